Source: an optimization exercise on an open RTL-to-GDS flow (aim: a short achievable clock period and few clock cycles per item). Production flows keep margins and buffers that such runs may drop. The RTL was checked by simulation tests, not by an equivalence proof against the original design. The runs stand in the order in which they began. Some may have run side by side, so a run need not build on the results above it, and the first need not be the original design. Some runs may be left out. An edit can pass the tests and still lose a function that they never use. Power figures rest on the tool's default switching activity, not on a simulated workload.

--- flow/run.sh ---
#!/bin/bash
# synth_recipe.tcl (not shown) runs the flow's synth.tcl, then flattens the netlist and writes it again
# the make line also repeats each setting of config.mk as NAME=value (left out here)
make -C /OpenROAD-flow-scripts/flow DESIGN_CONFIG=/design/flow/config.mk WORK_HOME=/design/flow/orfs CLKGATE_MAP_FILE= SYNTH_SCRIPT=/design/flow/synth_recipe.tcl finish
--- flow/config.mk ---
export PLATFORM = sky130hd
export DESIGN_NAME = cpu_top
export DESIGN_NICKNAME = cpu_top
export VERILOG_FILES = /design/flow/design.v
export SDC_FILE = /design/flow/constraint.sdc
export NUM_CORES = 4
export LEC_CHECK = 0
export CAP_MARGIN = 20
export CORE_MARGIN = 2
export CORE_UTILIZATION = 40
export SLEW_MARGIN = 20
--- flow/constraint.sdc ---
create_clock -name core_clock -period 6.0 [get_ports {clk}]
set_input_delay 1.2000 -clock core_clock [delete_from_list [all_inputs] [get_ports {clk}]]
set_output_delay 1.2000 -clock core_clock [all_outputs]
set_load 0.01 [all_outputs]
--- flow/design.v ---
`timescale 1ns/1ps
package cpu_isa_pkg;
    typedef logic [16-1:0]          data_t;
    typedef logic [$clog2(16)-1:0]  reg_id_t;
    typedef logic [8-1:0]          imm_t;
    typedef logic [8-1:0]           pc_t;
    typedef logic [8-1:0]           inst_id_t;
    typedef logic [3-1:0]           op_t;
    localparam op_t OP_ST      = 3'd0;
    localparam op_t OP_CMP_GT  = 3'd1;
    localparam op_t OP_ADD_IMM = 3'd2;
    localparam op_t OP_ADD     = 3'd3;
    localparam op_t OP_SHL     = 3'd4;
    localparam op_t OP_SHR     = 3'd5;
    localparam op_t OP_MUL     = 3'd6;
endpackage
`timescale 1ns/1ps
package cpu_uarch_pkg;
    typedef logic [16-1:0] reg_mask_t;
    typedef enum logic {
        FETCH_RUN,
        FETCH_DONE
    } fetch_state_t;
endpackage
`timescale 1ns/1ps
module reg_file (
    input  logic                  clk,
    input  logic                  rst_n,
    input  cpu_isa_pkg::reg_id_t  rd_addr0,
    input  cpu_isa_pkg::reg_id_t  rd_addr1,
    output cpu_isa_pkg::data_t    rd_data0,
    output cpu_isa_pkg::data_t    rd_data1,
    input  logic                  alu_wb_vld,
    input  cpu_isa_pkg::reg_id_t  alu_wb_reg,
    input  cpu_isa_pkg::data_t    alu_wb_data,
    input  logic                  mul_wb_vld,
    input  cpu_isa_pkg::reg_id_t  mul_wb_reg,
    input  cpu_isa_pkg::data_t    mul_wb_data
);
    cpu_isa_pkg::data_t regs [0:16-1];
    assign rd_data0 = regs[rd_addr0];
    assign rd_data1 = regs[rd_addr1];
    always_ff @(posedge clk or negedge rst_n) begin
        if (!rst_n) begin
            for (int i = 0; i < 16; i++) begin
                regs[i] <= '0;
            end
        end else begin
            if (alu_wb_vld) begin
                regs[alu_wb_reg] <= alu_wb_data;
            end
            if (mul_wb_vld) begin
                regs[mul_wb_reg] <= mul_wb_data;
            end
        end
    end
endmodule
`timescale 1ns/1ps
module int_unit (
    input  logic                   clk,
    input  logic                   rst_n,
    input  logic                   iss_int_vld,
    input  logic                   iss_mul_vld,
    input  cpu_isa_pkg::op_t       iss_op,
    input  cpu_isa_pkg::inst_id_t  iss_id,
    input  cpu_isa_pkg::reg_id_t   iss_dst,
    input  cpu_isa_pkg::imm_t      iss_imm,
    input  cpu_isa_pkg::data_t     iss_a,
    input  cpu_isa_pkg::data_t     iss_b,
    output logic                   alu_wb_vld,
    output cpu_isa_pkg::reg_id_t   alu_wb_reg,
    output cpu_isa_pkg::data_t     alu_wb_data,
    output logic                   write_mem_vld,
    output cpu_isa_pkg::inst_id_t  write_mem_id,
    output cpu_isa_pkg::data_t     write_mem_addr,
    output cpu_isa_pkg::data_t     write_mem_data
);
    localparam int SHAMT_BIT = $clog2(16);
    logic [SHAMT_BIT-1:0] shamt;
    cpu_isa_pkg::data_t                result;
    assign shamt = iss_b[SHAMT_BIT-1:0];
    always_comb begin
        case (iss_op)
            cpu_isa_pkg::OP_CMP_GT:  result = (iss_a > iss_b) ? cpu_isa_pkg::data_t'(1) : '0;
            cpu_isa_pkg::OP_ADD_IMM: result = iss_a + cpu_isa_pkg::data_t'(iss_imm);
            cpu_isa_pkg::OP_ADD:     result = iss_a + iss_b;
            cpu_isa_pkg::OP_SHL:     result = iss_a << shamt;
            cpu_isa_pkg::OP_SHR:     result = iss_a >> shamt;
            default:    result = '0;
        endcase
    end
    always_ff @(posedge clk or negedge rst_n) begin
        if (!rst_n) begin
            alu_wb_vld    <= 1'b0;
            write_mem_vld <= 1'b0;
        end else begin
            alu_wb_vld    <= iss_int_vld && (iss_op != cpu_isa_pkg::OP_ST);
            write_mem_vld <= iss_int_vld && (iss_op == cpu_isa_pkg::OP_ST);
        end
    end
    always_ff @(posedge clk) begin
        if (iss_int_vld) begin
            alu_wb_reg     <= iss_dst;
            alu_wb_data    <= result;
            write_mem_id   <= iss_id;
            write_mem_addr <= iss_a;
            write_mem_data <= iss_b;
        end
    end
endmodule
`timescale 1ns/1ps
module mul_unit (
    input  logic                  clk,
    input  logic                  rst_n,
    input  logic                   iss_int_vld,
    input  logic                   iss_mul_vld,
    input  cpu_isa_pkg::op_t       iss_op,
    input  cpu_isa_pkg::inst_id_t  iss_id,
    input  cpu_isa_pkg::reg_id_t   iss_dst,
    input  cpu_isa_pkg::imm_t      iss_imm,
    input  cpu_isa_pkg::data_t     iss_a,
    input  cpu_isa_pkg::data_t     iss_b,
    output logic                  mul_wb_vld,
    output cpu_isa_pkg::reg_id_t  mul_wb_reg,
    output cpu_isa_pkg::data_t    mul_wb_data
);
    localparam int STAGES = 2;
    logic              s1_vld;
    cpu_isa_pkg::reg_id_t           s1_dst;
    cpu_isa_pkg::data_t             s1_a;
    cpu_isa_pkg::data_t             s1_b;
    cpu_isa_pkg::data_t             product;
    logic [STAGES-2:0] vld_q;
    cpu_isa_pkg::reg_id_t           dst_q  [0:STAGES-2];
    cpu_isa_pkg::data_t             prod_q [0:STAGES-2];
    assign product = s1_a * s1_b;
    always_ff @(posedge clk or negedge rst_n) begin
        if (!rst_n) begin
            s1_vld <= 1'b0;
            vld_q  <= '0;
        end else begin
            s1_vld   <= iss_mul_vld;
            vld_q[0] <= s1_vld;
            for (int i = 1; i < STAGES - 1; i++) begin
                vld_q[i] <= vld_q[i-1];
            end
        end
    end
    always_ff @(posedge clk) begin
        if (iss_mul_vld) begin
            s1_dst <= iss_dst;
            s1_a   <= iss_a;
            s1_b   <= iss_b;
        end
        dst_q[0]  <= s1_dst;
        prod_q[0] <= product;
        for (int i = 1; i < STAGES - 1; i++) begin
            dst_q[i]  <= dst_q[i-1];
            prod_q[i] <= prod_q[i-1];
        end
    end
    assign mul_wb_vld  = vld_q[STAGES-2];
    assign mul_wb_reg  = dst_q[STAGES-2];
    assign mul_wb_data = prod_q[STAGES-2];
endmodule
`timescale 1ns/1ps
module issue_ctrl (
    input  logic                   clk,
    input  logic                   rst_n,
    input  logic                   inst_vld,
    input  logic                   inst_last,
    input  cpu_isa_pkg::op_t       inst_op,
    input  cpu_isa_pkg::inst_id_t  inst_id,
    input  cpu_isa_pkg::reg_id_t   inst_dst_reg,
    input  cpu_isa_pkg::reg_id_t   inst_src_reg0,
    input  cpu_isa_pkg::reg_id_t   inst_src_reg1,
    input  cpu_isa_pkg::imm_t      inst_imm,
    output logic                   inst_rdy,
    output logic                   fetch_vld,
    output cpu_isa_pkg::pc_t       fetch_pc,
    output cpu_isa_pkg::inst_id_t  fetch_id,
    output cpu_isa_pkg::reg_id_t   rd_addr0,
    output cpu_isa_pkg::reg_id_t   rd_addr1,
    input  cpu_isa_pkg::data_t     rd_data0,
    input  cpu_isa_pkg::data_t     rd_data1,
    input  logic                   alu_wb_vld,
    input  cpu_isa_pkg::reg_id_t   alu_wb_reg,
    input  logic                   mul_wb_vld,
    input  cpu_isa_pkg::reg_id_t   mul_wb_reg,
    output logic                   exec_finish,
    output logic                   iss_int_vld,
    output logic                   iss_mul_vld,
    output cpu_isa_pkg::op_t       iss_op,
    output cpu_isa_pkg::inst_id_t  iss_id,
    output cpu_isa_pkg::reg_id_t   iss_dst,
    output cpu_isa_pkg::imm_t      iss_imm,
    output cpu_isa_pkg::data_t     iss_a,
    output cpu_isa_pkg::data_t     iss_b
);
    cpu_uarch_pkg::fetch_state_t state;
    cpu_isa_pkg::pc_t          pc_q;
    cpu_isa_pkg::inst_id_t     id_q;
    cpu_uarch_pkg::reg_mask_t    pending;
    cpu_uarch_pkg::reg_mask_t    set_mask;
    cpu_uarch_pkg::reg_mask_t    clr_mask;
    logic         is_store;
    logic         hazard;
    logic         accept;
    assign is_store = (inst_op == cpu_isa_pkg::OP_ST);
    assign hazard   = pending[inst_src_reg0] || pending[inst_src_reg1] ||
                      (!is_store && pending[inst_dst_reg]);
    assign inst_rdy = inst_vld && !hazard;
    assign accept   = inst_vld && inst_rdy;
    assign fetch_vld = (state == cpu_uarch_pkg::FETCH_RUN) && (!inst_vld || (accept && !inst_last));
    assign fetch_pc  = pc_q;
    assign fetch_id  = id_q;
    assign rd_addr0 = inst_src_reg0;
    assign rd_addr1 = inst_src_reg1;
    assign iss_int_vld = accept && (inst_op != cpu_isa_pkg::OP_MUL);
    assign iss_mul_vld = accept && (inst_op == cpu_isa_pkg::OP_MUL);
    assign iss_op  = inst_op;
    assign iss_id  = inst_id;
    assign iss_dst = inst_dst_reg;
    assign iss_imm = inst_imm;
    assign iss_a   = rd_data0;
    assign iss_b   = rd_data1;
    always_comb begin
        set_mask = '0;
        clr_mask = '0;
        if (accept && !is_store) begin
            set_mask[inst_dst_reg] = 1'b1;
        end
        if (alu_wb_vld) begin
            clr_mask[alu_wb_reg] = 1'b1;
        end
        if (mul_wb_vld) begin
            clr_mask[mul_wb_reg] = 1'b1;
        end
    end
    always_ff @(posedge clk or negedge rst_n) begin
        if (!rst_n) begin
            pc_q <= '0;
            id_q <= '0;
        end else if (fetch_vld) begin
            pc_q <= pc_q + 1'b1;
            id_q <= id_q + 1'b1;
        end
    end
    always_ff @(posedge clk or negedge rst_n) begin
        if (!rst_n) begin
            state       <= cpu_uarch_pkg::FETCH_RUN;
            pending     <= '0;
            exec_finish <= 1'b0;
        end else begin
            if (state == cpu_uarch_pkg::FETCH_RUN && accept && inst_last) begin
                state <= cpu_uarch_pkg::FETCH_DONE;
            end
            pending <= (pending & ~clr_mask) | set_mask;
            if (state == cpu_uarch_pkg::FETCH_DONE && pending == '0) begin
                exec_finish <= 1'b1;
            end
        end
    end
endmodule
`timescale 1ns/1ps
module cpu_top (
    input  logic                   clk,
    input  logic                   rst_n,
    input  logic                   inst_vld,
    input  logic                   inst_last,
    input  cpu_isa_pkg::op_t       inst_op,
    input  cpu_isa_pkg::inst_id_t  inst_id,
    input  cpu_isa_pkg::reg_id_t   inst_dst_reg,
    input  cpu_isa_pkg::reg_id_t   inst_src_reg0,
    input  cpu_isa_pkg::reg_id_t   inst_src_reg1,
    input  cpu_isa_pkg::imm_t      inst_imm,
    output logic                   fetch_vld,
    output cpu_isa_pkg::pc_t       fetch_pc,
    output cpu_isa_pkg::inst_id_t  fetch_id,
    output logic                   inst_rdy,
    output logic                   write_mem_vld,
    output cpu_isa_pkg::inst_id_t  write_mem_id,
    output cpu_isa_pkg::data_t     write_mem_addr,
    output cpu_isa_pkg::data_t     write_mem_data,
    output logic                   exec_finish
);
    cpu_isa_pkg::reg_id_t rd_addr0;
    cpu_isa_pkg::reg_id_t rd_addr1;
    cpu_isa_pkg::data_t   rd_data0;
    cpu_isa_pkg::data_t   rd_data1;
    logic    alu_wb_vld;
    cpu_isa_pkg::reg_id_t alu_wb_reg;
    cpu_isa_pkg::data_t   alu_wb_data;
    logic    mul_wb_vld;
    cpu_isa_pkg::reg_id_t mul_wb_reg;
    cpu_isa_pkg::data_t   mul_wb_data;
    logic                   iss_int_vld;
    logic                   iss_mul_vld;
    cpu_isa_pkg::op_t                    iss_op;
    cpu_isa_pkg::inst_id_t               iss_id;
    cpu_isa_pkg::reg_id_t                iss_dst;
    cpu_isa_pkg::imm_t                   iss_imm;
    cpu_isa_pkg::data_t                  iss_a;
    cpu_isa_pkg::data_t                  iss_b;
    issue_ctrl u_issue_ctrl (
        .clk           (clk),
        .rst_n         (rst_n),
        .inst_vld      (inst_vld),
        .inst_last     (inst_last),
        .inst_op       (inst_op),
        .inst_id       (inst_id),
        .inst_dst_reg  (inst_dst_reg),
        .inst_src_reg0 (inst_src_reg0),
        .inst_src_reg1 (inst_src_reg1),
        .inst_imm      (inst_imm),
        .inst_rdy      (inst_rdy),
        .fetch_vld     (fetch_vld),
        .fetch_pc      (fetch_pc),
        .fetch_id      (fetch_id),
        .rd_addr0      (rd_addr0),
        .rd_addr1      (rd_addr1),
        .rd_data0      (rd_data0),
        .rd_data1      (rd_data1),
        .alu_wb_vld    (alu_wb_vld),
        .alu_wb_reg    (alu_wb_reg),
        .mul_wb_vld    (mul_wb_vld),
        .mul_wb_reg    (mul_wb_reg),
        .exec_finish   (exec_finish),
        .iss_int_vld   (iss_int_vld),
        .iss_mul_vld   (iss_mul_vld),
        .iss_op        (iss_op),
        .iss_id        (iss_id),
        .iss_dst       (iss_dst),
        .iss_imm       (iss_imm),
        .iss_a         (iss_a),
        .iss_b         (iss_b)
    );
    reg_file u_reg_file (
        .clk         (clk),
        .rst_n       (rst_n),
        .rd_addr0    (rd_addr0),
        .rd_addr1    (rd_addr1),
        .rd_data0    (rd_data0),
        .rd_data1    (rd_data1),
        .alu_wb_vld  (alu_wb_vld),
        .alu_wb_reg  (alu_wb_reg),
        .alu_wb_data (alu_wb_data),
        .mul_wb_vld  (mul_wb_vld),
        .mul_wb_reg  (mul_wb_reg),
        .mul_wb_data (mul_wb_data)
    );
    int_unit u_int_unit (
        .clk            (clk),
        .rst_n          (rst_n),
        .iss_int_vld   (iss_int_vld),
        .iss_mul_vld   (iss_mul_vld),
        .iss_op        (iss_op),
        .iss_id        (iss_id),
        .iss_dst       (iss_dst),
        .iss_imm       (iss_imm),
        .iss_a         (iss_a),
        .iss_b         (iss_b),
        .alu_wb_vld     (alu_wb_vld),
        .alu_wb_reg     (alu_wb_reg),
        .alu_wb_data    (alu_wb_data),
        .write_mem_vld  (write_mem_vld),
        .write_mem_id   (write_mem_id),
        .write_mem_addr (write_mem_addr),
        .write_mem_data (write_mem_data)
    );
    mul_unit u_mul_unit (
        .clk         (clk),
        .rst_n       (rst_n),
        .iss_int_vld   (iss_int_vld),
        .iss_mul_vld   (iss_mul_vld),
        .iss_op        (iss_op),
        .iss_id        (iss_id),
        .iss_dst       (iss_dst),
        .iss_imm       (iss_imm),
        .iss_a         (iss_a),
        .iss_b         (iss_b),
        .mul_wb_vld  (mul_wb_vld),
        .mul_wb_reg  (mul_wb_reg),
        .mul_wb_data (mul_wb_data)
    );
endmodule
==> results.yml, run 1 <==
status:
  status: "no timing/DRC/antenna violations"
yosys:
  ys_warn_count: 7
  async_flop_share_pct: 71.7
  yosys.cell_types.count: 89
  yosys.area.top_type: "dfrtp_1"
  netlist_area_um2: 28500
  yosys-top-cells-count: "326 x mux2i_1, 294 x dfrtp_1, 279 x nor2_1, 251 x a21oi_1, 239 x nand2_1"
  synth_flop_cell: "dfrtp_1"
  yosys_register_bits: 410
  synth_edf_count: 96
  synth_area_leaders: "dfrtp_1 26%, mux2i_1 11%, edfxtp_1 10%"
  synthMostInstantiatedCell: "mux2i_1"
  syn_area_per_cell_um2: 9.50
  synth.top_cell.area_share_pct: 25.8
  syn_inst: 3005
  ys_seq_area_share_pct: 37.3
layout:
  drive_gt1_share_pct: 11.0
  final_cell_area_um2: 32700
  diodes: 0
  nets: 3265
  utilization_pct: 46.4
  area_growth_pct: 14.5
  fill_cells: 6737
  largest_register: "u_reg_file.regs"
  largest_reg_flops: 256
floorplanning:
  row_count: 97
  fp.coreArea_um2: 70400
  fp.dieW_um: 271
  ios: 95
  start_util_pct: 40.5
  fp.dieH_um: 271
  dieArea_um2: 73500
critical_path:
  end_kind: "output pin"
  slowest_stage: "clkdlybuf4s50_1"
  worstPathCellList: "clkdlybuf4s50_1, mux4_1, mux4_2, a2111oi_4, nand2b_2, a21o_4, inv_6, clkdlybuf4s50_1"
  cpMostUsedCell: "clkdlybuf4s50_1"
  crit_fanout: 11
  cp.arrival_ns: 4.53
  slowest_delay_ns: 0.76
  critPathKind: "in2out"
  worstRegToRegCells: 17
  required_ns: 4.80
  crit_family: "buffers and inverters"
  worst-path-buf-inv: 3
  cp_num_cells: 8
  critPathLaunchType: "input port"
detailed_routing:
  dr_total_vias: 25369
  route.detailed.wl_per_inst_um: 28.7
  antenna_left: 0
  route.detailed.drc: 0
  via_per_inst: 6.29
  drt_iter0_drc: 3151
  routed_wl_um: 116000
  dr.pass1.iters: 6
sta:
  fin_crit_sh_pct: 95.4
  worst_slack_ns: 0.275
  slew_viol_final: 0
  finalSetupTns_ns: 0
  worst_pin_slew_ns: 1.04
  max_freq_mhz: 175
  rsz0062_at_grt: "false"
  fin_crit_ns: 5.73
  finalHoldViolations: 0
  finClkSkew_ns: 0.0377
  slew_headroom_pct: 30.9
  setup_viol: 0
clocking:
  cts_buffers: 48
  cts.sinks: 410
  cts-root-buf: "clkbuf_16"
  clk_pin_slew_ns: 0.06
  clockBufferDepth: 3
  cts_tree: "done"
  cts_max_level: 2
  clock_latency_ns: 0.62
grt:
  grt_start_max_net_pins: 145
  grt_overflow: 0
  grt_pass1_wl_um: 170000
  grt_pass1_vias: 24861
  track_usage_pct: 31.1
  antenna_found_initial: 1
power_and_ir_drop:
  swShare_pct: 40.4
  p_clk_share_pct: 24.2
  ir_worst_vdd_v: 0.000237
  p_comb_share_pct: 35.7
  seqPwrFrac_pct: 40.1
  p_leak_uw: 0.0149
  p_total_uw: 13300
  internal-power_uw: 7930
  p_per_area_nw_per_um2: 407
  p_switching_uw: 5360
place:
  gp_congestion: 1.02
  dp_slack_ns: 0.0510
  placed_area_um2: 30900
  io_buffer_count: 94
  dp_hpwl_um: 80200
job:
  max-cap-violations: 0
min_path:
  hold_path.class: "reg2reg"
  worstHoldPathCells: 0
-- through the flow --
stage               cells  hold WS, ns
floorplan            3005        0.323
global placement     3939        0.326
detailed placement   3939        0.332
CTS                  4029        0.320
global route         4032        0.348
finish               4032        0.328
-- power groups by stage --
stage / sequential [uW] / clock [uW] / combinational, uW
2_1_floorplan: 4510 / 0 / 3330
4_1_cts: 5260 / 3250 / 4700
6_report: 5330 / 3220 / 4740
5_1_grt: 5400 / 3370 / 5190
3_5_place_dp: 5290 / 0 / 4660
3_3_place_gp: 5290 / 0 / 4570
-- layout by cell type (no fill, tap or decap), types with 9 or more instances in the layout --
cell type and n:
a31oi_1 19, nor2b_1 32, a221oi_1 24, inv_1 151, clkbuf_16 51, nand4_1 25, mux2i_1 326, nand3_1 65
o21ai_0 105, buf_4 140, o22a_1 15, dfrtp_1 294, edfxtp_1 96, ha_1 97, nor2_1 279, mux4_2 14
xor2_1 13, a21o_1 9, dfxtp_1 20, nand2b_1 18, fa_1 81, o22ai_1 10, a32oi_1 21, and2_1 83
nor3b_1 10, o32ai_1 9, nand2_2 11, mux2_2 32, nand2_1 228, a22oi_1 95, nor3_1 22, o221ai_1 10
nand3b_1 16, xnor2_1 59, a21oi_1 251, clkdlybuf4s50_1 85, and3_1 13, a22o_1 35
-- layer usage --
metal / up-vias / global-route usage [%] / routed length, um
met4: 0 / 14.9 / 6670
li1: 10843 / - / -
met3: 391 / 6.97 / 12000
met2: 1612 / 47.4 / 50700
met1: 12523 / 41.9 / 46500
met5: - / 0 / 0
-- final timing paths --
kind | startpoint | slack, ns | endpoint
setup reg to reg | u_mul_unit.s1_a[6] | 0.39 | u_mul_unit.prod_q[0][15]
hold reg to reg | u_mul_unit.s1_dst[1] | 0.33 | u_mul_unit.dst_q[0][1]
max in group asynchronous | rst_n | 3.99 | u_issue_ctrl.id_q[3]
setup / recovery | inst_dst_reg[0] | 0.27 | fetch_vld
hold / removal | u_mul_unit.s1_dst[1] | 0.33 | u_mul_unit.dst_q[0][1]
min in group asynchronous | rst_n | 0.61 | u_reg_file.regs[1][14]
-- worst reg2reg max path, cell delays in order (launching register included) --
cell,delay (ns)
edfxtp_1,0.63
and2_1,0.30
fa_1,0.53
inv_1,0.05
fa_1,0.40
fa_1,0.52
fa_1,0.56
inv_1,0.05
fa_1,0.47
inv_1,0.05
fa_1,0.48
inv_1,0.05
ha_1,0.33
and2_1,0.19
o21ai_0,0.14
nand2_1,0.11
o41ai_2,0.46
xnor2_1,0.15
-- final cells by class --
type	instances	area, um^2	area share (%)
repair buffers	241	2100	6.41
clock buffers	61	1350	4.14
clock inverters	29	373	1.14
inverters	158	598	1.83
well taps	940	1180	3.60
multi-input cells	2193	16500	50.3
flip-flops and latches	410	10600	32.5
-- kinds of logic (layout without fill, tap and decap cells) --
| kind of cell | Yosys count | after routing | share of synthesized area (%) |
|---|---|---|---|
| AO/OA/AOI/OAI | 708 | 708 | 16.4 |
| XOR/XNOR | 72 | 72 | 2.21 |
| multiplexers | 376 | 376 | 14.2 |
| buffers and inverters | 402 | 489 | 5.60 |
| AND/OR/NAND/NOR | 859 | 859 | 14.4 |
| flip-flops | 410 | 410 | 37.3 |
| adder cells (fa/ha/maj) | 178 | 178 | 9.93 |
-- repair_timing --
action / CTS / global route
setup buffers: 0 / 3
setup endpoints to repair: 1 / 1
pin swaps: 0 / 0
hold buffers: 0 / 0
gates resized for setup: 1 / 0
Testbench counts, summed over its fixed seeds: cycles 30,707, insts 22,445.
==> run 2: changes to the inputs <==
==> flow/design.v (replaced) <==
`timescale 1ns/1ps
package cpu_isa_pkg;
    typedef logic [16-1:0]          data_t;
    typedef logic [$clog2(16)-1:0]  reg_id_t;
    typedef logic [8-1:0]          imm_t;
    typedef logic [8-1:0]           pc_t;
    typedef logic [8-1:0]           inst_id_t;
    typedef logic [3-1:0]           op_t;
    localparam op_t OP_ST      = 3'd0;
    localparam op_t OP_CMP_GT  = 3'd1;
    localparam op_t OP_ADD_IMM = 3'd2;
    localparam op_t OP_ADD     = 3'd3;
    localparam op_t OP_SHL     = 3'd4;
    localparam op_t OP_SHR     = 3'd5;
    localparam op_t OP_MUL     = 3'd6;
endpackage
`timescale 1ns/1ps
package cpu_uarch_pkg;
    typedef logic [16-1:0] reg_mask_t;
    typedef enum logic {
        FETCH_RUN,
        FETCH_DONE
    } fetch_state_t;
endpackage
`timescale 1ns/1ps
module reg_file (
    input  logic                  clk,
    input  logic                  rst_n,
    input  cpu_isa_pkg::reg_id_t  rd_addr0,
    input  cpu_isa_pkg::reg_id_t  rd_addr1,
    output cpu_isa_pkg::data_t    rd_data0,
    output cpu_isa_pkg::data_t    rd_data1,
    input  logic                  alu_wb_vld,
    input  cpu_isa_pkg::reg_id_t  alu_wb_reg,
    input  cpu_isa_pkg::data_t    alu_wb_data,
    input  logic                  mul_wb_vld,
    input  cpu_isa_pkg::reg_id_t  mul_wb_reg,
    input  cpu_isa_pkg::data_t    mul_wb_data
);
    cpu_isa_pkg::data_t regs [0:16-1];
    assign rd_data0 = regs[rd_addr0];
    assign rd_data1 = regs[rd_addr1];
    always_ff @(posedge clk or negedge rst_n) begin
        if (!rst_n) begin
            for (int i = 0; i < 16; i++) begin
                regs[i] <= '0;
            end
        end else begin
            if (mul_wb_vld) begin
                regs[mul_wb_reg] <= mul_wb_data;
            end
            if (alu_wb_vld) begin
                regs[alu_wb_reg] <= alu_wb_data;
            end
        end
    end
endmodule
`timescale 1ns/1ps
module ks_add16 (
    input  logic [15:0] a,
    input  logic [15:0] b,
    output logic [15:0] s
);
    logic [15:0] p0, g[0:4], p[0:4];
    assign p0   = a ^ b;
    assign g[0] = a & b;
    assign p[0] = p0;
    for (genvar l = 0; l < 4; l++) begin : g_lvl
        for (genvar i = 0; i < 16; i++) begin : g_bit
            if (i >= (1 << l)) begin : g_op
                assign g[l+1][i] = g[l][i] | (p[l][i] & g[l][i - (1 << l)]);
                assign p[l+1][i] = p[l][i] & p[l][i - (1 << l)];
            end else begin : g_pass
                assign g[l+1][i] = g[l][i];
                assign p[l+1][i] = p[l][i];
            end
        end
    end
    assign s = p0 ^ {g[4][14:0], 1'b0};
endmodule
module gt16 (
    input  logic [15:0] a,
    input  logic [15:0] b,
    output logic        gt
);
    logic [15:0] g[0:4], p[0:4];
    assign g[0] = a & ~b;
    assign p[0] = a | ~b;
    for (genvar l = 0; l < 4; l++) begin : g_lvl
        for (genvar i = 0; i < 16; i++) begin : g_bit
            if (i >= (1 << l)) begin : g_op
                assign g[l+1][i] = g[l][i] | (p[l][i] & g[l][i - (1 << l)]);
                assign p[l+1][i] = p[l][i] & p[l][i - (1 << l)];
            end else begin : g_pass
                assign g[l+1][i] = g[l][i];
                assign p[l+1][i] = p[l][i];
            end
        end
    end
    assign gt = g[4][15];
endmodule
module int_unit (
    input  logic                   clk,
    input  logic                   rst_n,
    input  logic                   ex_int_vld,
    input  logic                   ex_st,
    input  logic                   ex_wr,
    input  logic [3:0]             ex_fn,    
    input  cpu_isa_pkg::inst_id_t  ex_id,
    input  cpu_isa_pkg::reg_id_t   ex_dst,
    input  cpu_isa_pkg::data_t     ex_a_add,
    input  cpu_isa_pkg::data_t     ex_b_add,
    input  cpu_isa_pkg::data_t     ex_a_sh,
    input  logic [3:0]             ex_b_sh,
    input  cpu_isa_pkg::data_t     ex_a_st,
    input  cpu_isa_pkg::data_t     ex_b_st,
    output logic                   alu_wb_vld,
    output cpu_isa_pkg::reg_id_t   alu_wb_reg,
    output cpu_isa_pkg::data_t     alu_wb_data,
    output logic                   write_mem_vld,
    output cpu_isa_pkg::inst_id_t  write_mem_id,
    output cpu_isa_pkg::data_t     write_mem_addr,
    output cpu_isa_pkg::data_t     write_mem_data
);
    localparam int SHAMT_BIT = $clog2(16);
    logic [SHAMT_BIT-1:0] shamt;
    cpu_isa_pkg::data_t   sum, shl, shr, result;
    logic                 gt;
    assign shamt = ex_b_sh;
    assign shl   = ex_a_sh << shamt;
    assign shr   = ex_a_sh >> shamt;
    ks_add16 u_add (.a(ex_a_add), .b(ex_b_add), .s(sum));
    gt16     u_gt  (.a(ex_a_add), .b(ex_b_add), .gt(gt));
    always_comb begin
        result = ({16{ex_fn[0]}} & sum) |
                 ({16{ex_fn[1]}} & shl) |
                 ({16{ex_fn[2]}} & shr);
        result[0] = result[0] | (ex_fn[3] & gt);
    end
    always_ff @(posedge clk or negedge rst_n) begin
        if (!rst_n) begin
            alu_wb_vld    <= 1'b0;
            write_mem_vld <= 1'b0;
        end else begin
            alu_wb_vld    <= ex_int_vld && ex_wr;
            write_mem_vld <= ex_int_vld && ex_st;
        end
    end
    always_ff @(posedge clk) begin
        alu_wb_reg  <= ex_dst;
        alu_wb_data <= result;
    end
    always_ff @(posedge clk) begin
        if (ex_st) begin
            write_mem_id   <= ex_id;
            write_mem_addr <= ex_a_st;
            write_mem_data <= ex_b_st;
        end
    end
endmodule
`timescale 1ns/1ps
module mul_unit (
    input  logic                  clk,
    input  logic                  rst_n,
    input  logic                  iss_mul_vld,
    input  cpu_isa_pkg::reg_id_t  iss_dst,
    input  cpu_isa_pkg::data_t    iss_a,
    input  cpu_isa_pkg::data_t    iss_b,
    output logic                  m2_vld,
    output cpu_isa_pkg::reg_id_t  m2_dst,
    output logic                  mul_wb_vld,
    output cpu_isa_pkg::reg_id_t  mul_wb_reg,
    output cpu_isa_pkg::data_t    mul_wb_data
);
    cpu_isa_pkg::data_t a;
    cpu_isa_pkg::data_t b;
    logic [7:0] one, two, neg;
    assign a = iss_a;
    assign b = iss_b;
    logic p0;
    logic p1;
    logic p2;
    logic p3;
    logic p4;
    logic p5;
    logic p6;
    logic p7;
    logic p8;
    logic p9;
    logic p10;
    logic p11;
    logic p12;
    logic p13;
    logic p14;
    logic p15;
    logic p16;
    logic p17;
    logic p18;
    logic p19;
    logic p20;
    logic p21;
    logic p22;
    logic p23;
    logic p24;
    logic p25;
    logic p26;
    logic p27;
    logic p28;
    logic p29;
    logic p30;
    logic p31;
    logic p32;
    logic p33;
    logic p34;
    logic p35;
    logic p36;
    logic p37;
    logic p38;
    logic p39;
    logic p40;
    logic p41;
    logic p42;
    logic p43;
    logic p44;
    logic p45;
    logic p46;
    logic p47;
    logic p48;
    logic p49;
    logic p50;
    logic p51;
    logic p52;
    logic p53;
    logic p54;
    logic p55;
    logic p56;
    logic p57;
    logic p58;
    logic p59;
    logic p60;
    logic p61;
    logic p62;
    logic p63;
    logic p64;
    logic p65;
    logic p66;
    logic p67;
    logic p68;
    logic p69;
    logic p70;
    logic p71;
    logic t72;
    logic t73;
    logic t74;
    logic t75;
    logic t76;
    logic t77;
    logic t78;
    logic t79;
    logic t80;
    logic t81;
    logic t82;
    logic t83;
    logic t84;
    logic t85;
    logic t86;
    logic t87;
    logic t88;
    logic t89;
    logic t90;
    logic t91;
    logic t92;
    logic t93;
    logic t94;
    logic t95;
    logic t96;
    logic t97;
    logic t98;
    logic t99;
    logic t100;
    logic t101;
    logic t102;
    logic t103;
    logic t104;
    logic t105;
    logic t106;
    logic t107;
    logic t108;
    logic t109;
    logic t110;
    logic t111;
    logic t112;
    logic t113;
    logic t114;
    logic t115;
    logic t116;
    logic t117;
    logic t118;
    logic t119;
    logic t120;
    logic t121;
    logic t122;
    logic t123;
    logic t124;
    logic t125;
    logic t126;
    logic t127;
    logic t128;
    logic t129;
    logic t130;
    logic t131;
    logic r_c0_0;
    logic r_c0_1;
    logic r_c1_0;
    logic r_c2_0;
    logic r_c2_1;
    logic r_c2_2;
    logic r_c3_0;
    logic r_c3_1;
    logic r_c4_0;
    logic r_c4_1;
    logic r_c4_2;
    logic r_c4_3;
    logic r_c5_0;
    logic r_c5_1;
    logic r_c5_2;
    logic r_c6_0;
    logic r_c6_1;
    logic r_c6_2;
    logic r_c6_3;
    logic r_c7_0;
    logic r_c7_1;
    logic r_c7_2;
    logic r_c7_3;
    logic r_c8_0;
    logic r_c8_1;
    logic r_c8_2;
    logic r_c8_3;
    logic r_c9_0;
    logic r_c9_1;
    logic r_c9_2;
    logic r_c9_3;
    logic r_c10_0;
    logic r_c10_1;
    logic r_c10_2;
    logic r_c10_3;
    logic r_c11_0;
    logic r_c11_1;
    logic r_c11_2;
    logic r_c11_3;
    logic r_c12_0;
    logic r_c12_1;
    logic r_c12_2;
    logic r_c12_3;
    logic r_c13_0;
    logic r_c13_1;
    logic r_c13_2;
    logic r_c13_3;
    logic r_c14_0;
    logic r_c14_1;
    logic r_c14_2;
    logic r_c14_3;
    logic r_c15_0;
    logic r_c15_1;
    logic r_c15_2;
    logic r_c15_3;
    logic t132;
    logic t133;
    logic t134;
    logic t135;
    logic t136;
    logic t137;
    logic t138;
    logic t139;
    logic t140;
    logic t141;
    logic t142;
    logic t143;
    logic t144;
    logic t145;
    logic t146;
    logic t147;
    logic t148;
    logic t149;
    logic t150;
    logic t151;
    logic t152;
    logic t153;
    logic t154;
    logic t155;
    logic t156;
    logic t157;
    logic t158;
    logic t159;
    logic t160;
    logic t161;
    logic t162;
    logic t163;
    logic t164;
    logic t165;
    logic t166;
    logic t167;
    logic t168;
    logic t169;
    logic t170;
    logic t171;
    logic t172;
    logic t173;
    logic t174;
    logic t175;
    logic t176;
    logic t177;
    logic t178;
    logic t179;
    logic t180;
    logic t181;
    logic t182;
    logic t183;
    cpu_isa_pkg::data_t row0;
    cpu_isa_pkg::data_t row1;
    cpu_isa_pkg::data_t sum;
    assign one[0] = b[0] ^ 1'b0;
    assign two[0] = (b[1] & ~b[0] & ~1'b0) | (~b[1] & b[0] & 1'b0);
    assign neg[0] = b[1];
    assign p0 = ((one[0] & a[0]) | (two[0] & 1'b0)) ^ neg[0];
    assign p1 = ((one[0] & a[1]) | (two[0] & a[0])) ^ neg[0];
    assign p2 = ((one[0] & a[2]) | (two[0] & a[1])) ^ neg[0];
    assign p3 = ((one[0] & a[3]) | (two[0] & a[2])) ^ neg[0];
    assign p4 = ((one[0] & a[4]) | (two[0] & a[3])) ^ neg[0];
    assign p5 = ((one[0] & a[5]) | (two[0] & a[4])) ^ neg[0];
    assign p6 = ((one[0] & a[6]) | (two[0] & a[5])) ^ neg[0];
    assign p7 = ((one[0] & a[7]) | (two[0] & a[6])) ^ neg[0];
    assign p8 = ((one[0] & a[8]) | (two[0] & a[7])) ^ neg[0];
    assign p9 = ((one[0] & a[9]) | (two[0] & a[8])) ^ neg[0];
    assign p10 = ((one[0] & a[10]) | (two[0] & a[9])) ^ neg[0];
    assign p11 = ((one[0] & a[11]) | (two[0] & a[10])) ^ neg[0];
    assign p12 = ((one[0] & a[12]) | (two[0] & a[11])) ^ neg[0];
    assign p13 = ((one[0] & a[13]) | (two[0] & a[12])) ^ neg[0];
    assign p14 = ((one[0] & a[14]) | (two[0] & a[13])) ^ neg[0];
    assign p15 = ((one[0] & a[15]) | (two[0] & a[14])) ^ neg[0];
    assign one[1] = b[2] ^ b[1];
    assign two[1] = (b[3] & ~b[2] & ~b[1]) | (~b[3] & b[2] & b[1]);
    assign neg[1] = b[3];
    assign p16 = ((one[1] & a[0]) | (two[1] & 1'b0)) ^ neg[1];
    assign p17 = ((one[1] & a[1]) | (two[1] & a[0])) ^ neg[1];
    assign p18 = ((one[1] & a[2]) | (two[1] & a[1])) ^ neg[1];
    assign p19 = ((one[1] & a[3]) | (two[1] & a[2])) ^ neg[1];
    assign p20 = ((one[1] & a[4]) | (two[1] & a[3])) ^ neg[1];
    assign p21 = ((one[1] & a[5]) | (two[1] & a[4])) ^ neg[1];
    assign p22 = ((one[1] & a[6]) | (two[1] & a[5])) ^ neg[1];
    assign p23 = ((one[1] & a[7]) | (two[1] & a[6])) ^ neg[1];
    assign p24 = ((one[1] & a[8]) | (two[1] & a[7])) ^ neg[1];
    assign p25 = ((one[1] & a[9]) | (two[1] & a[8])) ^ neg[1];
    assign p26 = ((one[1] & a[10]) | (two[1] & a[9])) ^ neg[1];
    assign p27 = ((one[1] & a[11]) | (two[1] & a[10])) ^ neg[1];
    assign p28 = ((one[1] & a[12]) | (two[1] & a[11])) ^ neg[1];
    assign p29 = ((one[1] & a[13]) | (two[1] & a[12])) ^ neg[1];
    assign one[2] = b[4] ^ b[3];
    assign two[2] = (b[5] & ~b[4] & ~b[3]) | (~b[5] & b[4] & b[3]);
    assign neg[2] = b[5];
    assign p30 = ((one[2] & a[0]) | (two[2] & 1'b0)) ^ neg[2];
    assign p31 = ((one[2] & a[1]) | (two[2] & a[0])) ^ neg[2];
    assign p32 = ((one[2] & a[2]) | (two[2] & a[1])) ^ neg[2];
    assign p33 = ((one[2] & a[3]) | (two[2] & a[2])) ^ neg[2];
    assign p34 = ((one[2] & a[4]) | (two[2] & a[3])) ^ neg[2];
    assign p35 = ((one[2] & a[5]) | (two[2] & a[4])) ^ neg[2];
    assign p36 = ((one[2] & a[6]) | (two[2] & a[5])) ^ neg[2];
    assign p37 = ((one[2] & a[7]) | (two[2] & a[6])) ^ neg[2];
    assign p38 = ((one[2] & a[8]) | (two[2] & a[7])) ^ neg[2];
    assign p39 = ((one[2] & a[9]) | (two[2] & a[8])) ^ neg[2];
    assign p40 = ((one[2] & a[10]) | (two[2] & a[9])) ^ neg[2];
    assign p41 = ((one[2] & a[11]) | (two[2] & a[10])) ^ neg[2];
    assign one[3] = b[6] ^ b[5];
    assign two[3] = (b[7] & ~b[6] & ~b[5]) | (~b[7] & b[6] & b[5]);
    assign neg[3] = b[7];
    assign p42 = ((one[3] & a[0]) | (two[3] & 1'b0)) ^ neg[3];
    assign p43 = ((one[3] & a[1]) | (two[3] & a[0])) ^ neg[3];
    assign p44 = ((one[3] & a[2]) | (two[3] & a[1])) ^ neg[3];
    assign p45 = ((one[3] & a[3]) | (two[3] & a[2])) ^ neg[3];
    assign p46 = ((one[3] & a[4]) | (two[3] & a[3])) ^ neg[3];
    assign p47 = ((one[3] & a[5]) | (two[3] & a[4])) ^ neg[3];
    assign p48 = ((one[3] & a[6]) | (two[3] & a[5])) ^ neg[3];
    assign p49 = ((one[3] & a[7]) | (two[3] & a[6])) ^ neg[3];
    assign p50 = ((one[3] & a[8]) | (two[3] & a[7])) ^ neg[3];
    assign p51 = ((one[3] & a[9]) | (two[3] & a[8])) ^ neg[3];
    assign one[4] = b[8] ^ b[7];
    assign two[4] = (b[9] & ~b[8] & ~b[7]) | (~b[9] & b[8] & b[7]);
    assign neg[4] = b[9];
    assign p52 = ((one[4] & a[0]) | (two[4] & 1'b0)) ^ neg[4];
    assign p53 = ((one[4] & a[1]) | (two[4] & a[0])) ^ neg[4];
    assign p54 = ((one[4] & a[2]) | (two[4] & a[1])) ^ neg[4];
    assign p55 = ((one[4] & a[3]) | (two[4] & a[2])) ^ neg[4];
    assign p56 = ((one[4] & a[4]) | (two[4] & a[3])) ^ neg[4];
    assign p57 = ((one[4] & a[5]) | (two[4] & a[4])) ^ neg[4];
    assign p58 = ((one[4] & a[6]) | (two[4] & a[5])) ^ neg[4];
    assign p59 = ((one[4] & a[7]) | (two[4] & a[6])) ^ neg[4];
    assign one[5] = b[10] ^ b[9];
    assign two[5] = (b[11] & ~b[10] & ~b[9]) | (~b[11] & b[10] & b[9]);
    assign neg[5] = b[11];
    assign p60 = ((one[5] & a[0]) | (two[5] & 1'b0)) ^ neg[5];
    assign p61 = ((one[5] & a[1]) | (two[5] & a[0])) ^ neg[5];
    assign p62 = ((one[5] & a[2]) | (two[5] & a[1])) ^ neg[5];
    assign p63 = ((one[5] & a[3]) | (two[5] & a[2])) ^ neg[5];
    assign p64 = ((one[5] & a[4]) | (two[5] & a[3])) ^ neg[5];
    assign p65 = ((one[5] & a[5]) | (two[5] & a[4])) ^ neg[5];
    assign one[6] = b[12] ^ b[11];
    assign two[6] = (b[13] & ~b[12] & ~b[11]) | (~b[13] & b[12] & b[11]);
    assign neg[6] = b[13];
    assign p66 = ((one[6] & a[0]) | (two[6] & 1'b0)) ^ neg[6];
    assign p67 = ((one[6] & a[1]) | (two[6] & a[0])) ^ neg[6];
    assign p68 = ((one[6] & a[2]) | (two[6] & a[1])) ^ neg[6];
    assign p69 = ((one[6] & a[3]) | (two[6] & a[2])) ^ neg[6];
    assign one[7] = b[14] ^ b[13];
    assign two[7] = (b[15] & ~b[14] & ~b[13]) | (~b[15] & b[14] & b[13]);
    assign neg[7] = b[15];
    assign p70 = ((one[7] & a[0]) | (two[7] & 1'b0)) ^ neg[7];
    assign p71 = ((one[7] & a[1]) | (two[7] & a[0])) ^ neg[7];
    assign t72 = p10 ^ p24;
    assign t73 = p10 & p24;
    assign t74 = p11 ^ p25;
    assign t75 = p11 & p25;
    assign t76 = p12 ^ p26 ^ p38;
    assign t77 = (p12 & p26) | (p12 & p38) | (p26 & p38);
    assign t78 = p48 ^ p56;
    assign t79 = p48 & p56;
    assign t80 = p13 ^ p27 ^ p39;
    assign t81 = (p13 & p27) | (p13 & p39) | (p27 & p39);
    assign t82 = p49 ^ p57;
    assign t83 = p49 & p57;
    assign t84 = p14 ^ p28 ^ p40;
    assign t85 = (p14 & p28) | (p14 & p40) | (p28 & p40);
    assign t86 = p50 ^ p58 ^ p64;
    assign t87 = (p50 & p58) | (p50 & p64) | (p58 & p64);
    assign t88 = p68 ^ p70;
    assign t89 = p68 & p70;
    assign t90 = p15 ^ p29 ^ p41;
    assign t91 = (p15 & p29) | (p15 & p41) | (p29 & p41);
    assign t92 = p51 ^ p59 ^ p65;
    assign t93 = (p51 & p59) | (p51 & p65) | (p59 & p65);
    assign t94 = p69 ^ p71;
    assign t95 = p69 & p71;
    assign t96 = p6 ^ p20;
    assign t97 = p6 & p20;
    assign t98 = p7 ^ p21;
    assign t99 = p7 & p21;
    assign t100 = p8 ^ p22 ^ p34;
    assign t101 = (p8 & p22) | (p8 & p34) | (p22 & p34);
    assign t102 = p44 ^ p52;
    assign t103 = p44 & p52;
    assign t104 = p9 ^ p23 ^ p35;
    assign t105 = (p9 & p23) | (p9 & p35) | (p23 & p35);
    assign t106 = p45 ^ p53;
    assign t107 = p45 & p53;
    assign t108 = t72 ^ p36 ^ p46;
    assign t109 = (t72 & p36) | (t72 & p46) | (p36 & p46);
    assign t110 = p54 ^ p60 ^ neg[5];
    assign t111 = (p54 & p60) | (p54 & neg[5]) | (p60 & neg[5]);
    assign t112 = t73 ^ t74 ^ p37;
    assign t113 = (t73 & t74) | (t73 & p37) | (t74 & p37);
    assign t114 = p47 ^ p55 ^ p61;
    assign t115 = (p47 & p55) | (p47 & p61) | (p55 & p61);
    assign t116 = t75 ^ t76 ^ t78;
    assign t117 = (t75 & t76) | (t75 & t78) | (t76 & t78);
    assign t118 = p62 ^ p66 ^ neg[6];
    assign t119 = (p62 & p66) | (p62 & neg[6]) | (p66 & neg[6]);
    assign t120 = t77 ^ t79 ^ t80;
    assign t121 = (t77 & t79) | (t77 & t80) | (t79 & t80);
    assign t122 = t82 ^ p63 ^ p67;
    assign t123 = (t82 & p63) | (t82 & p67) | (p63 & p67);
    assign t124 = t81 ^ t83 ^ t84;
    assign t125 = (t81 & t83) | (t81 & t84) | (t83 & t84);
    assign t126 = t86 ^ t88 ^ neg[7];
    assign t127 = (t86 & t88) | (t86 & neg[7]) | (t88 & neg[7]);
    assign t128 = t85 ^ t87 ^ t89;
    assign t129 = (t85 & t87) | (t85 & t89) | (t87 & t89);
    assign t130 = t90 ^ t92 ^ t94;
    assign t131 = (t90 & t92) | (t90 & t94) | (t92 & t94);
    always_ff @(posedge clk) begin
        r_c0_0 <= p0;
        r_c0_1 <= neg[0];
        r_c1_0 <= p1;
        r_c2_0 <= p2;
        r_c2_1 <= p16;
        r_c2_2 <= neg[1];
        r_c3_0 <= p3;
        r_c3_1 <= p17;
        r_c4_0 <= p4;
        r_c4_1 <= p18;
        r_c4_2 <= p30;
        r_c4_3 <= neg[2];
        r_c5_0 <= p5;
        r_c5_1 <= p19;
        r_c5_2 <= p31;
        r_c6_0 <= t96;
        r_c6_1 <= p32;
        r_c6_2 <= p42;
        r_c6_3 <= neg[3];
        r_c7_0 <= t97;
        r_c7_1 <= t98;
        r_c7_2 <= p33;
        r_c7_3 <= p43;
        r_c8_0 <= t99;
        r_c8_1 <= t100;
        r_c8_2 <= t102;
        r_c8_3 <= neg[4];
        r_c9_0 <= t101;
        r_c9_1 <= t103;
        r_c9_2 <= t104;
        r_c9_3 <= t106;
        r_c10_0 <= t105;
        r_c10_1 <= t107;
        r_c10_2 <= t108;
        r_c10_3 <= t110;
        r_c11_0 <= t109;
        r_c11_1 <= t111;
        r_c11_2 <= t112;
        r_c11_3 <= t114;
        r_c12_0 <= t113;
        r_c12_1 <= t115;
        r_c12_2 <= t116;
        r_c12_3 <= t118;
        r_c13_0 <= t117;
        r_c13_1 <= t119;
        r_c13_2 <= t120;
        r_c13_3 <= t122;
        r_c14_0 <= t121;
        r_c14_1 <= t123;
        r_c14_2 <= t124;
        r_c14_3 <= t126;
        r_c15_0 <= t125;
        r_c15_1 <= t127;
        r_c15_2 <= t128;
        r_c15_3 <= t130;
    end
    assign t132 = r_c4_0 ^ r_c4_1;
    assign t133 = r_c4_0 & r_c4_1;
    assign t134 = r_c5_0 ^ r_c5_1;
    assign t135 = r_c5_0 & r_c5_1;
    assign t136 = r_c6_0 ^ r_c6_1 ^ r_c6_2;
    assign t137 = (r_c6_0 & r_c6_1) | (r_c6_0 & r_c6_2) | (r_c6_1 & r_c6_2);
    assign t138 = r_c7_0 ^ r_c7_1 ^ r_c7_2;
    assign t139 = (r_c7_0 & r_c7_1) | (r_c7_0 & r_c7_2) | (r_c7_1 & r_c7_2);
    assign t140 = r_c8_0 ^ r_c8_1 ^ r_c8_2;
    assign t141 = (r_c8_0 & r_c8_1) | (r_c8_0 & r_c8_2) | (r_c8_1 & r_c8_2);
    assign t142 = r_c9_0 ^ r_c9_1 ^ r_c9_2;
    assign t143 = (r_c9_0 & r_c9_1) | (r_c9_0 & r_c9_2) | (r_c9_1 & r_c9_2);
    assign t144 = r_c10_0 ^ r_c10_1 ^ r_c10_2;
    assign t145 = (r_c10_0 & r_c10_1) | (r_c10_0 & r_c10_2) | (r_c10_1 & r_c10_2);
    assign t146 = r_c11_0 ^ r_c11_1 ^ r_c11_2;
    assign t147 = (r_c11_0 & r_c11_1) | (r_c11_0 & r_c11_2) | (r_c11_1 & r_c11_2);
    assign t148 = r_c12_0 ^ r_c12_1 ^ r_c12_2;
    assign t149 = (r_c12_0 & r_c12_1) | (r_c12_0 & r_c12_2) | (r_c12_1 & r_c12_2);
    assign t150 = r_c13_0 ^ r_c13_1 ^ r_c13_2;
    assign t151 = (r_c13_0 & r_c13_1) | (r_c13_0 & r_c13_2) | (r_c13_1 & r_c13_2);
    assign t152 = r_c14_0 ^ r_c14_1 ^ r_c14_2;
    assign t153 = (r_c14_0 & r_c14_1) | (r_c14_0 & r_c14_2) | (r_c14_1 & r_c14_2);
    assign t154 = r_c15_0 ^ r_c15_1 ^ r_c15_2;
    assign t155 = (r_c15_0 & r_c15_1) | (r_c15_0 & r_c15_2) | (r_c15_1 & r_c15_2);
    assign t156 = r_c2_0 ^ r_c2_1;
    assign t157 = r_c2_0 & r_c2_1;
    assign t158 = r_c3_0 ^ r_c3_1;
    assign t159 = r_c3_0 & r_c3_1;
    assign t160 = t132 ^ r_c4_2 ^ r_c4_3;
    assign t161 = (t132 & r_c4_2) | (t132 & r_c4_3) | (r_c4_2 & r_c4_3);
    assign t162 = t133 ^ t134 ^ r_c5_2;
    assign t163 = (t133 & t134) | (t133 & r_c5_2) | (t134 & r_c5_2);
    assign t164 = t135 ^ t136 ^ r_c6_3;
    assign t165 = (t135 & t136) | (t135 & r_c6_3) | (t136 & r_c6_3);
    assign t166 = t137 ^ t138 ^ r_c7_3;
    assign t167 = (t137 & t138) | (t137 & r_c7_3) | (t138 & r_c7_3);
    assign t168 = t139 ^ t140 ^ r_c8_3;
    assign t169 = (t139 & t140) | (t139 & r_c8_3) | (t140 & r_c8_3);
    assign t170 = t141 ^ t142 ^ r_c9_3;
    assign t171 = (t141 & t142) | (t141 & r_c9_3) | (t142 & r_c9_3);
    assign t172 = t143 ^ t144 ^ r_c10_3;
    assign t173 = (t143 & t144) | (t143 & r_c10_3) | (t144 & r_c10_3);
    assign t174 = t145 ^ t146 ^ r_c11_3;
    assign t175 = (t145 & t146) | (t145 & r_c11_3) | (t146 & r_c11_3);
    assign t176 = t147 ^ t148 ^ r_c12_3;
    assign t177 = (t147 & t148) | (t147 & r_c12_3) | (t148 & r_c12_3);
    assign t178 = t149 ^ t150 ^ r_c13_3;
    assign t179 = (t149 & t150) | (t149 & r_c13_3) | (t150 & r_c13_3);
    assign t180 = t151 ^ t152 ^ r_c14_3;
    assign t181 = (t151 & t152) | (t151 & r_c14_3) | (t152 & r_c14_3);
    assign t182 = t153 ^ t154 ^ r_c15_3;
    assign t183 = (t153 & t154) | (t153 & r_c15_3) | (t154 & r_c15_3);
    assign row0 = {t181, t179, t177, t175, t173, t171, t169, t167, t165, t163, t161, t159, t157, t156, r_c1_0, r_c0_0};
    assign row1 = {t182, t180, t178, t176, t174, t172, t170, t168, t166, t164, t162, t160, t158, r_c2_2, 1'b0, r_c0_1};
    ks_add16 u_add (.a(row0), .b(row1), .s(sum));
    always_ff @(posedge clk or negedge rst_n) begin
        if (!rst_n) begin
            m2_vld     <= 1'b0;
            mul_wb_vld <= 1'b0;
        end else begin
            m2_vld     <= iss_mul_vld;
            mul_wb_vld <= m2_vld;
        end
    end
    always_ff @(posedge clk) begin
        m2_dst      <= iss_dst;
        mul_wb_reg  <= m2_dst;
        mul_wb_data <= sum;
    end
endmodule
`timescale 1ns/1ps
module fwd_mux #(parameter int W = 16) (
    input  logic [W-1:0] op,
    input  logic         s_alu,
    input  logic         s_mul,
    input  logic [W-1:0] v_alu,
    input  logic [W-1:0] v_mul,
    output logic [W-1:0] y
);
    assign y = ({W{!s_alu && !s_mul}} & op) | ({W{s_alu}} & v_alu) | ({W{s_mul}} & v_mul);
endmodule
module issue_ctrl (
    input  logic                   clk,
    input  logic                   rst_n,
    input  logic                   inst_vld,
    input  logic                   inst_last,
    input  cpu_isa_pkg::op_t       inst_op,
    input  cpu_isa_pkg::inst_id_t  inst_id,
    input  cpu_isa_pkg::reg_id_t   inst_dst_reg,
    input  cpu_isa_pkg::reg_id_t   inst_src_reg0,
    input  cpu_isa_pkg::reg_id_t   inst_src_reg1,
    input  cpu_isa_pkg::imm_t      inst_imm,
    output logic                   inst_rdy,
    output logic                   fetch_vld,
    output cpu_isa_pkg::pc_t       fetch_pc,
    output cpu_isa_pkg::inst_id_t  fetch_id,
    output cpu_isa_pkg::reg_id_t   rd_addr0,
    output cpu_isa_pkg::reg_id_t   rd_addr1,
    input  cpu_isa_pkg::data_t     rd_data0,
    input  cpu_isa_pkg::data_t     rd_data1,
    input  logic                   alu_wb_vld,
    input  cpu_isa_pkg::reg_id_t   alu_wb_reg,
    input  cpu_isa_pkg::data_t     alu_wb_data,
    input  logic                   mul_wb_vld,
    input  cpu_isa_pkg::reg_id_t   mul_wb_reg,
    input  cpu_isa_pkg::data_t     mul_wb_data,
    input  logic                   m2_vld,
    input  cpu_isa_pkg::reg_id_t   m2_dst,
    output logic                   exec_finish,
    output logic                   ex_int_vld,
    output logic                   ex_mul_vld,
    output logic                   ex_st,
    output logic                   ex_wr,
    output logic [3:0]             ex_fn,
    output cpu_isa_pkg::inst_id_t  ex_id,
    output cpu_isa_pkg::reg_id_t   ex_dst,
    output cpu_isa_pkg::data_t     ex_a_add,
    output cpu_isa_pkg::data_t     ex_b_add,
    output cpu_isa_pkg::data_t     ex_a_sh,
    output logic [3:0]             ex_b_sh,
    output cpu_isa_pkg::data_t     ex_a_mul,
    output cpu_isa_pkg::data_t     ex_b_mul,
    output cpu_isa_pkg::data_t     ex_a_st,
    output cpu_isa_pkg::data_t     ex_b_st
);
    typedef struct packed {
        logic                  last;
        logic                  st;
        logic                  mul;
        logic                  addi;
        logic [3:0]            fn;      
        cpu_isa_pkg::inst_id_t id;
        cpu_isa_pkg::reg_id_t  dst;
        cpu_isa_pkg::reg_id_t  s0;
        cpu_isa_pkg::reg_id_t  s1;
        cpu_isa_pkg::imm_t     imm;
    } qent_t;
    qent_t       in_ent;
    qent_t       q0, q1, q2;
    logic        v0, v1, v2;     
    logic        fetch_en;
    logic        last_seen;
    cpu_isa_pkg::pc_t pc_q;
    logic        arrive;
    logic        arrive_last;
    logic        stall;
    logic        pop;
    always_comb begin
        in_ent.last = inst_last;
        in_ent.st   = (inst_op == cpu_isa_pkg::OP_ST);
        in_ent.mul  = (inst_op == cpu_isa_pkg::OP_MUL);
        in_ent.addi = (inst_op == cpu_isa_pkg::OP_ADD_IMM);
        in_ent.fn[0] = (inst_op == cpu_isa_pkg::OP_ADD_IMM) || (inst_op == cpu_isa_pkg::OP_ADD);
        in_ent.fn[1] = (inst_op == cpu_isa_pkg::OP_SHL);
        in_ent.fn[2] = (inst_op == cpu_isa_pkg::OP_SHR);
        in_ent.fn[3] = (inst_op == cpu_isa_pkg::OP_CMP_GT);
        in_ent.id   = inst_id;
        in_ent.dst  = inst_dst_reg;
        in_ent.s0   = inst_src_reg0;
        in_ent.s1   = inst_src_reg1;
        in_ent.imm  = inst_imm;
    end
    assign inst_rdy    = 1'b1;
    assign arrive      = inst_vld;
    assign arrive_last = inst_vld && inst_last;
    assign fetch_vld   = fetch_en && !arrive_last;
    assign fetch_pc    = pc_q;
    assign fetch_id    = pc_q;
    logic q0_vld;
    logic use1;
    logic hit_ex0, hit_ex1;
    assign q0_vld = v0;
    assign use1   = !q0.addi;
    assign hit_ex0 = ex_wr && (ex_dst == q0.s0);
    assign hit_ex1 = ex_wr && (ex_dst == q0.s1);
    assign stall   = q0_vld && ex_mul_vld &&
                     ((ex_dst == q0.s0) || (use1 && (ex_dst == q0.s1)));
    assign pop     = q0_vld && !stall;
    assign rd_addr0 = q0.s0;
    assign rd_addr1 = q0.s1;
    cpu_isa_pkg::data_t byp0, byp1;
    always_comb begin
        if (alu_wb_vld && alu_wb_reg == q0.s0)      byp0 = alu_wb_data;
        else if (mul_wb_vld && mul_wb_reg == q0.s0) byp0 = mul_wb_data;
        else                                        byp0 = rd_data0;
        if (q0.addi)                                byp1 = cpu_isa_pkg::data_t'(q0.imm);
        else if (alu_wb_vld && alu_wb_reg == q0.s1) byp1 = alu_wb_data;
        else if (mul_wb_vld && mul_wb_reg == q0.s1) byp1 = mul_wb_data;
        else                                        byp1 = rd_data1;
    end
    logic q0_add, q0_sh;
    logic fwd_a_alu, fwd_b_alu, fwd_a_mul, fwd_b_mul;
    assign q0_add = q0.fn[0] || q0.fn[3];
    assign q0_sh  = q0.fn[1] || q0.fn[2];
    assign fwd_a_alu = hit_ex0 && !ex_mul_vld;
    assign fwd_b_alu = hit_ex1 && !ex_mul_vld && use1;
    assign fwd_a_mul = !hit_ex0 && m2_vld && (m2_dst == q0.s0);
    assign fwd_b_mul = !hit_ex1 && m2_vld && (m2_dst == q0.s1) && use1;
    cpu_isa_pkg::data_t opa_add, opb_add, opa_sh, opa_mul, opb_mul, opa_st, opb_st;
    logic [3:0]         opb_sh;
    logic sa_add_alu, sa_add_mul, sb_add_alu, sb_add_mul;
    logic sa_sh_alu,  sa_sh_mul,  sb_sh_alu,  sb_sh_mul;
    logic sa_mul_alu, sa_mul_mul, sb_mul_alu, sb_mul_mul;
    logic sa_st_alu,  sa_st_mul,  sb_st_alu,  sb_st_mul;
    logic                 ex_last;
    always_ff @(posedge clk) begin
        if (q0_add) begin
            opa_add    <= byp0;
            opb_add    <= byp1;
        end
        if (q0_sh) begin
            opa_sh     <= byp0;
            opb_sh     <= byp1[3:0];
        end
        if (q0.mul) begin
            opa_mul    <= byp0;
            opb_mul    <= byp1;
        end
        if (q0.st) begin
            opa_st     <= byp0;
            opb_st     <= byp1;
        end
        sa_add_alu <= fwd_a_alu && q0_add;
        sa_add_mul <= fwd_a_mul && q0_add;
        sb_add_alu <= fwd_b_alu && q0_add;
        sb_add_mul <= fwd_b_mul && q0_add;
        sa_sh_alu  <= fwd_a_alu && q0_sh;
        sa_sh_mul  <= fwd_a_mul && q0_sh;
        sb_sh_alu  <= fwd_b_alu && q0_sh;
        sb_sh_mul  <= fwd_b_mul && q0_sh;
        sa_mul_alu <= fwd_a_alu && q0.mul;
        sa_mul_mul <= fwd_a_mul && q0.mul;
        sb_mul_alu <= fwd_b_alu && q0.mul;
        sb_mul_mul <= fwd_b_mul && q0.mul;
        sa_st_alu  <= fwd_a_alu && q0.st;
        sa_st_mul  <= fwd_a_mul && q0.st;
        sb_st_alu  <= fwd_b_alu && q0.st;
        sb_st_mul  <= fwd_b_mul && q0.st;
        ex_fn      <= q0.fn;
        ex_id      <= q0.id;
        ex_dst     <= q0.dst;
    end
    always_ff @(posedge clk or negedge rst_n) begin
        if (!rst_n) begin
            ex_int_vld <= 1'b0;
            ex_mul_vld <= 1'b0;
            ex_st      <= 1'b0;
            ex_wr      <= 1'b0;
            ex_last    <= 1'b0;
        end else begin
            ex_int_vld <= pop && !q0.mul;
            ex_mul_vld <= pop && q0.mul;
            ex_st      <= pop && q0.st;
            ex_wr      <= pop && !q0.st;
            ex_last    <= pop && q0.last;
        end
    end
    fwd_mux #(16) u_fa_add (.op(opa_add), .s_alu(sa_add_alu), .s_mul(sa_add_mul), .v_alu(alu_wb_data), .v_mul(mul_wb_data), .y(ex_a_add));
    fwd_mux #(16) u_fb_add (.op(opb_add), .s_alu(sb_add_alu), .s_mul(sb_add_mul), .v_alu(alu_wb_data), .v_mul(mul_wb_data), .y(ex_b_add));
    fwd_mux #(16) u_fa_sh  (.op(opa_sh),  .s_alu(sa_sh_alu),  .s_mul(sa_sh_mul),  .v_alu(alu_wb_data), .v_mul(mul_wb_data), .y(ex_a_sh));
    fwd_mux #(4)  u_fb_sh  (.op(opb_sh),  .s_alu(sb_sh_alu),  .s_mul(sb_sh_mul),  .v_alu(alu_wb_data[3:0]), .v_mul(mul_wb_data[3:0]), .y(ex_b_sh));
    fwd_mux #(16) u_fa_mul (.op(opa_mul), .s_alu(sa_mul_alu), .s_mul(sa_mul_mul), .v_alu(alu_wb_data), .v_mul(mul_wb_data), .y(ex_a_mul));
    fwd_mux #(16) u_fb_mul (.op(opb_mul), .s_alu(sb_mul_alu), .s_mul(sb_mul_mul), .v_alu(alu_wb_data), .v_mul(mul_wb_data), .y(ex_b_mul));
    fwd_mux #(16) u_fa_st  (.op(opa_st),  .s_alu(sa_st_alu),  .s_mul(sa_st_mul),  .v_alu(alu_wb_data), .v_mul(mul_wb_data), .y(ex_a_st));
    fwd_mux #(16) u_fb_st  (.op(opb_st),  .s_alu(sb_st_alu),  .s_mul(sb_st_mul),  .v_alu(alu_wb_data), .v_mul(mul_wb_data), .y(ex_b_st));
    logic v0_n, v1_n, v2_n;
    always_comb begin
        if (pop) begin
            v0_n = v1 || arrive;
            v1_n = v2 || (v1 && arrive);
            v2_n = v2 && arrive;
        end else begin
            v0_n = v0 || arrive;
            v1_n = v1 || (v0 && arrive);
            v2_n = v2 || (v1 && arrive);
        end
    end
    always_ff @(posedge clk) begin
        if (pop) begin
            q0 <= v1 ? q1 : in_ent;
            q1 <= v2 ? q2 : in_ent;
            q2 <= in_ent;
        end else begin
            if (!v0) q0 <= in_ent;
            if (!v1) q1 <= in_ent;
            if (!v2) q2 <= in_ent;
        end
    end
    always_ff @(posedge clk or negedge rst_n) begin
        if (!rst_n) begin
            v0          <= 1'b0;
            v1          <= 1'b0;
            v2          <= 1'b0;
            fetch_en    <= 1'b1;
            last_seen   <= 1'b0;
            pc_q        <= '0;
            exec_finish <= 1'b0;
        end else begin
            v0        <= v0_n;
            v1        <= v1_n;
            v2        <= v2_n;
            last_seen <= last_seen || arrive_last;
            fetch_en  <= !last_seen && !arrive_last && (!v1_n || (!v2_n && !fetch_vld));
            if (fetch_vld) pc_q <= pc_q + 1'b1;
            if (ex_last) exec_finish <= 1'b1;
        end
    end
endmodule
`timescale 1ns/1ps
module cpu_top (
    input  logic                   clk,
    input  logic                   rst_n,
    input  logic                   inst_vld,
    input  logic                   inst_last,
    input  cpu_isa_pkg::op_t       inst_op,
    input  cpu_isa_pkg::inst_id_t  inst_id,
    input  cpu_isa_pkg::reg_id_t   inst_dst_reg,
    input  cpu_isa_pkg::reg_id_t   inst_src_reg0,
    input  cpu_isa_pkg::reg_id_t   inst_src_reg1,
    input  cpu_isa_pkg::imm_t      inst_imm,
    output logic                   fetch_vld,
    output cpu_isa_pkg::pc_t       fetch_pc,
    output cpu_isa_pkg::inst_id_t  fetch_id,
    output logic                   inst_rdy,
    output logic                   write_mem_vld,
    output cpu_isa_pkg::inst_id_t  write_mem_id,
    output cpu_isa_pkg::data_t     write_mem_addr,
    output cpu_isa_pkg::data_t     write_mem_data,
    output logic                   exec_finish
);
    cpu_isa_pkg::reg_id_t rd_addr0;
    cpu_isa_pkg::reg_id_t rd_addr1;
    cpu_isa_pkg::data_t   rd_data0;
    cpu_isa_pkg::data_t   rd_data1;
    logic                 alu_wb_vld;
    cpu_isa_pkg::reg_id_t alu_wb_reg;
    cpu_isa_pkg::data_t   alu_wb_data;
    logic                 mul_wb_vld;
    cpu_isa_pkg::reg_id_t mul_wb_reg;
    cpu_isa_pkg::data_t   mul_wb_data;
    logic                 m2_vld;
    cpu_isa_pkg::reg_id_t m2_dst;
    logic                  ex_int_vld;
    logic                  ex_mul_vld;
    logic                  ex_st;
    logic                  ex_wr;
    logic [3:0]            ex_fn;
    cpu_isa_pkg::inst_id_t ex_id;
    cpu_isa_pkg::reg_id_t  ex_dst;
    cpu_isa_pkg::data_t    ex_a_add, ex_b_add, ex_a_sh, ex_a_mul, ex_b_mul, ex_a_st, ex_b_st;
    logic [3:0]            ex_b_sh;
    issue_ctrl u_issue_ctrl (
        .clk           (clk),
        .rst_n         (rst_n),
        .inst_vld      (inst_vld),
        .inst_last     (inst_last),
        .inst_op       (inst_op),
        .inst_id       (inst_id),
        .inst_dst_reg  (inst_dst_reg),
        .inst_src_reg0 (inst_src_reg0),
        .inst_src_reg1 (inst_src_reg1),
        .inst_imm      (inst_imm),
        .inst_rdy      (inst_rdy),
        .fetch_vld     (fetch_vld),
        .fetch_pc      (fetch_pc),
        .fetch_id      (fetch_id),
        .rd_addr0      (rd_addr0),
        .rd_addr1      (rd_addr1),
        .rd_data0      (rd_data0),
        .rd_data1      (rd_data1),
        .alu_wb_vld    (alu_wb_vld),
        .alu_wb_reg    (alu_wb_reg),
        .alu_wb_data   (alu_wb_data),
        .mul_wb_vld    (mul_wb_vld),
        .mul_wb_reg    (mul_wb_reg),
        .mul_wb_data   (mul_wb_data),
        .m2_vld        (m2_vld),
        .m2_dst        (m2_dst),
        .exec_finish   (exec_finish),
        .ex_int_vld    (ex_int_vld),
        .ex_mul_vld    (ex_mul_vld),
        .ex_st         (ex_st),
        .ex_wr         (ex_wr),
        .ex_fn         (ex_fn),
        .ex_id         (ex_id),
        .ex_dst        (ex_dst),
        .ex_a_add      (ex_a_add),
        .ex_b_add      (ex_b_add),
        .ex_a_sh       (ex_a_sh),
        .ex_b_sh       (ex_b_sh),
        .ex_a_mul      (ex_a_mul),
        .ex_b_mul      (ex_b_mul),
        .ex_a_st       (ex_a_st),
        .ex_b_st       (ex_b_st)
    );
    reg_file u_reg_file (
        .clk         (clk),
        .rst_n       (rst_n),
        .rd_addr0    (rd_addr0),
        .rd_addr1    (rd_addr1),
        .rd_data0    (rd_data0),
        .rd_data1    (rd_data1),
        .alu_wb_vld  (alu_wb_vld),
        .alu_wb_reg  (alu_wb_reg),
        .alu_wb_data (alu_wb_data),
        .mul_wb_vld  (mul_wb_vld),
        .mul_wb_reg  (mul_wb_reg),
        .mul_wb_data (mul_wb_data)
    );
    int_unit u_int_unit (
        .clk            (clk),
        .rst_n          (rst_n),
        .ex_int_vld     (ex_int_vld),
        .ex_st          (ex_st),
        .ex_wr          (ex_wr),
        .ex_fn          (ex_fn),
        .ex_id          (ex_id),
        .ex_dst         (ex_dst),
        .ex_a_add       (ex_a_add),
        .ex_b_add       (ex_b_add),
        .ex_a_sh        (ex_a_sh),
        .ex_b_sh        (ex_b_sh),
        .ex_a_st        (ex_a_st),
        .ex_b_st        (ex_b_st),
        .alu_wb_vld     (alu_wb_vld),
        .alu_wb_reg     (alu_wb_reg),
        .alu_wb_data    (alu_wb_data),
        .write_mem_vld  (write_mem_vld),
        .write_mem_id   (write_mem_id),
        .write_mem_addr (write_mem_addr),
        .write_mem_data (write_mem_data)
    );
    mul_unit u_mul_unit (
        .clk         (clk),
        .rst_n       (rst_n),
        .iss_mul_vld (ex_mul_vld),
        .iss_dst     (ex_dst),
        .iss_a       (ex_a_mul),
        .iss_b       (ex_b_mul),
        .m2_vld      (m2_vld),
        .m2_dst      (m2_dst),
        .mul_wb_vld  (mul_wb_vld),
        .mul_wb_reg  (mul_wb_reg),
        .mul_wb_data (mul_wb_data)
    );
endmodule
--- a/flow/config.mk
+++ b/flow/config.mk
@@ -5,7 +5,9 @@
 export SDC_FILE = /design/flow/constraint.sdc
 export NUM_CORES = 4
 export LEC_CHECK = 0
+export ABC_CLOCK_PERIOD_IN_PS = 2700
 export CAP_MARGIN = 20
 export CORE_MARGIN = 2
 export CORE_UTILIZATION = 40
+export SETUP_SLACK_MARGIN = 3.3
 export SLEW_MARGIN = 20
==> run 2 against run 1 <==
Against the previous run: maximum frequency is 96% higher; clock-buffer cell count rose by 54; critical path type is now reg2reg; core utilization grew 5.9 points; global-route usage rose by 3.4 points; largest cell class unchanged.
==> results.yml, run 2 <==
sta:
  slew_viol_final: 0
  fin_crit_sh_pct: 48.7
  whs_ns: 0.333
  finalSetupTns_ns: 0
  rsz0062_at_grt: "true"
  finClkSkew_ns: 0.0574
  fin_crit_ns: 2.92
  slew_headroom_pct: 28.6
  worst_pin_slew_ns: 1.07
  finalHoldViolations: 0
  max_freq_mhz: 342
  setup_viol: 0
min_path:
  hold_path.class: "reg2reg"
  hold_start: "u_issue_ctrl.q0[26]"
clocking:
  clockBufferDepth: 3
  ctsHoldBuffers: 0
  cts_max_level: 3
  cts.sinks: 670
  cts_tree: "done"
  clock_latency_ns: 0.70
  cts-root-buf: "clkbuf_16"
  clk_pin_slew_ns: 0.06
  cts_buffers: 78
layout:
  fill_cells: 8506
  final_common_cell: "nor2_1"
  utilization_pct: 52.3
  area_growth_pct: 30.1
  largest_register: "u_reg_file.regs"
  drive_gt1_share_pct: 26.3
  final_cell_area_um2: 50400
  nets: 4605
  final_cell_mix: "380 x nor2_1, 348 x nand2_1, 333 x buf_4"
  fin_cells: 5804
  largest_reg_flops: 256
place:
  placed_cells: 5259
  placed_area_um2: 40800
  gp_congestion: 1.04
  dp_hpwl_um: 107000
  io_buffer_count: 93
grt:
  grt_overflow: 0
  grt_start_max_net_pins: 145
  track_usage_pct: 34.5
  grt_pass1_vias: 33414
  antenna_found_initial: 7
  grt_pass1_wl_um: 247000
yosys:
  yosys.area.top_type: "dfrtp_1"
  synth_flop_cell: "dfrtp_1"
  syn_area_per_cell_um2: 9.28
  yosys-top-cells-count: "416 x nor2_1, 376 x nand2_1, 371 x a21oi_1, 326 x mux2i_1, 278 x dfrtp_1"
  ys_seq_area_share_pct: 43.2
  netlist_area_um2: 38700
  synth.top_cell.area_share_pct: 18.0
  yosys.cell_types.count: 81
  yosys_register_bits: 670
  ys_warn_count: 11
  syn_inst: 4175
  synthMostInstantiatedCell: "nor2_1"
  synth_area_leaders: "dfrtp_1 18%, edfxtp_1 15%, dfxtp_1 10%"
  synth_edf_count: 192
  async_flop_share_pct: 41.6
detailed_routing:
  routed_wl_um: 182000
  dr_total_vias: 37170
  antenna_left: 0
  dr.pass1.iters: 8
  via_per_inst: 6.40
  route.detailed.wl_per_inst_um: 31.3
  route.detailed.drc: 0
  drt_iter0_drc: 5667
floorplanning:
  row_count: 114
  fp.dieW_um: 315
  start_util_pct: 40.2
  dieArea_um2: 99300
  fp.dieH_um: 315
  fp.coreArea_um2: 96300
  ios: 95
critical_path:
  cp-endpoint: "u_mul_unit.mul_wb_data[14]"
  required_ns: 6.53
  crit_fanout: 3
  reg2reg_from: "u_mul_unit.r_c9_0"
  cp.arrival_ns: 3.45
  critPathKind: "reg2reg"
  reg2reg_to: "u_mul_unit.mul_wb_data[14]"
  cp-startpoint: "u_mul_unit.r_c9_0"
  worstRegToRegCells: 11
  critPathLaunchType: "register"
  end_kind: "register"
  rrSetupSlack_ns: 3.08
status:
  status: "no timing/DRC/antenna violations"
power_and_ir_drop:
  ir_worst_vdd_v: 0.000281
  p_per_area_nw_per_um2: 359
  p_leak_uw: 0.0210
job:
  max-cap-violations: 0
-- run 2: where the power goes --
group / switching, uW / leakage (uW) / total (uW) / internal [uW]
logic: 3610 / 0.0126 / 6320 / 2710
registers: 1200 / 0.00707 / 6810 / 5610
clock network: 2110 / 0.00128 / 4940 / 2830
total: 6910 / 0.0210 / 18100 / 11200
-- run 2: worst min path at each step --
stage	to	slack [ns]	cells past startpoint
after CTS	u_issue_ctrl.ex_id[6]	0.34	0
after global placement	u_issue_ctrl.ex_id[0]	0.32	0
after floorplan	u_issue_ctrl.ex_dst[0]	0.32	0
after global routing	u_issue_ctrl.ex_id[6]	0.35	0
after detailed placement	u_issue_ctrl.ex_id[7]	0.33	0
final	u_issue_ctrl.ex_id[6]	0.33	0
-- run 2: stage by stage --
stage	worst slack, ns	power [uW]
after detailed placement	1.81	11300
after global placement	1.84	11300
after floorplan	3.23	9280
after CTS	3.07	17200
final	3.08	18100
after global routing	2.97	18600
-- run 2: kinds of logic after synthesis --
group	count (synthesis)	share of synthesized area, %
buffers and inverters	538	5.67
XOR/XNOR	87	2.00
adder cells (fa/ha/maj)	116	4.39
AO/OA/AOI/OAI	1303	21.8
multiplexers	422	11.4
other	1	0.00968
AND/OR/NAND/NOR	1038	11.5
flip-flops	670	43.2
-- run 2: routing by layer --
metal  routed length [um]  GRT usage [%]
met4                12900           19.6
met5                  287          0.532
met3                21900           9.68
met2                76000           50.0
met1                70400           46.0
-- run 2: worst max-delay path, cell delays in order (launching register included) --
cell,delay (ns)
dfxtp_1,0.30
inv_1,0.05
fa_1,0.55
inv_1,0.06
fa_1,0.50
ha_4,0.21
or3_4,0.34
a21oi_2,0.11
o21a_1,0.17
o31a_1,0.19
mux2i_1,0.19
nand2_1,0.11
-- run 2: final cells by class --
type	count	area, um^2	area share [%]
Clock inverter	29	419	0.832
Multi-Input combinational cell	2981	22500	44.7
Timing Repair inverter	1	3.75	0.00745
Timing Repair Buffer	594	6180	12.3
Antenna cell	5	12.5	0.0248
Inverter	133	544	1.08
Tap cell	1276	1600	3.17
Sequential cell	670	16900	33.5
Clock buffer	115	2230	4.43
-- run 2: timing repair --
item                       in CTS  in global routing
setup endpoints to repair     376                239
setup buffers                 223                132
gates cloned                   29                 12
gates resized for setup       529                320
pin swaps                     102                152
hold endpoints to repair        0                  0
Testbench counts for the RTL of run 2, summed over its fixed seeds: cycles 23,890, insts 22,445.
==> run 3: changes to the inputs <==
--- a/flow/design.v
+++ b/flow/design.v
@@ -28,8 +28,12 @@
     input  logic                  rst_n,
     input  cpu_isa_pkg::reg_id_t  rd_addr0,
     input  cpu_isa_pkg::reg_id_t  rd_addr1,
+    input  cpu_isa_pkg::reg_id_t  rd_addr2,
+    input  cpu_isa_pkg::reg_id_t  rd_addr3,
     output cpu_isa_pkg::data_t    rd_data0,
     output cpu_isa_pkg::data_t    rd_data1,
+    output cpu_isa_pkg::data_t    rd_data2,
+    output cpu_isa_pkg::data_t    rd_data3,
     input  logic                  alu_wb_vld,
     input  cpu_isa_pkg::reg_id_t  alu_wb_reg,
     input  cpu_isa_pkg::data_t    alu_wb_data,
@@ -40,6 +44,8 @@
     cpu_isa_pkg::data_t regs [0:16-1];
     assign rd_data0 = regs[rd_addr0];
     assign rd_data1 = regs[rd_addr1];
+    assign rd_data2 = regs[rd_addr2];
+    assign rd_data3 = regs[rd_addr3];
     always_ff @(posedge clk or negedge rst_n) begin
         if (!rst_n) begin
             for (int i = 0; i < 16; i++) begin
@@ -140,23 +146,18 @@
     always_ff @(posedge clk or negedge rst_n) begin
         if (!rst_n) begin
             alu_wb_vld    <= 1'b0;
-            write_mem_vld <= 1'b0;
         end else begin
             alu_wb_vld    <= ex_int_vld && ex_wr;
-            write_mem_vld <= ex_int_vld && ex_st;
         end
     end
     always_ff @(posedge clk) begin
         alu_wb_reg  <= ex_dst;
         alu_wb_data <= result;
     end
-    always_ff @(posedge clk) begin
-        if (ex_st) begin
-            write_mem_id   <= ex_id;
-            write_mem_addr <= ex_a_st;
-            write_mem_data <= ex_b_st;
-        end
-    end
+    assign write_mem_vld  = ex_st;
+    assign write_mem_id   = ex_id;
+    assign write_mem_addr = ex_a_st;
+    assign write_mem_data = ex_b_st;
 endmodule
 `timescale 1ns/1ps
 module mul_unit (
@@ -713,6 +714,51 @@
 );
     assign y = ({W{!s_alu && !s_mul}} & op) | ({W{s_alu}} & v_alu) | ({W{s_mul}} & v_mul);
 endmodule
+module dec_cand (
+    input  cpu_isa_pkg::reg_id_t   s0,
+    input  cpu_isa_pkg::reg_id_t   s1,
+    input  logic                   addi,
+    input  cpu_isa_pkg::imm_t      imm,
+    input  cpu_isa_pkg::data_t     rd_data0,
+    input  cpu_isa_pkg::data_t     rd_data1,
+    input  logic                   alu_wb_vld,
+    input  cpu_isa_pkg::reg_id_t   alu_wb_reg,
+    input  cpu_isa_pkg::data_t     alu_wb_data,
+    input  logic                   mul_wb_vld,
+    input  cpu_isa_pkg::reg_id_t   mul_wb_reg,
+    input  cpu_isa_pkg::data_t     mul_wb_data,
+    input  logic                   ex_wr,
+    input  logic                   ex_mul_vld,
+    input  cpu_isa_pkg::reg_id_t   ex_dst,
+    input  logic                   m2_vld,
+    input  cpu_isa_pkg::reg_id_t   m2_dst,
+    output cpu_isa_pkg::data_t     byp0,
+    output cpu_isa_pkg::data_t     byp1,
+    output logic                   fwd_a_alu,
+    output logic                   fwd_b_alu,
+    output logic                   fwd_a_mul,
+    output logic                   fwd_b_mul,
+    output logic                   stall
+);
+    logic use1, hit_ex0, hit_ex1;
+    assign use1    = !addi;
+    assign hit_ex0 = ex_wr && (ex_dst == s0);
+    assign hit_ex1 = ex_wr && (ex_dst == s1) && use1;
+    assign stall   = ex_mul_vld && (hit_ex0 || hit_ex1);
+    assign fwd_a_alu = hit_ex0 && !ex_mul_vld;
+    assign fwd_b_alu = hit_ex1 && !ex_mul_vld;
+    assign fwd_a_mul = !hit_ex0 && m2_vld && (m2_dst == s0);
+    assign fwd_b_mul = !hit_ex1 && m2_vld && (m2_dst == s1) && use1;
+    always_comb begin
+        if (alu_wb_vld && alu_wb_reg == s0)      byp0 = alu_wb_data;
+        else if (mul_wb_vld && mul_wb_reg == s0) byp0 = mul_wb_data;
+        else                                     byp0 = rd_data0;
+        if (addi)                                byp1 = cpu_isa_pkg::data_t'(imm);
+        else if (alu_wb_vld && alu_wb_reg == s1) byp1 = alu_wb_data;
+        else if (mul_wb_vld && mul_wb_reg == s1) byp1 = mul_wb_data;
+        else                                     byp1 = rd_data1;
+    end
+endmodule
 module issue_ctrl (
     input  logic                   clk,
     input  logic                   rst_n,
@@ -730,8 +776,12 @@
     output cpu_isa_pkg::inst_id_t  fetch_id,
     output cpu_isa_pkg::reg_id_t   rd_addr0,
     output cpu_isa_pkg::reg_id_t   rd_addr1,
+    output cpu_isa_pkg::reg_id_t   rd_addr2,
+    output cpu_isa_pkg::reg_id_t   rd_addr3,
     input  cpu_isa_pkg::data_t     rd_data0,
     input  cpu_isa_pkg::data_t     rd_data1,
+    input  cpu_isa_pkg::data_t     rd_data2,
+    input  cpu_isa_pkg::data_t     rd_data3,
     input  logic                   alu_wb_vld,
     input  cpu_isa_pkg::reg_id_t   alu_wb_reg,
     input  cpu_isa_pkg::data_t     alu_wb_data,
@@ -770,15 +820,13 @@
         cpu_isa_pkg::imm_t     imm;
     } qent_t;
     qent_t       in_ent;
-    qent_t       q0, q1, q2;
-    logic        v0, v1, v2;     
+    qent_t       q0, q1, q2, q3;
+    logic        v0, v1, v2, v3;     
     logic        fetch_en;
     logic        last_seen;
     cpu_isa_pkg::pc_t pc_q;
     logic        arrive;
     logic        arrive_last;
-    logic        stall;
-    logic        pop;
     always_comb begin
         in_ent.last = inst_last;
         in_ent.st   = (inst_op == cpu_isa_pkg::OP_ST);
@@ -800,79 +848,113 @@
     assign fetch_vld   = fetch_en && !arrive_last;
     assign fetch_pc    = pc_q;
     assign fetch_id    = pc_q;
-    logic q0_vld;
-    logic use1;
-    logic hit_ex0, hit_ex1;
-    assign q0_vld = v0;
-    assign use1   = !q0.addi;
-    assign hit_ex0 = ex_wr && (ex_dst == q0.s0);
-    assign hit_ex1 = ex_wr && (ex_dst == q0.s1);
-    assign stall   = q0_vld && ex_mul_vld &&
-                     ((ex_dst == q0.s0) || (use1 && (ex_dst == q0.s1)));
-    assign pop     = q0_vld && !stall;
+    cpu_isa_pkg::data_t c0_byp0, c0_byp1, c1_byp0, c1_byp1;
+    logic c0_fa_alu, c0_fb_alu, c0_fa_mul, c0_fb_mul, c0_stall;
+    logic c1_fa_alu, c1_fb_alu, c1_fa_mul, c1_fb_mul, c1_stall;
     assign rd_addr0 = q0.s0;
     assign rd_addr1 = q0.s1;
-    cpu_isa_pkg::data_t byp0, byp1;
+    assign rd_addr2 = q1.s0;
+    assign rd_addr3 = q1.s1;
+    dec_cand u_c0 (
+        .s0 (q0.s0), .s1 (q0.s1), .addi (q0.addi), .imm (q0.imm),
+        .rd_data0 (rd_data0), .rd_data1 (rd_data1),
+        .alu_wb_vld (alu_wb_vld), .alu_wb_reg (alu_wb_reg), .alu_wb_data (alu_wb_data),
+        .mul_wb_vld (mul_wb_vld), .mul_wb_reg (mul_wb_reg), .mul_wb_data (mul_wb_data),
+        .ex_wr (ex_wr), .ex_mul_vld (ex_mul_vld), .ex_dst (ex_dst),
+        .m2_vld (m2_vld), .m2_dst (m2_dst),
+        .byp0 (c0_byp0), .byp1 (c0_byp1),
+        .fwd_a_alu (c0_fa_alu), .fwd_b_alu (c0_fb_alu),
+        .fwd_a_mul (c0_fa_mul), .fwd_b_mul (c0_fb_mul), .stall (c0_stall)
+    );
+    dec_cand u_c1 (
+        .s0 (q1.s0), .s1 (q1.s1), .addi (q1.addi), .imm (q1.imm),
+        .rd_data0 (rd_data2), .rd_data1 (rd_data3),
+        .alu_wb_vld (alu_wb_vld), .alu_wb_reg (alu_wb_reg), .alu_wb_data (alu_wb_data),
+        .mul_wb_vld (mul_wb_vld), .mul_wb_reg (mul_wb_reg), .mul_wb_data (mul_wb_data),
+        .ex_wr (ex_wr), .ex_mul_vld (ex_mul_vld), .ex_dst (ex_dst),
+        .m2_vld (m2_vld), .m2_dst (m2_dst),
+        .byp0 (c1_byp0), .byp1 (c1_byp1),
+        .fwd_a_alu (c1_fa_alu), .fwd_b_alu (c1_fb_alu),
+        .fwd_a_mul (c1_fa_mul), .fwd_b_mul (c1_fb_mul), .stall (c1_stall)
+    );
+    logic raw10, war10, waw10, indep;
+    assign raw10 = !q0.st && ((q0.dst == q1.s0) || (!q1.addi && (q0.dst == q1.s1)));
+    assign war10 = !q1.st && ((q1.dst == q0.s0) || (!q0.addi && (q1.dst == q0.s1)));
+    assign waw10 = !q0.st && !q1.st && (q0.dst == q1.dst);
+    assign indep = !raw10 && !war10 && !waw10 && !(q0.st && q1.st) && !q1.last;
+    logic pop0, pop1, issue;
+    assign pop0  = v0 && !c0_stall;
+    assign pop1  = v0 && c0_stall && v1 && !c1_stall && indep;
+    assign issue = pop0 || pop1;
+    qent_t              ie;
+    cpu_isa_pkg::data_t i_byp0, i_byp1;
+    logic               i_fa_alu, i_fb_alu, i_fa_mul, i_fb_mul;
     always_comb begin
-        if (alu_wb_vld && alu_wb_reg == q0.s0)      byp0 = alu_wb_data;
-        else if (mul_wb_vld && mul_wb_reg == q0.s0) byp0 = mul_wb_data;
-        else                                        byp0 = rd_data0;
-        if (q0.addi)                                byp1 = cpu_isa_pkg::data_t'(q0.imm);
-        else if (alu_wb_vld && alu_wb_reg == q0.s1) byp1 = alu_wb_data;
-        else if (mul_wb_vld && mul_wb_reg == q0.s1) byp1 = mul_wb_data;
-        else                                        byp1 = rd_data1;
-    end
-    logic q0_add, q0_sh;
-    logic fwd_a_alu, fwd_b_alu, fwd_a_mul, fwd_b_mul;
-    assign q0_add = q0.fn[0] || q0.fn[3];
-    assign q0_sh  = q0.fn[1] || q0.fn[2];
-    assign fwd_a_alu = hit_ex0 && !ex_mul_vld;
-    assign fwd_b_alu = hit_ex1 && !ex_mul_vld && use1;
-    assign fwd_a_mul = !hit_ex0 && m2_vld && (m2_dst == q0.s0);
-    assign fwd_b_mul = !hit_ex1 && m2_vld && (m2_dst == q0.s1) && use1;
+        if (c0_stall) begin
+            ie       = q1;
+            i_byp0   = c1_byp0;
+            i_byp1   = c1_byp1;
+            i_fa_alu = c1_fa_alu;
+            i_fb_alu = c1_fb_alu;
+            i_fa_mul = c1_fa_mul;
+            i_fb_mul = c1_fb_mul;
+        end else begin
+            ie       = q0;
+            i_byp0   = c0_byp0;
+            i_byp1   = c0_byp1;
+            i_fa_alu = c0_fa_alu;
+            i_fb_alu = c0_fb_alu;
+            i_fa_mul = c0_fa_mul;
+            i_fb_mul = c0_fb_mul;
+        end
+    end
+    logic ie_add, ie_sh;
+    assign ie_add = ie.fn[0] || ie.fn[3];
+    assign ie_sh  = ie.fn[1] || ie.fn[2];
     cpu_isa_pkg::data_t opa_add, opb_add, opa_sh, opa_mul, opb_mul, opa_st, opb_st;
     logic [3:0]         opb_sh;
     logic sa_add_alu, sa_add_mul, sb_add_alu, sb_add_mul;
     logic sa_sh_alu,  sa_sh_mul,  sb_sh_alu,  sb_sh_mul;
     logic sa_mul_alu, sa_mul_mul, sb_mul_alu, sb_mul_mul;
     logic sa_st_alu,  sa_st_mul,  sb_st_alu,  sb_st_mul;
-    logic                 ex_last;
+    logic ex_last;
+    logic fin_q;
     always_ff @(posedge clk) begin
-        if (q0_add) begin
-            opa_add    <= byp0;
-            opb_add    <= byp1;
-        end
-        if (q0_sh) begin
-            opa_sh     <= byp0;
-            opb_sh     <= byp1[3:0];
-        end
-        if (q0.mul) begin
-            opa_mul    <= byp0;
-            opb_mul    <= byp1;
-        end
-        if (q0.st) begin
-            opa_st     <= byp0;
-            opb_st     <= byp1;
-        end
-        sa_add_alu <= fwd_a_alu && q0_add;
-        sa_add_mul <= fwd_a_mul && q0_add;
-        sb_add_alu <= fwd_b_alu && q0_add;
-        sb_add_mul <= fwd_b_mul && q0_add;
-        sa_sh_alu  <= fwd_a_alu && q0_sh;
-        sa_sh_mul  <= fwd_a_mul && q0_sh;
-        sb_sh_alu  <= fwd_b_alu && q0_sh;
-        sb_sh_mul  <= fwd_b_mul && q0_sh;
-        sa_mul_alu <= fwd_a_alu && q0.mul;
-        sa_mul_mul <= fwd_a_mul && q0.mul;
-        sb_mul_alu <= fwd_b_alu && q0.mul;
-        sb_mul_mul <= fwd_b_mul && q0.mul;
-        sa_st_alu  <= fwd_a_alu && q0.st;
-        sa_st_mul  <= fwd_a_mul && q0.st;
-        sb_st_alu  <= fwd_b_alu && q0.st;
-        sb_st_mul  <= fwd_b_mul && q0.st;
-        ex_fn      <= q0.fn;
-        ex_id      <= q0.id;
-        ex_dst     <= q0.dst;
+        if (ie_add) begin
+            opa_add    <= i_byp0;
+            opb_add    <= i_byp1;
+        end
+        if (ie_sh) begin
+            opa_sh     <= i_byp0;
+            opb_sh     <= i_byp1[3:0];
+        end
+        if (ie.mul) begin
+            opa_mul    <= i_byp0;
+            opb_mul    <= i_byp1;
+        end
+        if (ie.st) begin
+            opa_st     <= i_byp0;
+            opb_st     <= i_byp1;
+        end
+        sa_add_alu <= i_fa_alu && ie_add;
+        sa_add_mul <= i_fa_mul && ie_add;
+        sb_add_alu <= i_fb_alu && ie_add;
+        sb_add_mul <= i_fb_mul && ie_add;
+        sa_sh_alu  <= i_fa_alu && ie_sh;
+        sa_sh_mul  <= i_fa_mul && ie_sh;
+        sb_sh_alu  <= i_fb_alu && ie_sh;
+        sb_sh_mul  <= i_fb_mul && ie_sh;
+        sa_mul_alu <= i_fa_alu && ie.mul;
+        sa_mul_mul <= i_fa_mul && ie.mul;
+        sb_mul_alu <= i_fb_alu && ie.mul;
+        sb_mul_mul <= i_fb_mul && ie.mul;
+        sa_st_alu  <= i_fa_alu && ie.st;
+        sa_st_mul  <= i_fa_mul && ie.st;
+        sb_st_alu  <= i_fb_alu && ie.st;
+        sb_st_mul  <= i_fb_mul && ie.st;
+        ex_fn      <= ie.fn;
+        ex_id      <= ie.id;
+        ex_dst     <= ie.dst;
     end
     always_ff @(posedge clk or negedge rst_n) begin
         if (!rst_n) begin
@@ -882,13 +964,14 @@
             ex_wr      <= 1'b0;
             ex_last    <= 1'b0;
         end else begin
-            ex_int_vld <= pop && !q0.mul;
-            ex_mul_vld <= pop && q0.mul;
-            ex_st      <= pop && q0.st;
-            ex_wr      <= pop && !q0.st;
-            ex_last    <= pop && q0.last;
+            ex_int_vld <= issue && !ie.mul;
+            ex_mul_vld <= issue && ie.mul;
+            ex_st      <= issue && ie.st;
+            ex_wr      <= issue && !ie.st;
+            ex_last    <= issue && ie.last;
         end
     end
+    assign exec_finish = fin_q || ex_last;
     fwd_mux #(16) u_fa_add (.op(opa_add), .s_alu(sa_add_alu), .s_mul(sa_add_mul), .v_alu(alu_wb_data), .v_mul(mul_wb_data), .y(ex_a_add));
     fwd_mux #(16) u_fb_add (.op(opb_add), .s_alu(sb_add_alu), .s_mul(sb_add_mul), .v_alu(alu_wb_data), .v_mul(mul_wb_data), .y(ex_b_add));
     fwd_mux #(16) u_fa_sh  (.op(opa_sh),  .s_alu(sa_sh_alu),  .s_mul(sa_sh_mul),  .v_alu(alu_wb_data), .v_mul(mul_wb_data), .y(ex_a_sh));
@@ -897,46 +980,50 @@
     fwd_mux #(16) u_fb_mul (.op(opb_mul), .s_alu(sb_mul_alu), .s_mul(sb_mul_mul), .v_alu(alu_wb_data), .v_mul(mul_wb_data), .y(ex_b_mul));
     fwd_mux #(16) u_fa_st  (.op(opa_st),  .s_alu(sa_st_alu),  .s_mul(sa_st_mul),  .v_alu(alu_wb_data), .v_mul(mul_wb_data), .y(ex_a_st));
     fwd_mux #(16) u_fb_st  (.op(opb_st),  .s_alu(sb_st_alu),  .s_mul(sb_st_mul),  .v_alu(alu_wb_data), .v_mul(mul_wb_data), .y(ex_b_st));
-    logic v0_n, v1_n, v2_n;
+    logic r0, r1, r2;            
+    qent_t e0, e1, e2;
+    logic v0_n, v1_n, v2_n, v3_n;
     always_comb begin
-        if (pop) begin
-            v0_n = v1 || arrive;
-            v1_n = v2 || (v1 && arrive);
-            v2_n = v2 && arrive;
+        if (pop0) begin
+            e0 = q1; e1 = q2; e2 = q3;
+            r0 = v1; r1 = v2; r2 = v3;
+        end else if (pop1) begin
+            e0 = q0; e1 = q2; e2 = q3;
+            r0 = v0; r1 = v2; r2 = v3;
         end else begin
-            v0_n = v0 || arrive;
-            v1_n = v1 || (v0 && arrive);
-            v2_n = v2 || (v1 && arrive);
+            e0 = q0; e1 = q1; e2 = q2;
+            r0 = v0; r1 = v1; r2 = v2;
         end
+        v0_n = r0 || arrive;
+        v1_n = r1 || (r0 && arrive);
+        v2_n = r2 || (r1 && arrive);
+        v3_n = (issue ? 1'b0 : v3) || (r2 && arrive);
     end
     always_ff @(posedge clk) begin
-        if (pop) begin
-            q0 <= v1 ? q1 : in_ent;
-            q1 <= v2 ? q2 : in_ent;
-            q2 <= in_ent;
-        end else begin
-            if (!v0) q0 <= in_ent;
-            if (!v1) q1 <= in_ent;
-            if (!v2) q2 <= in_ent;
-        end
+        q0 <= r0 ? e0 : in_ent;
+        q1 <= r1 ? e1 : in_ent;
+        q2 <= r2 ? e2 : in_ent;
+        if (issue || !v3) q3 <= in_ent;
     end
     always_ff @(posedge clk or negedge rst_n) begin
         if (!rst_n) begin
             v0          <= 1'b0;
             v1          <= 1'b0;
             v2          <= 1'b0;
+            v3          <= 1'b0;
             fetch_en    <= 1'b1;
             last_seen   <= 1'b0;
             pc_q        <= '0;
-            exec_finish <= 1'b0;
+            fin_q       <= 1'b0;
         end else begin
             v0        <= v0_n;
             v1        <= v1_n;
             v2        <= v2_n;
+            v3        <= v3_n;
             last_seen <= last_seen || arrive_last;
-            fetch_en  <= !last_seen && !arrive_last && (!v1_n || (!v2_n && !fetch_vld));
+            fetch_en  <= !last_seen && !arrive_last && (!v2_n || (!v3_n && !fetch_vld));
             if (fetch_vld) pc_q <= pc_q + 1'b1;
-            if (ex_last) exec_finish <= 1'b1;
+            if (ex_last) fin_q <= 1'b1;
         end
     end
 endmodule
@@ -966,6 +1053,10 @@
     cpu_isa_pkg::reg_id_t rd_addr1;
     cpu_isa_pkg::data_t   rd_data0;
     cpu_isa_pkg::data_t   rd_data1;
+    cpu_isa_pkg::reg_id_t rd_addr2;
+    cpu_isa_pkg::reg_id_t rd_addr3;
+    cpu_isa_pkg::data_t   rd_data2;
+    cpu_isa_pkg::data_t   rd_data3;
     logic                 alu_wb_vld;
     cpu_isa_pkg::reg_id_t alu_wb_reg;
     cpu_isa_pkg::data_t   alu_wb_data;
@@ -1002,6 +1093,10 @@
         .rd_addr1      (rd_addr1),
         .rd_data0      (rd_data0),
         .rd_data1      (rd_data1),
+        .rd_addr2      (rd_addr2),
+        .rd_addr3      (rd_addr3),
+        .rd_data2      (rd_data2),
+        .rd_data3      (rd_data3),
         .alu_wb_vld    (alu_wb_vld),
         .alu_wb_reg    (alu_wb_reg),
         .alu_wb_data   (alu_wb_data),
@@ -1034,6 +1129,10 @@
         .rd_addr1    (rd_addr1),
         .rd_data0    (rd_data0),
         .rd_data1    (rd_data1),
+        .rd_addr2    (rd_addr2),
+        .rd_addr3    (rd_addr3),
+        .rd_data2    (rd_data2),
+        .rd_data3    (rd_data3),
         .alu_wb_vld  (alu_wb_vld),
         .alu_wb_reg  (alu_wb_reg),
         .alu_wb_data (alu_wb_data),
==> run 3 against run 2 <==
Against the previous run: final area up 22%; highest routed layer unchanged; routed wire length up 33%; maximum frequency down 7.3%; via count up 26%; largest cell class unchanged; first-iteration DRC count up 56%; clock skew down 0.018 ns; core utilization up 5.0 points; sequential cell count down 4.
==> results.yml, run 3 <==
yosys:
  yosys-top-cells-count: "377 x a21oi_1, 375 x nor2_1, 360 x nand2_1, 348 x clkbuf_1, 324 x mux2i_1"
  synth_area_leaders: "edfxtp_1 18%, dfrtp_1 16%, mux2i_1 7.5%"
  synth_flop_cell: "dfrtp_1"
  yosys.cell_types.count: 110
  synthMostInstantiatedCell: "a21oi_1"
  syn_area_per_cell_um2: 9.37
  ys_seq_area_share_pct: 40.0
  synth.top_cell.area_share_pct: 18.0
  netlist_area_um2: 43400
  synth_edf_count: 260
  syn_inst: 4627
  ys_warn_count: 12
  yosys.area.top_type: "edfxtp_1"
  yosys_register_bits: 666
  async_flop_share_pct: 41.9
detailed_routing:
  wl_met1_um: 86500
  route.detailed.drc: 0
  dr.pass1.iters: 12
  dr_wl_met3_um: 37900
  drt_iter0_drc: 8831
  dr_total_vias: 46661
  dr.max_layer_used: "met5"
  routed_wl_um: 241000
  antenna_left: 0
  route.detailed.wl_per_inst_um: 36.5
  via_per_inst: 7.06
  wl_met2_um: 94400
floorplanning:
  row_count: 120
  ios: 95
  start_util_pct: 40.4
  dieArea_um2: 111000
  fp.coreArea_um2: 107000
  fp.dieH_um: 333
  fp.dieW_um: 333
place:
  io_buffer_count: 93
  placed_area_um2: 46000
  gp_congestion: 1.11
  dp_hpwl_um: 138000
sta:
  slew_headroom_pct: 18.8
  rsz0062_at_grt: "true"
  fin_crit_sh_pct: 52.5
  slew_viol_final: 0
  finalHoldViolations: 0
  fin_crit_ns: 3.15
  setup_viol: 0
  finalSetupTns_ns: 0
  finClkSkew_ns: 0.0397
  max_freq_mhz: 317
  worst_pin_slew_ns: 1.22
job:
  max-cap-violations: 0
layout:
  final_cell_area_um2: 61600
  largest_register: "u_reg_file.regs"
  final_common_cell: "buf_4"
  multi_input_area_um2: 28800
  largest_reg_flops: 256
  area_growth_pct: 41.9
  drive_gt1_share_pct: 35.1
  fill_cells: 8619
  final_cell_mix: "428 x buf_4, 330 x a21oi_1, 320 x nor2_1, 320 x mux2i_1, 278 x nand2_1"
  nets: 5267
  seqCellArea_um2: 17500
grt:
  track_usage_pct: 40.5
  grt_pass1_vias: 42335
  grt_overflow: 0
  grt_start_max_net_pins: 107
  antenna_found_initial: 14
  grt_pass1_wl_um: 324000
critical_path:
  reg2reg_to: "u_issue_ctrl.opb_st[0]"
  cp-startpoint: "u_issue_ctrl.q1[11]"
  end_kind: "register"
  cp.arrival_ns: 3.55
  critPathLaunchType: "register"
  slowest_stage: "o32ai_4"
  worstRegToRegCells: 11
  reg2reg_from: "u_issue_ctrl.q1[11]"
  crit_fanout: 10
  required_ns: 6.40
  crit_family: "compound AO/OA/AOI/OAI gates"
  slowest_delay_ns: 0.49
  worst-path-buf-inv: 4
  rrSetupSlack_ns: 2.85
  worstPathCellList: "buf_4, buf_6, buf_12, buf_12, and3b_1, a222oi_1, a21oi_1, o32ai_4, o211ai_1, o211ai_1, a2bb2oi_2"
  critPathKind: "reg2reg"
min_path:
  min_to: "u_mul_unit.mul_wb_vld"
  worstHoldPathCells: 0
  hold_start: "u_mul_unit.m2_vld"
  hold_path.class: "reg2reg"
clocking:
  cts_max_level: 3
  clk_pin_slew_ns: 0.06
  clock_latency_ns: 0.69
  cts_tree: "done"
  cts_buffers: 78
  cts-root-buf: "clkbuf_16"
  cts.sinks: 666
  clockBufferDepth: 3
status:
  status: "no timing/DRC/antenna violations"
run 3: worst reg2reg max path, stage by stage, from the launching register on:
cell and delay [ns]:
edfxtp_1 0.42, buf_4 0.16, buf_6 0.11, buf_12 0.14
buf_12 0.16, and3b_1 0.31, a222oi_1 0.40, a21oi_1 0.16
o32ai_4 0.49, o211ai_1 0.18, o211ai_1 0.19, a2bb2oi_2 0.14
run 3: worst max-delay path by stage:
stage / cells past startpoint / slack [ns] / end
2_1_floorplan: 9 / 3.09 / u_issue_ctrl.q1[0]
3_3_place_gp: 9 / 1.68 / u_issue_ctrl.q1[1]
3_5_place_dp: 9 / 1.62 / u_issue_ctrl.opa_add[9]
4_1_cts: 6 / 2.87 / write_mem_data[4]
5_1_grt: 13 / 2.80 / u_mul_unit.mul_wb_data[14]
6_report: 11 / 2.85 / u_issue_ctrl.opb_st[0]
run 3: logic make-up after synthesis:
kind of cell	synth area share, %
AOI/OAI and AO/OA	24.4
and+or+nand+nor	12.3
DFF	40.0
buffers and inverters	5.68
muxes	11.2
xor gates and xnor gates	2.60
adders and majority gates	3.80
other	0.00864
run 3: area by class of cell:
class	instances	share of cell area (%)
multi-input cells	3377	46.9
flip-flops and latches	666	28.4
repair buffers	888	16.8
clock buffers	106	3.54
well taps	1403	2.85
inverters	109	0.786
clock inverters	40	0.770
diodes	14	0.0569
repair inverters	2	0.0244
run 3: timing repair:
item | CTS | global route
cloned | 42 | 19
setup buffers | 389 | 186
hold buffers | 0 | 0
resized for setup | 1141 | 543
hold endpoints to repair | 0 | 0
pin swaps | 260 | 318
setup endpoints to repair | 644 | 525
run 3: per-layer routing:
| metal | global-route usage, % | vias to the layer above |
|---|---|---|
| li1 | - | 18475 |
| met1 | 51.7 | 22624 |
| met4 | 25.1 | 15 |
| met3 | 17.4 | 1282 |
| met2 | 55.9 | 4265 |
| met5 | 0.391 | - |
run 3: through the flow:
step / hold WS [ns] / worst slack, ns / cells / util, %
finish: 0.420 / 2.85 / 6605 / 57.4
global route: 0.430 / 2.80 / 6594 / 57.3
CTS: 0.408 / 2.87 / 6386 / 53.0
detailed placement: 0.392 / 1.62 / 5809 / 42.9
global placement: 0.376 / 1.68 / 5803 / 42.8
floorplan: 0.326 / 3.09 / 4627 / -
Testbench counts for the RTL of run 3, summed over its fixed seeds: cycles 23,417, insts 22,445.
Power of run 3 is not shown: the default activity estimate is doubtful for this run.
==> run 4: changes to the inputs <==
--- a/flow/design.v
+++ b/flow/design.v
@@ -26,10 +26,10 @@
 module reg_file (
     input  logic                  clk,
     input  logic                  rst_n,
-    input  cpu_isa_pkg::reg_id_t  rd_addr0,
-    input  cpu_isa_pkg::reg_id_t  rd_addr1,
-    input  cpu_isa_pkg::reg_id_t  rd_addr2,
-    input  cpu_isa_pkg::reg_id_t  rd_addr3,
+    input  logic [15:0]           rd_sel0,      
+    input  logic [15:0]           rd_sel1,      
+    input  logic [15:0]           rd_sel2,      
+    input  logic [15:0]           rd_sel3,      
     output cpu_isa_pkg::data_t    rd_data0,
     output cpu_isa_pkg::data_t    rd_data1,
     output cpu_isa_pkg::data_t    rd_data2,
@@ -42,10 +42,18 @@
     input  cpu_isa_pkg::data_t    mul_wb_data
 );
     cpu_isa_pkg::data_t regs [0:16-1];
-    assign rd_data0 = regs[rd_addr0];
-    assign rd_data1 = regs[rd_addr1];
-    assign rd_data2 = regs[rd_addr2];
-    assign rd_data3 = regs[rd_addr3];
+    always_comb begin
+        rd_data0 = '0;
+        rd_data1 = '0;
+        rd_data2 = '0;
+        rd_data3 = '0;
+        for (int i = 0; i < 16; i++) begin
+            rd_data0 = rd_data0 | ({16{rd_sel0[i]}} & regs[i]);
+            rd_data1 = rd_data1 | ({16{rd_sel1[i]}} & regs[i]);
+            rd_data2 = rd_data2 | ({16{rd_sel2[i]}} & regs[i]);
+            rd_data3 = rd_data3 | ({16{rd_sel3[i]}} & regs[i]);
+        end
+    end
     always_ff @(posedge clk or negedge rst_n) begin
         if (!rst_n) begin
             for (int i = 0; i < 16; i++) begin
@@ -62,48 +70,49 @@
     end
 endmodule
 `timescale 1ns/1ps
+module ks_level #(parameter int D = 1) (
+    input  logic [15:0] gi,
+    input  logic [15:0] pi,
+    output logic [15:0] go,
+    output logic [15:0] po
+);
+    for (genvar i = 0; i < 16; i++) begin : g_bit
+        if (i >= D) begin : g_op
+            assign go[i] = gi[i] | (pi[i] & gi[i - D]);
+            assign po[i] = pi[i] & pi[i - D];
+        end else begin : g_pass
+            assign go[i] = gi[i];
+            assign po[i] = pi[i];
+        end
+    end
+endmodule
 module ks_add16 (
     input  logic [15:0] a,
     input  logic [15:0] b,
     output logic [15:0] s
 );
-    logic [15:0] p0, g[0:4], p[0:4];
-    assign p0   = a ^ b;
-    assign g[0] = a & b;
-    assign p[0] = p0;
-    for (genvar l = 0; l < 4; l++) begin : g_lvl
-        for (genvar i = 0; i < 16; i++) begin : g_bit
-            if (i >= (1 << l)) begin : g_op
-                assign g[l+1][i] = g[l][i] | (p[l][i] & g[l][i - (1 << l)]);
-                assign p[l+1][i] = p[l][i] & p[l][i - (1 << l)];
-            end else begin : g_pass
-                assign g[l+1][i] = g[l][i];
-                assign p[l+1][i] = p[l][i];
-            end
-        end
-    end
-    assign s = p0 ^ {g[4][14:0], 1'b0};
+    logic [15:0] g0, p0, g1, p1, g2, p2, g3, p3, g4, p4;
+    assign g0 = a & b;
+    assign p0 = a | b;
+    ks_level #(1) u_l1 (.gi(g0), .pi(p0), .go(g1), .po(p1));
+    ks_level #(2) u_l2 (.gi(g1), .pi(p1), .go(g2), .po(p2));
+    ks_level #(4) u_l3 (.gi(g2), .pi(p2), .go(g3), .po(p3));
+    ks_level #(8) u_l4 (.gi(g3), .pi(p3), .go(g4), .po(p4));
+    assign s = (a ^ {g4[14:0], 1'b0}) ^ b;
 endmodule
 module gt16 (
     input  logic [15:0] a,
     input  logic [15:0] b,
     output logic        gt
 );
-    logic [15:0] g[0:4], p[0:4];
-    assign g[0] = a & ~b;
-    assign p[0] = a | ~b;
-    for (genvar l = 0; l < 4; l++) begin : g_lvl
-        for (genvar i = 0; i < 16; i++) begin : g_bit
-            if (i >= (1 << l)) begin : g_op
-                assign g[l+1][i] = g[l][i] | (p[l][i] & g[l][i - (1 << l)]);
-                assign p[l+1][i] = p[l][i] & p[l][i - (1 << l)];
-            end else begin : g_pass
-                assign g[l+1][i] = g[l][i];
-                assign p[l+1][i] = p[l][i];
-            end
-        end
-    end
-    assign gt = g[4][15];
+    logic [15:0] g0, p0, g1, p1, g2, p2, g3, p3, g4, p4;
+    assign g0 = a & ~b;
+    assign p0 = a | ~b;
+    ks_level #(1) u_l1 (.gi(g0), .pi(p0), .go(g1), .po(p1));
+    ks_level #(2) u_l2 (.gi(g1), .pi(p1), .go(g2), .po(p2));
+    ks_level #(4) u_l3 (.gi(g2), .pi(p2), .go(g3), .po(p3));
+    ks_level #(8) u_l4 (.gi(g3), .pi(p3), .go(g4), .po(p4));
+    assign gt = g4[15];
 endmodule
 module int_unit (
     input  logic                   clk,
@@ -154,10 +163,20 @@
         alu_wb_reg  <= ex_dst;
         alu_wb_data <= result;
     end
-    assign write_mem_vld  = ex_st;
-    assign write_mem_id   = ex_id;
-    assign write_mem_addr = ex_a_st;
-    assign write_mem_data = ex_b_st;
+    always_ff @(posedge clk or negedge rst_n) begin
+        if (!rst_n) begin
+            write_mem_vld <= 1'b0;
+        end else begin
+            write_mem_vld <= ex_st;
+        end
+    end
+    always_ff @(posedge clk) begin
+        if (ex_st) begin
+            write_mem_id   <= ex_id;
+            write_mem_addr <= ex_a_st;
+            write_mem_data <= ex_b_st;
+        end
+    end
 endmodule
 `timescale 1ns/1ps
 module mul_unit (
@@ -774,10 +793,10 @@
     output logic                   fetch_vld,
     output cpu_isa_pkg::pc_t       fetch_pc,
     output cpu_isa_pkg::inst_id_t  fetch_id,
-    output cpu_isa_pkg::reg_id_t   rd_addr0,
-    output cpu_isa_pkg::reg_id_t   rd_addr1,
-    output cpu_isa_pkg::reg_id_t   rd_addr2,
-    output cpu_isa_pkg::reg_id_t   rd_addr3,
+    output logic [15:0]            rd_sel0,
+    output logic [15:0]            rd_sel1,
+    output logic [15:0]            rd_sel2,
+    output logic [15:0]            rd_sel3,
     input  cpu_isa_pkg::data_t     rd_data0,
     input  cpu_isa_pkg::data_t     rd_data1,
     input  cpu_isa_pkg::data_t     rd_data2,
@@ -818,9 +837,12 @@
         cpu_isa_pkg::reg_id_t  s0;
         cpu_isa_pkg::reg_id_t  s1;
         cpu_isa_pkg::imm_t     imm;
+        logic [15:0]           oh0;     
+        logic [15:0]           oh1;
     } qent_t;
     qent_t       in_ent;
     qent_t       q0, q1, q2, q3;
+    qent_t       d0, d1;             
     logic        v0, v1, v2, v3;     
     logic        fetch_en;
     logic        last_seen;
@@ -841,6 +863,8 @@
         in_ent.s0   = inst_src_reg0;
         in_ent.s1   = inst_src_reg1;
         in_ent.imm  = inst_imm;
+        in_ent.oh0  = 16'b1 << inst_src_reg0;
+        in_ent.oh1  = 16'b1 << inst_src_reg1;
     end
     assign inst_rdy    = 1'b1;
     assign arrive      = inst_vld;
@@ -851,12 +875,12 @@
     cpu_isa_pkg::data_t c0_byp0, c0_byp1, c1_byp0, c1_byp1;
     logic c0_fa_alu, c0_fb_alu, c0_fa_mul, c0_fb_mul, c0_stall;
     logic c1_fa_alu, c1_fb_alu, c1_fa_mul, c1_fb_mul, c1_stall;
-    assign rd_addr0 = q0.s0;
-    assign rd_addr1 = q0.s1;
-    assign rd_addr2 = q1.s0;
-    assign rd_addr3 = q1.s1;
+    assign rd_sel0 = d0.oh0;
+    assign rd_sel1 = d0.oh1;
+    assign rd_sel2 = d1.oh0;
+    assign rd_sel3 = d1.oh1;
     dec_cand u_c0 (
-        .s0 (q0.s0), .s1 (q0.s1), .addi (q0.addi), .imm (q0.imm),
+        .s0 (d0.s0), .s1 (d0.s1), .addi (d0.addi), .imm (d0.imm),
         .rd_data0 (rd_data0), .rd_data1 (rd_data1),
         .alu_wb_vld (alu_wb_vld), .alu_wb_reg (alu_wb_reg), .alu_wb_data (alu_wb_data),
         .mul_wb_vld (mul_wb_vld), .mul_wb_reg (mul_wb_reg), .mul_wb_data (mul_wb_data),
@@ -864,10 +888,10 @@
         .m2_vld (m2_vld), .m2_dst (m2_dst),
         .byp0 (c0_byp0), .byp1 (c0_byp1),
         .fwd_a_alu (c0_fa_alu), .fwd_b_alu (c0_fb_alu),
-        .fwd_a_mul (c0_fa_mul), .fwd_b_mul (c0_fb_mul), .stall (c0_stall)
+        .fwd_a_mul (c0_fa_mul), .fwd_b_mul (c0_fb_mul), .stall ()
     );
     dec_cand u_c1 (
-        .s0 (q1.s0), .s1 (q1.s1), .addi (q1.addi), .imm (q1.imm),
+        .s0 (d1.s0), .s1 (d1.s1), .addi (d1.addi), .imm (d1.imm),
         .rd_data0 (rd_data2), .rd_data1 (rd_data3),
         .alu_wb_vld (alu_wb_vld), .alu_wb_reg (alu_wb_reg), .alu_wb_data (alu_wb_data),
         .mul_wb_vld (mul_wb_vld), .mul_wb_reg (mul_wb_reg), .mul_wb_data (mul_wb_data),
@@ -875,23 +899,34 @@
         .m2_vld (m2_vld), .m2_dst (m2_dst),
         .byp0 (c1_byp0), .byp1 (c1_byp1),
         .fwd_a_alu (c1_fa_alu), .fwd_b_alu (c1_fb_alu),
-        .fwd_a_mul (c1_fa_mul), .fwd_b_mul (c1_fb_mul), .stall (c1_stall)
+        .fwd_a_mul (c1_fa_mul), .fwd_b_mul (c1_fb_mul), .stall ()
     );
-    logic raw10, war10, waw10, indep;
-    assign raw10 = !q0.st && ((q0.dst == q1.s0) || (!q1.addi && (q0.dst == q1.s1)));
-    assign war10 = !q1.st && ((q1.dst == q0.s0) || (!q0.addi && (q1.dst == q0.s1)));
-    assign waw10 = !q0.st && !q1.st && (q0.dst == q1.dst);
-    assign indep = !raw10 && !war10 && !waw10 && !(q0.st && q1.st) && !q1.last;
+    function automatic logic reads(input cpu_isa_pkg::reg_id_t r, input qent_t e);
+        reads = (r == e.s0) || (!e.addi && (r == e.s1));
+    endfunction
+    logic st0_q, st1_q, st0_n, st1_n;
+    assign c0_stall = st0_q;
+    assign c1_stall = st1_q;
+    function automatic logic may_pass(input qent_t o, input qent_t y);
+        logic raw, war, waw;
+        raw = !o.st && reads(o.dst, y);
+        war = !y.st && reads(y.dst, o);
+        waw = !o.st && !y.st && (o.dst == y.dst);
+        may_pass = !raw && !war && !waw && !(o.st && y.st) && !y.last;
+    endfunction
+    logic indep, indep_n;
     logic pop0, pop1, issue;
-    assign pop0  = v0 && !c0_stall;
-    assign pop1  = v0 && c0_stall && v1 && !c1_stall && indep;
+    logic hoist;
+    assign hoist = c0_stall || (d1.mul && !d0.mul);
+    assign pop1  = v0 && hoist && v1 && !c1_stall && indep;
+    assign pop0  = v0 && !c0_stall && !pop1;
     assign issue = pop0 || pop1;
     qent_t              ie;
     cpu_isa_pkg::data_t i_byp0, i_byp1;
     logic               i_fa_alu, i_fb_alu, i_fa_mul, i_fb_mul;
     always_comb begin
-        if (c0_stall) begin
-            ie       = q1;
+        if (pop1) begin
+            ie       = d1;
             i_byp0   = c1_byp0;
             i_byp1   = c1_byp1;
             i_fa_alu = c1_fa_alu;
@@ -899,7 +934,7 @@
             i_fa_mul = c1_fa_mul;
             i_fb_mul = c1_fb_mul;
         end else begin
-            ie       = q0;
+            ie       = d0;
             i_byp0   = c0_byp0;
             i_byp1   = c0_byp1;
             i_fa_alu = c0_fa_alu;
@@ -920,22 +955,14 @@
     logic ex_last;
     logic fin_q;
     always_ff @(posedge clk) begin
-        if (ie_add) begin
-            opa_add    <= i_byp0;
-            opb_add    <= i_byp1;
-        end
-        if (ie_sh) begin
-            opa_sh     <= i_byp0;
-            opb_sh     <= i_byp1[3:0];
-        end
-        if (ie.mul) begin
-            opa_mul    <= i_byp0;
-            opb_mul    <= i_byp1;
-        end
-        if (ie.st) begin
-            opa_st     <= i_byp0;
-            opb_st     <= i_byp1;
-        end
+        opa_add    <= ie_add ? i_byp0 : '0;
+        opb_add    <= ie_add ? i_byp1 : '0;
+        opa_sh     <= ie_sh  ? i_byp0 : '0;
+        opb_sh     <= ie_sh  ? i_byp1[3:0] : '0;
+        opa_mul    <= ie.mul ? i_byp0 : '0;
+        opb_mul    <= ie.mul ? i_byp1 : '0;
+        opa_st     <= ie.st  ? i_byp0 : '0;
+        opb_st     <= ie.st  ? i_byp1 : '0;
         sa_add_alu <= i_fa_alu && ie_add;
         sa_add_mul <= i_fa_mul && ie_add;
         sb_add_alu <= i_fb_alu && ie_add;
@@ -971,7 +998,7 @@
             ex_last    <= issue && ie.last;
         end
     end
-    assign exec_finish = fin_q || ex_last;
+    assign exec_finish = fin_q;
     fwd_mux #(16) u_fa_add (.op(opa_add), .s_alu(sa_add_alu), .s_mul(sa_add_mul), .v_alu(alu_wb_data), .v_mul(mul_wb_data), .y(ex_a_add));
     fwd_mux #(16) u_fb_add (.op(opb_add), .s_alu(sb_add_alu), .s_mul(sb_add_mul), .v_alu(alu_wb_data), .v_mul(mul_wb_data), .y(ex_b_add));
     fwd_mux #(16) u_fa_sh  (.op(opa_sh),  .s_alu(sa_sh_alu),  .s_mul(sa_sh_mul),  .v_alu(alu_wb_data), .v_mul(mul_wb_data), .y(ex_a_sh));
@@ -999,11 +1026,33 @@
         v2_n = r2 || (r1 && arrive);
         v3_n = (issue ? 1'b0 : v3) || (r2 && arrive);
     end
+    qent_t nd0, nd1;
+    assign nd0 = r0 ? e0 : in_ent;
+    assign nd1 = r1 ? e1 : in_ent;
     always_ff @(posedge clk) begin
-        q0 <= r0 ? e0 : in_ent;
-        q1 <= r1 ? e1 : in_ent;
-        q2 <= r2 ? e2 : in_ent;
+        if (r0 || arrive) q0 <= r0 ? e0 : in_ent;
+        if (r1 || arrive) q1 <= r1 ? e1 : in_ent;
+        if (r2 || arrive) q2 <= r2 ? e2 : in_ent;
         if (issue || !v3) q3 <= in_ent;
+        d0 <= nd0;
+        d1 <= nd1;
+    end
+    assign indep_n = may_pass(nd0, nd1);
+    always_comb begin
+        st0_n = pop0 && d0.mul && (v1 ? reads(d0.dst, d1) : reads(d0.dst, in_ent));
+        st1_n = (pop0 && d0.mul && (v2 ? reads(d0.dst, q2) : reads(d0.dst, in_ent))) ||
+                (pop1 && d1.mul && (v2 ? reads(d1.dst, q2) : reads(d1.dst, in_ent)));
+    end
+    always_ff @(posedge clk or negedge rst_n) begin
+        if (!rst_n) begin
+            st0_q <= 1'b0;
+            st1_q <= 1'b0;
+            indep <= 1'b0;
+        end else begin
+            st0_q <= st0_n;
+            st1_q <= st1_n;
+            indep <= indep_n;
+        end
     end
     always_ff @(posedge clk or negedge rst_n) begin
         if (!rst_n) begin
@@ -1049,12 +1098,12 @@
     output cpu_isa_pkg::data_t     write_mem_data,
     output logic                   exec_finish
 );
-    cpu_isa_pkg::reg_id_t rd_addr0;
-    cpu_isa_pkg::reg_id_t rd_addr1;
+    logic [15:0]          rd_sel0;
+    logic [15:0]          rd_sel1;
     cpu_isa_pkg::data_t   rd_data0;
     cpu_isa_pkg::data_t   rd_data1;
-    cpu_isa_pkg::reg_id_t rd_addr2;
-    cpu_isa_pkg::reg_id_t rd_addr3;
+    logic [15:0]          rd_sel2;
+    logic [15:0]          rd_sel3;
     cpu_isa_pkg::data_t   rd_data2;
     cpu_isa_pkg::data_t   rd_data3;
     logic                 alu_wb_vld;
@@ -1089,12 +1138,12 @@
         .fetch_vld     (fetch_vld),
         .fetch_pc      (fetch_pc),
         .fetch_id      (fetch_id),
-        .rd_addr0      (rd_addr0),
-        .rd_addr1      (rd_addr1),
+        .rd_sel0       (rd_sel0),
+        .rd_sel1       (rd_sel1),
         .rd_data0      (rd_data0),
         .rd_data1      (rd_data1),
-        .rd_addr2      (rd_addr2),
-        .rd_addr3      (rd_addr3),
+        .rd_sel2       (rd_sel2),
+        .rd_sel3       (rd_sel3),
         .rd_data2      (rd_data2),
         .rd_data3      (rd_data3),
         .alu_wb_vld    (alu_wb_vld),
@@ -1125,12 +1174,12 @@
     reg_file u_reg_file (
         .clk         (clk),
         .rst_n       (rst_n),
-        .rd_addr0    (rd_addr0),
-        .rd_addr1    (rd_addr1),
+        .rd_sel0     (rd_sel0),
+        .rd_sel1     (rd_sel1),
         .rd_data0    (rd_data0),
         .rd_data1    (rd_data1),
-        .rd_addr2    (rd_addr2),
-        .rd_addr3    (rd_addr3),
+        .rd_sel2     (rd_sel2),
+        .rd_sel3     (rd_sel3),
         .rd_data2    (rd_data2),
         .rd_data3    (rd_data3),
         .alu_wb_vld  (alu_wb_vld),
--- a/flow/config.mk
+++ b/flow/config.mk
@@ -5,9 +5,10 @@
 export SDC_FILE = /design/flow/constraint.sdc
 export NUM_CORES = 4
 export LEC_CHECK = 0
-export ABC_CLOCK_PERIOD_IN_PS = 2700
 export CAP_MARGIN = 20
 export CORE_MARGIN = 2
 export CORE_UTILIZATION = 40
 export SETUP_SLACK_MARGIN = 3.3
 export SLEW_MARGIN = 20
+export SYNTH_HIERARCHICAL = 1
+export SYNTH_MINIMUM_KEEP_SIZE = 0
==> run 4 against run 3 <==
Against the previous run: sequential cell count up 312; critical path depth down 4; synthesized cell count up 29%; global-route usage down 6.2 points; maximum frequency up 9.2%; clock skew up 0.051 ns; highest routed layer unchanged; core utilization down 11 points; routed wire length up 6.5%; clock-buffer cell count up 54.
==> results.yml, run 4 <==
sta:
  rsz0062_at_grt: "true"
  finalSetupTns_ns: 0
  worst_pin_slew_ns: 1.16
  fin_crit_sh_pct: 48.1
  slew_viol_final: 0
  fin_crit_ns: 2.89
  max_freq_mhz: 347
  slew_headroom_pct: 22.4
  setup_viol: 0
  finalHoldViolations: 0
  finClkSkew_ns: 0.0905
floorplanning:
  dieArea_um2: 144000
  fp.coreArea_um2: 140000
  ios: 95
  fp.dieW_um: 379
  start_util_pct: 40.3
  row_count: 137
  fp.dieH_um: 379
layout:
  utilization_pct: 46.4
  largest_reg_flops: 256
  largest_register: "u_reg_file.regs"
  final_cell_mix: "577 x nand2_1, 397 x a31oi_1, 364 x a22o_1"
  fill_cells: 12970
  final_common_cell: "nand2_1"
  seqCellArea_um2: 24200
  nets: 5910
  area_growth_pct: 15.2
  drive_gt1_share_pct: 17.8
  multi_input_area_um2: 29700
yosys:
  netlist_area_um2: 56200
  syn_area_per_cell_um2: 9.44
  syn_inst: 5957
  ys_warn_count: 12
grt:
  grt_start_max_net_pins: 99
  grt_overflow: 0
  grt_pass1_vias: 49941
  track_usage_pct: 34.3
  grt_pass1_wl_um: 361000
  antenna_found_initial: 13
critical_path:
  slowest_stage: "dfxtp_1"
  crit_family: "compound AO/OA/AOI/OAI gates"
  slowest_delay_ns: 0.56
  critPathKind: "reg2reg"
  required_ns: 6.62
  reg2reg_from: "u_issue_ctrl.d0[24]"
  worstRegToRegCells: 7
  rrSetupSlack_ns: 3.11
  cp.arrival_ns: 3.50
  worst-path-buf-inv: 1
  reg2reg_to: "u_issue_ctrl.opa_sh[9]"
  crit_fanout: 9
  critPathLaunchType: "register"
  worstPathCellList: "buf_4, a221oi_1, nand4_1, o21ai_0, a31oi_2, mux2i_4, nor2_1"
  end_kind: "register"
min_path:
  hold_path.class: "reg2reg"
  worstHoldPathCells: 0
  min_to: "u_int_unit.write_mem_id[2]"
  hold_start: "u_issue_ctrl.ex_id[2]"
clocking:
  cts-root-buf: "clkbuf_16"
  cts.sinks: 978
  clockBufferDepth: 3
  clock_latency_ns: 0.78
  cts_tree: "done"
  clk_pin_slew_ns: 0.06
  cts_max_level: 3
  cts_buffers: 106
place:
  io_buffer_count: 93
  gp_congestion: 0.992
  dp_hpwl_um: 145000
status:
  status: "no timing/DRC/antenna violations"
detailed_routing:
  route.detailed.wl_per_inst_um: 32.9
  via_per_inst: 6.92
  drt_iter0_drc: 9734
  route.detailed.drc: 0
  dr.pass1.iters: 14
  dr_total_vias: 54008
  routed_wl_um: 257000
  antenna_left: 0
job:
  max-cap-violations: 0
## run 4: cell types whose count changed in the layout (fill, tap and decap cells not counted), moves of 244 or more
cell      before  now
mux2i_1      320   30
a221oi_1      15  263
nor3_1        26  327
a31oi_1       14  397
nand2_1      278  577
a22oi_1      251    7
a22o_1       112  364
dfxtp_1       91  348
## run 4: through the flow
step	area (um^2)	hold slack, ns	worst slack (ns)	instances
after CTS	63400	0.407	3.05	7721
after global placement	57300	0.389	2.00	7359
after global routing	64800	0.417	3.05	7795
after detailed placement	57300	0.393	1.97	7359
final	64800	0.407	3.11	7802
after floorplan	56400	0.386	3.02	5959
## run 4: how the worst max path moves through the flow
stage	from	to	slack [ns]	depth (start not counted)
2_1_floorplan	u_issue_ctrl.v0	u_issue_ctrl.q2[0]	3.02	8
3_3_place_gp	inst_vld	fetch_vld	2.00	3
3_5_place_dp	inst_vld	fetch_vld	1.97	3
4_1_cts	inst_last	fetch_vld	3.05	3
5_1_grt	u_mul_unit.r_c6_0	u_mul_unit.mul_wb_data[11]	3.05	10
6_report	u_issue_ctrl.d0[24]	u_issue_ctrl.opa_sh[9]	3.11	7
## run 4: layout make-up
type	instances	area share [%]
clock buffers	160	4.77
flip-flops and latches	978	37.4
multi-input cells	4220	45.8
inverters	55	0.344
repair buffers	462	7.09
diodes	9	0.0348
clock inverters	42	0.875
well taps	1876	3.62
## run 4: what timing repair did
action	CTS	global route
pin swaps	67	49
hold buffers	0	0
setup buffers	138	62
gates cloned	22	10
setup endpoints to repair	608	306
gates resized for setup	386	166
hold endpoints to repair	0	0
## run 4: per-layer routing
layer / up-vias / GRT usage (%) / share of wire (%)
li1: 21995 / - / -
met3: 1307 / 14.8 / 14
met5: - / 1.10 / 0.15
met4: 30 / 20.0 / 8.1
met1: 26111 / 43.9 / 38
met2: 4565 / 47.7 / 40
Testbench counts for the RTL of run 4, summed over its fixed seeds: cycles 23,301, insts 22,445.
Power of run 4 is not shown: the default activity estimate is doubtful for this run.
==> run 5: changes to the inputs <==
--- a/flow/design.v
+++ b/flow/design.v
@@ -114,6 +114,14 @@
     ks_level #(8) u_l4 (.gi(g3), .pi(p3), .go(g4), .po(p4));
     assign gt = g4[15];
 endmodule
+module alu_out (
+    input  logic [15:0] sum,
+    input  logic        sel,
+    input  logic [15:0] other,
+    output logic [15:0] y
+);
+    assign y = ({16{sel}} & sum) | other;
+endmodule
 module int_unit (
     input  logic                   clk,
     input  logic                   rst_n,
@@ -146,12 +154,13 @@
     assign shr   = ex_a_sh >> shamt;
     ks_add16 u_add (.a(ex_a_add), .b(ex_b_add), .s(sum));
     gt16     u_gt  (.a(ex_a_add), .b(ex_b_add), .gt(gt));
+    cpu_isa_pkg::data_t other;
     always_comb begin
-        result = ({16{ex_fn[0]}} & sum) |
-                 ({16{ex_fn[1]}} & shl) |
-                 ({16{ex_fn[2]}} & shr);
-        result[0] = result[0] | (ex_fn[3] & gt);
+        other = ({16{ex_fn[1]}} & shl) |
+                ({16{ex_fn[2]}} & shr);
+        other[0] = other[0] | (ex_fn[3] & gt);
     end
+    alu_out u_out (.sum(sum), .sel(ex_fn[0]), .other(other), .y(result));
     always_ff @(posedge clk or negedge rst_n) begin
         if (!rst_n) begin
             alu_wb_vld    <= 1'b0;
@@ -179,6 +188,18 @@
     end
 endmodule
 `timescale 1ns/1ps
+module csa_sum3 (input logic a, input logic b, input logic c, output logic s);
+    assign s = a ^ b ^ c;
+endmodule
+module csa_maj3 (input logic a, input logic b, input logic c, output logic m);
+    assign m = (a & b) | (a & c) | (b & c);
+endmodule
+module csa_sum2 (input logic a, input logic b, output logic s);
+    assign s = a ^ b;
+endmodule
+module csa_and2 (input logic a, input logic b, output logic m);
+    assign m = a & b;
+endmodule
 module mul_unit (
     input  logic                  clk,
     input  logic                  rst_n,
@@ -535,66 +556,66 @@
     assign neg[7] = b[15];
     assign p70 = ((one[7] & a[0]) | (two[7] & 1'b0)) ^ neg[7];
     assign p71 = ((one[7] & a[1]) | (two[7] & a[0])) ^ neg[7];
-    assign t72 = p10 ^ p24;
-    assign t73 = p10 & p24;
-    assign t74 = p11 ^ p25;
-    assign t75 = p11 & p25;
-    assign t76 = p12 ^ p26 ^ p38;
-    assign t77 = (p12 & p26) | (p12 & p38) | (p26 & p38);
-    assign t78 = p48 ^ p56;
-    assign t79 = p48 & p56;
-    assign t80 = p13 ^ p27 ^ p39;
-    assign t81 = (p13 & p27) | (p13 & p39) | (p27 & p39);
-    assign t82 = p49 ^ p57;
-    assign t83 = p49 & p57;
-    assign t84 = p14 ^ p28 ^ p40;
-    assign t85 = (p14 & p28) | (p14 & p40) | (p28 & p40);
-    assign t86 = p50 ^ p58 ^ p64;
-    assign t87 = (p50 & p58) | (p50 & p64) | (p58 & p64);
-    assign t88 = p68 ^ p70;
-    assign t89 = p68 & p70;
-    assign t90 = p15 ^ p29 ^ p41;
-    assign t91 = (p15 & p29) | (p15 & p41) | (p29 & p41);
-    assign t92 = p51 ^ p59 ^ p65;
-    assign t93 = (p51 & p59) | (p51 & p65) | (p59 & p65);
-    assign t94 = p69 ^ p71;
-    assign t95 = p69 & p71;
-    assign t96 = p6 ^ p20;
-    assign t97 = p6 & p20;
-    assign t98 = p7 ^ p21;
-    assign t99 = p7 & p21;
-    assign t100 = p8 ^ p22 ^ p34;
-    assign t101 = (p8 & p22) | (p8 & p34) | (p22 & p34);
-    assign t102 = p44 ^ p52;
-    assign t103 = p44 & p52;
-    assign t104 = p9 ^ p23 ^ p35;
-    assign t105 = (p9 & p23) | (p9 & p35) | (p23 & p35);
-    assign t106 = p45 ^ p53;
-    assign t107 = p45 & p53;
-    assign t108 = t72 ^ p36 ^ p46;
-    assign t109 = (t72 & p36) | (t72 & p46) | (p36 & p46);
-    assign t110 = p54 ^ p60 ^ neg[5];
-    assign t111 = (p54 & p60) | (p54 & neg[5]) | (p60 & neg[5]);
-    assign t112 = t73 ^ t74 ^ p37;
-    assign t113 = (t73 & t74) | (t73 & p37) | (t74 & p37);
-    assign t114 = p47 ^ p55 ^ p61;
-    assign t115 = (p47 & p55) | (p47 & p61) | (p55 & p61);
-    assign t116 = t75 ^ t76 ^ t78;
-    assign t117 = (t75 & t76) | (t75 & t78) | (t76 & t78);
-    assign t118 = p62 ^ p66 ^ neg[6];
-    assign t119 = (p62 & p66) | (p62 & neg[6]) | (p66 & neg[6]);
-    assign t120 = t77 ^ t79 ^ t80;
-    assign t121 = (t77 & t79) | (t77 & t80) | (t79 & t80);
-    assign t122 = t82 ^ p63 ^ p67;
-    assign t123 = (t82 & p63) | (t82 & p67) | (p63 & p67);
-    assign t124 = t81 ^ t83 ^ t84;
-    assign t125 = (t81 & t83) | (t81 & t84) | (t83 & t84);
-    assign t126 = t86 ^ t88 ^ neg[7];
-    assign t127 = (t86 & t88) | (t86 & neg[7]) | (t88 & neg[7]);
-    assign t128 = t85 ^ t87 ^ t89;
-    assign t129 = (t85 & t87) | (t85 & t89) | (t87 & t89);
-    assign t130 = t90 ^ t92 ^ t94;
-    assign t131 = (t90 & t92) | (t90 & t94) | (t92 & t94);
+    csa_sum2 u_t72 (.a(p10), .b(p24), .s(t72));
+    csa_and2 u_t73 (.a(p10), .b(p24), .m(t73));
+    csa_sum2 u_t74 (.a(p11), .b(p25), .s(t74));
+    csa_and2 u_t75 (.a(p11), .b(p25), .m(t75));
+    csa_sum3 u_t76 (.a(p12), .b(p26), .c(p38), .s(t76));
+    csa_maj3 u_t77 (.a(p12), .b(p26), .c(p38), .m(t77));
+    csa_sum2 u_t78 (.a(p48), .b(p56), .s(t78));
+    csa_and2 u_t79 (.a(p48), .b(p56), .m(t79));
+    csa_sum3 u_t80 (.a(p13), .b(p27), .c(p39), .s(t80));
+    csa_maj3 u_t81 (.a(p13), .b(p27), .c(p39), .m(t81));
+    csa_sum2 u_t82 (.a(p49), .b(p57), .s(t82));
+    csa_and2 u_t83 (.a(p49), .b(p57), .m(t83));
+    csa_sum3 u_t84 (.a(p14), .b(p28), .c(p40), .s(t84));
+    csa_maj3 u_t85 (.a(p14), .b(p28), .c(p40), .m(t85));
+    csa_sum3 u_t86 (.a(p50), .b(p58), .c(p64), .s(t86));
+    csa_maj3 u_t87 (.a(p50), .b(p58), .c(p64), .m(t87));
+    csa_sum2 u_t88 (.a(p68), .b(p70), .s(t88));
+    csa_and2 u_t89 (.a(p68), .b(p70), .m(t89));
+    csa_sum3 u_t90 (.a(p15), .b(p29), .c(p41), .s(t90));
+    csa_maj3 u_t91 (.a(p15), .b(p29), .c(p41), .m(t91));
+    csa_sum3 u_t92 (.a(p51), .b(p59), .c(p65), .s(t92));
+    csa_maj3 u_t93 (.a(p51), .b(p59), .c(p65), .m(t93));
+    csa_sum2 u_t94 (.a(p69), .b(p71), .s(t94));
+    csa_and2 u_t95 (.a(p69), .b(p71), .m(t95));
+    csa_sum2 u_t96 (.a(p6), .b(p20), .s(t96));
+    csa_and2 u_t97 (.a(p6), .b(p20), .m(t97));
+    csa_sum2 u_t98 (.a(p7), .b(p21), .s(t98));
+    csa_and2 u_t99 (.a(p7), .b(p21), .m(t99));
+    csa_sum3 u_t100 (.a(p8), .b(p22), .c(p34), .s(t100));
+    csa_maj3 u_t101 (.a(p8), .b(p22), .c(p34), .m(t101));
+    csa_sum2 u_t102 (.a(p44), .b(p52), .s(t102));
+    csa_and2 u_t103 (.a(p44), .b(p52), .m(t103));
+    csa_sum3 u_t104 (.a(p9), .b(p23), .c(p35), .s(t104));
+    csa_maj3 u_t105 (.a(p9), .b(p23), .c(p35), .m(t105));
+    csa_sum2 u_t106 (.a(p45), .b(p53), .s(t106));
+    csa_and2 u_t107 (.a(p45), .b(p53), .m(t107));
+    csa_sum3 u_t108 (.a(t72), .b(p36), .c(p46), .s(t108));
+    csa_maj3 u_t109 (.a(t72), .b(p36), .c(p46), .m(t109));
+    csa_sum3 u_t110 (.a(p54), .b(p60), .c(neg[5]), .s(t110));
+    csa_maj3 u_t111 (.a(p54), .b(p60), .c(neg[5]), .m(t111));
+    csa_sum3 u_t112 (.a(t73), .b(t74), .c(p37), .s(t112));
+    csa_maj3 u_t113 (.a(t73), .b(t74), .c(p37), .m(t113));
+    csa_sum3 u_t114 (.a(p47), .b(p55), .c(p61), .s(t114));
+    csa_maj3 u_t115 (.a(p47), .b(p55), .c(p61), .m(t115));
+    csa_sum3 u_t116 (.a(t75), .b(t76), .c(t78), .s(t116));
+    csa_maj3 u_t117 (.a(t75), .b(t76), .c(t78), .m(t117));
+    csa_sum3 u_t118 (.a(p62), .b(p66), .c(neg[6]), .s(t118));
+    csa_maj3 u_t119 (.a(p62), .b(p66), .c(neg[6]), .m(t119));
+    csa_sum3 u_t120 (.a(t77), .b(t79), .c(t80), .s(t120));
+    csa_maj3 u_t121 (.a(t77), .b(t79), .c(t80), .m(t121));
+    csa_sum3 u_t122 (.a(t82), .b(p63), .c(p67), .s(t122));
+    csa_maj3 u_t123 (.a(t82), .b(p63), .c(p67), .m(t123));
+    csa_sum3 u_t124 (.a(t81), .b(t83), .c(t84), .s(t124));
+    csa_maj3 u_t125 (.a(t81), .b(t83), .c(t84), .m(t125));
+    csa_sum3 u_t126 (.a(t86), .b(t88), .c(neg[7]), .s(t126));
+    csa_maj3 u_t127 (.a(t86), .b(t88), .c(neg[7]), .m(t127));
+    csa_sum3 u_t128 (.a(t85), .b(t87), .c(t89), .s(t128));
+    csa_maj3 u_t129 (.a(t85), .b(t87), .c(t89), .m(t129));
+    csa_sum3 u_t130 (.a(t90), .b(t92), .c(t94), .s(t130));
+    csa_maj3 u_t131 (.a(t90), .b(t92), .c(t94), .m(t131));
     always_ff @(posedge clk) begin
         r_c0_0 <= p0;
         r_c0_1 <= neg[0];
@@ -652,58 +673,58 @@
         r_c15_2 <= t128;
         r_c15_3 <= t130;
     end
-    assign t132 = r_c4_0 ^ r_c4_1;
-    assign t133 = r_c4_0 & r_c4_1;
-    assign t134 = r_c5_0 ^ r_c5_1;
-    assign t135 = r_c5_0 & r_c5_1;
-    assign t136 = r_c6_0 ^ r_c6_1 ^ r_c6_2;
-    assign t137 = (r_c6_0 & r_c6_1) | (r_c6_0 & r_c6_2) | (r_c6_1 & r_c6_2);
-    assign t138 = r_c7_0 ^ r_c7_1 ^ r_c7_2;
-    assign t139 = (r_c7_0 & r_c7_1) | (r_c7_0 & r_c7_2) | (r_c7_1 & r_c7_2);
-    assign t140 = r_c8_0 ^ r_c8_1 ^ r_c8_2;
-    assign t141 = (r_c8_0 & r_c8_1) | (r_c8_0 & r_c8_2) | (r_c8_1 & r_c8_2);
-    assign t142 = r_c9_0 ^ r_c9_1 ^ r_c9_2;
-    assign t143 = (r_c9_0 & r_c9_1) | (r_c9_0 & r_c9_2) | (r_c9_1 & r_c9_2);
-    assign t144 = r_c10_0 ^ r_c10_1 ^ r_c10_2;
-    assign t145 = (r_c10_0 & r_c10_1) | (r_c10_0 & r_c10_2) | (r_c10_1 & r_c10_2);
-    assign t146 = r_c11_0 ^ r_c11_1 ^ r_c11_2;
-    assign t147 = (r_c11_0 & r_c11_1) | (r_c11_0 & r_c11_2) | (r_c11_1 & r_c11_2);
-    assign t148 = r_c12_0 ^ r_c12_1 ^ r_c12_2;
-    assign t149 = (r_c12_0 & r_c12_1) | (r_c12_0 & r_c12_2) | (r_c12_1 & r_c12_2);
-    assign t150 = r_c13_0 ^ r_c13_1 ^ r_c13_2;
-    assign t151 = (r_c13_0 & r_c13_1) | (r_c13_0 & r_c13_2) | (r_c13_1 & r_c13_2);
-    assign t152 = r_c14_0 ^ r_c14_1 ^ r_c14_2;
-    assign t153 = (r_c14_0 & r_c14_1) | (r_c14_0 & r_c14_2) | (r_c14_1 & r_c14_2);
-    assign t154 = r_c15_0 ^ r_c15_1 ^ r_c15_2;
-    assign t155 = (r_c15_0 & r_c15_1) | (r_c15_0 & r_c15_2) | (r_c15_1 & r_c15_2);
-    assign t156 = r_c2_0 ^ r_c2_1;
-    assign t157 = r_c2_0 & r_c2_1;
-    assign t158 = r_c3_0 ^ r_c3_1;
-    assign t159 = r_c3_0 & r_c3_1;
-    assign t160 = t132 ^ r_c4_2 ^ r_c4_3;
-    assign t161 = (t132 & r_c4_2) | (t132 & r_c4_3) | (r_c4_2 & r_c4_3);
-    assign t162 = t133 ^ t134 ^ r_c5_2;
-    assign t163 = (t133 & t134) | (t133 & r_c5_2) | (t134 & r_c5_2);
-    assign t164 = t135 ^ t136 ^ r_c6_3;
-    assign t165 = (t135 & t136) | (t135 & r_c6_3) | (t136 & r_c6_3);
-    assign t166 = t137 ^ t138 ^ r_c7_3;
-    assign t167 = (t137 & t138) | (t137 & r_c7_3) | (t138 & r_c7_3);
-    assign t168 = t139 ^ t140 ^ r_c8_3;
-    assign t169 = (t139 & t140) | (t139 & r_c8_3) | (t140 & r_c8_3);
-    assign t170 = t141 ^ t142 ^ r_c9_3;
-    assign t171 = (t141 & t142) | (t141 & r_c9_3) | (t142 & r_c9_3);
-    assign t172 = t143 ^ t144 ^ r_c10_3;
-    assign t173 = (t143 & t144) | (t143 & r_c10_3) | (t144 & r_c10_3);
-    assign t174 = t145 ^ t146 ^ r_c11_3;
-    assign t175 = (t145 & t146) | (t145 & r_c11_3) | (t146 & r_c11_3);
-    assign t176 = t147 ^ t148 ^ r_c12_3;
-    assign t177 = (t147 & t148) | (t147 & r_c12_3) | (t148 & r_c12_3);
-    assign t178 = t149 ^ t150 ^ r_c13_3;
-    assign t179 = (t149 & t150) | (t149 & r_c13_3) | (t150 & r_c13_3);
-    assign t180 = t151 ^ t152 ^ r_c14_3;
-    assign t181 = (t151 & t152) | (t151 & r_c14_3) | (t152 & r_c14_3);
-    assign t182 = t153 ^ t154 ^ r_c15_3;
-    assign t183 = (t153 & t154) | (t153 & r_c15_3) | (t154 & r_c15_3);
+    csa_sum2 u_t132 (.a(r_c4_0), .b(r_c4_1), .s(t132));
+    csa_and2 u_t133 (.a(r_c4_0), .b(r_c4_1), .m(t133));
+    csa_sum2 u_t134 (.a(r_c5_0), .b(r_c5_1), .s(t134));
+    csa_and2 u_t135 (.a(r_c5_0), .b(r_c5_1), .m(t135));
+    csa_sum3 u_t136 (.a(r_c6_0), .b(r_c6_1), .c(r_c6_2), .s(t136));
+    csa_maj3 u_t137 (.a(r_c6_0), .b(r_c6_1), .c(r_c6_2), .m(t137));
+    csa_sum3 u_t138 (.a(r_c7_0), .b(r_c7_1), .c(r_c7_2), .s(t138));
+    csa_maj3 u_t139 (.a(r_c7_0), .b(r_c7_1), .c(r_c7_2), .m(t139));
+    csa_sum3 u_t140 (.a(r_c8_0), .b(r_c8_1), .c(r_c8_2), .s(t140));
+    csa_maj3 u_t141 (.a(r_c8_0), .b(r_c8_1), .c(r_c8_2), .m(t141));
+    csa_sum3 u_t142 (.a(r_c9_0), .b(r_c9_1), .c(r_c9_2), .s(t142));
+    csa_maj3 u_t143 (.a(r_c9_0), .b(r_c9_1), .c(r_c9_2), .m(t143));
+    csa_sum3 u_t144 (.a(r_c10_0), .b(r_c10_1), .c(r_c10_2), .s(t144));
+    csa_maj3 u_t145 (.a(r_c10_0), .b(r_c10_1), .c(r_c10_2), .m(t145));
+    csa_sum3 u_t146 (.a(r_c11_0), .b(r_c11_1), .c(r_c11_2), .s(t146));
+    csa_maj3 u_t147 (.a(r_c11_0), .b(r_c11_1), .c(r_c11_2), .m(t147));
+    csa_sum3 u_t148 (.a(r_c12_0), .b(r_c12_1), .c(r_c12_2), .s(t148));
+    csa_maj3 u_t149 (.a(r_c12_0), .b(r_c12_1), .c(r_c12_2), .m(t149));
+    csa_sum3 u_t150 (.a(r_c13_0), .b(r_c13_1), .c(r_c13_2), .s(t150));
+    csa_maj3 u_t151 (.a(r_c13_0), .b(r_c13_1), .c(r_c13_2), .m(t151));
+    csa_sum3 u_t152 (.a(r_c14_0), .b(r_c14_1), .c(r_c14_2), .s(t152));
+    csa_maj3 u_t153 (.a(r_c14_0), .b(r_c14_1), .c(r_c14_2), .m(t153));
+    csa_sum3 u_t154 (.a(r_c15_0), .b(r_c15_1), .c(r_c15_2), .s(t154));
+    csa_maj3 u_t155 (.a(r_c15_0), .b(r_c15_1), .c(r_c15_2), .m(t155));
+    csa_sum2 u_t156 (.a(r_c2_0), .b(r_c2_1), .s(t156));
+    csa_and2 u_t157 (.a(r_c2_0), .b(r_c2_1), .m(t157));
+    csa_sum2 u_t158 (.a(r_c3_0), .b(r_c3_1), .s(t158));
+    csa_and2 u_t159 (.a(r_c3_0), .b(r_c3_1), .m(t159));
+    csa_sum3 u_t160 (.a(t132), .b(r_c4_2), .c(r_c4_3), .s(t160));
+    csa_maj3 u_t161 (.a(t132), .b(r_c4_2), .c(r_c4_3), .m(t161));
+    csa_sum3 u_t162 (.a(t133), .b(t134), .c(r_c5_2), .s(t162));
+    csa_maj3 u_t163 (.a(t133), .b(t134), .c(r_c5_2), .m(t163));
+    csa_sum3 u_t164 (.a(t135), .b(t136), .c(r_c6_3), .s(t164));
+    csa_maj3 u_t165 (.a(t135), .b(t136), .c(r_c6_3), .m(t165));
+    csa_sum3 u_t166 (.a(t137), .b(t138), .c(r_c7_3), .s(t166));
+    csa_maj3 u_t167 (.a(t137), .b(t138), .c(r_c7_3), .m(t167));
+    csa_sum3 u_t168 (.a(t139), .b(t140), .c(r_c8_3), .s(t168));
+    csa_maj3 u_t169 (.a(t139), .b(t140), .c(r_c8_3), .m(t169));
+    csa_sum3 u_t170 (.a(t141), .b(t142), .c(r_c9_3), .s(t170));
+    csa_maj3 u_t171 (.a(t141), .b(t142), .c(r_c9_3), .m(t171));
+    csa_sum3 u_t172 (.a(t143), .b(t144), .c(r_c10_3), .s(t172));
+    csa_maj3 u_t173 (.a(t143), .b(t144), .c(r_c10_3), .m(t173));
+    csa_sum3 u_t174 (.a(t145), .b(t146), .c(r_c11_3), .s(t174));
+    csa_maj3 u_t175 (.a(t145), .b(t146), .c(r_c11_3), .m(t175));
+    csa_sum3 u_t176 (.a(t147), .b(t148), .c(r_c12_3), .s(t176));
+    csa_maj3 u_t177 (.a(t147), .b(t148), .c(r_c12_3), .m(t177));
+    csa_sum3 u_t178 (.a(t149), .b(t150), .c(r_c13_3), .s(t178));
+    csa_maj3 u_t179 (.a(t149), .b(t150), .c(r_c13_3), .m(t179));
+    csa_sum3 u_t180 (.a(t151), .b(t152), .c(r_c14_3), .s(t180));
+    csa_maj3 u_t181 (.a(t151), .b(t152), .c(r_c14_3), .m(t181));
+    csa_sum3 u_t182 (.a(t153), .b(t154), .c(r_c15_3), .s(t182));
+    csa_maj3 u_t183 (.a(t153), .b(t154), .c(r_c15_3), .m(t183));
     assign row0 = {t181, t179, t177, t175, t173, t171, t169, t167, t165, t163, t161, t159, t157, t156, r_c1_0, r_c0_0};
     assign row1 = {t182, t180, t178, t176, t174, t172, t170, t168, t166, t164, t162, t160, t158, r_c2_2, 1'b0, r_c0_1};
     ks_add16 u_add (.a(row0), .b(row1), .s(sum));
@@ -869,7 +890,8 @@
     assign inst_rdy    = 1'b1;
     assign arrive      = inst_vld;
     assign arrive_last = inst_vld && inst_last;
-    assign fetch_vld   = fetch_en && !arrive_last;
+    logic fetched_q;
+    assign fetch_vld   = fetch_en && !(fetched_q && inst_last);
     assign fetch_pc    = pc_q;
     assign fetch_id    = pc_q;
     cpu_isa_pkg::data_t c0_byp0, c0_byp1, c1_byp0, c1_byp1;
@@ -1061,6 +1083,7 @@
             v2          <= 1'b0;
             v3          <= 1'b0;
             fetch_en    <= 1'b1;
+            fetched_q   <= 1'b0;
             last_seen   <= 1'b0;
             pc_q        <= '0;
             fin_q       <= 1'b0;
@@ -1069,6 +1092,7 @@
             v1        <= v1_n;
             v2        <= v2_n;
             v3        <= v3_n;
+            fetched_q <= fetch_vld;
             last_seen <= last_seen || arrive_last;
             fetch_en  <= !last_seen && !arrive_last && (!v2_n || (!v3_n && !fetch_vld));
             if (fetch_vld) pc_q <= pc_q + 1'b1;
==> run 5 against run 4 <==
Against the previous run: still clean on timing, DRC and antenna; die area is 1.1% higher; clock skew down 0.043 ns; critical path depth is the same.
==> results.yml, run 5 <==
clocking:
  clk_pin_slew_ns: 0.06
  clock_latency_ns: 0.74
  cts_tree: "done"
  cts_max_level: 3
  cts-root-buf: "clkbuf_16"
  cts_buffers: 107
  clockBufferDepth: 3
  cts.sinks: 979
sta:
  max_freq_mhz: 358
  slew_headroom_pct: 22.2
  setup_viol: 0
  rsz0062_at_grt: "true"
  slew_viol_final: 0
  worst_pin_slew_ns: 1.17
  fin_crit_ns: 2.80
  finClkSkew_ns: 0.0476
  fin_crit_sh_pct: 46.6
  finalSetupTns_ns: 0
  finalHoldViolations: 0
place:
  dp_hpwl_um: 146000
  io_buffer_count: 93
  gp_congestion: 0.992
detailed_routing:
  dr_total_vias: 53958
  via_per_inst: 6.97
  drt_iter0_drc: 9132
  routed_wl_um: 255000
  antenna_left: 0
  route.detailed.drc: 0
  dr.pass1.iters: 14
  route.detailed.wl_per_inst_um: 32.9
critical_path:
  cp-startpoint: "u_issue_ctrl.d1[10]"
  reg2reg_to: "u_issue_ctrl.opb_add[13]"
  cp-endpoint: "u_issue_ctrl.opb_add[13]"
  crit_fanout: 16
  crit_family: "flip-flops"
  slowest_stage: "dfxtp_2"
  critPathLaunchType: "register"
  slowest_delay_ns: 1.03
  rrSetupSlack_ns: 3.20
  required_ns: 6.64
  critPathKind: "reg2reg"
  cp_num_cells: 7
  worst-path-buf-inv: 0
  end_kind: "register"
  cp.arrival_ns: 3.43
  reg2reg_from: "u_issue_ctrl.d1[10]"
  worstRegToRegCells: 7
  worstPathCellList: "a22o_1, a221oi_1, nand4_1, o21ai_0, a311oi_2, mux2i_2, nor2_1"
layout:
  final_cell_mix: "562 x nand2_1, 399 x a31oi_1, 368 x a22o_1"
  area_growth_pct: 13.2
  largest_register: "u_reg_file.regs"
  final_common_cell: "nand2_1"
  largest_reg_flops: 256
  nets: 5788
  drive_gt1_share_pct: 16.6
min_path:
  hold_path.class: "reg2reg"
floorplanning:
  dieArea_um2: 145000
  fp.coreArea_um2: 141000
  row_count: 138
  ios: 95
  fp.dieH_um: 381
  start_util_pct: 40.2
  fp.dieW_um: 381
job:
  max-cap-violations: 0
grt:
  grt_start_max_net_pins: 90
  grt_pass1_wl_um: 358000
  grt_pass1_vias: 49907
  track_usage_pct: 33.1
  grt_overflow: 0
  antenna_found_initial: 20
yosys:
  syn_area_per_cell_um2: 9.59
  syn_inst: 5932
  netlist_area_um2: 56900
  ys_warn_count: 12
status:
  status: "no timing/DRC/antenna violations"
==> run 5: metal layers <==
metal  vias to the layer above  wire length, um  track usage [%]
met5                         -              811             2.22
met4                        40            17900             17.4
met3                      1309            35600             15.0
met2                      4350           105000             47.7
met1                     26320            95500             41.1
li1                      21939                -                -
==> run 5: worst min path at each step <==
stage,from,to,slack [ns],cells past startpoint
3_3_place_gp,u_issue_ctrl.ex_id[5],u_int_unit.write_mem_id[5],0.39,0
6_report,u_issue_ctrl.ex_id[7],u_int_unit.write_mem_id[7],0.40,0
5_1_grt,u_issue_ctrl.ex_id[3],u_int_unit.write_mem_id[3],0.42,0
4_1_cts,u_issue_ctrl.ex_id[7],u_int_unit.write_mem_id[7],0.40,0
3_5_place_dp,u_issue_ctrl.ex_id[7],u_int_unit.write_mem_id[7],0.39,0
2_1_floorplan,u_issue_ctrl.ex_id[0],u_int_unit.write_mem_id[0],0.39,0
==> run 5: cell type report <==
| cell class | instances | area (um^2) |
|---|---|---|
| Sequential cell | 979 | 24300 |
| Inverter | 22 | 86.3 |
| Antenna cell | 11 | 27.5 |
| Fill cell | 13190 | 77000 |
| Multi-Input combinational cell | 4221 | 29900 |
| Timing Repair Buffer | 417 | 4220 |
| Clock inverter | 43 | 402 |
| Clock buffer | 157 | 3150 |
| Tap cell | 1890 | 2360 |
==> run 5: metrics by stage <==
stage	instances	hold WS (ns)	util [%]	instance area (um^2)	setup WS [ns]
floorplan	5934	0.386	-	57000	3.02
global placement	7345	0.387	40.9	57900	2.18
detailed placement	7345	0.389	40.9	57900	2.14
CTS	7634	0.402	44.6	63000	3.12
global route	7730	0.417	45.5	64400	3.20
finish	7740	0.403	45.5	64400	3.20
==> run 5: what timing repair did <==
| item | 4_1_cts | 5_1_grt |
|---|---|---|
| gates resized for setup | 278 | 136 |
| gates cloned | 15 | 13 |
| endpoints found under the setup margin | 560 | 248 |
| hold buffers | 0 | 0 |
| setup buffers | 74 | 82 |
| pin swaps | 43 | 64 |
Testbench counts for the RTL of run 5, summed over its fixed seeds: cycles 23,301, insts 22,445.
Power of run 5 is not shown: the default activity estimate is doubtful for this run.
==> run 6: changes to the inputs <==
--- a/flow/design.v
+++ b/flow/design.v
@@ -799,6 +799,26 @@
         else                                     byp1 = rd_data1;
     end
 endmodule
+module fetch_ctr (
+    input  logic             clk,
+    input  logic             rst_n,
+    input  logic             fetch_en,
+    input  logic             inst_last,
+    output logic             fetched_q,
+    output logic             fetch,
+    output cpu_isa_pkg::pc_t pc
+);
+    assign fetch = fetch_en && !(fetched_q && inst_last);
+    always_ff @(posedge clk or negedge rst_n) begin
+        if (!rst_n) begin
+            fetched_q <= 1'b0;
+            pc        <= '0;
+        end else begin
+            fetched_q <= fetch;
+            if (fetch) pc <= pc + 1'b1;
+        end
+    end
+endmodule
 module issue_ctrl (
     input  logic                   clk,
     input  logic                   rst_n,
@@ -848,7 +868,6 @@
     output cpu_isa_pkg::data_t     ex_b_st
 );
     typedef struct packed {
-        logic                  last;
         logic                  st;
         logic                  mul;
         logic                  addi;
@@ -865,13 +884,12 @@
     qent_t       q0, q1, q2, q3;
     qent_t       d0, d1;             
     logic        v0, v1, v2, v3;     
-    logic        fetch_en;
+    logic        fetch_en, fetch_off;
     logic        last_seen;
     cpu_isa_pkg::pc_t pc_q;
     logic        arrive;
     logic        arrive_last;
     always_comb begin
-        in_ent.last = inst_last;
         in_ent.st   = (inst_op == cpu_isa_pkg::OP_ST);
         in_ent.mul  = (inst_op == cpu_isa_pkg::OP_MUL);
         in_ent.addi = (inst_op == cpu_isa_pkg::OP_ADD_IMM);
@@ -890,8 +908,18 @@
     assign inst_rdy    = 1'b1;
     assign arrive      = inst_vld;
     assign arrive_last = inst_vld && inst_last;
-    logic fetched_q;
-    assign fetch_vld   = fetch_en && !(fetched_q && inst_last);
+    logic fetched_q, fetch_int;
+    assign fetch_en    = !fetch_off;
+    assign fetch_vld   = !fetch_off && !(fetched_q && inst_last);
+    fetch_ctr u_fetch (
+        .clk       (clk),
+        .rst_n     (rst_n),
+        .fetch_en  (fetch_en),
+        .inst_last (inst_last),
+        .fetched_q (fetched_q),
+        .fetch     (fetch_int),
+        .pc        (pc_q)
+    );
     assign fetch_pc    = pc_q;
     assign fetch_id    = pc_q;
     cpu_isa_pkg::data_t c0_byp0, c0_byp1, c1_byp0, c1_byp1;
@@ -934,13 +962,13 @@
         raw = !o.st && reads(o.dst, y);
         war = !y.st && reads(y.dst, o);
         waw = !o.st && !y.st && (o.dst == y.dst);
-        may_pass = !raw && !war && !waw && !(o.st && y.st) && !y.last;
+        may_pass = !raw && !war && !waw && !(o.st && y.st);
     endfunction
     logic indep, indep_n;
     logic pop0, pop1, issue;
     logic hoist;
     assign hoist = c0_stall || (d1.mul && !d0.mul);
-    assign pop1  = v0 && hoist && v1 && !c1_stall && indep;
+    assign pop1  = v0 && hoist && v1 && !c1_stall && indep && !(last_seen && !v2);
     assign pop0  = v0 && !c0_stall && !pop1;
     assign issue = pop0 || pop1;
     qent_t              ie;
@@ -1017,7 +1045,7 @@
             ex_mul_vld <= issue && ie.mul;
             ex_st      <= issue && ie.st;
             ex_wr      <= issue && !ie.st;
-            ex_last    <= issue && ie.last;
+            ex_last    <= pop0 && last_seen && !v1;
         end
     end
     assign exec_finish = fin_q;
@@ -1082,20 +1110,16 @@
             v1          <= 1'b0;
             v2          <= 1'b0;
             v3          <= 1'b0;
-            fetch_en    <= 1'b1;
-            fetched_q   <= 1'b0;
+            fetch_off   <= 1'b0;
             last_seen   <= 1'b0;
-            pc_q        <= '0;
             fin_q       <= 1'b0;
         end else begin
             v0        <= v0_n;
             v1        <= v1_n;
             v2        <= v2_n;
             v3        <= v3_n;
-            fetched_q <= fetch_vld;
             last_seen <= last_seen || arrive_last;
-            fetch_en  <= !last_seen && !arrive_last && (!v2_n || (!v3_n && !fetch_vld));
-            if (fetch_vld) pc_q <= pc_q + 1'b1;
+            fetch_off <= !(!last_seen && !arrive_last && (!v2_n || (!v3_n && !fetch_int)));
             if (ex_last) fin_q <= 1'b1;
         end
     end
==> run 6 against run 5 <==
Against the previous run: final cell count decreased by 0.61%; still clean; hold slack gained 0.0040 ns; critical path depth down 2; die area decreased by 0.27%; core utilization increased by 0.098 points; routed wire length grew 2.0%; clock-buffer cell count decreased by 7; synthesized cell count down 1.4%; sequential share of layout area decreased by 0.26 points; highest routed layer unchanged; synthesized area down 0.27%.
==> results.yml, run 6 <==
status:
  status: "no timing/DRC/antenna violations"
detailed_routing:
  antenna_left: 0
  route.detailed.wl_per_inst_um: 33.8
  route.detailed.drc: 0
  drt_iter0_drc: 8720
  via_per_inst: 7.00
  dr_total_vias: 53881
  routed_wl_um: 260000
  dr.pass1.iters: 15
place:
  io_buffer_count: 93
  dp_hpwl_um: 152000
  gp_congestion: 0.991
sta:
  rsz0062_at_grt: "true"
  finalHoldViolations: 0
  slew_viol_final: 0
  finClkSkew_ns: 0.126
  whs_ns: 0.407
  fin_crit_sh_pct: 47.9
  worst_pin_slew_ns: 1.21
  slew_headroom_pct: 19.0
  fin_crit_ns: 2.87
  finalSetupTns_ns: 0
  setup_viol: 0
  max_freq_mhz: 348
clocking:
  clock_latency_ns: 0.83
  ctsHoldBuffers: 0
  cts.sinks: 973
  clockBufferDepth: 3
  cts_buffers: 108
  cts-root-buf: "clkbuf_16"
  clk_pin_slew_ns: 0.06
  cts_max_level: 3
  cts_tree: "done"
yosys:
  syn_area_per_cell_um2: 9.69
  netlist_area_um2: 56700
  syn_inst: 5851
  ys_warn_count: 13
grt:
  grt_pass1_vias: 49703
  antenna_found_initial: 18
  track_usage_pct: 34.3
  grt_overflow: 0
  grt_start_max_net_pins: 103
  grt_pass1_wl_um: 366000
critical_path:
  critPathKind: "reg2reg"
  required_ns: 6.60
  crit_fanout: 64
  reg2reg_from: "u_mul_unit.mul_wb_reg[2]"
  cp.arrival_ns: 3.48
  cp-startpoint: "u_mul_unit.mul_wb_reg[2]"
  critPathLaunchType: "register"
  end_kind: "register"
floorplanning:
  row_count: 138
  fp.dieW_um: 381
  start_util_pct: 40.2
  fp.dieH_um: 381
  ios: 95
  fp.coreArea_um2: 141000
  dieArea_um2: 145000
layout:
  utilization_pct: 45.6
  final_cell_mix: "496 x nand2_1, 385 x o21ai_0, 367 x a22o_1"
  largest_reg_flops: 256
  area_growth_pct: 13.7
  largest_register: "u_reg_file.regs"
  nets: 5720
  drive_gt1_share_pct: 17.5
  final_common_cell: "nand2_1"
job:
  max-cap-violations: 0
min_path:
  hold_start: "u_issue_ctrl.ex_id[7]"
  hold_path.class: "reg2reg"
==> run 6: worst max-delay path: stages (launching register included) <==
cell and delay, ns:
dfxtp_2 0.41, buf_4 0.63, nand2b_2 0.25, buf_4 0.64
o21ai_0 0.18, a31oi_1 0.41
==> run 6: path summary, 6_finish.rpt <==
kind | slack [ns] | depth (start not counted) | to
setup / recovery | 3.13 | 5 | u_reg_file.regs[9][2]
hold / removal | 0.41 | 0 | u_int_unit.write_mem_id[7]
setup reg to reg | 3.13 | 5 | u_reg_file.regs[9][2]
hold reg to reg | 0.41 | 0 | u_int_unit.write_mem_id[7]
max in group asynchronous | 4.22 | 2 | u_mul_unit.mul_wb_vld
min in group asynchronous | 0.49 | 1 | u_reg_file.regs[0][6]
==> run 6: through the flow <==
step / worst slack (ns) / instances / area (um^2)
6_report: 3.13 / 7693 / 64500
2_1_floorplan: 3.17 / 5853 / 56800
3_5_place_dp: 2.16 / 7265 / 57700
4_1_cts: 3.25 / 7593 / 63200
5_1_grt: 3.18 / 7670 / 64400
3_3_place_gp: 2.27 / 7265 / 57700
==> run 6: cell type report <==
type	count	area, um^2
well taps	1890	2360
clock buffers	150	3060
flip-flops and latches	973	24100
diodes	27	67.6
multi-input cells	4149	30000
repair buffers	428	4170
inverters	20	78.8
clock inverters	56	606
fillers	13267	76800
==> run 6: what timing repair did <==
action / CTS / global route
hold endpoints to repair: 0 / 0
gates cloned: 16 / 6
setup buffers: 106 / 67
setup endpoints to repair: 748 / 212
pin swaps: 55 / 56
gates resized for setup: 352 / 151
==> run 6: per-layer routing <==
layer,up-vias,wire [um],GRT usage [%]
met1,26342,96400,42.8
met3,1315,37400,15.8
li1,21754,-,-
met5,-,1380,3.31
met4,30,18300,19.1
met2,4440,106000,48.4
Testbench counts for the RTL of run 6, summed over its fixed seeds: cycles 23,301, insts 22,445.
Power of run 6 is not shown: the default activity estimate is doubtful for this run.
==> run 7: changes to the inputs <==
--- a/flow/config.mk
+++ b/flow/config.mk
@@ -8,7 +8,7 @@
 export CAP_MARGIN = 20
 export CORE_MARGIN = 2
 export CORE_UTILIZATION = 40
-export SETUP_SLACK_MARGIN = 3.3
+export SETUP_SLACK_MARGIN = 3.5
 export SLEW_MARGIN = 20
 export SYNTH_HIERARCHICAL = 1
 export SYNTH_MINIMUM_KEEP_SIZE = 0
==> run 7 against run 6 <==
Against the previous run: critical path depth grew 5; hold slack lost 0.010 ns; clock skew shrank 0.045 ns; non-clock buffer count grew 114; setup slack gained 0.13 ns; final area grew 2.7%; synthesized cell count is the same; sequential cell count is the same; final cell count grew 1.3%; first-iteration DRC count grew 9.1%.
==> results.yml, run 7 <==
status:
  status: "no timing/DRC/antenna violations"
clocking:
  clk_pin_slew_ns: 0.06
  cts.sinks: 973
  ctsHoldBuffers: 0
  cts_max_level: 3
  clock_latency_ns: 0.78
  cts_buffers: 106
  cts-root-buf: "clkbuf_16"
  cts_tree: "done"
  clockBufferDepth: 3
detailed_routing:
  antenna_left: 0
  via_per_inst: 6.97
  drt_iter0_drc: 9512
  route.detailed.wl_per_inst_um: 33.9
  routed_wl_um: 264000
  dr_total_vias: 54323
  dr.pass1.iters: 12
  route.detailed.drc: 0
layout:
  largest_register: "u_reg_file.regs"
  largest_reg_flops: 256
  drive_gt1_share_pct: 20.8
  area_growth_pct: 16.7
  final_common_cell: "nand2_1"
  final_cell_mix: "493 x nand2_1, 383 x o21ai_0, 366 x a22o_1"
  fin_cells: 7793
  final_cell_area_um2: 66200
  nets: 5839
critical_path:
  cpMostUsedCell: "buf_6"
  reg2reg_from: "u_issue_ctrl.sb_mul_alu"
  slowest_delay_ns: 0.53
  rrSetupSlack_ns: 3.25
  end_kind: "register"
  crit_fanout: 7
  cp-startpoint: "u_issue_ctrl.sb_mul_alu"
  cp-endpoint: "u_mul_unit.r_c15_3"
  cp.arrival_ns: 3.37
  critPathKind: "reg2reg"
  worstRegToRegCells: 10
  worstPathCellList: "nor2_4, buf_6, buf_6, a21o_4, buf_6, a21o_1, o211ai_1, a222oi_1, xor3_1, xor3_1"
  reg2reg_to: "u_mul_unit.r_c15_3"
  required_ns: 6.62
  slowest_stage: "xor3_1"
  critPathLaunchType: "register"
sta:
  worst_slack_ns: 3.25
  worst_pin_slew_ns: 1.19
  finalSetupTns_ns: 0
  fin_crit_sh_pct: 45.8
  slew_headroom_pct: 20.7
  setup_viol: 0
  rsz0062_at_grt: "true"
  max_freq_mhz: 364
  slew_viol_final: 0
  finalHoldViolations: 0
  fin_crit_ns: 2.75
  finClkSkew_ns: 0.0803
floorplanning:
  dieArea_um2: 145000
  fp.dieW_um: 381
  start_util_pct: 40.2
  row_count: 138
  fp.dieH_um: 381
  fp.coreArea_um2: 141000
  ios: 95
yosys:
  syn_inst: 5851
  syn_area_per_cell_um2: 9.69
  netlist_area_um2: 56700
  ys_warn_count: 13
place:
  placed_area_um2: 57700
  placed_cells: 7276
  io_buffer_count: 93
  dp_hpwl_um: 153000
  gp_congestion: 1.01
  dp_slack_ns: 2.27
grt:
  busiest_layer: "met2"
  track_usage_pct: 34.8
  grt_use_met2_pct: 50.3
  grt_start_max_net_pins: 105
  grt_overflow: 0
  antenna_found_initial: 20
  use_met1_pct: 42.6
  grt_pass1_wl_um: 371000
  use_met3_pct: 15.8
  grt_pass1_vias: 50783
min_path:
  hold_path.class: "reg2reg"
  hold_start: "u_issue_ctrl.ex_id[0]"
job:
  max-cap-violations: 0
[run 7: worst min path at each step]
stage	cells past startpoint	to
2_1_floorplan	0	u_int_unit.write_mem_id[0]
3_3_place_gp	0	u_int_unit.write_mem_id[1]
3_5_place_dp	0	u_int_unit.write_mem_id[1]
4_1_cts	0	u_int_unit.write_mem_id[0]
5_1_grt	0	u_int_unit.write_mem_id[0]
6_report	0	u_int_unit.write_mem_id[0]
[run 7: final cells by class]
class / count / area [um^2]
Clock inverter: 51 / 733
Antenna cell: 13 / 32.5
Inverter: 20 / 91.3
Timing Repair Buffer: 542 / 5320
Fill cell: 13132 / 75000
Sequential cell: 973 / 24100
Clock buffer: 148 / 3020
Tap cell: 1890 / 2360
Multi-Input combinational cell: 4156 / 30500
[run 7: worst max-delay path: cells and delay by family, from the launching register on]
kind | cells | cell delay [ns]
simple gates | 1 | 0.19
flops | 1 | 0.38
xor+xnor | 2 | 0.90
compound gates | 4 | 0.72
buf+inv | 3 | 0.39
[run 7: timing repair]
item	CTS	global route
setup endpoints to repair	1075	517
resized for setup	656	164
setup buffers	196	73
cloned	32	4
pin swaps	121	82
[run 7: metrics by stage]
stage,utilization (%),hold WS [ns]
floorplan,-,0.386
global placement,40.9,0.387
detailed placement,40.9,0.391
CTS,45.9,0.397
global route,46.9,0.412
finish,46.9,0.397
[run 7: metal layers]
layer | vias up | routed length, um
met1 | 26613 | 98200
met5 | - | 957
met3 | 1347 | 36800
li1 | 22012 | -
met4 | 38 | 19100
met2 | 4313 | 109000
Power of run 7 is not shown: the default activity estimate is doubtful for this run.

-- afterwards: timing with drivers on the ports --
The flow's constraints put no driver on any port. The routed layouts listed below were extracted and timed again, unchanged, in two steps. Step 1 assumes that a clkbuf_16 drives the clock port and a buf_2 every other input. Step 2 also shifts input and output timing later by t, the mid clock arrival at the registers, as if the neighbouring blocks saw the same clock. Slacks: ideal / step 1 / step 2; pairs: ideal / step 1.
run	t (ns)	slack for setup (ns)	latest minus earliest clock arrival (ns)	slew at the worst register clock pin (ns)	pins driven straight from the clock port
run 1	0.661	0.275 / 0.252 / 0.159	0.038 / 0.038	0.07 / 0.07	1
run 2	0.749	3.078 / 3.078 / 3.078	0.058 / 0.058	0.07 / 0.07	1
run 3	0.754	2.850 / 2.780 / 2.850	0.057 / 0.057	0.07 / 0.07	1
run 4	0.820	3.115 / 3.113 / 2.608	0.092 / 0.093	0.07 / 0.07	1
run 5	0.795	3.204 / 3.165 / 2.546	0.048 / 0.048	0.07 / 0.07	1
run 6	0.842	3.125 / 3.125 / 2.571	0.130 / 0.130	0.07 / 0.07	1
run 7	0.825	3.253 / 3.210 / 2.676	0.092 / 0.092	0.07 / 0.07	1
After both steps every run listed still meets setup and hold. The setup slack of run 5, which loses most, moves by -0.039 ns with the drivers and by -0.658 ns with both steps.
